This design comes from an exercise in tuning for small area and a short achievable clock period on the open sky130 flow, not from production work.
At most, simulation tests tie the RTL to the original design; equivalence was not proved.
Order is by start time. A run may have started before the one above it ended, and the first run may already hold edits.
Some runs may be left out. An edit can pass the tests and still lose a function that they never use.
Function not checked in runs 2 to 9: the RTL went through the layout flow alone.

==> flow/design.v <==
package multconst_pkg;
  localparam int MAX_W   = 64;
  localparam int VEC_MAX = 1024;
  function automatic integer res_width(input integer din, input integer cw, input integer sh);
    res_width = din + cw - sh;
  endfunction
  function automatic logic [MAX_W-1:0] lane_slice(input logic [VEC_MAX-1:0] vec,
                                                  input integer lane, input integer width);
    logic [VEC_MAX-1:0] shifted;
    logic [MAX_W-1:0]   mask;
    shifted = vec >> (lane * width);
    mask    = {MAX_W{1'b1}} >> (MAX_W - width);
    lane_slice = shifted[MAX_W-1:0] & mask;
  endfunction
  function automatic logic [VEC_MAX-1:0] lane_place(input logic [MAX_W-1:0] val,
                                                    input integer lane, input integer width);
    logic [MAX_W-1:0] mask;
    mask = {MAX_W{1'b1}} >> (MAX_W - width);
    lane_place = VEC_MAX'(val & mask) << (lane * width);
  endfunction
  function automatic logic [MAX_W-1:0] round_shift(input logic [MAX_W-1:0] p, input integer sh);
    if (sh == 0) round_shift = p;
    else         round_shift = (p + (MAX_W'(1) << (sh - 1))) >> sh;
  endfunction
endpackage
module multconst_stage #(
  parameter int WIDTH = 8
) (
  input  logic             clk,
  input  logic             reset_n,
  input  logic             in_valid,
  input  logic [WIDTH-1:0] in_data,
  input  logic             next_advance,
  output logic             advance,
  output logic             valid,
  output logic [WIDTH-1:0] data
);
  assign advance = !valid || next_advance;
  always_ff @(posedge clk or negedge reset_n) begin
    if (!reset_n) begin
      valid <= 1'b0;
      data  <= '0;
    end else if (advance) begin
      valid <= in_valid;
      if (in_valid) data <= in_data;
    end
  end
endmodule
module multconst_pipe #(
  parameter int DATA_IN_WIDTH = 16,
  parameter int CONST_WIDTH   = 18,
  parameter int CONST_DEFAULT = 78125,
  parameter int LANES         = 4,
  parameter int STAGES        = 2,
  parameter int SHIFT         = 0,
  localparam int RES_WIDTH    = multconst_pkg::res_width(DATA_IN_WIDTH, CONST_WIDTH, SHIFT)
) (
  input  logic                         clk,
  input  logic                         reset_n,
  input  logic                         const_load,
  input  logic [CONST_WIDTH-1:0]       const_in,
  input  logic                         in_valid,
  output logic                         in_ready,
  input  logic [LANES*DATA_IN_WIDTH-1:0] op_a,
  output logic                         out_valid,
  input  logic                         out_ready,
  output logic [LANES*RES_WIDTH-1:0]   result,
  output logic                         busy
);
  localparam int PROD_WIDTH = DATA_IN_WIDTH + CONST_WIDTH;
  localparam int VEC_W      = LANES * RES_WIDTH;
  logic [CONST_WIDTH-1:0] k;
  logic [VEC_W-1:0]       scaled;
  logic [STAGES-1:0]      stage_valid;
  always_ff @(posedge clk or negedge reset_n) begin
    if (!reset_n)        k <= CONST_WIDTH'(CONST_DEFAULT);
    else if (const_load) k <= const_in;
  end
  always_comb begin
    logic [multconst_pkg::VEC_MAX-1:0]    packed_v;
    logic [PROD_WIDTH-1:0] prod;
    packed_v = '0;
    prod     = '0;
    for (int i = 0; i < LANES; i++) begin
      prod     = PROD_WIDTH'(multconst_pkg::lane_slice(multconst_pkg::VEC_MAX'(op_a), i, DATA_IN_WIDTH)) * PROD_WIDTH'(k);
      packed_v = packed_v | multconst_pkg::lane_place(multconst_pkg::round_shift(multconst_pkg::MAX_W'(prod), SHIFT), i, RES_WIDTH);
    end
    scaled = packed_v[VEC_W-1:0];
  end
  for (genvar s = 0; s < STAGES; s++) begin : g_stage
    logic             adv;
    logic             vld;
    logic             nxt;
    logic             src_valid;
    logic [VEC_W-1:0] src_data;
    logic [VEC_W-1:0] dat;
    if (s == 0) begin : g_src
      assign src_valid = in_valid;
      assign src_data  = scaled;
    end else begin : g_src
      assign src_valid = g_stage[s-1].vld;
      assign src_data  = g_stage[s-1].dat;
    end
    if (s == STAGES - 1) begin : g_nxt
      assign nxt = out_ready;
    end else begin : g_nxt
      assign nxt = g_stage[s+1].adv;
    end
    multconst_stage #(.WIDTH(VEC_W)) u_stage (
      .clk          (clk),
      .reset_n      (reset_n),
      .in_valid     (src_valid),
      .in_data      (src_data),
      .next_advance (nxt),
      .advance      (adv),
      .valid        (vld),
      .data         (dat)
    );
    assign stage_valid[s] = vld;
  end
  assign in_ready  = reset_n && g_stage[0].adv;
  assign out_valid = g_stage[STAGES-1].vld;
  assign result    = g_stage[STAGES-1].dat;
  assign busy      = |stage_valid;
endmodule
==> flow/run.sh <==
#!/bin/bash
# synth_recipe.tcl (not shown) runs the flow's synth.tcl, then flattens the netlist and writes it again
# the make line also repeats each setting of config.mk as NAME=value (left out here)
make -C /OpenROAD-flow-scripts/flow DESIGN_CONFIG=/design/flow/config.mk WORK_HOME=/design/flow/orfs CLKGATE_MAP_FILE= SYNTH_SCRIPT=/design/flow/synth_recipe.tcl finish
==> flow/config.mk <==
export PLATFORM = sky130hd
export DESIGN_NAME = multconst_pipe
export DESIGN_NICKNAME = multconst_pipe
export VERILOG_FILES = /design/flow/design.v
export SDC_FILE = /design/flow/constraint.sdc
export NUM_CORES = 4
export LEC_CHECK = 0
export CAP_MARGIN = 20
export CORE_MARGIN = 2
export CORE_UTILIZATION = 45
export SLEW_MARGIN = 20
==> flow/constraint.sdc <==
create_clock -name core_clock -period 7.0 [get_ports {clk}]
set_input_delay 1.4000 -clock core_clock [delete_from_list [all_inputs] [get_ports {clk}]]
set_output_delay 1.4000 -clock core_clock [all_outputs]
set_load 0.01 [all_outputs]
==> results of run 1 <==
[registers in the layout, indices dropped and copies added, names as in the netlist]
name and count:
g_stage.u_stage.valid 2, g_stage.u_stage.data 272, k 18
[layout make-up]
type	instances	area [um2]	share of cell area
Antenna cell	1	2.50	0.0000432
Clock buffer	49	1050	0.0182
Clock inverter	21	275	0.00475
Inverter	959	3600	0.0621
Multi-Input combinational cell	3569	36800	0.634
Timing Repair Buffer	747	7210	0.124
Tap cell	1391	1740	0.0300
Sequential cell	292	7330	0.126
[per-layer routing]
metal	GRT usage	share of wire	vias to the layer above
met3	0.0417	0.056	187
met4	0.0677	0.033	6
li1	-	-	16477
met5	0	0.00033	-
met2	0.387	0.47	836
met1	0.327	0.44	18028
[critical path: stages]
cell and delay, ns:
clkdlybuf4s50_1 0.44, buf_12 0.16, buf_4 0.15, and2_1 0.17
fa_1 0.50, fa_1 0.57, ha_1 0.16, inv_1 0.05
fa_1 0.48, inv_1 0.05, fa_1 0.47, fa_1 0.56
ha_4 0.22, a21o_1 0.21, o41a_1 0.48, o21ai_4 0.22
o221ai_4 0.16, a311oi_4 0.39, a31oi_1 0.16, mux2i_1 0.17
o211ai_1 0.11
[how the worst min path moves through the flow]
stage / startpoint / to / slack [ns] / cells after the start
2_1_floorplan: g_stage[0].u_stage.data[108]$_DFFE_PN0P_ / g_stage[0].u_stage.data[108]$_DFFE_PN0P_ / 0.44 / 2
3_3_place_gp: g_stage[0].u_stage.data[40]$_DFFE_PN0P_ / g_stage[0].u_stage.data[40]$_DFFE_PN0P_ / 0.46 / 2
3_5_place_dp: g_stage[0].u_stage.data[41]$_DFFE_PN0P_ / g_stage[0].u_stage.data[41]$_DFFE_PN0P_ / 0.47 / 2
4_1_cts: g_stage[0].u_stage.data[41]$_DFFE_PN0P_ / g_stage[0].u_stage.data[41]$_DFFE_PN0P_ / 0.48 / 2
5_1_grt: g_stage[0].u_stage.data[43]$_DFFE_PN0P_ / g_stage[0].u_stage.data[43]$_DFFE_PN0P_ / 0.50 / 2
6_report: g_stage[0].u_stage.data[41]$_DFFE_PN0P_ / g_stage[0].u_stage.data[41]$_DFFE_PN0P_ / 0.47 / 2
[through the flow]
| step | hold slack, ns | utilization | instance area, um2 | setup WS, ns | setup TNS (ns) |
|---|---|---|---|---|---|
| 6_report | 0.472 | 0.549 | 58000 | 0.180 | 0 |
| 5_1_grt | 0.496 | 0.548 | 58000 | -0.0228 | -0.0566 |
| 4_1_cts | 0.478 | 0.540 | 57100 | 0.0205 | 0 |
| 3_5_place_dp | 0.466 | 0.527 | 55700 | -0.783 | -31.45 |
| 3_3_place_gp | 0.459 | 0.527 | 55700 | -0.760 | -27.66 |
| 2_1_floorplan | 0.445 | - | 48200 | -0.00572 | -0.00572 |
[what timing repair did]
| action | in CTS | in global routing |
|---|---|---|
| setup buffers | 1 | 20 |
| gates resized for setup | 13 | 142 |
| pin swaps | 6 | 108 |
| endpoints found under the setup margin | 12 | 46 |
| cloned | 0 | 6 |
[synthesized netlist by cell type (all sizes together), types with 4 or more instances]
cell / number
dfstp: 8
or3: 6
a211oi: 15
xor2: 50
nor2: 57
and2: 536
inv: 959
a2111oi: 4
clkbuf: 259
mux2i: 5
o21a: 19
o211ai: 6
o31ai: 12
a21o: 56
nor3: 18
a41oi: 4
a31oi: 11
xnor2: 59
nor3b: 10
nand4: 10
ha: 424
a21boi: 5
nand2b: 16
mux2: 175
dfrtp: 284
nand3: 34
buf: 9
a21oi: 104
and3: 5
fa: 888
a31o: 5
nand2: 799
nor2b: 9
o21ai: 169
o21bai: 14
[logic make-up after synthesis]
kind of cell               after synthesis
and+or+nand+nor                       1512
buffers and inverters                 1227
muxes                                  180
DFF                                    292
xor gates and xnor gates               109
adders and majority gates             1312
AOI/OAI and AO/OA                      456
==> summary.txt, run 1 <==
- Routed wire length: around 130000 um
- Via count: between 30000 and 40000
- CTS Sinks: about 290
- Remaining DRCs: 0
- Primary FF master, synth: dfrtp_1
- Vias per inst: slightly above 5
- Number of global-route vias before repair: between 30000 and 40000
- GRT Util Overall: 0.238
- Core area: between 100000 and 150000 um2
- Status: finished clean
- TritonCTS clock tree: done
- Max_cap viols: 0
- Critical Path End: g_stage[0].u_stage.data[32]$_DFFE_PN0P_
- Post-route ant nets: 0
- Post-synth EDFFs: 0
- Maximum clock rate: about 0.15 GHz
- Post-synthesis adder-cell area fraction: 0.480
- WL per Instance: ~18 um
- H-tree depth: 2
- Largest net degree at the start of global routing: 112
- Post-synthesis simple-gate area fraction: 0.151
- Number of synthesized register bits: just under 300
- Initial antenna violation count: 7
- Clk slew on worst S/H paths: around 0.050 ns
- Final cell count without fillers: 7029
- Net Count, Synth: roughly 6500
- Pins Over Slew Limit: 0
- Post-synthesis compound-gate area fraction: 0.0596
- Most common cell after layout, fill and taps aside: inv_1
- Worst Clk Skew: 0.0261 ns
- Top post-synthesis cells by area: fa_1 (37%), dfrtp_1 (15%), ha_1 (11%), inv_1 (7.5%), and2_1 (7.0%)
- Area Overhead vs Synth: 20.5%
- Die X: between 300 and 400 um
- 1st-iter DRT viols: roughly 1700
- Rows: roughly 120
- Post-synthesis mux area share: 0.0420
- Layout cell share with drive strength beyond 1: 0.158
- Cells after synthesis: between 5000 and 6000
- Root buf cell: clkbuf_16
- CP Capture Type: flip-flop
- Final min period: about 7 ns
- Global route overflow: 0
- Starting Density: 0.455
- Die ar.: ~110000 um2
- Register area share after synthesis: 0.152
- Asr flop ratio synth: 1.00
- DP Cell Count: between 6000 and 7000
- Worst min path class: reg -> reg
- HPWL after detailed placement: 100000 um
- Setup crit start kind: input pin
- Avg Cell Area, Syn: between 9 and 10 um2
- Tcrit/Tclk final: 0.974
- Port Buffers: ~230
- Worst r2r dst: g_stage[0].u_stage.data[98]$_DFFE_PN0P_
- R2R setup slack: between 0.4 and 0.5 ns
- Crit path launch: op_a[1]
- Final Hold Vio Count: 0
- IO Count: about 230
- Synth cell types: 72
- Critical Path RT: 7.47 ns
- First-pass GRT wire length: approximately 210000 um
- Pre-antenna DRT Iters: 5
- Fin nets: about 7000
- Worst path arrival time: about 7.3 ns
- Most frequent cells in the layout: inv_1 (957), fa_1 (873), nand2_1 (795), and2_1 (535), buf_4 (440)
- R2R Path Start: k[7]$_DFFE_PN0P_
- Setup CP Type: in -> reg
- Die H: approximately 330 um
- YS warnings: 2
- Measured slew at the worst slew-check pin: 0.887 ns
- Cts bufs inserted: 38
- GPL Wtd Cong: slightly below 0.9
- Crit-path max FO: 13
- Yosys top cell by area: fa_1
- Main combinational cell family by area after synthesis: adder cells
- Max-slew headroom: 0.409
- CTS Hold Bufs: 0
- Cell Area, Synth: about 48000 um2
- Clock latency (worst-skew pair): between 0.6 and 0.7 ns
- Filler cells: 9537
- Clock buffer depth: 3
- Area share of the largest cell type after synthesis: 0.369
- R2R depth: 23
- Final setup vio count: 0
- Xor and xnor fraction of the mapped netlist area: 0.0198
Power of run 1 is not shown: default switching activity piles up to over one toggle a cycle in this logic, so the estimate is an artifact.
==> run 2, diff against run 1 <==
==> flow/design.v (replaced) <==
package multconst_pkg;
  localparam int MAX_W   = 64;
  localparam int VEC_MAX = 1024;
  function automatic integer res_width(input integer din, input integer cw, input integer sh);
    res_width = din + cw - sh;
  endfunction
  function automatic logic [MAX_W-1:0] lane_slice(input logic [VEC_MAX-1:0] vec,
                                                  input integer lane, input integer width);
    logic [VEC_MAX-1:0] shifted;
    logic [MAX_W-1:0]   mask;
    shifted = vec >> (lane * width);
    mask    = {MAX_W{1'b1}} >> (MAX_W - width);
    lane_slice = shifted[MAX_W-1:0] & mask;
  endfunction
  function automatic logic [VEC_MAX-1:0] lane_place(input logic [MAX_W-1:0] val,
                                                    input integer lane, input integer width);
    logic [MAX_W-1:0] mask;
    mask = {MAX_W{1'b1}} >> (MAX_W - width);
    lane_place = VEC_MAX'(val & mask) << (lane * width);
  endfunction
  function automatic logic [MAX_W-1:0] round_shift(input logic [MAX_W-1:0] p, input integer sh);
    if (sh == 0) round_shift = p;
    else         round_shift = (p + (MAX_W'(1) << (sh - 1))) >> sh;
  endfunction
endpackage
module multconst_stage #(
  parameter int WIDTH = 8
) (
  input  logic             clk,
  input  logic             reset_n,
  input  logic             in_valid,
  input  logic [WIDTH-1:0] in_data,
  input  logic             next_advance,
  output logic             advance,
  output logic             valid,
  output logic [WIDTH-1:0] data
);
  assign advance = !valid || next_advance;
  always_ff @(posedge clk or negedge reset_n) begin
    if (!reset_n) begin
      valid <= 1'b0;
      data  <= '0;
    end else if (advance) begin
      valid <= in_valid;
      if (in_valid) data <= in_data;
    end
  end
endmodule
module multconst_pipe #(
  parameter int DATA_IN_WIDTH = 16,
  parameter int CONST_WIDTH   = 18,
  parameter int CONST_DEFAULT = 78125,
  parameter int LANES         = 4,
  parameter int STAGES        = 2,
  parameter int SHIFT         = 0,
  localparam int RES_WIDTH    = DATA_IN_WIDTH + CONST_WIDTH - SHIFT
) (
  input  logic                           clk,
  input  logic                           reset_n,
  input  logic                           const_load,
  input  logic [CONST_WIDTH-1:0]         const_in,
  input  logic                           in_valid,
  output logic                           in_ready,
  input  logic [LANES*DATA_IN_WIDTH-1:0] op_a,
  output logic                           out_valid,
  input  logic                           out_ready,
  output logic [LANES*RES_WIDTH-1:0]     result,
  output logic                           busy
);
  localparam int PW = DATA_IN_WIDTH + CONST_WIDTH;
  logic [CONST_WIDTH-1:0]         k;
  logic                           v0, v1;
  logic                           adv0, adv1;
  logic [LANES*DATA_IN_WIDTH-1:0] a0;
  logic [CONST_WIDTH-1:0]         k0;
  logic [LANES*RES_WIDTH-1:0]     r1;
  logic [LANES*RES_WIDTH-1:0]     prod;
  assign adv1 = !v1 || out_ready;
  assign adv0 = !v0 || adv1;
  always_ff @(posedge clk or negedge reset_n) begin
    if (!reset_n)        k <= CONST_WIDTH'(CONST_DEFAULT);
    else if (const_load) k <= const_in;
  end
  always_ff @(posedge clk or negedge reset_n) begin
    if (!reset_n) begin
      v0 <= 1'b0;
      v1 <= 1'b0;
    end else begin
      if (adv0) v0 <= in_valid;
      if (adv1) v1 <= v0;
    end
  end
  always_ff @(posedge clk) begin
    if (adv0 && in_valid) begin
      a0 <= op_a;
      k0 <= k;
    end
  end
  for (genvar i = 0; i < LANES; i++) begin : g_lane
    logic [PW-1:0] p;
    assign p = PW'(a0[i*DATA_IN_WIDTH +: DATA_IN_WIDTH]) * PW'(k0);
    assign prod[i*RES_WIDTH +: RES_WIDTH] = RES_WIDTH'(p >> SHIFT);
  end
  always_ff @(posedge clk or negedge reset_n) begin
    if (!reset_n)         r1 <= '0;
    else if (adv1 && v0)  r1 <= prod;
  end
  assign in_ready  = reset_n && adv0;
  assign out_valid = v1;
  assign result    = r1;
  assign busy      = v0 || v1;
endmodule
==> summary.txt, run 2 <==
- Status: finished clean
- GPL Wtd Cong: ~0.87
- Routing usage on met1: 0.328
- Cells after synthesis: 4930
- Count leader, synth: inv_1
- Worst min path class: reg -> reg
- Avg Cell Area, Syn: between 9 and 10 um2
- Post-CTS Setup Inserts: 0
- Worst path arrival time: 7.11 ns
- Final Hold Vio Count: 0
- Rows: around 120
- Final min period: roughly 6.7 ns
- Top post-synthesis cells by area: fa_1 (39%), ha_1 (12%), dfrtp_1 (8.1%), inv_1 (7.9%), and2_1 (7.3%)
- Max-slew headroom: 0.355
- Number of synthesized register bits: about 240
- Pins Over Slew Limit: 0
- Vias per inst: about 5
- Tcrit/Tclk final: 0.951
- Post-synth EDFFs: 82
- First-pass GRT wire length: slightly below 200000 um
- Cell Area, Synth: 45700 um2
- Number of global-route vias before repair: ~36000
- Net Count, Synth: around 6300
- Clock buffer depth: 3
- Cts bufs inserted: 35
- Max_cap viols: 0
- Primary FF master, synth: dfrtp_1
- Setup TNS: 0 ns
- GR Layer Usage met2: 0.406
- Area share of the largest cell type after synthesis: 0.389
- RSZ-0062 raised after global routing: no
- Register area share after synthesis: 0.140
- Measured slew at the worst slew-check pin: just under 1 ns
- Global route overflow: 0
- Setup crit start kind: flip-flop
- YS warnings: 1
- Worst Clk Skew: 0.0170 ns
- Hold depth: 0
- Post-synthesis simple-gate area fraction: 0.162
- Most common cell after layout, fill and taps aside: inv_1
- Final setup vio count: 0
- GRT busiest layer: met2
- WL per Instance: 18.6 um
- Clk slew on worst S/H paths: ~0.06 ns
- Root buf cell: clkbuf_16
- Largest net degree at the start of global routing: about 130
- Top cells by count, synth: inv_1 (960), fa_1 (888), nand2_1 (868), and2_1 (532), ha_1 (424)
- Initial antenna violation count: 6
- R2R depth: 21
- Largest Register: r1
- Post-route ant nets: 0
- Maximum clock rate: ~0.15 GHz
- CTS Sinks: about 240
- CTS Hold Bufs: 0
- Critical Path RT: 7.46 ns
- Area Overhead vs Synth: 11.1%
- Xor and xnor fraction of the mapped netlist area: 0.0226
- Largest register FFs: 136
- Die H: 323 um
- CP Capture Type: flip-flop
- Core area: around 100000 um2
- Starting Density: 0.455
- Fin nets: roughly 6400
- Yosys top cell by area: fa_1
- Die X: 323 um
- Met3 Use GR: 0.0308
- Port Buffers: around 230
- Filler cells: between 9000 and 10000
- Post_cts resized: 0
- Clock latency (worst-skew pair): about 0.60 ns
- Die ar.: 104000 um2
- IO Count: ~230
- Remaining DRCs: 0
- Most frequent cells in the layout: inv_1 (960), fa_1 (888), nand2_1 (867), and2_1 (531), ha_1 (424)
- HPWL after detailed placement: around 94000 um
- Layout cell share with drive strength beyond 1: 0.0426
- Regs by FF count: r1 (136), a0 (64)
- 1st-iter DRT viols: about 1800
- Pre-antenna DRT Iters: 5
- Main combinational cell family by area after synthesis: adder cells
- Post-synthesis adder-cell area fraction: 0.505
- Asr flop ratio synth: 0.655
- Setup CP Type: reg -> reg
- Crit-path max FO: 34
- H-tree depth: 2
- Routed wire length: between 100000 and 150000 um
- Post-synthesis compound-gate area fraction: 0.0661
- GRT Util Overall: 0.241
- Post-synthesis mux area share: 0.00444
- TritonCTS clock tree: done
- Via count: 32789
- Synth cell types: 76
run 2: changes by cell type after synthesis, moves of 11 or more:
cell      change
nand2_1      +69
edfxtp_1     +82
o21ai_0      +29
dfrtp_1     -136
and3_1       +11
nor2_1       -11
mux2_2      -157
a21oi_1      +15
o21ai_1      -17
run 2: metal layers:
layer,wire length (um),part of all wire,up-vias
met4,2700,0.023,0
met2,58100,0.49,815
li1,-,-,15074
met5,0,0,-
met1,52900,0.44,16750
met3,5820,0.049,150
run 2: final timing paths:
path                       slack, ns             endpoint              start
min                             0.46     k0[17]$_DFFE_PP_  k[17]$_DFFE_PN0P_
max reg2reg                     0.34   r1[65]$_DFFE_PN0P_   k0[13]$_DFFE_PP_
min in group asynchronous       0.79  r1[104]$_DFFE_PN0P_            reset_n
max                             0.34   r1[65]$_DFFE_PN0P_   k0[13]$_DFFE_PP_
max in group asynchronous       4.89    k[17]$_DFFE_PN0P_            reset_n
min reg2reg                     0.46     k0[17]$_DFFE_PP_  k[17]$_DFFE_PN0P_
run 2: cell families (layout without fill, tap and decap cells):
logic type,after synthesis,after routing
and+or+nand+nor,1552,1552
adders and majority gates,1312,1312
buffers and inverters,1217,1337
AOI/OAI and AO/OA,475,475
DFF,238,238
xor gates and xnor gates,118,118
muxes,18,18
other,0,6
run 2: layout make-up:
cell class	count	area (um2)	area share
flip-flops and latches	238	6380	0.126
well taps	1357	1700	0.0334
diodes	6	15.0	0.000296
repair buffers	313	3120	0.0614
clock inverters	16	238	0.00468
inverters	960	3600	0.0710
clock buffers	48	986	0.0194
multi-input cells	3475	34700	0.684
run 2: critical path, stage by stage (launching register included):
cell and delay (ns):
edfxtp_1 0.71, buf_12 0.30, nand2_1 0.11, fa_1 0.52, fa_1 0.51, fa_1 0.52, inv_1 0.05, fa_1 0.50
fa_1 0.50, inv_1 0.05, fa_1 0.47, inv_1 0.04, ha_1 0.38, a21oi_2 0.20, o21ai_1 0.09, a21oi_1 0.24
a41oi_1 0.19, a311oi_2 0.45, o221ai_1 0.20, a21oi_1 0.20, xor2_1 0.17, o21ai_1 0.07
run 2: stage by stage:
stage	area, um2	worst slack, ns	utilization	instances	hold WS (ns)
floorplan	45700	0.966	-	4930	0.421
global placement	49500	0.467	0.493	6343	0.452
detailed placement	49500	0.371	0.493	6343	0.452
CTS	50800	0.389	0.505	6407	0.465
global route	50800	0.0921	0.506	6411	0.484
finish	50800	0.344	0.506	6413	0.461
Power of run 2 is left out for the same reason.
==> run 3, diff against run 2 <==
--- a/flow/design.v
+++ b/flow/design.v
@@ -23,28 +23,488 @@
     else         round_shift = (p + (MAX_W'(1) << (sh - 1))) >> sh;
   endfunction
 endpackage
-module multconst_stage #(
-  parameter int WIDTH = 8
-) (
-  input  logic             clk,
-  input  logic             reset_n,
-  input  logic             in_valid,
-  input  logic [WIDTH-1:0] in_data,
-  input  logic             next_advance,
-  output logic             advance,
-  output logic             valid,
-  output logic [WIDTH-1:0] data
+module multconst_mul (
+  input  logic [15:0] a,
+  input  logic [8:0]  one,
+  input  logic [8:0]  two,
+  input  logic [8:0]  neg,
+  input  logic        top,
+  input  logic [16:0] corr,
+  output logic [33:0] p
 );
-  assign advance = !valid || next_advance;
-  always_ff @(posedge clk or negedge reset_n) begin
-    if (!reset_n) begin
-      valid <= 1'b0;
-      data  <= '0;
-    end else if (advance) begin
-      valid <= in_valid;
-      if (in_valid) data <= in_data;
-    end
-  end
+  wire pp0_0 = ((one[0] & a[0]) | (two[0] & 1'b0)) ^ neg[0];
+  wire pp0_1 = ((one[0] & a[1]) | (two[0] & a[0])) ^ neg[0];
+  wire pp0_2 = ((one[0] & a[2]) | (two[0] & a[1])) ^ neg[0];
+  wire pp0_3 = ((one[0] & a[3]) | (two[0] & a[2])) ^ neg[0];
+  wire pp0_4 = ((one[0] & a[4]) | (two[0] & a[3])) ^ neg[0];
+  wire pp0_5 = ((one[0] & a[5]) | (two[0] & a[4])) ^ neg[0];
+  wire pp0_6 = ((one[0] & a[6]) | (two[0] & a[5])) ^ neg[0];
+  wire pp0_7 = ((one[0] & a[7]) | (two[0] & a[6])) ^ neg[0];
+  wire pp0_8 = ((one[0] & a[8]) | (two[0] & a[7])) ^ neg[0];
+  wire pp0_9 = ((one[0] & a[9]) | (two[0] & a[8])) ^ neg[0];
+  wire pp0_10 = ((one[0] & a[10]) | (two[0] & a[9])) ^ neg[0];
+  wire pp0_11 = ((one[0] & a[11]) | (two[0] & a[10])) ^ neg[0];
+  wire pp0_12 = ((one[0] & a[12]) | (two[0] & a[11])) ^ neg[0];
+  wire pp0_13 = ((one[0] & a[13]) | (two[0] & a[12])) ^ neg[0];
+  wire pp0_14 = ((one[0] & a[14]) | (two[0] & a[13])) ^ neg[0];
+  wire pp0_15 = ((one[0] & a[15]) | (two[0] & a[14])) ^ neg[0];
+  wire pp0_16 = ((one[0] & 1'b0) | (two[0] & a[15])) ^ neg[0];
+  wire pp1_0 = ((one[1] & a[0]) | (two[1] & 1'b0)) ^ neg[1];
+  wire pp1_1 = ((one[1] & a[1]) | (two[1] & a[0])) ^ neg[1];
+  wire pp1_2 = ((one[1] & a[2]) | (two[1] & a[1])) ^ neg[1];
+  wire pp1_3 = ((one[1] & a[3]) | (two[1] & a[2])) ^ neg[1];
+  wire pp1_4 = ((one[1] & a[4]) | (two[1] & a[3])) ^ neg[1];
+  wire pp1_5 = ((one[1] & a[5]) | (two[1] & a[4])) ^ neg[1];
+  wire pp1_6 = ((one[1] & a[6]) | (two[1] & a[5])) ^ neg[1];
+  wire pp1_7 = ((one[1] & a[7]) | (two[1] & a[6])) ^ neg[1];
+  wire pp1_8 = ((one[1] & a[8]) | (two[1] & a[7])) ^ neg[1];
+  wire pp1_9 = ((one[1] & a[9]) | (two[1] & a[8])) ^ neg[1];
+  wire pp1_10 = ((one[1] & a[10]) | (two[1] & a[9])) ^ neg[1];
+  wire pp1_11 = ((one[1] & a[11]) | (two[1] & a[10])) ^ neg[1];
+  wire pp1_12 = ((one[1] & a[12]) | (two[1] & a[11])) ^ neg[1];
+  wire pp1_13 = ((one[1] & a[13]) | (two[1] & a[12])) ^ neg[1];
+  wire pp1_14 = ((one[1] & a[14]) | (two[1] & a[13])) ^ neg[1];
+  wire pp1_15 = ((one[1] & a[15]) | (two[1] & a[14])) ^ neg[1];
+  wire pp1_16 = ((one[1] & 1'b0) | (two[1] & a[15])) ^ neg[1];
+  wire pp2_0 = ((one[2] & a[0]) | (two[2] & 1'b0)) ^ neg[2];
+  wire pp2_1 = ((one[2] & a[1]) | (two[2] & a[0])) ^ neg[2];
+  wire pp2_2 = ((one[2] & a[2]) | (two[2] & a[1])) ^ neg[2];
+  wire pp2_3 = ((one[2] & a[3]) | (two[2] & a[2])) ^ neg[2];
+  wire pp2_4 = ((one[2] & a[4]) | (two[2] & a[3])) ^ neg[2];
+  wire pp2_5 = ((one[2] & a[5]) | (two[2] & a[4])) ^ neg[2];
+  wire pp2_6 = ((one[2] & a[6]) | (two[2] & a[5])) ^ neg[2];
+  wire pp2_7 = ((one[2] & a[7]) | (two[2] & a[6])) ^ neg[2];
+  wire pp2_8 = ((one[2] & a[8]) | (two[2] & a[7])) ^ neg[2];
+  wire pp2_9 = ((one[2] & a[9]) | (two[2] & a[8])) ^ neg[2];
+  wire pp2_10 = ((one[2] & a[10]) | (two[2] & a[9])) ^ neg[2];
+  wire pp2_11 = ((one[2] & a[11]) | (two[2] & a[10])) ^ neg[2];
+  wire pp2_12 = ((one[2] & a[12]) | (two[2] & a[11])) ^ neg[2];
+  wire pp2_13 = ((one[2] & a[13]) | (two[2] & a[12])) ^ neg[2];
+  wire pp2_14 = ((one[2] & a[14]) | (two[2] & a[13])) ^ neg[2];
+  wire pp2_15 = ((one[2] & a[15]) | (two[2] & a[14])) ^ neg[2];
+  wire pp2_16 = ((one[2] & 1'b0) | (two[2] & a[15])) ^ neg[2];
+  wire pp3_0 = ((one[3] & a[0]) | (two[3] & 1'b0)) ^ neg[3];
+  wire pp3_1 = ((one[3] & a[1]) | (two[3] & a[0])) ^ neg[3];
+  wire pp3_2 = ((one[3] & a[2]) | (two[3] & a[1])) ^ neg[3];
+  wire pp3_3 = ((one[3] & a[3]) | (two[3] & a[2])) ^ neg[3];
+  wire pp3_4 = ((one[3] & a[4]) | (two[3] & a[3])) ^ neg[3];
+  wire pp3_5 = ((one[3] & a[5]) | (two[3] & a[4])) ^ neg[3];
+  wire pp3_6 = ((one[3] & a[6]) | (two[3] & a[5])) ^ neg[3];
+  wire pp3_7 = ((one[3] & a[7]) | (two[3] & a[6])) ^ neg[3];
+  wire pp3_8 = ((one[3] & a[8]) | (two[3] & a[7])) ^ neg[3];
+  wire pp3_9 = ((one[3] & a[9]) | (two[3] & a[8])) ^ neg[3];
+  wire pp3_10 = ((one[3] & a[10]) | (two[3] & a[9])) ^ neg[3];
+  wire pp3_11 = ((one[3] & a[11]) | (two[3] & a[10])) ^ neg[3];
+  wire pp3_12 = ((one[3] & a[12]) | (two[3] & a[11])) ^ neg[3];
+  wire pp3_13 = ((one[3] & a[13]) | (two[3] & a[12])) ^ neg[3];
+  wire pp3_14 = ((one[3] & a[14]) | (two[3] & a[13])) ^ neg[3];
+  wire pp3_15 = ((one[3] & a[15]) | (two[3] & a[14])) ^ neg[3];
+  wire pp3_16 = ((one[3] & 1'b0) | (two[3] & a[15])) ^ neg[3];
+  wire pp4_0 = ((one[4] & a[0]) | (two[4] & 1'b0)) ^ neg[4];
+  wire pp4_1 = ((one[4] & a[1]) | (two[4] & a[0])) ^ neg[4];
+  wire pp4_2 = ((one[4] & a[2]) | (two[4] & a[1])) ^ neg[4];
+  wire pp4_3 = ((one[4] & a[3]) | (two[4] & a[2])) ^ neg[4];
+  wire pp4_4 = ((one[4] & a[4]) | (two[4] & a[3])) ^ neg[4];
+  wire pp4_5 = ((one[4] & a[5]) | (two[4] & a[4])) ^ neg[4];
+  wire pp4_6 = ((one[4] & a[6]) | (two[4] & a[5])) ^ neg[4];
+  wire pp4_7 = ((one[4] & a[7]) | (two[4] & a[6])) ^ neg[4];
+  wire pp4_8 = ((one[4] & a[8]) | (two[4] & a[7])) ^ neg[4];
+  wire pp4_9 = ((one[4] & a[9]) | (two[4] & a[8])) ^ neg[4];
+  wire pp4_10 = ((one[4] & a[10]) | (two[4] & a[9])) ^ neg[4];
+  wire pp4_11 = ((one[4] & a[11]) | (two[4] & a[10])) ^ neg[4];
+  wire pp4_12 = ((one[4] & a[12]) | (two[4] & a[11])) ^ neg[4];
+  wire pp4_13 = ((one[4] & a[13]) | (two[4] & a[12])) ^ neg[4];
+  wire pp4_14 = ((one[4] & a[14]) | (two[4] & a[13])) ^ neg[4];
+  wire pp4_15 = ((one[4] & a[15]) | (two[4] & a[14])) ^ neg[4];
+  wire pp4_16 = ((one[4] & 1'b0) | (two[4] & a[15])) ^ neg[4];
+  wire pp5_0 = ((one[5] & a[0]) | (two[5] & 1'b0)) ^ neg[5];
+  wire pp5_1 = ((one[5] & a[1]) | (two[5] & a[0])) ^ neg[5];
+  wire pp5_2 = ((one[5] & a[2]) | (two[5] & a[1])) ^ neg[5];
+  wire pp5_3 = ((one[5] & a[3]) | (two[5] & a[2])) ^ neg[5];
+  wire pp5_4 = ((one[5] & a[4]) | (two[5] & a[3])) ^ neg[5];
+  wire pp5_5 = ((one[5] & a[5]) | (two[5] & a[4])) ^ neg[5];
+  wire pp5_6 = ((one[5] & a[6]) | (two[5] & a[5])) ^ neg[5];
+  wire pp5_7 = ((one[5] & a[7]) | (two[5] & a[6])) ^ neg[5];
+  wire pp5_8 = ((one[5] & a[8]) | (two[5] & a[7])) ^ neg[5];
+  wire pp5_9 = ((one[5] & a[9]) | (two[5] & a[8])) ^ neg[5];
+  wire pp5_10 = ((one[5] & a[10]) | (two[5] & a[9])) ^ neg[5];
+  wire pp5_11 = ((one[5] & a[11]) | (two[5] & a[10])) ^ neg[5];
+  wire pp5_12 = ((one[5] & a[12]) | (two[5] & a[11])) ^ neg[5];
+  wire pp5_13 = ((one[5] & a[13]) | (two[5] & a[12])) ^ neg[5];
+  wire pp5_14 = ((one[5] & a[14]) | (two[5] & a[13])) ^ neg[5];
+  wire pp5_15 = ((one[5] & a[15]) | (two[5] & a[14])) ^ neg[5];
+  wire pp5_16 = ((one[5] & 1'b0) | (two[5] & a[15])) ^ neg[5];
+  wire pp6_0 = ((one[6] & a[0]) | (two[6] & 1'b0)) ^ neg[6];
+  wire pp6_1 = ((one[6] & a[1]) | (two[6] & a[0])) ^ neg[6];
+  wire pp6_2 = ((one[6] & a[2]) | (two[6] & a[1])) ^ neg[6];
+  wire pp6_3 = ((one[6] & a[3]) | (two[6] & a[2])) ^ neg[6];
+  wire pp6_4 = ((one[6] & a[4]) | (two[6] & a[3])) ^ neg[6];
+  wire pp6_5 = ((one[6] & a[5]) | (two[6] & a[4])) ^ neg[6];
+  wire pp6_6 = ((one[6] & a[6]) | (two[6] & a[5])) ^ neg[6];
+  wire pp6_7 = ((one[6] & a[7]) | (two[6] & a[6])) ^ neg[6];
+  wire pp6_8 = ((one[6] & a[8]) | (two[6] & a[7])) ^ neg[6];
+  wire pp6_9 = ((one[6] & a[9]) | (two[6] & a[8])) ^ neg[6];
+  wire pp6_10 = ((one[6] & a[10]) | (two[6] & a[9])) ^ neg[6];
+  wire pp6_11 = ((one[6] & a[11]) | (two[6] & a[10])) ^ neg[6];
+  wire pp6_12 = ((one[6] & a[12]) | (two[6] & a[11])) ^ neg[6];
+  wire pp6_13 = ((one[6] & a[13]) | (two[6] & a[12])) ^ neg[6];
+  wire pp6_14 = ((one[6] & a[14]) | (two[6] & a[13])) ^ neg[6];
+  wire pp6_15 = ((one[6] & a[15]) | (two[6] & a[14])) ^ neg[6];
+  wire pp6_16 = ((one[6] & 1'b0) | (two[6] & a[15])) ^ neg[6];
+  wire pp7_0 = ((one[7] & a[0]) | (two[7] & 1'b0)) ^ neg[7];
+  wire pp7_1 = ((one[7] & a[1]) | (two[7] & a[0])) ^ neg[7];
+  wire pp7_2 = ((one[7] & a[2]) | (two[7] & a[1])) ^ neg[7];
+  wire pp7_3 = ((one[7] & a[3]) | (two[7] & a[2])) ^ neg[7];
+  wire pp7_4 = ((one[7] & a[4]) | (two[7] & a[3])) ^ neg[7];
+  wire pp7_5 = ((one[7] & a[5]) | (two[7] & a[4])) ^ neg[7];
+  wire pp7_6 = ((one[7] & a[6]) | (two[7] & a[5])) ^ neg[7];
+  wire pp7_7 = ((one[7] & a[7]) | (two[7] & a[6])) ^ neg[7];
+  wire pp7_8 = ((one[7] & a[8]) | (two[7] & a[7])) ^ neg[7];
+  wire pp7_9 = ((one[7] & a[9]) | (two[7] & a[8])) ^ neg[7];
+  wire pp7_10 = ((one[7] & a[10]) | (two[7] & a[9])) ^ neg[7];
+  wire pp7_11 = ((one[7] & a[11]) | (two[7] & a[10])) ^ neg[7];
+  wire pp7_12 = ((one[7] & a[12]) | (two[7] & a[11])) ^ neg[7];
+  wire pp7_13 = ((one[7] & a[13]) | (two[7] & a[12])) ^ neg[7];
+  wire pp7_14 = ((one[7] & a[14]) | (two[7] & a[13])) ^ neg[7];
+  wire pp7_15 = ((one[7] & a[15]) | (two[7] & a[14])) ^ neg[7];
+  wire pp7_16 = ((one[7] & 1'b0) | (two[7] & a[15])) ^ neg[7];
+  wire pp8_0 = ((one[8] & a[0]) | (two[8] & 1'b0)) ^ neg[8];
+  wire pp8_1 = ((one[8] & a[1]) | (two[8] & a[0])) ^ neg[8];
+  wire pp8_2 = ((one[8] & a[2]) | (two[8] & a[1])) ^ neg[8];
+  wire pp8_3 = ((one[8] & a[3]) | (two[8] & a[2])) ^ neg[8];
+  wire pp8_4 = ((one[8] & a[4]) | (two[8] & a[3])) ^ neg[8];
+  wire pp8_5 = ((one[8] & a[5]) | (two[8] & a[4])) ^ neg[8];
+  wire pp8_6 = ((one[8] & a[6]) | (two[8] & a[5])) ^ neg[8];
+  wire pp8_7 = ((one[8] & a[7]) | (two[8] & a[6])) ^ neg[8];
+  wire pp8_8 = ((one[8] & a[8]) | (two[8] & a[7])) ^ neg[8];
+  wire pp8_9 = ((one[8] & a[9]) | (two[8] & a[8])) ^ neg[8];
+  wire pp8_10 = ((one[8] & a[10]) | (two[8] & a[9])) ^ neg[8];
+  wire pp8_11 = ((one[8] & a[11]) | (two[8] & a[10])) ^ neg[8];
+  wire pp8_12 = ((one[8] & a[12]) | (two[8] & a[11])) ^ neg[8];
+  wire pp8_13 = ((one[8] & a[13]) | (two[8] & a[12])) ^ neg[8];
+  wire pp8_14 = ((one[8] & a[14]) | (two[8] & a[13])) ^ neg[8];
+  wire pp8_15 = ((one[8] & a[15]) | (two[8] & a[14])) ^ neg[8];
+  wire pp8_16 = ((one[8] & 1'b0) | (two[8] & a[15])) ^ neg[8];
+  wire pp9_0 = top & a[0];
+  wire pp9_1 = top & a[1];
+  wire pp9_2 = top & a[2];
+  wire pp9_3 = top & a[3];
+  wire pp9_4 = top & a[4];
+  wire pp9_5 = top & a[5];
+  wire pp9_6 = top & a[6];
+  wire pp9_7 = top & a[7];
+  wire pp9_8 = top & a[8];
+  wire pp9_9 = top & a[9];
+  wire pp9_10 = top & a[10];
+  wire pp9_11 = top & a[11];
+  wire pp9_12 = top & a[12];
+  wire pp9_13 = top & a[13];
+  wire pp9_14 = top & a[14];
+  wire pp9_15 = top & a[15];
+  wire s0 = neg[1] ^ pp0_2;
+  wire c0 = neg[1] & pp0_2;
+  wire s1 = pp0_3 ^ pp1_1;
+  wire c1 = pp0_3 & pp1_1;
+  wire s2 = neg[2] ^ pp0_4 ^ pp1_2;
+  wire c2 = (neg[2] & pp0_4) | (neg[2] & pp1_2) | (pp0_4 & pp1_2);
+  wire s3 = pp2_0 ^ c1;
+  wire c3 = pp2_0 & c1;
+  wire s4 = pp0_5 ^ pp1_3 ^ pp2_1;
+  wire c4 = (pp0_5 & pp1_3) | (pp0_5 & pp2_1) | (pp1_3 & pp2_1);
+  wire s5 = c3 ^ c2;
+  wire c5 = c3 & c2;
+  wire s6 = neg[3] ^ pp0_6 ^ pp1_4;
+  wire c6 = (neg[3] & pp0_6) | (neg[3] & pp1_4) | (pp0_6 & pp1_4);
+  wire s7 = pp2_2 ^ pp3_0 ^ c4;
+  wire c7 = (pp2_2 & pp3_0) | (pp2_2 & c4) | (pp3_0 & c4);
+  wire s8 = s6 ^ c5;
+  wire c8 = s6 & c5;
+  wire s9 = pp0_7 ^ pp1_5 ^ pp2_3;
+  wire c9 = (pp0_7 & pp1_5) | (pp0_7 & pp2_3) | (pp1_5 & pp2_3);
+  wire s10 = pp3_1 ^ c6 ^ s9;
+  wire c10 = (pp3_1 & c6) | (pp3_1 & s9) | (c6 & s9);
+  wire s11 = c8 ^ c7;
+  wire c11 = c8 & c7;
+  wire s12 = neg[4] ^ pp0_8 ^ pp1_6;
+  wire c12 = (neg[4] & pp0_8) | (neg[4] & pp1_6) | (pp0_8 & pp1_6);
+  wire s13 = pp2_4 ^ pp3_2 ^ pp4_0;
+  wire c13 = (pp2_4 & pp3_2) | (pp2_4 & pp4_0) | (pp3_2 & pp4_0);
+  wire s14 = c9 ^ s12 ^ s13;
+  wire c14 = (c9 & s12) | (c9 & s13) | (s12 & s13);
+  wire s15 = c10 ^ s14;
+  wire c15 = c10 & s14;
+  wire s16 = pp0_9 ^ pp1_7 ^ pp2_5;
+  wire c16 = (pp0_9 & pp1_7) | (pp0_9 & pp2_5) | (pp1_7 & pp2_5);
+  wire s17 = pp3_3 ^ pp4_1 ^ c12;
+  wire c17 = (pp3_3 & pp4_1) | (pp3_3 & c12) | (pp4_1 & c12);
+  wire s18 = c13 ^ s16 ^ c14;
+  wire c18 = (c13 & s16) | (c13 & c14) | (s16 & c14);
+  wire s19 = s17 ^ c15;
+  wire c19 = s17 & c15;
+  wire s20 = neg[5] ^ pp0_10 ^ pp1_8;
+  wire c20 = (neg[5] & pp0_10) | (neg[5] & pp1_8) | (pp0_10 & pp1_8);
+  wire s21 = pp2_6 ^ pp3_4 ^ pp4_2;
+  wire c21 = (pp2_6 & pp3_4) | (pp2_6 & pp4_2) | (pp3_4 & pp4_2);
+  wire s22 = pp5_0 ^ c16 ^ s20;
+  wire c22 = (pp5_0 & c16) | (pp5_0 & s20) | (c16 & s20);
+  wire s23 = s21 ^ c17 ^ s22;
+  wire c23 = (s21 & c17) | (s21 & s22) | (c17 & s22);
+  wire s24 = c18 ^ c19;
+  wire c24 = c18 & c19;
+  wire s25 = pp0_11 ^ pp1_9 ^ pp2_7;
+  wire c25 = (pp0_11 & pp1_9) | (pp0_11 & pp2_7) | (pp1_9 & pp2_7);
+  wire s26 = pp3_5 ^ pp4_3 ^ pp5_1;
+  wire c26 = (pp3_5 & pp4_3) | (pp3_5 & pp5_1) | (pp4_3 & pp5_1);
+  wire s27 = c20 ^ c21 ^ s25;
+  wire c27 = (c20 & c21) | (c20 & s25) | (c21 & s25);
+  wire s28 = s26 ^ c22 ^ s27;
+  wire c28 = (s26 & c22) | (s26 & s27) | (c22 & s27);
+  wire s29 = c23 ^ s28;
+  wire c29 = c23 & s28;
+  wire s30 = neg[6] ^ pp0_12 ^ pp1_10;
+  wire c30 = (neg[6] & pp0_12) | (neg[6] & pp1_10) | (pp0_12 & pp1_10);
+  wire s31 = pp2_8 ^ pp3_6 ^ pp4_4;
+  wire c31 = (pp2_8 & pp3_6) | (pp2_8 & pp4_4) | (pp3_6 & pp4_4);
+  wire s32 = pp5_2 ^ pp6_0 ^ c25;
+  wire c32 = (pp5_2 & pp6_0) | (pp5_2 & c25) | (pp6_0 & c25);
+  wire s33 = c26 ^ s30 ^ s31;
+  wire c33 = (c26 & s30) | (c26 & s31) | (s30 & s31);
+  wire s34 = c27 ^ s32 ^ s33;
+  wire c34 = (c27 & s32) | (c27 & s33) | (s32 & s33);
+  wire s35 = c28 ^ s34;
+  wire c35 = c28 & s34;
+  wire s36 = pp0_13 ^ pp1_11 ^ pp2_9;
+  wire c36 = (pp0_13 & pp1_11) | (pp0_13 & pp2_9) | (pp1_11 & pp2_9);
+  wire s37 = pp3_7 ^ pp4_5 ^ pp5_3;
+  wire c37 = (pp3_7 & pp4_5) | (pp3_7 & pp5_3) | (pp4_5 & pp5_3);
+  wire s38 = pp6_1 ^ c30 ^ c31;
+  wire c38 = (pp6_1 & c30) | (pp6_1 & c31) | (c30 & c31);
+  wire s39 = s36 ^ s37 ^ c32;
+  wire c39 = (s36 & s37) | (s36 & c32) | (s37 & c32);
+  wire s40 = c33 ^ s38 ^ s39;
+  wire c40 = (c33 & s38) | (c33 & s39) | (s38 & s39);
+  wire s41 = c34 ^ c35;
+  wire c41 = c34 & c35;
+  wire s42 = neg[7] ^ pp0_14 ^ pp1_12;
+  wire c42 = (neg[7] & pp0_14) | (neg[7] & pp1_12) | (pp0_14 & pp1_12);
+  wire s43 = pp2_10 ^ pp3_8 ^ pp4_6;
+  wire c43 = (pp2_10 & pp3_8) | (pp2_10 & pp4_6) | (pp3_8 & pp4_6);
+  wire s44 = pp5_4 ^ pp6_2 ^ pp7_0;
+  wire c44 = (pp5_4 & pp6_2) | (pp5_4 & pp7_0) | (pp6_2 & pp7_0);
+  wire s45 = c36 ^ c37 ^ s42;
+  wire c45 = (c36 & c37) | (c36 & s42) | (c37 & s42);
+  wire s46 = s43 ^ s44 ^ c38;
+  wire c46 = (s43 & s44) | (s43 & c38) | (s44 & c38);
+  wire s47 = s45 ^ c39 ^ s46;
+  wire c47 = (s45 & c39) | (s45 & s46) | (c39 & s46);
+  wire s48 = c40 ^ s47;
+  wire c48 = c40 & s47;
+  wire s49 = pp0_15 ^ pp1_13 ^ pp2_11;
+  wire c49 = (pp0_15 & pp1_13) | (pp0_15 & pp2_11) | (pp1_13 & pp2_11);
+  wire s50 = pp3_9 ^ pp4_7 ^ pp5_5;
+  wire c50 = (pp3_9 & pp4_7) | (pp3_9 & pp5_5) | (pp4_7 & pp5_5);
+  wire s51 = pp6_3 ^ pp7_1 ^ c42;
+  wire c51 = (pp6_3 & pp7_1) | (pp6_3 & c42) | (pp7_1 & c42);
+  wire s52 = c43 ^ c44 ^ s49;
+  wire c52 = (c43 & c44) | (c43 & s49) | (c44 & s49);
+  wire s53 = s50 ^ c45 ^ s51;
+  wire c53 = (s50 & c45) | (s50 & s51) | (c45 & s51);
+  wire s54 = s52 ^ c46 ^ s53;
+  wire c54 = (s52 & c46) | (s52 & s53) | (c46 & s53);
+  wire s55 = c47 ^ s54;
+  wire c55 = c47 & s54;
+  wire s56 = neg[8] ^ pp0_16 ^ pp1_14;
+  wire c56 = (neg[8] & pp0_16) | (neg[8] & pp1_14) | (pp0_16 & pp1_14);
+  wire s57 = pp2_12 ^ pp3_10 ^ pp4_8;
+  wire c57 = (pp2_12 & pp3_10) | (pp2_12 & pp4_8) | (pp3_10 & pp4_8);
+  wire s58 = pp5_6 ^ pp6_4 ^ pp7_2;
+  wire c58 = (pp5_6 & pp6_4) | (pp5_6 & pp7_2) | (pp6_4 & pp7_2);
+  wire s59 = pp8_0 ^ c49 ^ c50;
+  wire c59 = (pp8_0 & c49) | (pp8_0 & c50) | (c49 & c50);
+  wire s60 = s56 ^ s57 ^ s58;
+  wire c60 = (s56 & s57) | (s56 & s58) | (s57 & s58);
+  wire s61 = c51 ^ c52 ^ s59;
+  wire c61 = (c51 & c52) | (c51 & s59) | (c52 & s59);
+  wire s62 = s60 ^ c53 ^ s61;
+  wire c62 = (s60 & c53) | (s60 & s61) | (c53 & s61);
+  wire s63 = c54 ^ s62;
+  wire c63 = c54 & s62;
+  wire s64 = corr[0] ^ pp1_15 ^ pp2_13;
+  wire c64 = (corr[0] & pp1_15) | (corr[0] & pp2_13) | (pp1_15 & pp2_13);
+  wire s65 = pp3_11 ^ pp4_9 ^ pp5_7;
+  wire c65 = (pp3_11 & pp4_9) | (pp3_11 & pp5_7) | (pp4_9 & pp5_7);
+  wire s66 = pp6_5 ^ pp7_3 ^ pp8_1;
+  wire c66 = (pp6_5 & pp7_3) | (pp6_5 & pp8_1) | (pp7_3 & pp8_1);
+  wire s67 = c56 ^ c57 ^ c58;
+  wire c67 = (c56 & c57) | (c56 & c58) | (c57 & c58);
+  wire s68 = s64 ^ s65 ^ s66;
+  wire c68 = (s64 & s65) | (s64 & s66) | (s65 & s66);
+  wire s69 = c59 ^ c60 ^ s67;
+  wire c69 = (c59 & c60) | (c59 & s67) | (c60 & s67);
+  wire s70 = s68 ^ c61 ^ s69;
+  wire c70 = (s68 & c61) | (s68 & s69) | (c61 & s69);
+  wire s71 = c62 ^ s70;
+  wire c71 = c62 & s70;
+  wire s72 = corr[1] ^ pp9_0 ^ pp1_16;
+  wire c72 = (corr[1] & pp9_0) | (corr[1] & pp1_16) | (pp9_0 & pp1_16);
+  wire s73 = pp2_14 ^ pp3_12 ^ pp4_10;
+  wire c73 = (pp2_14 & pp3_12) | (pp2_14 & pp4_10) | (pp3_12 & pp4_10);
+  wire s74 = pp5_8 ^ pp6_6 ^ pp7_4;
+  wire c74 = (pp5_8 & pp6_6) | (pp5_8 & pp7_4) | (pp6_6 & pp7_4);
+  wire s75 = pp8_2 ^ c64 ^ c65;
+  wire c75 = (pp8_2 & c64) | (pp8_2 & c65) | (c64 & c65);
+  wire s76 = c66 ^ s72 ^ s73;
+  wire c76 = (c66 & s72) | (c66 & s73) | (s72 & s73);
+  wire s77 = s74 ^ c67 ^ c68;
+  wire c77 = (s74 & c67) | (s74 & c68) | (c67 & c68);
+  wire s78 = s75 ^ s76 ^ c69;
+  wire c78 = (s75 & s76) | (s75 & c69) | (s76 & c69);
+  wire s79 = s77 ^ c70 ^ s78;
+  wire c79 = (s77 & c70) | (s77 & s78) | (c70 & s78);
+  wire s80 = corr[2] ^ pp9_1 ^ pp2_15;
+  wire c80 = (corr[2] & pp9_1) | (corr[2] & pp2_15) | (pp9_1 & pp2_15);
+  wire s81 = pp3_13 ^ pp4_11 ^ pp5_9;
+  wire c81 = (pp3_13 & pp4_11) | (pp3_13 & pp5_9) | (pp4_11 & pp5_9);
+  wire s82 = pp6_7 ^ pp7_5 ^ pp8_3;
+  wire c82 = (pp6_7 & pp7_5) | (pp6_7 & pp8_3) | (pp7_5 & pp8_3);
+  wire s83 = c72 ^ c73 ^ c74;
+  wire c83 = (c72 & c73) | (c72 & c74) | (c73 & c74);
+  wire s84 = s80 ^ s81 ^ s82;
+  wire c84 = (s80 & s81) | (s80 & s82) | (s81 & s82);
+  wire s85 = c75 ^ c76 ^ s83;
+  wire c85 = (c75 & c76) | (c75 & s83) | (c76 & s83);
+  wire s86 = s84 ^ c77 ^ s85;
+  wire c86 = (s84 & c77) | (s84 & s85) | (c77 & s85);
+  wire s87 = c78 ^ s86;
+  wire c87 = c78 & s86;
+  wire s88 = corr[3] ^ pp9_2 ^ pp2_16;
+  wire c88 = (corr[3] & pp9_2) | (corr[3] & pp2_16) | (pp9_2 & pp2_16);
+  wire s89 = pp3_14 ^ pp4_12 ^ pp5_10;
+  wire c89 = (pp3_14 & pp4_12) | (pp3_14 & pp5_10) | (pp4_12 & pp5_10);
+  wire s90 = pp6_8 ^ pp7_6 ^ pp8_4;
+  wire c90 = (pp6_8 & pp7_6) | (pp6_8 & pp8_4) | (pp7_6 & pp8_4);
+  wire s91 = c80 ^ c81 ^ c82;
+  wire c91 = (c80 & c81) | (c80 & c82) | (c81 & c82);
+  wire s92 = s88 ^ s89 ^ s90;
+  wire c92 = (s88 & s89) | (s88 & s90) | (s89 & s90);
+  wire s93 = c83 ^ c84 ^ s91;
+  wire c93 = (c83 & c84) | (c83 & s91) | (c84 & s91);
+  wire s94 = s92 ^ c85 ^ s93;
+  wire c94 = (s92 & c85) | (s92 & s93) | (c85 & s93);
+  wire s95 = c86 ^ s94;
+  wire c95 = c86 & s94;
+  wire s96 = corr[4] ^ pp9_3 ^ pp3_15;
+  wire c96 = (corr[4] & pp9_3) | (corr[4] & pp3_15) | (pp9_3 & pp3_15);
+  wire s97 = pp4_13 ^ pp5_11 ^ pp6_9;
+  wire c97 = (pp4_13 & pp5_11) | (pp4_13 & pp6_9) | (pp5_11 & pp6_9);
+  wire s98 = pp7_7 ^ pp8_5 ^ c88;
+  wire c98 = (pp7_7 & pp8_5) | (pp7_7 & c88) | (pp8_5 & c88);
+  wire s99 = c89 ^ c90 ^ s96;
+  wire c99 = (c89 & c90) | (c89 & s96) | (c90 & s96);
+  wire s100 = s97 ^ c91 ^ c92;
+  wire c100 = (s97 & c91) | (s97 & c92) | (c91 & c92);
+  wire s101 = s98 ^ s99 ^ c93;
+  wire c101 = (s98 & s99) | (s98 & c93) | (s99 & c93);
+  wire s102 = s100 ^ c94 ^ s101;
+  wire c102 = (s100 & c94) | (s100 & s101) | (c94 & s101);
+  wire s103 = corr[5] ^ pp9_4 ^ pp3_16;
+  wire c103 = (corr[5] & pp9_4) | (corr[5] & pp3_16) | (pp9_4 & pp3_16);
+  wire s104 = pp4_14 ^ pp5_12 ^ pp6_10;
+  wire c104 = (pp4_14 & pp5_12) | (pp4_14 & pp6_10) | (pp5_12 & pp6_10);
+  wire s105 = pp7_8 ^ pp8_6 ^ c96;
+  wire c105 = (pp7_8 & pp8_6) | (pp7_8 & c96) | (pp8_6 & c96);
+  wire s106 = c97 ^ s103 ^ s104;
+  wire c106 = (c97 & s103) | (c97 & s104) | (s103 & s104);
+  wire s107 = c98 ^ c99 ^ s105;
+  wire c107 = (c98 & c99) | (c98 & s105) | (c99 & s105);
+  wire s108 = s106 ^ c100 ^ s107;
+  wire c108 = (s106 & c100) | (s106 & s107) | (c100 & s107);
+  wire s109 = c101 ^ s108;
+  wire c109 = c101 & s108;
+  wire s110 = corr[6] ^ pp9_5 ^ pp4_15;
+  wire c110 = (corr[6] & pp9_5) | (corr[6] & pp4_15) | (pp9_5 & pp4_15);
+  wire s111 = pp5_13 ^ pp6_11 ^ pp7_9;
+  wire c111 = (pp5_13 & pp6_11) | (pp5_13 & pp7_9) | (pp6_11 & pp7_9);
+  wire s112 = pp8_7 ^ c103 ^ c104;
+  wire c112 = (pp8_7 & c103) | (pp8_7 & c104) | (c103 & c104);
+  wire s113 = s110 ^ s111 ^ c105;
+  wire c113 = (s110 & s111) | (s110 & c105) | (s111 & c105);
+  wire s114 = c106 ^ s112 ^ c107;
+  wire c114 = (c106 & s112) | (c106 & c107) | (s112 & c107);
+  wire s115 = s113 ^ c108 ^ s114;
+  wire c115 = (s113 & c108) | (s113 & s114) | (c108 & s114);
+  wire s116 = corr[7] ^ pp9_6 ^ pp4_16;
+  wire c116 = (corr[7] & pp9_6) | (corr[7] & pp4_16) | (pp9_6 & pp4_16);
+  wire s117 = pp5_14 ^ pp6_12 ^ pp7_10;
+  wire c117 = (pp5_14 & pp6_12) | (pp5_14 & pp7_10) | (pp6_12 & pp7_10);
+  wire s118 = pp8_8 ^ c110 ^ c111;
+  wire c118 = (pp8_8 & c110) | (pp8_8 & c111) | (c110 & c111);
+  wire s119 = s116 ^ s117 ^ c112;
+  wire c119 = (s116 & s117) | (s116 & c112) | (s117 & c112);
+  wire s120 = s118 ^ c113 ^ s119;
+  wire c120 = (s118 & c113) | (s118 & s119) | (c113 & s119);
+  wire s121 = c114 ^ s120;
+  wire c121 = c114 & s120;
+  wire s122 = corr[8] ^ pp9_7 ^ pp5_15;
+  wire c122 = (corr[8] & pp9_7) | (corr[8] & pp5_15) | (pp9_7 & pp5_15);
+  wire s123 = pp6_13 ^ pp7_11 ^ pp8_9;
+  wire c123 = (pp6_13 & pp7_11) | (pp6_13 & pp8_9) | (pp7_11 & pp8_9);
+  wire s124 = c116 ^ c117 ^ s122;
+  wire c124 = (c116 & c117) | (c116 & s122) | (c117 & s122);
+  wire s125 = s123 ^ c118 ^ s124;
+  wire c125 = (s123 & c118) | (s123 & s124) | (c118 & s124);
+  wire s126 = c119 ^ s125 ^ c120;
+  wire c126 = (c119 & s125) | (c119 & c120) | (s125 & c120);
+  wire s127 = corr[9] ^ pp9_8 ^ pp5_16;
+  wire c127 = (corr[9] & pp9_8) | (corr[9] & pp5_16) | (pp9_8 & pp5_16);
+  wire s128 = pp6_14 ^ pp7_12 ^ pp8_10;
+  wire c128 = (pp6_14 & pp7_12) | (pp6_14 & pp8_10) | (pp7_12 & pp8_10);
+  wire s129 = c122 ^ c123 ^ s127;
+  wire c129 = (c122 & c123) | (c122 & s127) | (c123 & s127);
+  wire s130 = s128 ^ c124 ^ s129;
+  wire c130 = (s128 & c124) | (s128 & s129) | (c124 & s129);
+  wire s131 = c125 ^ s130;
+  wire c131 = c125 & s130;
+  wire s132 = corr[10] ^ pp9_9 ^ pp6_15;
+  wire c132 = (corr[10] & pp9_9) | (corr[10] & pp6_15) | (pp9_9 & pp6_15);
+  wire s133 = pp7_13 ^ pp8_11 ^ c127;
+  wire c133 = (pp7_13 & pp8_11) | (pp7_13 & c127) | (pp8_11 & c127);
+  wire s134 = c128 ^ s132 ^ c129;
+  wire c134 = (c128 & s132) | (c128 & c129) | (s132 & c129);
+  wire s135 = s133 ^ c130 ^ s134;
+  wire c135 = (s133 & c130) | (s133 & s134) | (c130 & s134);
+  wire s136 = corr[11] ^ pp9_10 ^ pp6_16;
+  wire c136 = (corr[11] & pp9_10) | (corr[11] & pp6_16) | (pp9_10 & pp6_16);
+  wire s137 = pp7_14 ^ pp8_12 ^ c132;
+  wire c137 = (pp7_14 & pp8_12) | (pp7_14 & c132) | (pp8_12 & c132);
+  wire s138 = s136 ^ c133 ^ s137;
+  wire c138 = (s136 & c133) | (s136 & s137) | (c133 & s137);
+  wire s139 = c134 ^ s138;
+  wire c139 = c134 & s138;
+  wire s140 = corr[12] ^ pp9_11 ^ pp7_15;
+  wire c140 = (corr[12] & pp9_11) | (corr[12] & pp7_15) | (pp9_11 & pp7_15);
+  wire s141 = pp8_13 ^ c136 ^ s140;
+  wire c141 = (pp8_13 & c136) | (pp8_13 & s140) | (c136 & s140);
+  wire s142 = c137 ^ s141 ^ c138;
+  wire c142 = (c137 & s141) | (c137 & c138) | (s141 & c138);
+  wire s143 = corr[13] ^ pp9_12 ^ pp7_16;
+  wire c143 = (corr[13] & pp9_12) | (corr[13] & pp7_16) | (pp9_12 & pp7_16);
+  wire s144 = pp8_14 ^ c140 ^ s143;
+  wire c144 = (pp8_14 & c140) | (pp8_14 & s143) | (c140 & s143);
+  wire s145 = c141 ^ s144;
+  wire c145 = c141 & s144;
+  wire s146 = corr[14] ^ pp9_13 ^ pp8_15;
+  wire c146 = (corr[14] & pp9_13) | (corr[14] & pp8_15) | (pp9_13 & pp8_15);
+  wire s147 = c143 ^ s146 ^ c144;
+  wire c147 = (c143 & s146) | (c143 & c144) | (s146 & c144);
+  wire s148 = corr[15] ^ pp9_14 ^ pp8_16;
+  wire c148 = (corr[15] & pp9_14) | (corr[15] & pp8_16) | (pp9_14 & pp8_16);
+  wire s149 = c146 ^ s148;
+  wire c149 = c146 & s148;
+  wire s150 = corr[16] ^ pp9_15 ^ c148;
+  wire [33:0] row0 = {c149, c147, c145, c142, c139, c135, c131, c126, c121, c115, c109, c102, c95, c87, c79, c71, c63, c55, c48, c41, s40, c29, c24, s23, s18, c11, s10, s7, s4, s2, c0, pp1_0, pp0_1, pp0_0};
+  wire [33:0] row1 = {s150, s149, s147, s145, s142, s139, s135, s131, s126, s121, s115, s109, s102, s95, s87, s79, s71, s63, s55, s48, s41, s35, s29, s24, s19, s15, s11, s8, s5, s3, s1, s0, 1'b0, neg[0]};
+  assign p = row0 + row1;
 endmodule
 module multconst_pipe #(
   parameter int DATA_IN_WIDTH = 16,
@@ -67,12 +527,14 @@
   output logic [LANES*RES_WIDTH-1:0]     result,
   output logic                           busy
 );
-  localparam int PW = DATA_IN_WIDTH + CONST_WIDTH;
+  localparam int ND = 9;    
   logic [CONST_WIDTH-1:0]         k;
   logic                           v0, v1;
   logic                           adv0, adv1;
   logic [LANES*DATA_IN_WIDTH-1:0] a0;
-  logic [CONST_WIDTH-1:0]         k0;
+  logic [ND-1:0]                  one0, two0, neg0;
+  logic                           top0;
+  logic [16:0]                    corr0;
   logic [LANES*RES_WIDTH-1:0]     r1;
   logic [LANES*RES_WIDTH-1:0]     prod;
   assign adv1 = !v1 || out_ready;
@@ -90,16 +552,43 @@
       if (adv1) v1 <= v0;
     end
   end
+  logic [ND-1:0] one_k, two_k, neg_k;
+  logic [16:0]   nsum;
+  always_comb begin
+    logic [CONST_WIDTH+1:0] kx;
+    kx = {2'b00, k};
+    nsum = '0;
+    for (int j = 0; j < ND; j++) begin
+      logic b2, b1, b0;
+      b2 = kx[2*j+1];
+      b1 = kx[2*j];
+      b0 = (j == 0) ? 1'b0 : kx[2*j-1];
+      one_k[j] = b1 ^ b0;
+      two_k[j] = (b2 & !b1 & !b0) | (!b2 & b1 & b0);
+      neg_k[j] = b2 & !(b1 & b0);
+      nsum[2*j] = neg_k[j];
+    end
+  end
   always_ff @(posedge clk) begin
     if (adv0 && in_valid) begin
-      a0 <= op_a;
-      k0 <= k;
+      a0    <= op_a;
+      one0  <= one_k;
+      two0  <= two_k;
+      neg0  <= neg_k;
+      top0  <= k[CONST_WIDTH-1];
+      corr0 <= -nsum;
     end
   end
   for (genvar i = 0; i < LANES; i++) begin : g_lane
-    logic [PW-1:0] p;
-    assign p = PW'(a0[i*DATA_IN_WIDTH +: DATA_IN_WIDTH]) * PW'(k0);
-    assign prod[i*RES_WIDTH +: RES_WIDTH] = RES_WIDTH'(p >> SHIFT);
+    multconst_mul u_mul (
+      .a    (a0[i*DATA_IN_WIDTH +: DATA_IN_WIDTH]),
+      .one  (one0),
+      .two  (two0),
+      .neg  (neg0),
+      .top  (top0),
+      .corr (corr0),
+      .p    (prod[i*RES_WIDTH +: RES_WIDTH])
+    );
   end
   always_ff @(posedge clk or negedge reset_n) begin
     if (!reset_n)         r1 <= '0;
==> summary.txt, run 3 <==
- Status: finished clean
- Critical Path RT: between 7 and 8 ns
- Filler cells: between 8000 and 9000
- H-tree depth: 2
- Critical Path End: r1[66]$_DFFE_PN0P_
- Pre-antenna DRT Iters: 6
- Cells after synthesis: 4336
- Top sig layer: met5
- Setup CP Type: reg -> reg
- Critical Path, Cell by Cell: buf_4 -> a22oi_1 -> xor2_1 -> fa_1 -> fa_1 -> inv_1 -> fa_1 -> inv_1 -> fa_1 -> inv_1 -> ha_1 -> ha_1 -> and2_0 -> a21bo_2 -> a211oi_1 -> a21oi_1 -> a21oi_1 -> o21ai_1 -> a31oi_1 -> or3_1 -> o2111ai_1
- Worst min path class: reg -> reg
- Largest register FFs: ~140
- Max_cap viols: 0
- Post-route ant nets: 0
- Most frequent cells in the layout: inv_1 (542), a22oi_1 (536), fa_1 (504), xnor2_1 (464), nand2_1 (332)
- Metal-1 WL: between 50000 and 60000 um
- Worst Clk Skew: 0.0466 ns
- Rows: 110
- Crit path launch: two0[1]$_DFFE_PP_
- RSZ-0062 raised after global routing: no
- Synth cell types: 90
- Number of synthesized register bits: ~260
- 1st-iter DRT viols: 3305
- CTS Sinks: approximately 260
- Area Overhead vs Synth: 12.2%
- Die X: ~300 um
- YS warnings: 1
- Vias per inst: approximately 5.8
- Post_cts resized: 0
- WL met2: between 50000 and 60000 um
- Final Hold Vio Count: 0
- Starting Density: 0.452
- Yosys top cell by area: fa_1
- R2R depth: 21
- Avg Cell Area, Syn: 9.36 um2
- Clock latency (worst-skew pair): ~0.63 ns
- Setup WS pre-CTS: 0.783 ns
- Post-route setup slack: about 0.67 ns
- Most common cell after layout, fill and taps aside: inv_1
- Tcrit/Tclk final: 0.904
- Count leader, synth: inv_1
- TritonCTS clock tree: done
- Setup crit start kind: flip-flop
- Fin nets: 5198
- Die ar.: just over 90000 um2
- Crit path max-delay family: adder cells
- Area share of the largest cell type after synthesis: 0.249
- R2R Path Start: two0[1]$_DFFE_PP_
- Hold_sp: r1[86]$_DFFE_PN0P_
- Max-slew headroom: 0.366
- CP bufs+invs: 4
- Global route overflow: 0
- Clock buffer depth: 3
- Top post-synthesis cells by area: fa_1 (25%), xnor2_1 (10%), a22oi_1 (9.9%), dfrtp_1 (9.1%), edfxtp_1 (7.9%)
- Regs by FF count: r1 (136), a0 (64), k (18)
- Maximum clock rate: around 0.16 GHz
- Clk slew on worst S/H paths: approximately 0.060 ns
- GRT Util Overall: 0.287
- Die H: between 300 and 400 um
- First-pass GRT wire length: roughly 210000 um
- CP Capture Type: flip-flop
- Final setup vio count: 0
- Via count: around 33000
- # diodes: 0
- Most numerous cell on the critical path: fa_1
- CTS Hold Bufs: 0
- Number of global-route vias before repair: ~34000
- Port Buffers: 225
- Top cells by count, synth: inv_1 (543), a22oi_1 (536), fa_1 (504), xnor2_1 (464), nand2_1 (333)
- Pins Over Slew Limit: 0
- Cts bufs inserted: 37
- Worst path arrival time: slightly below 7 ns
- Measured slew at the worst slew-check pin: around 0.95 ns
- Initial antenna violation count: 2
- Asr flop ratio synth: 0.593
- WP depth: 21
- Worst r2r dst: r1[66]$_DFFE_PN0P_
- Routed wire length: about 130000 um
- Cell Area, Synth: around 41000 um2
- Post-CTS Setup Inserts: 0
- Post-synth EDFFs: ~110
- GPL Wtd Cong: around 0.93
- WL per Instance: 23.6 um
- Setup TNS: 0 ns
- Final min period: roughly 6.3 ns
- Primary FF master, synth: dfrtp_1
- Largest net degree at the start of global routing: around 150
- Met3 wire len: around 14000 um
- Register area share after synthesis: 0.176
- Remaining DRCs: 0
- CP max stage delay: roughly 0.62 ns
- HPWL after detailed placement: between 90000 and 100000 um
- Layout cell share with drive strength beyond 1: 0.0655
- Net Count, Synth: 5163
- R2R setup slack: ~0.67 ns
- Slowest-stage cell, CP: buf_4
- Core area: 89700 um2
- Root buf cell: clkbuf_16
- Largest Register: r1
- Crit-path max FO: 50
- IO Count: about 230
==> run 3: changes by cell type in the layout (fill, tap and decap cells not counted), sizes merged, moves of 25 or more <==
cell and delta:
a22oi +539, and2 -493, buf +65, edfxtp +25
fa -384, ha -188, inv -416, nand2 -535
xnor2 +400, xor2 +229
==> run 3: worst min path at each step <==
stage | endpoint | slack [ns] | cells past startpoint
after global routing | r1[9]$_DFFE_PN0P_ | 0.50 | 2
final | r1[86]$_DFFE_PN0P_ | 0.47 | 2
after global placement | r1[109]$_DFFE_PN0P_ | 0.46 | 2
after floorplan | top0$_DFFE_PP_ | 0.47 | 0
after detailed placement | r1[9]$_DFFE_PN0P_ | 0.46 | 2
after CTS | r1[9]$_DFFE_PN0P_ | 0.48 | 2
==> run 3: kinds of logic after synthesis <==
logic type / synth area share
multiplexers: 0.00657
adder cells (fa/ha/maj): 0.321
XOR/XNOR: 0.161
AO/OA/AOI/OAI: 0.183
flip-flops: 0.176
AND/OR/NAND/NOR: 0.0654
buffers and inverters: 0.0868
==> run 3: through the flow <==
stage               hold WS (ns)   util  std cells  area [um2]
floorplan                  0.471      -       4336       40600
global placement           0.460  0.492       5507       44200
detailed placement         0.464  0.492       5507       44200
CTS                        0.477  0.507       5575       45500
global route               0.500  0.507       5576       45500
finish                     0.474  0.507       5576       45500
==> run 3: per-layer routing <==
metal,global-route usage,vias to the layer above
met5,0,-
met4,0.113,2
met3,0.0767,324
met2,0.438,1619
met1,0.387,16051
li1,-,14524
==> run 3: worst reg2reg max path, stage by stage, from the launching register on <==
cell and delay, ns:
edfxtp_1 0.37, buf_4 0.62, a22oi_1 0.20, xor2_1 0.19, fa_1 0.45, fa_1 0.55, inv_1 0.06, fa_1 0.53
inv_1 0.06, fa_1 0.54, inv_1 0.05, ha_1 0.29, ha_1 0.35, and2_0 0.26, a21bo_2 0.26, a211oi_1 0.34
a21oi_1 0.15, a21oi_1 0.29, o21ai_1 0.14, a31oi_1 0.22, or3_1 0.14, o2111ai_1 0.10
==> run 3: cell type report <==
cell class	instances	area, um2	share of cell area
Clock buffer	51	1060	0.0233
Clock inverter	17	250	0.00550
Inverter	545	2050	0.0449
Multi-Input combinational cell	3146	29900	0.658
Timing Repair Buffer	378	3640	0.0799
Sequential cell	263	7130	0.157
Tap cell	1176	1470	0.0323
Power of run 3 is left out for the same reason.
==> run 4, diff against run 3 <==
--- a/flow/config.mk
+++ b/flow/config.mk
@@ -5,6 +5,7 @@
 export SDC_FILE = /design/flow/constraint.sdc
 export NUM_CORES = 4
 export LEC_CHECK = 0
+export ABC_CLOCK_PERIOD_IN_PS = 3000
 export CAP_MARGIN = 20
 export CORE_MARGIN = 2
 export CORE_UTILIZATION = 45
==> summary.txt, run 4 <==
- 1st-iter DRT viols: about 3300
- CTS Sinks: approximately 260
- Crit path launch: two0[1]$_DFFE_PP_
- CP bufs+invs: 4
- Avg Cell Area, Syn: slightly above 9 um2
- Flip-flop and latch area: between 7000 and 8000 um2
- Asr flop ratio synth: 0.593
- WP depth: 21
- Post-route ant nets: 0
- Final Hold Vio Count: 0
- Max-slew headroom: 0.366
- Die H: between 300 and 400 um
- Port Buffers: ~230
- Die ar.: approximately 90000 um2
- Largest register FFs: 136
- Root buf cell: clkbuf_16
- Setup CP Type: reg -> reg
- Most numerous cell on the critical path: fa_1
- Maximum clock rate: roughly 0.16 GHz
- Clock latency (worst-skew pair): around 0.63 ns
- IO Count: 226
- HPWL after detailed placement: 94300 um
- Critical Path, Cell by Cell: buf_4 -> a22oi_1 -> xor2_1 -> fa_1 -> fa_1 -> inv_1 -> fa_1 -> inv_1 -> fa_1 -> inv_1 -> ha_1 -> ha_1 -> and2_0 -> a21bo_2 -> a211oi_1 -> a21oi_1 -> a21oi_1 -> o21ai_1 -> a31oi_1 -> or3_1 -> o2111ai_1
- Worst min path class: reg -> reg
- Setup crit start kind: flip-flop
- R2R setup slack: 0.67 ns
- Via count: ~33000
- Post-synth EDFFs: approximately 110
- Crit-path max FO: 50
- Area Overhead vs Synth: 12.2%
- Top post-synthesis cells by area: fa_1 (25%), xnor2_1 (10%), a22oi_1 (9.9%), dfrtp_1 (9.1%), edfxtp_1 (7.9%)
- Regs by FF count: r1 (136), a0 (64), k (18)
- Post_cts resized: 0
- YS warnings: 1
- Starting Density: 0.452
- Largest Register: r1
- RSZ-0062 raised after global routing: no
- Net Count, Synth: roughly 5200
- Fin nets: a little over 5000
- Yosys top cell by area: fa_1
- CTS Hold Bufs: 0
- # diodes: 0
- Rows: 110
- Cell Area, Synth: ~41000 um2
- Synth cell types: 90
- Filler cells: between 8000 and 9000
- Worst path arrival time: roughly 6.8 ns
- GRT Util Overall: 0.287
- Tcrit/Tclk final: 0.904
- Cells after synthesis: around 4300
- Layout cell share with drive strength beyond 1: 0.0655
- Max_cap viols: 0
- TritonCTS clock tree: done
- Primary FF master, synth: dfrtp_1
- Number of synthesized register bits: 263
- H-tree depth: 2
- Core area: approximately 90000 um2
- CP Capture Type: flip-flop
- Critical Path RT: ~7.4 ns
- Top cells by count, synth: inv_1 (543), a22oi_1 (536), fa_1 (504), xnor2_1 (464), nand2_1 (333)
- Setup TNS: 0 ns
- Global route overflow: 0
- Most common cell after layout, fill and taps aside: inv_1
- Pins Over Slew Limit: 0
- Count leader, synth: inv_1
- Vias per inst: roughly 6
- Hold depth: 2
- R2R depth: 21
- Worst r2r dst: r1[66]$_DFFE_PN0P_
- Clk slew on worst S/H paths: approximately 0.06 ns
- Remaining DRCs: 0
- DP Cell Count: 5507
- Clock buffer depth: 3
- Crit path max-delay family: adder cells
- First-pass GRT wire length: approximately 210000 um
- Critical Path End: r1[66]$_DFFE_PN0P_
- WL per Instance: 23.6 um
- Area share of the largest cell type after synthesis: 0.249
- Final min period: between 6 and 7 ns
- CP max stage delay: about 0.62 ns
- Slowest-stage cell, CP: buf_4
- Final setup vio count: 0
- Pre-antenna DRT Iters: 6
- Measured slew at the worst slew-check pin: around 0.95 ns
- Most frequent cells in the layout: inv_1 (542), a22oi_1 (536), fa_1 (504), xnor2_1 (464), nand2_1 (332)
- Register area share after synthesis: 0.176
- Routed wire length: 132000 um
- Cts bufs inserted: 37
- GPL Wtd Cong: 0.931
- Initial antenna violation count: 2
- Number of global-route vias before repair: ~34000
- Status: finished clean
- Largest net degree at the start of global routing: approximately 150
- Post-CTS Setup Inserts: 0
- R2R Path Start: two0[1]$_DFFE_PP_
- Final cell count without fillers: between 5000 and 6000
- Area of the multi-input gates: around 30000 um2
- Die X: 304 um
- Worst Clk Skew: ~0.047 ns
-- run 4: cell counts after synthesis --
No cell type changed its count.
-- run 4: tightest hold or removal path: cells and delay by family, from the launching register on --
family / cells / cell delay (ns)
flops: 1 / 0.34
simple gates: 1 / 0.04
compound gates: 1 / 0.06
-- run 4: kinds of logic (layout without fill, tap and decap cells) --
kind of cell             Yosys count  count (layout)  synth area share
flip-flops                       263             263             0.176
AND/OR/NAND/NOR                  579             579            0.0654
AO/OA/AOI/OAI                   1056            1056             0.183
XOR/XNOR                         747             747             0.161
buffers and inverters            927             991            0.0868
multiplexers                      24              24           0.00657
adder cells (fa/ha/maj)          740             740             0.321
-- run 4: per-stage QoR --
step	worst slack (ns)	hold slack (ns)	area, um2	util
2_1_floorplan	0.642	0.471	40600	-
4_1_cts	0.721	0.477	45500	0.507
6_report	0.673	0.474	45500	0.507
5_1_grt	0.384	0.500	45500	0.507
3_5_place_dp	0.783	0.464	44200	0.492
3_3_place_gp	0.757	0.460	44200	0.492
-- run 4: worst min path at each step --
stage               slack, ns                   to           startpoint
floorplan                0.47       top0$_DFFE_PP_    k[17]$_DFFE_PN0P_
global placement         0.46  r1[109]$_DFFE_PN0P_  r1[109]$_DFFE_PN0P_
detailed placement       0.46    r1[9]$_DFFE_PN0P_    r1[9]$_DFFE_PN0P_
CTS                      0.48    r1[9]$_DFFE_PN0P_    r1[9]$_DFFE_PN0P_
global route             0.50    r1[9]$_DFFE_PN0P_    r1[9]$_DFFE_PN0P_
finish                   0.47   r1[86]$_DFFE_PN0P_   r1[86]$_DFFE_PN0P_
-- run 4: cell type report --
cell class                      instances  share of cell area
Sequential cell                       263               0.157
Timing Repair Buffer                  378              0.0799
Clock inverter                         17             0.00550
Clock buffer                           51              0.0233
Tap cell                             1176              0.0323
Multi-Input combinational cell       3146               0.658
Inverter                              545              0.0449
-- run 4: layer usage --
metal  wire, um  global-route usage  share of wire
met5         12                   0       0.000091
met3      13700              0.0767           0.10
met1      54400               0.387           0.41
met2      58100               0.438           0.44
met4       5410               0.113          0.041
Power of run 4 is left out for the same reason.
==> run 5, diff against run 4 <==
--- a/flow/config.mk
+++ b/flow/config.mk
@@ -9,4 +9,5 @@
 export CAP_MARGIN = 20
 export CORE_MARGIN = 2
 export CORE_UTILIZATION = 45
+export SETUP_SLACK_MARGIN = 2.8
 export SLEW_MARGIN = 20
==> summary.txt, run 5 <==
- Post-route setup slack: approximately 1.5 ns
- Filler cells: around 7300
- TritonCTS clock tree: done
- Primary FF master, synth: dfrtp_1
- GPL Wtd Cong: about 0.9
- CTS Sinks: 263
- Starting Density: 0.452
- Largest Register: r1
- Root buf cell: clkbuf_16
- Fin nets: 5690
- Post-synth EDFFs: approximately 110
- WL per Instance: 24.8 um
- Asr flop ratio synth: 0.593
- CP max stage delay: around 0.57 ns
- Area Overhead vs Synth: 36.7%
- Most common cell after layout, fill and taps aside: inv_1
- Top cells by count, synth: inv_1 (543), a22oi_1 (536), fa_1 (504), xnor2_1 (464), nand2_1 (333)
- Max-slew headroom: 0.427
- Clock buffer depth: 3
- Status: finished clean
- Flip-flop and latch area: a little over 7000 um2
- Rows: 110
- Number of synthesized register bits: 263
- Die H: around 300 um
- Number of global-route vias before repair: about 36000
- Area of the multi-input gates: roughly 35000 um2
- Port Buffers: 225
- Register area share after synthesis: 0.176
- Maximum clock rate: approximately 0.18 GHz
- # diodes: 0
- Fin util: 0.618
- Measured slew at the worst slew-check pin: roughly 0.85 ns
- Crit-path max FO: 3
- Tcrit/Tclk final: 0.789
- Worst path arrival time: roughly 6.0 ns
- Synth cell types: 90
- R2R Path Start: one0[7]$_DFFE_PP_
- Remaining DRCs: 0
- Regs by FF count: r1 (136), a0 (64), k (18)
- Routed wire length: between 150000 and 200000 um
- Hold depth: 2
- H-tree depth: 2
- Worst r2r dst: r1[60]$_DFFE_PN0P_
- Final min period: roughly 5.5 ns
- R2R depth: 23
- Global route overflow: 0
- CTS Hold Bufs: 0
- Post-route ant nets: 0
- Die X: slightly above 300 um
- Most frequent cells in the layout: inv_1 (474), buf_4 (424), xnor2_1 (396), fa_1 (396), a22oi_1 (373)
- R2R setup slack: approximately 1.5 ns
- Hold Path Sink: r1[106]$_DFFE_PN0P_
- Area share of the largest cell type after synthesis: 0.249
- Net Count, Synth: ~5200
- CP Capture Type: flip-flop
- Largest net degree at the start of global routing: ~150
- Clock latency (worst-skew pair): between 0.6 and 0.7 ns
- Cell Area, Synth: ~41000 um2
- HPWL after detailed placement: 94700 um
- Avg Cell Area, Syn: roughly 9.4 um2
- Setup CP Type: reg -> reg
- Core area: around 90000 um2
- Yosys top cell by area: fa_1
- IO Count: ~230
- Top post-synthesis cells by area: fa_1 (25%), xnor2_1 (10%), a22oi_1 (9.9%), dfrtp_1 (9.1%), edfxtp_1 (7.9%)
- Count leader, synth: inv_1
- Largest register FFs: 136
- Max_cap viols: 0
- Vias per inst: approximately 5.9
- Slowest-stage cell, CP: fa_1
- Pins Over Slew Limit: 0
- Initial antenna violation count: 1
- Clk slew on worst S/H paths: 0.06 ns
- Setup TNS: 0 ns
- Pre-antenna DRT Iters: 6
- RSZ-0062 raised after global routing: yes
- YS warnings: 1
- Via count: about 36000
- Die ar.: between 90000 and 100000 um2
- GRT Util Overall: 0.315
- Critical Path RT: around 7.5 ns
- 1st-iter DRT viols: around 3800
- Layout cell share with drive strength beyond 1: 0.307
- Setup WS pre-CTS: around 0.7 ns
- Worst Clk Skew: approximately 0.047 ns
- Hold_sp: r1[106]$_DFFE_PN0P_
- First-pass GRT wire length: ~220000 um
- Final Hold Vio Count: 0
- Cts bufs inserted: 35
- Cells after synthesis: about 4300
- Setup crit start kind: flip-flop
- Worst min path class: reg -> reg
- Final setup vio count: 0
- Critical Path, Cell by Cell: buf_6 -> clkbuf_16 -> a22oi_2 -> xnor2_2 -> fa_1 -> inv_2 -> fa_2 -> fa_2 -> fa_1 -> inv_2 -> fa_1 -> inv_2 -> ha_4 -> nand4_1 -> buf_4 -> buf_6 -> nor4_2 -> a31oi_2 -> o31ai_4 -> or3_1 -> a31oi_1 -> xor2_1 -> o21ai_1
run 5: cell count changes in the layout (fill, tap and decap cells not counted), sizes merged:
cell,change
buf,+478
bufbuf,+14
bufinv,-2
clkbuf,-6
clkinv,+8
clkinvlp,-1
inv,-1
run 5: worst max-delay path: cells and delay by family, from the launching register on:
| family | cells | cell delay [ns] |
|---|---|---|
| AOI/OAI and AO/OA | 5 | 0.78 |
| xor gates and xnor gates | 2 | 0.25 |
| adders and majority gates | 6 | 2.64 |
| buffers and inverters | 7 | 0.70 |
| DFF | 1 | 0.46 |
| and+or+nand+nor | 3 | 0.54 |
run 5: per-stage QoR:
| step | instances | hold slack, ns | area, um2 |
|---|---|---|---|
| after floorplan | 4336 | 0.471 | 42300 |
| after global placement | 5525 | 0.453 | 45600 |
| after detailed placement | 5525 | 0.458 | 45600 |
| after CTS | 5964 | 0.471 | 53200 |
| after global routing | 6066 | 0.497 | 55500 |
| final | 6066 | 0.468 | 55500 |
run 5: kinds of logic after synthesis:
kind of cell,Yosys count,synth area share
xor+xnor,747,0.161
simple gates,579,0.0654
mux,24,0.00657
fa+ha+maj,740,0.321
buf+inv,927,0.0868
compound gates,1056,0.183
flops,263,0.176
run 5: layout make-up:
class	instances	share of cell area
inverters	545	0.0376
clock inverters	20	0.00341
multi-input cells	3146	0.622
well taps	1176	0.0265
repair inverters	1	0.000158
flip-flops and latches	263	0.129
repair buffers	871	0.164
clock buffers	44	0.0173
run 5: how the worst max path moves through the flow:
| stage | start | endpoint | slack (ns) |
|---|---|---|---|
| final | one0[7]$_DFFE_PP_ | r1[60]$_DFFE_PN0P_ | 1.47 |
| after global routing | one0[3]$_DFFE_PP_ | r1[99]$_DFFE_PN0P_ | 1.29 |
| after CTS | one0[3]$_DFFE_PP_ | r1[60]$_DFFE_PN0P_ | 1.56 |
| after detailed placement | two0[2]$_DFFE_PP_ | r1[33]$_DFFE_PN0P_ | 0.70 |
| after global placement | neg0[6]$_DFFE_PP_ | r1[33]$_DFFE_PN0P_ | 0.68 |
| after floorplan | neg0[3]$_DFFE_PP_ | r1[134]$_DFFE_PN0P_ | 1.61 |
run 5: routing by layer:
metal  global-route usage  wire length [um]  vias to the layer above
li1                     -                 -                    15515
met1                0.419             59700                    17716
met2                0.478             66300                     2148
met3               0.0919             17200                      494
met4                0.139              7380                        4
met5                    0               106                        -
run 5: timing repair:
| item | in CTS | in global routing |
|---|---|---|
| gates cloned | 26 | 2 |
| endpoints found under the setup margin | 98 | 100 |
| pin swaps | 295 | 235 |
| gates resized for setup | 566 | 329 |
| setup buffers | 349 | 100 |
Power of run 5 is left out for the same reason.
==> run 6, diff against run 5 <==
==> flow/design.v (replaced) <==
package multconst_pkg;
  localparam int MAX_W   = 64;
  localparam int VEC_MAX = 1024;
  function automatic integer res_width(input integer din, input integer cw, input integer sh);
    res_width = din + cw - sh;
  endfunction
  function automatic logic [MAX_W-1:0] lane_slice(input logic [VEC_MAX-1:0] vec,
                                                  input integer lane, input integer width);
    logic [VEC_MAX-1:0] shifted;
    logic [MAX_W-1:0]   mask;
    shifted = vec >> (lane * width);
    mask    = {MAX_W{1'b1}} >> (MAX_W - width);
    lane_slice = shifted[MAX_W-1:0] & mask;
  endfunction
  function automatic logic [VEC_MAX-1:0] lane_place(input logic [MAX_W-1:0] val,
                                                    input integer lane, input integer width);
    logic [MAX_W-1:0] mask;
    mask = {MAX_W{1'b1}} >> (MAX_W - width);
    lane_place = VEC_MAX'(val & mask) << (lane * width);
  endfunction
  function automatic logic [MAX_W-1:0] round_shift(input logic [MAX_W-1:0] p, input integer sh);
    if (sh == 0) round_shift = p;
    else         round_shift = (p + (MAX_W'(1) << (sh - 1))) >> sh;
  endfunction
endpackage
module multconst_mul (
  input  logic [15:0] a,
  input  logic [17:0] a3,
  input  logic [5:0]  s1,
  input  logic [5:0]  s2,
  input  logic [5:0]  s3,
  input  logic [5:0]  s4,
  input  logic [5:0]  neg,
  input  logic        top,
  input  logic [15:0] corr,
  output logic [33:0] p
);
  wire pp0_0 = ((s1[0] & a[0]) | (s3[0] & a3[0])) ^ neg[0];
  wire pp0_1 = ((s1[0] & a[1]) | (s2[0] & a[0]) | (s3[0] & a3[1])) ^ neg[0];
  wire pp0_2 = ((s1[0] & a[2]) | (s2[0] & a[1]) | (s3[0] & a3[2]) | (s4[0] & a[0])) ^ neg[0];
  wire pp0_3 = ((s1[0] & a[3]) | (s2[0] & a[2]) | (s3[0] & a3[3]) | (s4[0] & a[1])) ^ neg[0];
  wire pp0_4 = ((s1[0] & a[4]) | (s2[0] & a[3]) | (s3[0] & a3[4]) | (s4[0] & a[2])) ^ neg[0];
  wire pp0_5 = ((s1[0] & a[5]) | (s2[0] & a[4]) | (s3[0] & a3[5]) | (s4[0] & a[3])) ^ neg[0];
  wire pp0_6 = ((s1[0] & a[6]) | (s2[0] & a[5]) | (s3[0] & a3[6]) | (s4[0] & a[4])) ^ neg[0];
  wire pp0_7 = ((s1[0] & a[7]) | (s2[0] & a[6]) | (s3[0] & a3[7]) | (s4[0] & a[5])) ^ neg[0];
  wire pp0_8 = ((s1[0] & a[8]) | (s2[0] & a[7]) | (s3[0] & a3[8]) | (s4[0] & a[6])) ^ neg[0];
  wire pp0_9 = ((s1[0] & a[9]) | (s2[0] & a[8]) | (s3[0] & a3[9]) | (s4[0] & a[7])) ^ neg[0];
  wire pp0_10 = ((s1[0] & a[10]) | (s2[0] & a[9]) | (s3[0] & a3[10]) | (s4[0] & a[8])) ^ neg[0];
  wire pp0_11 = ((s1[0] & a[11]) | (s2[0] & a[10]) | (s3[0] & a3[11]) | (s4[0] & a[9])) ^ neg[0];
  wire pp0_12 = ((s1[0] & a[12]) | (s2[0] & a[11]) | (s3[0] & a3[12]) | (s4[0] & a[10])) ^ neg[0];
  wire pp0_13 = ((s1[0] & a[13]) | (s2[0] & a[12]) | (s3[0] & a3[13]) | (s4[0] & a[11])) ^ neg[0];
  wire pp0_14 = ((s1[0] & a[14]) | (s2[0] & a[13]) | (s3[0] & a3[14]) | (s4[0] & a[12])) ^ neg[0];
  wire pp0_15 = ((s1[0] & a[15]) | (s2[0] & a[14]) | (s3[0] & a3[15]) | (s4[0] & a[13])) ^ neg[0];
  wire pp0_16 = ((s2[0] & a[15]) | (s3[0] & a3[16]) | (s4[0] & a[14])) ^ neg[0];
  wire pp0_17 = ((s3[0] & a3[17]) | (s4[0] & a[15])) ^ neg[0];
  wire pp1_0 = ((s1[1] & a[0]) | (s3[1] & a3[0])) ^ neg[1];
  wire pp1_1 = ((s1[1] & a[1]) | (s2[1] & a[0]) | (s3[1] & a3[1])) ^ neg[1];
  wire pp1_2 = ((s1[1] & a[2]) | (s2[1] & a[1]) | (s3[1] & a3[2]) | (s4[1] & a[0])) ^ neg[1];
  wire pp1_3 = ((s1[1] & a[3]) | (s2[1] & a[2]) | (s3[1] & a3[3]) | (s4[1] & a[1])) ^ neg[1];
  wire pp1_4 = ((s1[1] & a[4]) | (s2[1] & a[3]) | (s3[1] & a3[4]) | (s4[1] & a[2])) ^ neg[1];
  wire pp1_5 = ((s1[1] & a[5]) | (s2[1] & a[4]) | (s3[1] & a3[5]) | (s4[1] & a[3])) ^ neg[1];
  wire pp1_6 = ((s1[1] & a[6]) | (s2[1] & a[5]) | (s3[1] & a3[6]) | (s4[1] & a[4])) ^ neg[1];
  wire pp1_7 = ((s1[1] & a[7]) | (s2[1] & a[6]) | (s3[1] & a3[7]) | (s4[1] & a[5])) ^ neg[1];
  wire pp1_8 = ((s1[1] & a[8]) | (s2[1] & a[7]) | (s3[1] & a3[8]) | (s4[1] & a[6])) ^ neg[1];
  wire pp1_9 = ((s1[1] & a[9]) | (s2[1] & a[8]) | (s3[1] & a3[9]) | (s4[1] & a[7])) ^ neg[1];
  wire pp1_10 = ((s1[1] & a[10]) | (s2[1] & a[9]) | (s3[1] & a3[10]) | (s4[1] & a[8])) ^ neg[1];
  wire pp1_11 = ((s1[1] & a[11]) | (s2[1] & a[10]) | (s3[1] & a3[11]) | (s4[1] & a[9])) ^ neg[1];
  wire pp1_12 = ((s1[1] & a[12]) | (s2[1] & a[11]) | (s3[1] & a3[12]) | (s4[1] & a[10])) ^ neg[1];
  wire pp1_13 = ((s1[1] & a[13]) | (s2[1] & a[12]) | (s3[1] & a3[13]) | (s4[1] & a[11])) ^ neg[1];
  wire pp1_14 = ((s1[1] & a[14]) | (s2[1] & a[13]) | (s3[1] & a3[14]) | (s4[1] & a[12])) ^ neg[1];
  wire pp1_15 = ((s1[1] & a[15]) | (s2[1] & a[14]) | (s3[1] & a3[15]) | (s4[1] & a[13])) ^ neg[1];
  wire pp1_16 = ((s2[1] & a[15]) | (s3[1] & a3[16]) | (s4[1] & a[14])) ^ neg[1];
  wire pp1_17 = ((s3[1] & a3[17]) | (s4[1] & a[15])) ^ neg[1];
  wire pp2_0 = ((s1[2] & a[0]) | (s3[2] & a3[0])) ^ neg[2];
  wire pp2_1 = ((s1[2] & a[1]) | (s2[2] & a[0]) | (s3[2] & a3[1])) ^ neg[2];
  wire pp2_2 = ((s1[2] & a[2]) | (s2[2] & a[1]) | (s3[2] & a3[2]) | (s4[2] & a[0])) ^ neg[2];
  wire pp2_3 = ((s1[2] & a[3]) | (s2[2] & a[2]) | (s3[2] & a3[3]) | (s4[2] & a[1])) ^ neg[2];
  wire pp2_4 = ((s1[2] & a[4]) | (s2[2] & a[3]) | (s3[2] & a3[4]) | (s4[2] & a[2])) ^ neg[2];
  wire pp2_5 = ((s1[2] & a[5]) | (s2[2] & a[4]) | (s3[2] & a3[5]) | (s4[2] & a[3])) ^ neg[2];
  wire pp2_6 = ((s1[2] & a[6]) | (s2[2] & a[5]) | (s3[2] & a3[6]) | (s4[2] & a[4])) ^ neg[2];
  wire pp2_7 = ((s1[2] & a[7]) | (s2[2] & a[6]) | (s3[2] & a3[7]) | (s4[2] & a[5])) ^ neg[2];
  wire pp2_8 = ((s1[2] & a[8]) | (s2[2] & a[7]) | (s3[2] & a3[8]) | (s4[2] & a[6])) ^ neg[2];
  wire pp2_9 = ((s1[2] & a[9]) | (s2[2] & a[8]) | (s3[2] & a3[9]) | (s4[2] & a[7])) ^ neg[2];
  wire pp2_10 = ((s1[2] & a[10]) | (s2[2] & a[9]) | (s3[2] & a3[10]) | (s4[2] & a[8])) ^ neg[2];
  wire pp2_11 = ((s1[2] & a[11]) | (s2[2] & a[10]) | (s3[2] & a3[11]) | (s4[2] & a[9])) ^ neg[2];
  wire pp2_12 = ((s1[2] & a[12]) | (s2[2] & a[11]) | (s3[2] & a3[12]) | (s4[2] & a[10])) ^ neg[2];
  wire pp2_13 = ((s1[2] & a[13]) | (s2[2] & a[12]) | (s3[2] & a3[13]) | (s4[2] & a[11])) ^ neg[2];
  wire pp2_14 = ((s1[2] & a[14]) | (s2[2] & a[13]) | (s3[2] & a3[14]) | (s4[2] & a[12])) ^ neg[2];
  wire pp2_15 = ((s1[2] & a[15]) | (s2[2] & a[14]) | (s3[2] & a3[15]) | (s4[2] & a[13])) ^ neg[2];
  wire pp2_16 = ((s2[2] & a[15]) | (s3[2] & a3[16]) | (s4[2] & a[14])) ^ neg[2];
  wire pp2_17 = ((s3[2] & a3[17]) | (s4[2] & a[15])) ^ neg[2];
  wire pp3_0 = ((s1[3] & a[0]) | (s3[3] & a3[0])) ^ neg[3];
  wire pp3_1 = ((s1[3] & a[1]) | (s2[3] & a[0]) | (s3[3] & a3[1])) ^ neg[3];
  wire pp3_2 = ((s1[3] & a[2]) | (s2[3] & a[1]) | (s3[3] & a3[2]) | (s4[3] & a[0])) ^ neg[3];
  wire pp3_3 = ((s1[3] & a[3]) | (s2[3] & a[2]) | (s3[3] & a3[3]) | (s4[3] & a[1])) ^ neg[3];
  wire pp3_4 = ((s1[3] & a[4]) | (s2[3] & a[3]) | (s3[3] & a3[4]) | (s4[3] & a[2])) ^ neg[3];
  wire pp3_5 = ((s1[3] & a[5]) | (s2[3] & a[4]) | (s3[3] & a3[5]) | (s4[3] & a[3])) ^ neg[3];
  wire pp3_6 = ((s1[3] & a[6]) | (s2[3] & a[5]) | (s3[3] & a3[6]) | (s4[3] & a[4])) ^ neg[3];
  wire pp3_7 = ((s1[3] & a[7]) | (s2[3] & a[6]) | (s3[3] & a3[7]) | (s4[3] & a[5])) ^ neg[3];
  wire pp3_8 = ((s1[3] & a[8]) | (s2[3] & a[7]) | (s3[3] & a3[8]) | (s4[3] & a[6])) ^ neg[3];
  wire pp3_9 = ((s1[3] & a[9]) | (s2[3] & a[8]) | (s3[3] & a3[9]) | (s4[3] & a[7])) ^ neg[3];
  wire pp3_10 = ((s1[3] & a[10]) | (s2[3] & a[9]) | (s3[3] & a3[10]) | (s4[3] & a[8])) ^ neg[3];
  wire pp3_11 = ((s1[3] & a[11]) | (s2[3] & a[10]) | (s3[3] & a3[11]) | (s4[3] & a[9])) ^ neg[3];
  wire pp3_12 = ((s1[3] & a[12]) | (s2[3] & a[11]) | (s3[3] & a3[12]) | (s4[3] & a[10])) ^ neg[3];
  wire pp3_13 = ((s1[3] & a[13]) | (s2[3] & a[12]) | (s3[3] & a3[13]) | (s4[3] & a[11])) ^ neg[3];
  wire pp3_14 = ((s1[3] & a[14]) | (s2[3] & a[13]) | (s3[3] & a3[14]) | (s4[3] & a[12])) ^ neg[3];
  wire pp3_15 = ((s1[3] & a[15]) | (s2[3] & a[14]) | (s3[3] & a3[15]) | (s4[3] & a[13])) ^ neg[3];
  wire pp3_16 = ((s2[3] & a[15]) | (s3[3] & a3[16]) | (s4[3] & a[14])) ^ neg[3];
  wire pp3_17 = ((s3[3] & a3[17]) | (s4[3] & a[15])) ^ neg[3];
  wire pp4_0 = ((s1[4] & a[0]) | (s3[4] & a3[0])) ^ neg[4];
  wire pp4_1 = ((s1[4] & a[1]) | (s2[4] & a[0]) | (s3[4] & a3[1])) ^ neg[4];
  wire pp4_2 = ((s1[4] & a[2]) | (s2[4] & a[1]) | (s3[4] & a3[2]) | (s4[4] & a[0])) ^ neg[4];
  wire pp4_3 = ((s1[4] & a[3]) | (s2[4] & a[2]) | (s3[4] & a3[3]) | (s4[4] & a[1])) ^ neg[4];
  wire pp4_4 = ((s1[4] & a[4]) | (s2[4] & a[3]) | (s3[4] & a3[4]) | (s4[4] & a[2])) ^ neg[4];
  wire pp4_5 = ((s1[4] & a[5]) | (s2[4] & a[4]) | (s3[4] & a3[5]) | (s4[4] & a[3])) ^ neg[4];
  wire pp4_6 = ((s1[4] & a[6]) | (s2[4] & a[5]) | (s3[4] & a3[6]) | (s4[4] & a[4])) ^ neg[4];
  wire pp4_7 = ((s1[4] & a[7]) | (s2[4] & a[6]) | (s3[4] & a3[7]) | (s4[4] & a[5])) ^ neg[4];
  wire pp4_8 = ((s1[4] & a[8]) | (s2[4] & a[7]) | (s3[4] & a3[8]) | (s4[4] & a[6])) ^ neg[4];
  wire pp4_9 = ((s1[4] & a[9]) | (s2[4] & a[8]) | (s3[4] & a3[9]) | (s4[4] & a[7])) ^ neg[4];
  wire pp4_10 = ((s1[4] & a[10]) | (s2[4] & a[9]) | (s3[4] & a3[10]) | (s4[4] & a[8])) ^ neg[4];
  wire pp4_11 = ((s1[4] & a[11]) | (s2[4] & a[10]) | (s3[4] & a3[11]) | (s4[4] & a[9])) ^ neg[4];
  wire pp4_12 = ((s1[4] & a[12]) | (s2[4] & a[11]) | (s3[4] & a3[12]) | (s4[4] & a[10])) ^ neg[4];
  wire pp4_13 = ((s1[4] & a[13]) | (s2[4] & a[12]) | (s3[4] & a3[13]) | (s4[4] & a[11])) ^ neg[4];
  wire pp4_14 = ((s1[4] & a[14]) | (s2[4] & a[13]) | (s3[4] & a3[14]) | (s4[4] & a[12])) ^ neg[4];
  wire pp4_15 = ((s1[4] & a[15]) | (s2[4] & a[14]) | (s3[4] & a3[15]) | (s4[4] & a[13])) ^ neg[4];
  wire pp4_16 = ((s2[4] & a[15]) | (s3[4] & a3[16]) | (s4[4] & a[14])) ^ neg[4];
  wire pp4_17 = ((s3[4] & a3[17]) | (s4[4] & a[15])) ^ neg[4];
  wire pp5_0 = ((s1[5] & a[0]) | (s3[5] & a3[0])) ^ neg[5];
  wire pp5_1 = ((s1[5] & a[1]) | (s2[5] & a[0]) | (s3[5] & a3[1])) ^ neg[5];
  wire pp5_2 = ((s1[5] & a[2]) | (s2[5] & a[1]) | (s3[5] & a3[2]) | (s4[5] & a[0])) ^ neg[5];
  wire pp5_3 = ((s1[5] & a[3]) | (s2[5] & a[2]) | (s3[5] & a3[3]) | (s4[5] & a[1])) ^ neg[5];
  wire pp5_4 = ((s1[5] & a[4]) | (s2[5] & a[3]) | (s3[5] & a3[4]) | (s4[5] & a[2])) ^ neg[5];
  wire pp5_5 = ((s1[5] & a[5]) | (s2[5] & a[4]) | (s3[5] & a3[5]) | (s4[5] & a[3])) ^ neg[5];
  wire pp5_6 = ((s1[5] & a[6]) | (s2[5] & a[5]) | (s3[5] & a3[6]) | (s4[5] & a[4])) ^ neg[5];
  wire pp5_7 = ((s1[5] & a[7]) | (s2[5] & a[6]) | (s3[5] & a3[7]) | (s4[5] & a[5])) ^ neg[5];
  wire pp5_8 = ((s1[5] & a[8]) | (s2[5] & a[7]) | (s3[5] & a3[8]) | (s4[5] & a[6])) ^ neg[5];
  wire pp5_9 = ((s1[5] & a[9]) | (s2[5] & a[8]) | (s3[5] & a3[9]) | (s4[5] & a[7])) ^ neg[5];
  wire pp5_10 = ((s1[5] & a[10]) | (s2[5] & a[9]) | (s3[5] & a3[10]) | (s4[5] & a[8])) ^ neg[5];
  wire pp5_11 = ((s1[5] & a[11]) | (s2[5] & a[10]) | (s3[5] & a3[11]) | (s4[5] & a[9])) ^ neg[5];
  wire pp5_12 = ((s1[5] & a[12]) | (s2[5] & a[11]) | (s3[5] & a3[12]) | (s4[5] & a[10])) ^ neg[5];
  wire pp5_13 = ((s1[5] & a[13]) | (s2[5] & a[12]) | (s3[5] & a3[13]) | (s4[5] & a[11])) ^ neg[5];
  wire pp5_14 = ((s1[5] & a[14]) | (s2[5] & a[13]) | (s3[5] & a3[14]) | (s4[5] & a[12])) ^ neg[5];
  wire pp5_15 = ((s1[5] & a[15]) | (s2[5] & a[14]) | (s3[5] & a3[15]) | (s4[5] & a[13])) ^ neg[5];
  wire pp5_16 = ((s2[5] & a[15]) | (s3[5] & a3[16]) | (s4[5] & a[14])) ^ neg[5];
  wire pp5_17 = ((s3[5] & a3[17]) | (s4[5] & a[15])) ^ neg[5];
  wire pp6_0 = top & a[0];
  wire pp6_1 = top & a[1];
  wire pp6_2 = top & a[2];
  wire pp6_3 = top & a[3];
  wire pp6_4 = top & a[4];
  wire pp6_5 = top & a[5];
  wire pp6_6 = top & a[6];
  wire pp6_7 = top & a[7];
  wire pp6_8 = top & a[8];
  wire pp6_9 = top & a[9];
  wire pp6_10 = top & a[10];
  wire pp6_11 = top & a[11];
  wire pp6_12 = top & a[12];
  wire pp6_13 = top & a[13];
  wire pp6_14 = top & a[14];
  wire pp6_15 = top & a[15];
  wire ts0 = neg[1] ^ pp0_3;
  wire tc0 = neg[1] & pp0_3;
  wire ts1 = pp0_4 ^ pp1_1;
  wire tc1 = pp0_4 & pp1_1;
  wire ts2 = pp0_5 ^ pp1_2;
  wire tc2 = pp0_5 & pp1_2;
  wire ts3 = neg[2] ^ pp0_6 ^ pp1_3;
  wire tc3 = (neg[2] & pp0_6) | (neg[2] & pp1_3) | (pp0_6 & pp1_3);
  wire ts4 = pp2_0 ^ tc2;
  wire tc4 = pp2_0 & tc2;
  wire ts5 = pp0_7 ^ pp1_4 ^ pp2_1;
  wire tc5 = (pp0_7 & pp1_4) | (pp0_7 & pp2_1) | (pp1_4 & pp2_1);
  wire ts6 = tc4 ^ tc3;
  wire tc6 = tc4 & tc3;
  wire ts7 = pp0_8 ^ pp1_5 ^ pp2_2;
  wire tc7 = (pp0_8 & pp1_5) | (pp0_8 & pp2_2) | (pp1_5 & pp2_2);
  wire ts8 = tc5 ^ ts7;
  wire tc8 = tc5 & ts7;
  wire ts9 = neg[3] ^ pp0_9 ^ pp1_6;
  wire tc9 = (neg[3] & pp0_9) | (neg[3] & pp1_6) | (pp0_9 & pp1_6);
  wire ts10 = pp2_3 ^ pp3_0 ^ tc7;
  wire tc10 = (pp2_3 & pp3_0) | (pp2_3 & tc7) | (pp3_0 & tc7);
  wire ts11 = ts9 ^ tc8;
  wire tc11 = ts9 & tc8;
  wire ts12 = pp0_10 ^ pp1_7 ^ pp2_4;
  wire tc12 = (pp0_10 & pp1_7) | (pp0_10 & pp2_4) | (pp1_7 & pp2_4);
  wire ts13 = pp3_1 ^ tc9 ^ ts12;
  wire tc13 = (pp3_1 & tc9) | (pp3_1 & ts12) | (tc9 & ts12);
  wire ts14 = tc10 ^ tc11;
  wire tc14 = tc10 & tc11;
  wire ts15 = pp0_11 ^ pp1_8 ^ pp2_5;
  wire tc15 = (pp0_11 & pp1_8) | (pp0_11 & pp2_5) | (pp1_8 & pp2_5);
  wire ts16 = pp3_2 ^ tc12 ^ ts15;
  wire tc16 = (pp3_2 & tc12) | (pp3_2 & ts15) | (tc12 & ts15);
  wire ts17 = tc13 ^ ts16;
  wire tc17 = tc13 & ts16;
  wire ts18 = neg[4] ^ pp0_12 ^ pp1_9;
  wire tc18 = (neg[4] & pp0_12) | (neg[4] & pp1_9) | (pp0_12 & pp1_9);
  wire ts19 = pp2_6 ^ pp3_3 ^ pp4_0;
  wire tc19 = (pp2_6 & pp3_3) | (pp2_6 & pp4_0) | (pp3_3 & pp4_0);
  wire ts20 = tc15 ^ ts18 ^ ts19;
  wire tc20 = (tc15 & ts18) | (tc15 & ts19) | (ts18 & ts19);
  wire ts21 = tc16 ^ ts20;
  wire tc21 = tc16 & ts20;
  wire ts22 = pp0_13 ^ pp1_10 ^ pp2_7;
  wire tc22 = (pp0_13 & pp1_10) | (pp0_13 & pp2_7) | (pp1_10 & pp2_7);
  wire ts23 = pp3_4 ^ pp4_1 ^ tc18;
  wire tc23 = (pp3_4 & pp4_1) | (pp3_4 & tc18) | (pp4_1 & tc18);
  wire ts24 = tc19 ^ ts22 ^ tc20;
  wire tc24 = (tc19 & ts22) | (tc19 & tc20) | (ts22 & tc20);
  wire ts25 = ts23 ^ tc21;
  wire tc25 = ts23 & tc21;
  wire ts26 = pp0_14 ^ pp1_11 ^ pp2_8;
  wire tc26 = (pp0_14 & pp1_11) | (pp0_14 & pp2_8) | (pp1_11 & pp2_8);
  wire ts27 = pp3_5 ^ pp4_2 ^ tc22;
  wire tc27 = (pp3_5 & pp4_2) | (pp3_5 & tc22) | (pp4_2 & tc22);
  wire ts28 = ts26 ^ tc23 ^ ts27;
  wire tc28 = (ts26 & tc23) | (ts26 & ts27) | (tc23 & ts27);
  wire ts29 = tc24 ^ tc25;
  wire tc29 = tc24 & tc25;
  wire ts30 = neg[5] ^ pp0_15 ^ pp1_12;
  wire tc30 = (neg[5] & pp0_15) | (neg[5] & pp1_12) | (pp0_15 & pp1_12);
  wire ts31 = pp2_9 ^ pp3_6 ^ pp4_3;
  wire tc31 = (pp2_9 & pp3_6) | (pp2_9 & pp4_3) | (pp3_6 & pp4_3);
  wire ts32 = pp5_0 ^ tc26 ^ ts30;
  wire tc32 = (pp5_0 & tc26) | (pp5_0 & ts30) | (tc26 & ts30);
  wire ts33 = ts31 ^ tc27 ^ ts32;
  wire tc33 = (ts31 & tc27) | (ts31 & ts32) | (tc27 & ts32);
  wire ts34 = tc28 ^ ts33;
  wire tc34 = tc28 & ts33;
  wire ts35 = pp0_16 ^ pp1_13 ^ pp2_10;
  wire tc35 = (pp0_16 & pp1_13) | (pp0_16 & pp2_10) | (pp1_13 & pp2_10);
  wire ts36 = pp3_7 ^ pp4_4 ^ pp5_1;
  wire tc36 = (pp3_7 & pp4_4) | (pp3_7 & pp5_1) | (pp4_4 & pp5_1);
  wire ts37 = tc30 ^ tc31 ^ ts35;
  wire tc37 = (tc30 & tc31) | (tc30 & ts35) | (tc31 & ts35);
  wire ts38 = ts36 ^ tc32 ^ ts37;
  wire tc38 = (ts36 & tc32) | (ts36 & ts37) | (tc32 & ts37);
  wire ts39 = tc33 ^ ts38;
  wire tc39 = tc33 & ts38;
  wire ts40 = pp0_17 ^ pp1_14 ^ pp2_11;
  wire tc40 = (pp0_17 & pp1_14) | (pp0_17 & pp2_11) | (pp1_14 & pp2_11);
  wire ts41 = pp3_8 ^ pp4_5 ^ pp5_2;
  wire tc41 = (pp3_8 & pp4_5) | (pp3_8 & pp5_2) | (pp4_5 & pp5_2);
  wire ts42 = tc35 ^ tc36 ^ ts40;
  wire tc42 = (tc35 & tc36) | (tc35 & ts40) | (tc36 & ts40);
  wire ts43 = ts41 ^ tc37 ^ ts42;
  wire tc43 = (ts41 & tc37) | (ts41 & ts42) | (tc37 & ts42);
  wire ts44 = tc38 ^ ts43;
  wire tc44 = tc38 & ts43;
  wire ts45 = corr[0] ^ pp6_0 ^ pp1_15;
  wire tc45 = (corr[0] & pp6_0) | (corr[0] & pp1_15) | (pp6_0 & pp1_15);
  wire ts46 = pp2_12 ^ pp3_9 ^ pp4_6;
  wire tc46 = (pp2_12 & pp3_9) | (pp2_12 & pp4_6) | (pp3_9 & pp4_6);
  wire ts47 = pp5_3 ^ tc40 ^ tc41;
  wire tc47 = (pp5_3 & tc40) | (pp5_3 & tc41) | (tc40 & tc41);
  wire ts48 = ts45 ^ ts46 ^ tc42;
  wire tc48 = (ts45 & ts46) | (ts45 & tc42) | (ts46 & tc42);
  wire ts49 = ts47 ^ tc43 ^ ts48;
  wire tc49 = (ts47 & tc43) | (ts47 & ts48) | (tc43 & ts48);
  wire ts50 = corr[1] ^ pp6_1 ^ pp1_16;
  wire tc50 = (corr[1] & pp6_1) | (corr[1] & pp1_16) | (pp6_1 & pp1_16);
  wire ts51 = pp2_13 ^ pp3_10 ^ pp4_7;
  wire tc51 = (pp2_13 & pp3_10) | (pp2_13 & pp4_7) | (pp3_10 & pp4_7);
  wire ts52 = pp5_4 ^ tc45 ^ tc46;
  wire tc52 = (pp5_4 & tc45) | (pp5_4 & tc46) | (tc45 & tc46);
  wire ts53 = ts50 ^ ts51 ^ tc47;
  wire tc53 = (ts50 & ts51) | (ts50 & tc47) | (ts51 & tc47);
  wire ts54 = ts52 ^ tc48 ^ ts53;
  wire tc54 = (ts52 & tc48) | (ts52 & ts53) | (tc48 & ts53);
  wire ts55 = corr[2] ^ pp6_2 ^ pp1_17;
  wire tc55 = (corr[2] & pp6_2) | (corr[2] & pp1_17) | (pp6_2 & pp1_17);
  wire ts56 = pp2_14 ^ pp3_11 ^ pp4_8;
  wire tc56 = (pp2_14 & pp3_11) | (pp2_14 & pp4_8) | (pp3_11 & pp4_8);
  wire ts57 = pp5_5 ^ tc50 ^ tc51;
  wire tc57 = (pp5_5 & tc50) | (pp5_5 & tc51) | (tc50 & tc51);
  wire ts58 = ts55 ^ ts56 ^ tc52;
  wire tc58 = (ts55 & ts56) | (ts55 & tc52) | (ts56 & tc52);
  wire ts59 = ts57 ^ tc53 ^ ts58;
  wire tc59 = (ts57 & tc53) | (ts57 & ts58) | (tc53 & ts58);
  wire ts60 = corr[3] ^ pp6_3 ^ pp2_15;
  wire tc60 = (corr[3] & pp6_3) | (corr[3] & pp2_15) | (pp6_3 & pp2_15);
  wire ts61 = pp3_12 ^ pp4_9 ^ pp5_6;
  wire tc61 = (pp3_12 & pp4_9) | (pp3_12 & pp5_6) | (pp4_9 & pp5_6);
  wire ts62 = tc55 ^ tc56 ^ ts60;
  wire tc62 = (tc55 & tc56) | (tc55 & ts60) | (tc56 & ts60);
  wire ts63 = ts61 ^ tc57 ^ ts62;
  wire tc63 = (ts61 & tc57) | (ts61 & ts62) | (tc57 & ts62);
  wire ts64 = tc58 ^ ts63;
  wire tc64 = tc58 & ts63;
  wire ts65 = corr[4] ^ pp6_4 ^ pp2_16;
  wire tc65 = (corr[4] & pp6_4) | (corr[4] & pp2_16) | (pp6_4 & pp2_16);
  wire ts66 = pp3_13 ^ pp4_10 ^ pp5_7;
  wire tc66 = (pp3_13 & pp4_10) | (pp3_13 & pp5_7) | (pp4_10 & pp5_7);
  wire ts67 = tc60 ^ tc61 ^ ts65;
  wire tc67 = (tc60 & tc61) | (tc60 & ts65) | (tc61 & ts65);
  wire ts68 = ts66 ^ tc62 ^ ts67;
  wire tc68 = (ts66 & tc62) | (ts66 & ts67) | (tc62 & ts67);
  wire ts69 = tc63 ^ ts68;
  wire tc69 = tc63 & ts68;
  wire ts70 = corr[5] ^ pp6_5 ^ pp2_17;
  wire tc70 = (corr[5] & pp6_5) | (corr[5] & pp2_17) | (pp6_5 & pp2_17);
  wire ts71 = pp3_14 ^ pp4_11 ^ pp5_8;
  wire tc71 = (pp3_14 & pp4_11) | (pp3_14 & pp5_8) | (pp4_11 & pp5_8);
  wire ts72 = tc65 ^ tc66 ^ ts70;
  wire tc72 = (tc65 & tc66) | (tc65 & ts70) | (tc66 & ts70);
  wire ts73 = ts71 ^ tc67 ^ ts72;
  wire tc73 = (ts71 & tc67) | (ts71 & ts72) | (tc67 & ts72);
  wire ts74 = tc68 ^ ts73;
  wire tc74 = tc68 & ts73;
  wire ts75 = corr[6] ^ pp6_6 ^ pp3_15;
  wire tc75 = (corr[6] & pp6_6) | (corr[6] & pp3_15) | (pp6_6 & pp3_15);
  wire ts76 = pp4_12 ^ pp5_9 ^ tc70;
  wire tc76 = (pp4_12 & pp5_9) | (pp4_12 & tc70) | (pp5_9 & tc70);
  wire ts77 = tc71 ^ ts75 ^ tc72;
  wire tc77 = (tc71 & ts75) | (tc71 & tc72) | (ts75 & tc72);
  wire ts78 = ts76 ^ tc73 ^ ts77;
  wire tc78 = (ts76 & tc73) | (ts76 & ts77) | (tc73 & ts77);
  wire ts79 = corr[7] ^ pp6_7 ^ pp3_16;
  wire tc79 = (corr[7] & pp6_7) | (corr[7] & pp3_16) | (pp6_7 & pp3_16);
  wire ts80 = pp4_13 ^ pp5_10 ^ tc75;
  wire tc80 = (pp4_13 & pp5_10) | (pp4_13 & tc75) | (pp5_10 & tc75);
  wire ts81 = ts79 ^ tc76 ^ ts80;
  wire tc81 = (ts79 & tc76) | (ts79 & ts80) | (tc76 & ts80);
  wire ts82 = tc77 ^ ts81;
  wire tc82 = tc77 & ts81;
  wire ts83 = corr[8] ^ pp6_8 ^ pp3_17;
  wire tc83 = (corr[8] & pp6_8) | (corr[8] & pp3_17) | (pp6_8 & pp3_17);
  wire ts84 = pp4_14 ^ pp5_11 ^ tc79;
  wire tc84 = (pp4_14 & pp5_11) | (pp4_14 & tc79) | (pp5_11 & tc79);
  wire ts85 = ts83 ^ tc80 ^ ts84;
  wire tc85 = (ts83 & tc80) | (ts83 & ts84) | (tc80 & ts84);
  wire ts86 = tc81 ^ ts85;
  wire tc86 = tc81 & ts85;
  wire ts87 = corr[9] ^ pp6_9 ^ pp4_15;
  wire tc87 = (corr[9] & pp6_9) | (corr[9] & pp4_15) | (pp6_9 & pp4_15);
  wire ts88 = pp5_12 ^ tc83 ^ ts87;
  wire tc88 = (pp5_12 & tc83) | (pp5_12 & ts87) | (tc83 & ts87);
  wire ts89 = tc84 ^ ts88 ^ tc85;
  wire tc89 = (tc84 & ts88) | (tc84 & tc85) | (ts88 & tc85);
  wire ts90 = corr[10] ^ pp6_10 ^ pp4_16;
  wire tc90 = (corr[10] & pp6_10) | (corr[10] & pp4_16) | (pp6_10 & pp4_16);
  wire ts91 = pp5_13 ^ tc87 ^ ts90;
  wire tc91 = (pp5_13 & tc87) | (pp5_13 & ts90) | (tc87 & ts90);
  wire ts92 = tc88 ^ ts91;
  wire tc92 = tc88 & ts91;
  wire ts93 = corr[11] ^ pp6_11 ^ pp4_17;
  wire tc93 = (corr[11] & pp6_11) | (corr[11] & pp4_17) | (pp6_11 & pp4_17);
  wire ts94 = pp5_14 ^ tc90 ^ ts93;
  wire tc94 = (pp5_14 & tc90) | (pp5_14 & ts93) | (tc90 & ts93);
  wire ts95 = tc91 ^ ts94;
  wire tc95 = tc91 & ts94;
  wire ts96 = corr[12] ^ pp6_12 ^ pp5_15;
  wire tc96 = (corr[12] & pp6_12) | (corr[12] & pp5_15) | (pp6_12 & pp5_15);
  wire ts97 = tc93 ^ ts96 ^ tc94;
  wire tc97 = (tc93 & ts96) | (tc93 & tc94) | (ts96 & tc94);
  wire ts98 = corr[13] ^ pp6_13 ^ pp5_16;
  wire tc98 = (corr[13] & pp6_13) | (corr[13] & pp5_16) | (pp6_13 & pp5_16);
  wire ts99 = tc96 ^ ts98;
  wire tc99 = tc96 & ts98;
  wire ts100 = corr[14] ^ pp6_14 ^ pp5_17;
  wire tc100 = (corr[14] & pp6_14) | (corr[14] & pp5_17) | (pp6_14 & pp5_17);
  wire ts101 = tc98 ^ ts100;
  wire tc101 = tc98 & ts100;
  wire ts102 = corr[15] ^ pp6_15 ^ tc100;
  wire [33:0] row0 = {tc101, tc99, tc97, tc95, tc92, tc89, tc86, tc82, tc78, tc74, tc69, tc64, tc59, tc54, tc49, tc44, tc39, tc34, tc29, ts28, ts24, tc17, tc14, ts13, ts10, tc6, ts5, ts3, tc1, tc0, pp1_0, pp0_2, pp0_1, pp0_0};
  wire [33:0] row1 = {ts102, ts101, ts99, ts97, ts95, ts92, ts89, ts86, ts82, ts78, ts74, ts69, ts64, ts59, ts54, ts49, ts44, ts39, ts34, ts29, ts25, ts21, ts17, ts14, ts11, ts8, ts6, ts4, ts2, ts1, ts0, 1'b0, 1'b0, neg[0]};
  assign p = row0 + row1;
endmodule
module multconst_pipe #(
  parameter int DATA_IN_WIDTH = 16,
  parameter int CONST_WIDTH   = 18,
  parameter int CONST_DEFAULT = 78125,
  parameter int LANES         = 4,
  parameter int STAGES        = 2,
  parameter int SHIFT         = 0,
  localparam int RES_WIDTH    = DATA_IN_WIDTH + CONST_WIDTH - SHIFT
) (
  input  logic                           clk,
  input  logic                           reset_n,
  input  logic                           const_load,
  input  logic [CONST_WIDTH-1:0]         const_in,
  input  logic                           in_valid,
  output logic                           in_ready,
  input  logic [LANES*DATA_IN_WIDTH-1:0] op_a,
  output logic                           out_valid,
  input  logic                           out_ready,
  output logic [LANES*RES_WIDTH-1:0]     result,
  output logic                           busy
);
  localparam int ND = 6;                    
  localparam int AW = DATA_IN_WIDTH;
  localparam int A3W = DATA_IN_WIDTH + 2;   
  logic [CONST_WIDTH-1:0]  k;
  logic                    v0, v1;
  logic                    adv0, adv1;
  logic [LANES*AW-1:0]     a0;
  logic [LANES*A3W-1:0]    a30;
  logic [ND-1:0]           s10, s20, s30, s40, neg0;
  logic                    top0;
  logic [15:0]             corr0;
  logic [LANES*RES_WIDTH-1:0] r1;
  logic [LANES*RES_WIDTH-1:0] prod;
  assign adv1 = !v1 || out_ready;
  assign adv0 = !v0 || adv1;
  always_ff @(posedge clk or negedge reset_n) begin
    if (!reset_n)        k <= CONST_WIDTH'(CONST_DEFAULT);
    else if (const_load) k <= const_in;
  end
  always_ff @(posedge clk or negedge reset_n) begin
    if (!reset_n) begin
      v0 <= 1'b0;
      v1 <= 1'b0;
    end else begin
      if (adv0) v0 <= in_valid;
      if (adv1) v1 <= v0;
    end
  end
  logic [ND-1:0] s1_k, s2_k, s3_k, s4_k, neg_k;
  logic [15:0]   nsum;
  always_comb begin
    logic [CONST_WIDTH+1:0] kx;
    kx = {2'b00, k};
    nsum = '0;
    for (int j = 0; j < ND; j++) begin
      logic [3:0] w;
      w = {kx[3*j+2], kx[3*j+1], kx[3*j], (j == 0) ? 1'b0 : kx[3*j-1]};
      s1_k[j]  = (w == 4'b0001) || (w == 4'b0010) || (w == 4'b1101) || (w == 4'b1110);
      s2_k[j]  = (w == 4'b0011) || (w == 4'b0100) || (w == 4'b1011) || (w == 4'b1100);
      s3_k[j]  = (w == 4'b0101) || (w == 4'b0110) || (w == 4'b1001) || (w == 4'b1010);
      s4_k[j]  = (w == 4'b0111) || (w == 4'b1000);
      neg_k[j] = w[3] && (w[2:0] != 3'b111);
      nsum[3*j] = neg_k[j];
    end
  end
  always_ff @(posedge clk) begin
    if (adv0 && in_valid) begin
      for (int i = 0; i < LANES; i++) begin
        a0[i*AW +: AW]    <= op_a[i*AW +: AW];
        a30[i*A3W +: A3W] <= {1'b0, op_a[i*AW +: AW], 1'b0} + A3W'(op_a[i*AW +: AW]);
      end
      s10   <= s1_k;
      s20   <= s2_k;
      s30   <= s3_k;
      s40   <= s4_k;
      neg0  <= neg_k;
      top0  <= k[CONST_WIDTH-1];
      corr0 <= -nsum;
    end
  end
  for (genvar i = 0; i < LANES; i++) begin : g_lane
    multconst_mul u_mul (
      .a    (a0[i*AW +: AW]),
      .a3   (a30[i*A3W +: A3W]),
      .s1   (s10),
      .s2   (s20),
      .s3   (s30),
      .s4   (s40),
      .neg  (neg0),
      .top  (top0),
      .corr (corr0),
      .p    (prod[i*RES_WIDTH +: RES_WIDTH])
    );
  end
  always_ff @(posedge clk or negedge reset_n) begin
    if (!reset_n)         r1 <= '0;
    else if (adv1 && v0)  r1 <= prod;
  end
  assign in_ready  = reset_n && adv0;
  assign out_valid = v1;
  assign result    = r1;
  assign busy      = v0 || v1;
endmodule
--- a/flow/config.mk
+++ b/flow/config.mk
@@ -5,7 +5,6 @@
 export SDC_FILE = /design/flow/constraint.sdc
 export NUM_CORES = 4
 export LEC_CHECK = 0
-export ABC_CLOCK_PERIOD_IN_PS = 3000
 export CAP_MARGIN = 20
 export CORE_MARGIN = 2
 export CORE_UTILIZATION = 45
==> summary.txt, run 6 <==
- Critical Path RT: between 7 and 8 ns
- Cts bufs inserted: 38
- Crit-path max FO: 7
- Largest net degree at the start of global routing: 157
- Post-route ant nets: 0
- Worst min path class: reg -> reg
- Via count: just under 40000
- Main combinational cell family by area after synthesis: compound AO/OA/AOI/OAI gates
- Critical Path, Cell by Cell: buf_12 -> buf_8 -> a22o_1 -> a221oi_2 -> xnor2_2 -> fa_2 -> fa_1 -> inv_2 -> fa_2 -> inv_2 -> ha_4 -> ha_4 -> nand2_4 -> nor4b_4 -> o21a_1 -> a211oi_4 -> a21oi_2 -> o21ai_2 -> and2_4 -> o2111a_1 -> a221o_1
- Number of synthesized register bits: ~330
- Most frequent cells in the layout: buf_4 (376), inv_1 (366), a22o_1 (335), xnor2_1 (333), nand2_1 (263)
- CTS Hold Bufs: 0
- Global route overflow: 0
- Largest Register: r1
- Top cells by count, synth: inv_1 (408), xnor2_1 (367), a221oi_1 (337), a22o_1 (335), fa_1 (316)
- Area share of the largest cell type after synthesis: 0.151
- Cell Area, Synth: roughly 42000 um2
- Clock latency (worst-skew pair): ~0.62 ns
- Initial antenna violation count: 2
- Die ar.: around 95000 um2
- Max_cap viols: 0
- Area Overhead vs Synth: 29.3%
- Clk slew on worst S/H paths: roughly 0.060 ns
- Routed wire length: about 160000 um
- Root buf cell: clkbuf_16
- Yosys top cell by area: fa_1
- Cells after synthesis: around 4500
- Slowest-stage cell, CP: fa_2
- Flip-flop and latch area: 9170 um2
- # diodes: 0
- Most common cell after layout, fill and taps aside: buf_4
- WP depth: 21
- RSZ-0062 raised after global routing: yes
- Largest register FFs: around 140
- Worst path arrival time: between 5 and 6 ns
- Setup crit start kind: flip-flop
- Clock buffer depth: 3
- 1st-iter DRT viols: around 6400
- Pre-antenna DRT Iters: 11
- Post-layout instance area: roughly 54000 um2
- R2R setup slack: 1.61 ns
- Port Buffers: between 200 and 250
- TritonCTS clock tree: done
- Starting Density: 0.455
- Net Count, Synth: roughly 5000
- Final min period: 5.39 ns
- Vias per inst: between 6 and 7
- CTS Sinks: 331
- Post-synthesis mux area share: 0.00563
- First-pass GRT wire length: 235000 um
- Post-DP Area: ~46000 um2
- Max-slew headroom: 0.254
- Worst r2r dst: r1[101]$_DFFE_PN0P_
- Setup TNS: 0 ns
- Setup CP Type: reg -> reg
- Layout cell share with drive strength beyond 1: 0.249
- HPWL after detailed placement: ~110000 um
- Primary FF master, synth: edfxtp_1
- IO Count: ~230
- Asr flop ratio synth: 0.471
- WL per Instance: around 26 um
- Register area share after synthesis: 0.219
- Avg Cell Area, Syn: 9.38 um2
- Maximum clock rate: 0.186 GHz
- Final Hold Vio Count: 0
- CP bufs+invs: 4
- CP Capture Type: flip-flop
- Status: finished clean
- CP max stage delay: just under 0.6 ns
- Filler cells: 7769
- H-tree depth: 2
- R2R Path Start: s30[1]$_DFFE_PP_
- Die H: 309 um
- Crit path max-delay family: adder cells
- Post-synthesis simple-gate area fraction: 0.0752
- Core area: around 90000 um2
- Critical Path End: r1[101]$_DFFE_PN0P_
- Count leader, synth: inv_1
- Crit path launch: s30[1]$_DFFE_PP_
- Post-synth EDFFs: 175
- Top post-synthesis cells by area: fa_1 (15%), edfxtp_1 (13%), dfrtp_1 (8.9%), ha_1 (8.8%), xnor2_1 (7.7%)
- Post-synthesis compound-gate area fraction: 0.257
- Die X: 309 um
- Xor and xnor fraction of the mapped netlist area: 0.129
- Tcrit/Tclk final: 0.769
- Final setup vio count: 0
- Rows: 111
- Remaining DRCs: 0
- Synth cell types: 89
- Post-synthesis adder-cell area fraction: 0.239
- Number of global-route vias before repair: 36321
- Pins Over Slew Limit: 0
- Fin nets: 5503
- Measured slew at the worst slew-check pin: ~1.1 ns
- Regs by FF count: r1 (136), a30 (72), a0 (60)
- YS warnings: 1
- GPL Wtd Cong: ~0.96
- Worst Clk Skew: between 0.04 and 0.05 ns
- Area of the multi-input gates: roughly 33000 um2
- R2R depth: 21
- GRT Util Overall: 0.324
-- run 6: cell count changes in the layout (fill, tap and decap cells not counted), sizes merged, moves of 53 or more --
cell	previous run	this run
fa	504	316
a22oi	540	32
a221oi	3	340
buf	631	504
ha	236	293
nand2	333	280
a22o	0	335
xnor2	465	367
inv	548	411
edfxtp	107	175
-- run 6: kinds of logic after synthesis --
group,count (synthesis)
adders and majority gates,609
xor gates and xnor gates,613
muxes,21
buffers and inverters,828
AOI/OAI and AO/OA,1400
and+or+nand+nor,651
DFF,331
-- run 6: how the worst min path moves through the flow --
stage,cells past startpoint,start,endpoint
6_report,2,r1[1]$_DFFE_PN0P_,r1[1]$_DFFE_PN0P_
5_1_grt,2,r1[34]$_DFFE_PN0P_,r1[34]$_DFFE_PN0P_
4_1_cts,2,r1[77]$_DFFE_PN0P_,r1[77]$_DFFE_PN0P_
3_5_place_dp,2,r1[77]$_DFFE_PN0P_,r1[77]$_DFFE_PN0P_
3_3_place_gp,2,r1[115]$_DFFE_PN0P_,r1[115]$_DFFE_PN0P_
2_1_floorplan,1,v0$_DFFE_PN0N_,v1$_DFFE_PN0P_
-- run 6: per-layer routing --
metal	vias to the layer above	track usage	routed length (um)
li1	16911	-	-
met1	18741	0.505	72900
met2	2544	0.401	58800
met3	441	0.117	22400
met4	4	0.105	6760
met5	-	0.00202	23
-- run 6: metrics by stage --
step / utilization / hold slack [ns] / worst slack [ns] / cells
global placement: 0.501 / 0.461 / 1.06 / 5624
detailed placement: 0.501 / 0.464 / 1.02 / 5625
finish: 0.589 / 0.471 / 1.61 / 6079
floorplan: - / 0.485 / 1.90 / 4453
CTS: 0.565 / 0.479 / 1.63 / 5986
global route: 0.589 / 0.502 / 1.44 / 6079
-- run 6: what timing repair did --
item | CTS | global route
cloned | 4 | 4
resized for setup | 420 | 291
pin swaps | 226 | 224
endpoints found under the setup margin | 102 | 95
setup buffers | 288 | 89
-- run 6: worst register-to-register path: stages, from the launching register on --
cell,delay [ns]
edfxtp_1,0.52
buf_12,0.22
buf_8,0.12
a22o_1,0.20
a221oi_2,0.24
xnor2_2,0.17
fa_2,0.47
fa_1,0.50
inv_2,0.05
fa_2,0.59
inv_2,0.07
ha_4,0.24
ha_4,0.30
nand2_4,0.07
nor4b_4,0.29
o21a_1,0.21
a211oi_4,0.06
a21oi_2,0.18
o21ai_2,0.09
and2_4,0.16
o2111a_1,0.24
a221o_1,0.25
-- run 6: area by class of cell --
type                            instances  area share
Multi-Input combinational cell       3294       0.615
Sequential cell                       331       0.170
Timing Repair Buffer                  733       0.134
Tap cell                             1243      0.0288
Inverter                              409      0.0286
Clock buffer                           53      0.0196
Clock inverter                         16     0.00387
Power of run 6 is left out for the same reason.
==> run 7, diff against run 6 <==
--- a/flow/design.v
+++ b/flow/design.v
@@ -33,7 +33,9 @@
   input  logic [5:0]  neg,
   input  logic        top,
   input  logic [15:0] corr,
-  output logic [33:0] p
+  output logic [33:0] s,
+  output logic [2:0] g,
+  output logic [2:0] pr
 );
   wire pp0_0 = ((s1[0] & a[0]) | (s3[0] & a3[0])) ^ neg[0];
   wire pp0_1 = ((s1[0] & a[1]) | (s2[0] & a[0]) | (s3[0] & a3[1])) ^ neg[0];
@@ -366,7 +368,13 @@
   wire ts102 = corr[15] ^ pp6_15 ^ tc100;
   wire [33:0] row0 = {tc101, tc99, tc97, tc95, tc92, tc89, tc86, tc82, tc78, tc74, tc69, tc64, tc59, tc54, tc49, tc44, tc39, tc34, tc29, ts28, ts24, tc17, tc14, ts13, ts10, tc6, ts5, ts3, tc1, tc0, pp1_0, pp0_2, pp0_1, pp0_0};
   wire [33:0] row1 = {ts102, ts101, ts99, ts97, ts95, ts92, ts89, ts86, ts82, ts78, ts74, ts69, ts64, ts59, ts54, ts49, ts44, ts39, ts34, ts29, ts25, ts21, ts17, ts14, ts11, ts8, ts6, ts4, ts2, ts1, ts0, 1'b0, 1'b0, neg[0]};
-  assign p = row0 + row1;
+  assign {g[0], s[7:0]} = {1'b0, row0[7:0]} + {1'b0, row1[7:0]};
+  assign pr[0] = &(row0[7:0] ^ row1[7:0]);
+  assign {g[1], s[15:8]} = {1'b0, row0[15:8]} + {1'b0, row1[15:8]};
+  assign pr[1] = &(row0[15:8] ^ row1[15:8]);
+  assign {g[2], s[23:16]} = {1'b0, row0[23:16]} + {1'b0, row1[23:16]};
+  assign pr[2] = &(row0[23:16] ^ row1[23:16]);
+  assign s[33:24] = row0[33:24] + row1[33:24];
 endmodule
 module multconst_pipe #(
   parameter int DATA_IN_WIDTH = 16,
@@ -400,8 +408,9 @@
   logic [ND-1:0]           s10, s20, s30, s40, neg0;
   logic                    top0;
   logic [15:0]             corr0;
-  logic [LANES*RES_WIDTH-1:0] r1;
-  logic [LANES*RES_WIDTH-1:0] prod;
+  logic [LANES*RES_WIDTH-1:0] s1r, sum;
+  logic [LANES*3-1:0]         g1r, gen;
+  logic [LANES*2-1:0]         p1r, prop;
   assign adv1 = !v1 || out_ready;
   assign adv0 = !v0 || adv1;
   always_ff @(posedge clk or negedge reset_n) begin
@@ -450,6 +459,7 @@
     end
   end
   for (genvar i = 0; i < LANES; i++) begin : g_lane
+    logic [2:0] pr_full;
     multconst_mul u_mul (
       .a    (a0[i*AW +: AW]),
       .a3   (a30[i*A3W +: A3W]),
@@ -460,15 +470,37 @@
       .neg  (neg0),
       .top  (top0),
       .corr (corr0),
-      .p    (prod[i*RES_WIDTH +: RES_WIDTH])
+      .s    (sum[i*RES_WIDTH +: RES_WIDTH]),
+      .g    (gen[i*3 +: 3]),
+      .pr   (pr_full)
     );
+    assign prop[i*2 +: 2] = pr_full[2:1];
   end
   always_ff @(posedge clk or negedge reset_n) begin
-    if (!reset_n)         r1 <= '0;
-    else if (adv1 && v0)  r1 <= prod;
+    if (!reset_n) begin
+      s1r <= '0;
+      g1r <= '0;
+      p1r <= '0;
+    end else if (adv1 && v0) begin
+      s1r <= sum;
+      g1r <= gen;
+      p1r <= prop;
+    end
+  end
+  for (genvar i = 0; i < LANES; i++) begin : g_out
+    logic [RES_WIDTH-1:0] sl;
+    logic [2:0] g, c;
+    logic [1:0] p;
+    assign sl = s1r[i*RES_WIDTH +: RES_WIDTH];
+    assign g  = g1r[i*3 +: 3];
+    assign p  = p1r[i*2 +: 2];
+    assign c[0] = g[0];
+    assign c[1] = g[1] | (p[0] & g[0]);
+    assign c[2] = g[2] | (p[1] & g[1]) | (p[1] & p[0] & g[0]);
+    assign result[i*RES_WIDTH +: RES_WIDTH] = {sl[33:24] + 10'(c[2]), sl[23:16] + 8'(c[1]),
+                                               sl[15:8] + 8'(c[0]), sl[7:0]};
   end
   assign in_ready  = reset_n && adv0;
   assign out_valid = v1;
-  assign result    = r1;
   assign busy      = v0 || v1;
 endmodule
--- a/flow/config.mk
+++ b/flow/config.mk
@@ -8,5 +8,4 @@
 export CAP_MARGIN = 20
 export CORE_MARGIN = 2
 export CORE_UTILIZATION = 45
-export SETUP_SLACK_MARGIN = 2.8
 export SLEW_MARGIN = 20
==> summary.txt, run 7 <==
- Starting Density: 0.454
- Root buf cell: clkbuf_16
- Count leader, synth: xnor2_1
- Pre-antenna DRT Iters: 12
- Number of global-route vias before repair: roughly 34000
- Area share of the largest cell type after synthesis: 0.152
- Remaining DRCs: 0
- Crit-path max FO: 24
- Via count: about 36000
- CTS Hold Bufs: 0
- Layout cell share with drive strength beyond 1: 0.0521
- Top cells by count, synth: xnor2_1 (411), inv_1 (381), a221oi_1 (335), a22o_1 (332), fa_1 (328)
- Area Overhead vs Synth: 10.0%
- Post-DP Area: around 46000 um2
- Post-route ant nets: 0
- Clock buffer depth: 3
- Final min period: approximately 5.7 ns
- HPWL after detailed placement: between 100000 and 150000 um
- Cell Area, Synth: between 40000 and 50000 um2
- Maximum clock rate: between 0.15 and 0.2 GHz
- Worst r2r dst: s1r[124]$_DFFE_PN0P_
- Regs by FF count: s1r (136), a30 (72), a0 (60)
- Hold Path Sink: g1r[11]$_DFFE_PN0P_
- YS warnings: 1
- Largest net degree at the start of global routing: 204
- Clock latency (worst-skew pair): 0.60 ns
- Final Hold Vio Count: 0
- Largest register FFs: ~140
- 1st-iter DRT viols: 5435
- Worst min path class: reg -> reg
- Hold depth: 2
- First-pass GRT wire length: approximately 220000 um
- Cells after synthesis: 4510
- Register area share after synthesis: 0.224
- Clk slew on worst S/H paths: roughly 0.06 ns
- Post-synth EDFFs: about 180
- Setup TNS: 0 ns
- GPL Wtd Cong: 0.958
- Synth cell types: 72
- Net Count, Synth: approximately 5200
- TritonCTS clock tree: done
- WL per Instance: approximately 25 um
- Number of synthesized register bits: between 300 and 400
- Pins Over Slew Limit: 0
- Tcrit/Tclk final: 0.818
- Yosys top cell by area: fa_1
- Die H: ~310 um
- Global route overflow: 0
- Die X: 313 um
- IO Count: around 230
- Fin nets: just over 5000
- R2R depth: 19
- R2R setup slack: 1.28 ns
- Post-CTS Setup Inserts: 0
- Avg Cell Area, Syn: 9.55 um2
- Most frequent cells in the layout: xnor2_1 (411), inv_1 (381), a221oi_1 (335), a22o_1 (332), fa_1 (328)
- R2R Path Start: s30[0]$_DFFE_PP_
- Worst path arrival time: 6.16 ns
- Asr flop ratio synth: 0.501
- Initial antenna violation count: 1
- Port Buffers: roughly 230
- Measured slew at the worst slew-check pin: between 1 and 1.5 ns
- GRT Util Overall: 0.287
- Max-slew headroom: 0.251
- Flip-flop and latch area: 9670 um2
- CTS Sinks: around 350
- Post_cts resized: 0
- Max_cap viols: 0
- Area of the multi-input gates: ~30000 um2
- Final setup vio count: 0
- Critical Path RT: 7.44 ns
- CP Capture Type: flip-flop
- Top post-synthesis cells by area: fa_1 (15%), edfxtp_1 (12%), dfrtp_1 (9.8%), ha_1 (9.2%), xnor2_1 (8.4%)
- Primary FF master, synth: edfxtp_1
- RSZ-0062 raised after global routing: no
- Worst Clk Skew: 0.0198 ns
- Hold_sp: g1r[11]$_DFFE_PN0P_
- Vias per inst: 6.27
- Die ar.: between 90000 and 100000 um2
- Setup CP Type: reg -> reg
- H-tree depth: 2
- Routed wire length: 144000 um
- Status: finished clean
- Setup crit start kind: flip-flop
- Filler cells: ~8800
- Cts bufs inserted: 40
- Most common cell after layout, fill and taps aside: xnor2_1
- Core area: 95000 um2
- Post-layout instance area: 47400 um2
- Largest Register: s1r
- Rows: 113
[run 7: worst max-delay path: stages, from the launching register on]
cell	delay, ns
edfxtp_1	0.81
buf_4	0.36
buf_4	0.37
a222oi_1	0.14
xnor2_1	0.21
fa_1	0.56
inv_1	0.05
fa_1	0.47
inv_1	0.05
fa_1	0.49
inv_1	0.05
ha_1	0.27
ha_1	0.25
fa_1	0.42
a21o_1	0.20
a21oi_1	0.27
o21ai_0	0.12
a21oi_1	0.18
xor2_1	0.15
o21ai_0	0.08
[run 7: through the flow]
step	util	hold WS (ns)	worst slack, ns	instances
3_5_place_dp	0.485	0.464	1.35	5663
5_1_grt	0.499	0.508	1.02	5735
6_report	0.499	0.471	1.28	5736
3_3_place_gp	0.485	0.451	1.44	5663
4_1_cts	0.499	0.477	1.34	5735
2_1_floorplan	-	0.441	0.913	4510
[run 7: how the worst max path moves through the flow]
stage	from	endpoint	depth (start not counted)
final	s30[0]$_DFFE_PP_	s1r[124]$_DFFE_PN0P_	19
after global routing	s30[2]$_DFFE_PP_	s1r[32]$_DFFE_PN0P_	18
after CTS	s30[2]$_DFFE_PP_	s1r[32]$_DFFE_PN0P_	18
after detailed placement	s30[2]$_DFFE_PP_	s1r[32]$_DFFE_PN0P_	18
after global placement	s40[2]$_DFFE_PP_	s1r[134]$_DFFE_PN0P_	18
after floorplan	out_ready	a0[10]$_DFFE_PP_	2
[run 7: area by class of cell]
type / instances / area share
Antenna cell: 1 / 0.0000528
Clock buffer: 51 / 0.0237
Clock inverter: 21 / 0.00467
Inverter: 382 / 0.0303
Multi-Input combinational cell: 3331 / 0.636
Sequential cell: 351 / 0.204
Tap cell: 1265 / 0.0334
Timing Repair Buffer: 334 / 0.0681
[run 7: kinds of logic (layout without fill, tap and decap cells)]
| logic type | after synthesis | after routing | share of synthesized area |
|---|---|---|---|
| AOI/OAI and AO/OA | 1283 | 1283 | 0.231 |
| buffers and inverters | 828 | 788 | 0.0765 |
| xor gates and xnor gates | 653 | 653 | 0.133 |
| other | 0 | 1 | 0 |
| muxes | 29 | 29 | 0.00726 |
| and+or+nand+nor | 721 | 721 | 0.0837 |
| adders and majority gates | 645 | 645 | 0.244 |
| DFF | 351 | 351 | 0.224 |
[run 7: per-layer routing]
layer  vias up  routed length [um]  global-route usage
met2      2175               53400               0.366
met4         2                3790              0.0683
li1      16182                   -                   -
met1     17295               67900               0.455
met3       283               18800              0.0922
met5         -                  13                   0
Power of run 7 is not shown: the default activity estimate is doubtful for this run.
==> run 8, diff against run 7 <==
==> flow/flow/run.sh (new file) <==
#!/bin/bash
# The standard layout, except that the ports are buffered with buf_2 cells
# instead of the delay-buffer cells buffer_ports picks by default.
set -euo pipefail
bash standard.sh "BUFFER_PORTS_ARGS=-buffer_cell sky130_fd_sc_hd__buf_2" finish > standard.log 2>&1
==> flow/standard.sh (new file) <==
#!/bin/bash
# synth_recipe.tcl (not shown) runs the flow's synth.tcl, then flattens the netlist and writes it again
# the make line also repeats each setting of config.mk as NAME=value (left out here)
make -C /OpenROAD-flow-scripts/flow DESIGN_CONFIG=/design/flow/config.mk WORK_HOME=/design/flow/orfs CLKGATE_MAP_FILE= SYNTH_SCRIPT=/design/flow/synth_recipe.tcl "${@:-finish}"
removed: flow/run.sh
==> summary.txt, run 8 <==
- Met3 wire len: approximately 18000 um
- CP max stage delay: ~1.1 ns
- Pins Over Slew Limit: 0
- Global route overflow: 0
- Hold Path Sink: g1r[8]$_DFFE_PN0P_
- Primary FF master, synth: edfxtp_1
- Most frequent cells in the layout: xnor2_1 (411), inv_1 (381), a221oi_1 (335), a22o_1 (332), fa_1 (328)
- Count leader, synth: xnor2_1
- Die ar.: a little under 100000 um2
- Clk slew on worst S/H paths: roughly 0.060 ns
- Hold depth: 2
- Area share of the largest cell type after synthesis: 0.152
- Worst min path class: reg -> reg
- GPL Wtd Cong: 0.957
- Top post-synthesis cells by area: fa_1 (15%), edfxtp_1 (12%), dfrtp_1 (9.8%), ha_1 (9.2%), xnor2_1 (8.4%)
- Starting Density: 0.454
- CP Capture Type: flip-flop
- Fin nets: between 5000 and 6000
- Top cells by count, synth: xnor2_1 (411), inv_1 (381), a221oi_1 (335), a22o_1 (332), fa_1 (328)
- Worst Clk Skew: 0.0272 ns
- Routed wire length: approximately 140000 um
- Post_cts resized: 0
- Worst path arrival time: between 6 and 7 ns
- Largest net degree at the start of global routing: between 150 and 200
- Post-synth EDFFs: around 180
- Critical Path, Cell by Cell: buf_4 -> a22o_1 -> a221oi_1 -> xnor2_1 -> fa_1 -> fa_1 -> inv_1 -> fa_1 -> inv_1 -> ha_1 -> ha_1 -> fa_1 -> a21o_1 -> a21oi_1 -> o21ai_0 -> a21oi_1 -> xor2_1 -> o21ai_0
- Final setup vio count: 0
- YS warnings: 1
- Top sig layer: met5
- Clock latency (worst-skew pair): slightly above 0.6 ns
- R2R setup slack: between 1 and 1.5 ns
- CTS Sinks: approximately 350
- Cell Area, Synth: approximately 43000 um2
- Cts bufs inserted: roughly 40
- Remaining DRCs: 0
- # diodes: 0
- Setup crit start kind: flip-flop
- Number of synthesized register bits: 351
- Post-CTS Setup Inserts: 0
- Register area share after synthesis: 0.224
- WL per Instance: between 20 and 30 um
- Status: finished clean
- Cells after synthesis: ~4500
- Clock buffer depth: 3
- Most common cell after layout, fill and taps aside: xnor2_1
- Layout cell share with drive strength beyond 1: 0.109
- H-tree depth: 2
- First-pass GRT wire length: roughly 220000 um
- WL met2: between 50000 and 60000 um
- Post-route ant nets: 0
- RSZ-0062 raised after global routing: no
- Tcrit/Tclk final: 0.818
- Initial antenna violation count: 5
- Area Overhead vs Synth: 7.75%
- Largest register FFs: ~140
- Critical Path RT: approximately 7.4 ns
- Net Count, Synth: 5242
- R2R Path Start: s40[2]$_DFFE_PP_
- Vias per inst: 6.30
- HPWL after detailed placement: around 110000 um
- Metal-1 WL: roughly 67000 um
- Rows: between 100 and 150
- Hold_sp: g1r[8]$_DFFE_PN0P_
- TritonCTS clock tree: done
- Most numerous cell on the critical path: fa_1
- Number of global-route vias before repair: approximately 34000
- Crit-path max FO: 23
- IO Count: roughly 230
- Slowest-stage cell, CP: edfxtp_1
- 1st-iter DRT viols: approximately 5400
- GRT Util Overall: 0.287
- Root buf cell: clkbuf_16
- Core area: approximately 95000 um2
- CTS Hold Bufs: 0
- Final min period: about 5.7 ns
- Asr flop ratio synth: 0.501
- Measured slew at the worst slew-check pin: approximately 1.2 ns
- Regs by FF count: s1r (136), a30 (72), a0 (60)
- Synth cell types: 72
- Die H: 313 um
- Final Hold Vio Count: 0
- Setup CP Type: reg -> reg
- R2R depth: 18
- Max_cap viols: 0
- Pre-antenna DRT Iters: 9
- Worst r2r dst: s1r[22]$_DFFE_PN0P_
- Die X: between 300 and 400 um
- Max-slew headroom: 0.203
- Avg Cell Area, Syn: 9.55 um2
- Maximum clock rate: ~0.17 GHz
- Largest Register: s1r
- Via count: about 36000
- Port Buffers: 225
- Setup TNS: 0 ns
- Yosys top cell by area: fa_1
[run 8: cell count changes in the layout (fill, tap and decap cells not counted), sizes merged]
cell / change
inv: +2
buf: +249
diode: -1
clkbuf: -2
clkinv: -2
clkinvlp: +4
clkdlybuf4s50: -224
[run 8: area by class of cell]
type	count	area, um2
Clock buffer	49	1110
Timing Repair Buffer	359	2240
Clock inverter	25	263
Sequential cell	351	9670
Inverter	382	1430
Tap cell	1265	1580
Multi-Input combinational cell	3331	30100
Fill cell	9009	48600
[run 8: logic make-up after synthesis]
| family | after synthesis | synth area share |
|---|---|---|
| AO/OA/AOI/OAI | 1283 | 0.231 |
| XOR/XNOR | 653 | 0.133 |
| adder cells (fa/ha/maj) | 645 | 0.244 |
| buffers and inverters | 828 | 0.0765 |
| flip-flops | 351 | 0.224 |
| multiplexers | 29 | 0.00726 |
| AND/OR/NAND/NOR | 721 | 0.0837 |
[run 8: worst max path at each step]
stage                     start             endpoint  slack [ns]  cells after the start
3_5_place_dp   s30[2]$_DFFE_PP_  s1r[22]$_DFFE_PN0P_        1.29                     18
3_3_place_gp   s30[2]$_DFFE_PP_  s1r[90]$_DFFE_PN0P_        1.38                     18
2_1_floorplan         out_ready     a0[10]$_DFFE_PP_        0.91                      2
6_report       s40[2]$_DFFE_PP_  s1r[22]$_DFFE_PN0P_        1.27                     18
5_1_grt        s40[2]$_DFFE_PP_  s1r[22]$_DFFE_PN0P_        1.08                     18
4_1_cts        s30[2]$_DFFE_PP_  s1r[22]$_DFFE_PN0P_        1.26                     18
[run 8: through the flow]
stage / hold WS, ns / setup WS, ns / utilization / std cells / instance area (um2)
floorplan: 0.441 / 0.913 / - / 4510 / 43100
global placement: 0.455 / 1.38 / 0.474 / 5687 / 45000
detailed placement: 0.460 / 1.29 / 0.474 / 5687 / 45000
CTS: 0.472 / 1.26 / 0.488 / 5761 / 46400
global route: 0.500 / 1.08 / 0.489 / 5762 / 46400
finish: 0.472 / 1.27 / 0.489 / 5762 / 46400
[run 8: metal layers]
layer | track usage | up-vias
li1 | - | 16250
met1 | 0.453 | 17514
met2 | 0.372 | 2206
met3 | 0.0822 | 305
met4 | 0.0783 | 10
met5 | 0.000484 | -
[run 8: worst max-delay path, delay by kind of cell, from the launching register on]
family	cells	cell delay, ns
DFF	1	1.07
buffers and inverters	3	0.49
adders and majority gates	6	2.52
AOI/OAI and AO/OA	7	1.10
xor gates and xnor gates	2	0.35
Power of run 8 is not shown: the default activity estimate is doubtful for this run.
==> run 9, diff against run 8 <==
--- a/flow/design.v
+++ b/flow/design.v
@@ -167,207 +167,249 @@
   wire tc1 = pp0_4 & pp1_1;
   wire ts2 = pp0_5 ^ pp1_2;
   wire tc2 = pp0_5 & pp1_2;
-  wire ts3 = neg[2] ^ pp0_6 ^ pp1_3;
-  wire tc3 = (neg[2] & pp0_6) | (neg[2] & pp1_3) | (pp0_6 & pp1_3);
-  wire ts4 = pp2_0 ^ tc2;
-  wire tc4 = pp2_0 & tc2;
-  wire ts5 = pp0_7 ^ pp1_4 ^ pp2_1;
-  wire tc5 = (pp0_7 & pp1_4) | (pp0_7 & pp2_1) | (pp1_4 & pp2_1);
-  wire ts6 = tc4 ^ tc3;
-  wire tc6 = tc4 & tc3;
-  wire ts7 = pp0_8 ^ pp1_5 ^ pp2_2;
-  wire tc7 = (pp0_8 & pp1_5) | (pp0_8 & pp2_2) | (pp1_5 & pp2_2);
-  wire ts8 = tc5 ^ ts7;
-  wire tc8 = tc5 & ts7;
-  wire ts9 = neg[3] ^ pp0_9 ^ pp1_6;
-  wire tc9 = (neg[3] & pp0_9) | (neg[3] & pp1_6) | (pp0_9 & pp1_6);
-  wire ts10 = pp2_3 ^ pp3_0 ^ tc7;
-  wire tc10 = (pp2_3 & pp3_0) | (pp2_3 & tc7) | (pp3_0 & tc7);
-  wire ts11 = ts9 ^ tc8;
-  wire tc11 = ts9 & tc8;
-  wire ts12 = pp0_10 ^ pp1_7 ^ pp2_4;
-  wire tc12 = (pp0_10 & pp1_7) | (pp0_10 & pp2_4) | (pp1_7 & pp2_4);
-  wire ts13 = pp3_1 ^ tc9 ^ ts12;
-  wire tc13 = (pp3_1 & tc9) | (pp3_1 & ts12) | (tc9 & ts12);
-  wire ts14 = tc10 ^ tc11;
-  wire tc14 = tc10 & tc11;
-  wire ts15 = pp0_11 ^ pp1_8 ^ pp2_5;
-  wire tc15 = (pp0_11 & pp1_8) | (pp0_11 & pp2_5) | (pp1_8 & pp2_5);
-  wire ts16 = pp3_2 ^ tc12 ^ ts15;
-  wire tc16 = (pp3_2 & tc12) | (pp3_2 & ts15) | (tc12 & ts15);
-  wire ts17 = tc13 ^ ts16;
-  wire tc17 = tc13 & ts16;
-  wire ts18 = neg[4] ^ pp0_12 ^ pp1_9;
-  wire tc18 = (neg[4] & pp0_12) | (neg[4] & pp1_9) | (pp0_12 & pp1_9);
-  wire ts19 = pp2_6 ^ pp3_3 ^ pp4_0;
-  wire tc19 = (pp2_6 & pp3_3) | (pp2_6 & pp4_0) | (pp3_3 & pp4_0);
-  wire ts20 = tc15 ^ ts18 ^ ts19;
-  wire tc20 = (tc15 & ts18) | (tc15 & ts19) | (ts18 & ts19);
-  wire ts21 = tc16 ^ ts20;
-  wire tc21 = tc16 & ts20;
-  wire ts22 = pp0_13 ^ pp1_10 ^ pp2_7;
-  wire tc22 = (pp0_13 & pp1_10) | (pp0_13 & pp2_7) | (pp1_10 & pp2_7);
-  wire ts23 = pp3_4 ^ pp4_1 ^ tc18;
-  wire tc23 = (pp3_4 & pp4_1) | (pp3_4 & tc18) | (pp4_1 & tc18);
-  wire ts24 = tc19 ^ ts22 ^ tc20;
-  wire tc24 = (tc19 & ts22) | (tc19 & tc20) | (ts22 & tc20);
-  wire ts25 = ts23 ^ tc21;
-  wire tc25 = ts23 & tc21;
-  wire ts26 = pp0_14 ^ pp1_11 ^ pp2_8;
-  wire tc26 = (pp0_14 & pp1_11) | (pp0_14 & pp2_8) | (pp1_11 & pp2_8);
-  wire ts27 = pp3_5 ^ pp4_2 ^ tc22;
-  wire tc27 = (pp3_5 & pp4_2) | (pp3_5 & tc22) | (pp4_2 & tc22);
-  wire ts28 = ts26 ^ tc23 ^ ts27;
-  wire tc28 = (ts26 & tc23) | (ts26 & ts27) | (tc23 & ts27);
-  wire ts29 = tc24 ^ tc25;
-  wire tc29 = tc24 & tc25;
-  wire ts30 = neg[5] ^ pp0_15 ^ pp1_12;
-  wire tc30 = (neg[5] & pp0_15) | (neg[5] & pp1_12) | (pp0_15 & pp1_12);
-  wire ts31 = pp2_9 ^ pp3_6 ^ pp4_3;
-  wire tc31 = (pp2_9 & pp3_6) | (pp2_9 & pp4_3) | (pp3_6 & pp4_3);
-  wire ts32 = pp5_0 ^ tc26 ^ ts30;
-  wire tc32 = (pp5_0 & tc26) | (pp5_0 & ts30) | (tc26 & ts30);
-  wire ts33 = ts31 ^ tc27 ^ ts32;
-  wire tc33 = (ts31 & tc27) | (ts31 & ts32) | (tc27 & ts32);
-  wire ts34 = tc28 ^ ts33;
-  wire tc34 = tc28 & ts33;
-  wire ts35 = pp0_16 ^ pp1_13 ^ pp2_10;
-  wire tc35 = (pp0_16 & pp1_13) | (pp0_16 & pp2_10) | (pp1_13 & pp2_10);
-  wire ts36 = pp3_7 ^ pp4_4 ^ pp5_1;
-  wire tc36 = (pp3_7 & pp4_4) | (pp3_7 & pp5_1) | (pp4_4 & pp5_1);
-  wire ts37 = tc30 ^ tc31 ^ ts35;
-  wire tc37 = (tc30 & tc31) | (tc30 & ts35) | (tc31 & ts35);
-  wire ts38 = ts36 ^ tc32 ^ ts37;
-  wire tc38 = (ts36 & tc32) | (ts36 & ts37) | (tc32 & ts37);
-  wire ts39 = tc33 ^ ts38;
-  wire tc39 = tc33 & ts38;
-  wire ts40 = pp0_17 ^ pp1_14 ^ pp2_11;
-  wire tc40 = (pp0_17 & pp1_14) | (pp0_17 & pp2_11) | (pp1_14 & pp2_11);
-  wire ts41 = pp3_8 ^ pp4_5 ^ pp5_2;
-  wire tc41 = (pp3_8 & pp4_5) | (pp3_8 & pp5_2) | (pp4_5 & pp5_2);
-  wire ts42 = tc35 ^ tc36 ^ ts40;
-  wire tc42 = (tc35 & tc36) | (tc35 & ts40) | (tc36 & ts40);
-  wire ts43 = ts41 ^ tc37 ^ ts42;
-  wire tc43 = (ts41 & tc37) | (ts41 & ts42) | (tc37 & ts42);
-  wire ts44 = tc38 ^ ts43;
-  wire tc44 = tc38 & ts43;
-  wire ts45 = corr[0] ^ pp6_0 ^ pp1_15;
-  wire tc45 = (corr[0] & pp6_0) | (corr[0] & pp1_15) | (pp6_0 & pp1_15);
-  wire ts46 = pp2_12 ^ pp3_9 ^ pp4_6;
-  wire tc46 = (pp2_12 & pp3_9) | (pp2_12 & pp4_6) | (pp3_9 & pp4_6);
-  wire ts47 = pp5_3 ^ tc40 ^ tc41;
-  wire tc47 = (pp5_3 & tc40) | (pp5_3 & tc41) | (tc40 & tc41);
-  wire ts48 = ts45 ^ ts46 ^ tc42;
-  wire tc48 = (ts45 & ts46) | (ts45 & tc42) | (ts46 & tc42);
-  wire ts49 = ts47 ^ tc43 ^ ts48;
-  wire tc49 = (ts47 & tc43) | (ts47 & ts48) | (tc43 & ts48);
-  wire ts50 = corr[1] ^ pp6_1 ^ pp1_16;
-  wire tc50 = (corr[1] & pp6_1) | (corr[1] & pp1_16) | (pp6_1 & pp1_16);
-  wire ts51 = pp2_13 ^ pp3_10 ^ pp4_7;
-  wire tc51 = (pp2_13 & pp3_10) | (pp2_13 & pp4_7) | (pp3_10 & pp4_7);
-  wire ts52 = pp5_4 ^ tc45 ^ tc46;
-  wire tc52 = (pp5_4 & tc45) | (pp5_4 & tc46) | (tc45 & tc46);
-  wire ts53 = ts50 ^ ts51 ^ tc47;
-  wire tc53 = (ts50 & ts51) | (ts50 & tc47) | (ts51 & tc47);
-  wire ts54 = ts52 ^ tc48 ^ ts53;
-  wire tc54 = (ts52 & tc48) | (ts52 & ts53) | (tc48 & ts53);
-  wire ts55 = corr[2] ^ pp6_2 ^ pp1_17;
-  wire tc55 = (corr[2] & pp6_2) | (corr[2] & pp1_17) | (pp6_2 & pp1_17);
-  wire ts56 = pp2_14 ^ pp3_11 ^ pp4_8;
-  wire tc56 = (pp2_14 & pp3_11) | (pp2_14 & pp4_8) | (pp3_11 & pp4_8);
-  wire ts57 = pp5_5 ^ tc50 ^ tc51;
-  wire tc57 = (pp5_5 & tc50) | (pp5_5 & tc51) | (tc50 & tc51);
-  wire ts58 = ts55 ^ ts56 ^ tc52;
-  wire tc58 = (ts55 & ts56) | (ts55 & tc52) | (ts56 & tc52);
-  wire ts59 = ts57 ^ tc53 ^ ts58;
-  wire tc59 = (ts57 & tc53) | (ts57 & ts58) | (tc53 & ts58);
-  wire ts60 = corr[3] ^ pp6_3 ^ pp2_15;
-  wire tc60 = (corr[3] & pp6_3) | (corr[3] & pp2_15) | (pp6_3 & pp2_15);
-  wire ts61 = pp3_12 ^ pp4_9 ^ pp5_6;
-  wire tc61 = (pp3_12 & pp4_9) | (pp3_12 & pp5_6) | (pp4_9 & pp5_6);
-  wire ts62 = tc55 ^ tc56 ^ ts60;
-  wire tc62 = (tc55 & tc56) | (tc55 & ts60) | (tc56 & ts60);
-  wire ts63 = ts61 ^ tc57 ^ ts62;
-  wire tc63 = (ts61 & tc57) | (ts61 & ts62) | (tc57 & ts62);
-  wire ts64 = tc58 ^ ts63;
-  wire tc64 = tc58 & ts63;
-  wire ts65 = corr[4] ^ pp6_4 ^ pp2_16;
-  wire tc65 = (corr[4] & pp6_4) | (corr[4] & pp2_16) | (pp6_4 & pp2_16);
-  wire ts66 = pp3_13 ^ pp4_10 ^ pp5_7;
-  wire tc66 = (pp3_13 & pp4_10) | (pp3_13 & pp5_7) | (pp4_10 & pp5_7);
-  wire ts67 = tc60 ^ tc61 ^ ts65;
-  wire tc67 = (tc60 & tc61) | (tc60 & ts65) | (tc61 & ts65);
-  wire ts68 = ts66 ^ tc62 ^ ts67;
-  wire tc68 = (ts66 & tc62) | (ts66 & ts67) | (tc62 & ts67);
-  wire ts69 = tc63 ^ ts68;
-  wire tc69 = tc63 & ts68;
-  wire ts70 = corr[5] ^ pp6_5 ^ pp2_17;
-  wire tc70 = (corr[5] & pp6_5) | (corr[5] & pp2_17) | (pp6_5 & pp2_17);
-  wire ts71 = pp3_14 ^ pp4_11 ^ pp5_8;
-  wire tc71 = (pp3_14 & pp4_11) | (pp3_14 & pp5_8) | (pp4_11 & pp5_8);
-  wire ts72 = tc65 ^ tc66 ^ ts70;
-  wire tc72 = (tc65 & tc66) | (tc65 & ts70) | (tc66 & ts70);
-  wire ts73 = ts71 ^ tc67 ^ ts72;
-  wire tc73 = (ts71 & tc67) | (ts71 & ts72) | (tc67 & ts72);
-  wire ts74 = tc68 ^ ts73;
-  wire tc74 = tc68 & ts73;
-  wire ts75 = corr[6] ^ pp6_6 ^ pp3_15;
-  wire tc75 = (corr[6] & pp6_6) | (corr[6] & pp3_15) | (pp6_6 & pp3_15);
-  wire ts76 = pp4_12 ^ pp5_9 ^ tc70;
-  wire tc76 = (pp4_12 & pp5_9) | (pp4_12 & tc70) | (pp5_9 & tc70);
-  wire ts77 = tc71 ^ ts75 ^ tc72;
-  wire tc77 = (tc71 & ts75) | (tc71 & tc72) | (ts75 & tc72);
-  wire ts78 = ts76 ^ tc73 ^ ts77;
-  wire tc78 = (ts76 & tc73) | (ts76 & ts77) | (tc73 & ts77);
-  wire ts79 = corr[7] ^ pp6_7 ^ pp3_16;
-  wire tc79 = (corr[7] & pp6_7) | (corr[7] & pp3_16) | (pp6_7 & pp3_16);
-  wire ts80 = pp4_13 ^ pp5_10 ^ tc75;
-  wire tc80 = (pp4_13 & pp5_10) | (pp4_13 & tc75) | (pp5_10 & tc75);
-  wire ts81 = ts79 ^ tc76 ^ ts80;
-  wire tc81 = (ts79 & tc76) | (ts79 & ts80) | (tc76 & ts80);
-  wire ts82 = tc77 ^ ts81;
-  wire tc82 = tc77 & ts81;
-  wire ts83 = corr[8] ^ pp6_8 ^ pp3_17;
-  wire tc83 = (corr[8] & pp6_8) | (corr[8] & pp3_17) | (pp6_8 & pp3_17);
-  wire ts84 = pp4_14 ^ pp5_11 ^ tc79;
-  wire tc84 = (pp4_14 & pp5_11) | (pp4_14 & tc79) | (pp5_11 & tc79);
-  wire ts85 = ts83 ^ tc80 ^ ts84;
-  wire tc85 = (ts83 & tc80) | (ts83 & ts84) | (tc80 & ts84);
-  wire ts86 = tc81 ^ ts85;
-  wire tc86 = tc81 & ts85;
-  wire ts87 = corr[9] ^ pp6_9 ^ pp4_15;
-  wire tc87 = (corr[9] & pp6_9) | (corr[9] & pp4_15) | (pp6_9 & pp4_15);
-  wire ts88 = pp5_12 ^ tc83 ^ ts87;
-  wire tc88 = (pp5_12 & tc83) | (pp5_12 & ts87) | (tc83 & ts87);
-  wire ts89 = tc84 ^ ts88 ^ tc85;
-  wire tc89 = (tc84 & ts88) | (tc84 & tc85) | (ts88 & tc85);
-  wire ts90 = corr[10] ^ pp6_10 ^ pp4_16;
-  wire tc90 = (corr[10] & pp6_10) | (corr[10] & pp4_16) | (pp6_10 & pp4_16);
-  wire ts91 = pp5_13 ^ tc87 ^ ts90;
-  wire tc91 = (pp5_13 & tc87) | (pp5_13 & ts90) | (tc87 & ts90);
-  wire ts92 = tc88 ^ ts91;
-  wire tc92 = tc88 & ts91;
-  wire ts93 = corr[11] ^ pp6_11 ^ pp4_17;
-  wire tc93 = (corr[11] & pp6_11) | (corr[11] & pp4_17) | (pp6_11 & pp4_17);
-  wire ts94 = pp5_14 ^ tc90 ^ ts93;
-  wire tc94 = (pp5_14 & tc90) | (pp5_14 & ts93) | (tc90 & ts93);
-  wire ts95 = tc91 ^ ts94;
-  wire tc95 = tc91 & ts94;
-  wire ts96 = corr[12] ^ pp6_12 ^ pp5_15;
-  wire tc96 = (corr[12] & pp6_12) | (corr[12] & pp5_15) | (pp6_12 & pp5_15);
-  wire ts97 = tc93 ^ ts96 ^ tc94;
-  wire tc97 = (tc93 & ts96) | (tc93 & tc94) | (ts96 & tc94);
-  wire ts98 = corr[13] ^ pp6_13 ^ pp5_16;
-  wire tc98 = (corr[13] & pp6_13) | (corr[13] & pp5_16) | (pp6_13 & pp5_16);
-  wire ts99 = tc96 ^ ts98;
-  wire tc99 = tc96 & ts98;
-  wire ts100 = corr[14] ^ pp6_14 ^ pp5_17;
-  wire tc100 = (corr[14] & pp6_14) | (corr[14] & pp5_17) | (pp6_14 & pp5_17);
-  wire ts101 = tc98 ^ ts100;
-  wire tc101 = tc98 & ts100;
-  wire ts102 = corr[15] ^ pp6_15 ^ tc100;
-  wire [33:0] row0 = {tc101, tc99, tc97, tc95, tc92, tc89, tc86, tc82, tc78, tc74, tc69, tc64, tc59, tc54, tc49, tc44, tc39, tc34, tc29, ts28, ts24, tc17, tc14, ts13, ts10, tc6, ts5, ts3, tc1, tc0, pp1_0, pp0_2, pp0_1, pp0_0};
-  wire [33:0] row1 = {ts102, ts101, ts99, ts97, ts95, ts92, ts89, ts86, ts82, ts78, ts74, ts69, ts64, ts59, ts54, ts49, ts44, ts39, ts34, ts29, ts25, ts21, ts17, ts14, ts11, ts8, ts6, ts4, ts2, ts1, ts0, 1'b0, 1'b0, neg[0]};
+  wire u3 = neg[2] ^ pp0_6;
+  wire w3 = u3 ^ pp1_3 ^ pp2_0;
+  wire ts3 = w3 ^ tc2;
+  wire tc3 = w3 ? tc2 : pp2_0;
+  wire to3 = u3 ? pp1_3 : neg[2];
+  wire u4 = pp0_7 ^ pp1_4;
+  wire w4 = u4 ^ pp2_1 ^ to3;
+  wire ts4 = w4 ^ tc3;
+  wire tc4 = w4 ? tc3 : to3;
+  wire to4 = u4 ? pp2_1 : pp0_7;
+  wire u5 = pp0_8 ^ pp1_5;
+  wire w5 = u5 ^ pp2_2 ^ to4;
+  wire ts5 = w5 ^ tc4;
+  wire tc5 = w5 ? tc4 : to4;
+  wire to5 = u5 ? pp2_2 : pp0_8;
+  wire u6 = neg[3] ^ pp0_9;
+  wire w6 = u6 ^ pp1_6 ^ pp2_3;
+  wire ts6 = w6 ^ pp3_0;
+  wire tc6 = w6 ? pp3_0 : pp2_3;
+  wire to6 = u6 ? pp1_6 : neg[3];
+  wire ts7 = to5 ^ ts6;
+  wire tc7 = to5 & ts6;
+  wire u8 = pp0_10 ^ pp1_7;
+  wire w8 = u8 ^ pp2_4 ^ pp3_1;
+  wire ts8 = w8 ^ to6;
+  wire tc8 = w8 ? to6 : pp3_1;
+  wire to8 = u8 ? pp2_4 : pp0_10;
+  wire ts9 = tc6 ^ ts8;
+  wire tc9 = tc6 & ts8;
+  wire u10 = pp0_11 ^ pp1_8;
+  wire w10 = u10 ^ pp2_5 ^ pp3_2;
+  wire ts10 = w10 ^ to8;
+  wire tc10 = w10 ? to8 : pp3_2;
+  wire to10 = u10 ? pp2_5 : pp0_11;
+  wire ts11 = tc8 ^ ts10;
+  wire tc11 = tc8 & ts10;
+  wire u12 = neg[4] ^ pp0_12;
+  wire w12 = u12 ^ pp1_9 ^ pp2_6;
+  wire ts12 = w12 ^ pp3_3;
+  wire tc12 = w12 ? pp3_3 : pp2_6;
+  wire to12 = u12 ? pp1_9 : neg[4];
+  wire u13 = pp4_0 ^ to10;
+  wire w13 = u13 ^ tc10 ^ ts12;
+  wire ts13 = w13 ^ tc11;
+  wire tc13 = w13 ? tc11 : ts12;
+  wire to13 = u13 ? tc10 : pp4_0;
+  wire u14 = pp0_13 ^ pp1_10;
+  wire w14 = u14 ^ pp2_7 ^ pp3_4;
+  wire ts14 = w14 ^ pp4_1;
+  wire tc14 = w14 ? pp4_1 : pp3_4;
+  wire to14 = u14 ? pp2_7 : pp0_13;
+  wire u15 = to12 ^ tc12;
+  wire w15 = u15 ^ ts14 ^ to13;
+  wire ts15 = w15 ^ tc13;
+  wire tc15 = w15 ? tc13 : to13;
+  wire to15 = u15 ? ts14 : to12;
+  wire u16 = pp0_14 ^ pp1_11;
+  wire w16 = u16 ^ pp2_8 ^ pp3_5;
+  wire ts16 = w16 ^ pp4_2;
+  wire tc16 = w16 ? pp4_2 : pp3_5;
+  wire to16 = u16 ? pp2_8 : pp0_14;
+  wire u17 = to14 ^ tc14;
+  wire w17 = u17 ^ ts16 ^ to15;
+  wire ts17 = w17 ^ tc15;
+  wire tc17 = w17 ? tc15 : to15;
+  wire to17 = u17 ? ts16 : to14;
+  wire u18 = neg[5] ^ pp0_15;
+  wire w18 = u18 ^ pp1_12 ^ pp2_9;
+  wire ts18 = w18 ^ pp3_6;
+  wire tc18 = w18 ? pp3_6 : pp2_9;
+  wire to18 = u18 ? pp1_12 : neg[5];
+  wire u19 = pp4_3 ^ pp5_0;
+  wire w19 = u19 ^ to16 ^ tc16;
+  wire ts19 = w19 ^ ts18;
+  wire tc19 = w19 ? ts18 : tc16;
+  wire to19 = u19 ? to16 : pp4_3;
+  wire ts20 = to17 ^ ts19;
+  wire tc20 = to17 & ts19;
+  wire u21 = pp0_16 ^ pp1_13;
+  wire w21 = u21 ^ pp2_10 ^ pp3_7;
+  wire ts21 = w21 ^ pp4_4;
+  wire tc21 = w21 ? pp4_4 : pp3_7;
+  wire to21 = u21 ? pp2_10 : pp0_16;
+  wire u22 = pp5_1 ^ to18;
+  wire w22 = u22 ^ tc18 ^ to19;
+  wire ts22 = w22 ^ ts21;
+  wire tc22 = w22 ? ts21 : to19;
+  wire to22 = u22 ? tc18 : pp5_1;
+  wire ts23 = tc19 ^ ts22;
+  wire tc23 = tc19 & ts22;
+  wire u24 = pp0_17 ^ pp1_14;
+  wire w24 = u24 ^ pp2_11 ^ pp3_8;
+  wire ts24 = w24 ^ pp4_5;
+  wire tc24 = w24 ? pp4_5 : pp3_8;
+  wire to24 = u24 ? pp2_11 : pp0_17;
+  wire u25 = pp5_2 ^ to21;
+  wire w25 = u25 ^ tc21 ^ ts24;
+  wire ts25 = w25 ^ to22;
+  wire tc25 = w25 ? to22 : ts24;
+  wire to25 = u25 ? tc21 : pp5_2;
+  wire ts26 = tc22 ^ ts25;
+  wire tc26 = tc22 & ts25;
+  wire u27 = corr[0] ^ pp6_0;
+  wire w27 = u27 ^ pp1_15 ^ pp2_12;
+  wire ts27 = w27 ^ pp3_9;
+  wire tc27 = w27 ? pp3_9 : pp2_12;
+  wire to27 = u27 ? pp1_15 : corr[0];
+  wire u28 = pp4_6 ^ pp5_3;
+  wire w28 = u28 ^ to24 ^ tc24;
+  wire ts28 = w28 ^ ts27;
+  wire tc28 = w28 ? ts27 : tc24;
+  wire to28 = u28 ? to24 : pp4_6;
+  wire ts29 = to25 ^ tc25 ^ ts28;
+  wire tc29 = (to25 & tc25) | (to25 & ts28) | (tc25 & ts28);
+  wire u30 = corr[1] ^ pp6_1;
+  wire w30 = u30 ^ pp1_16 ^ pp2_13;
+  wire ts30 = w30 ^ pp3_10;
+  wire tc30 = w30 ? pp3_10 : pp2_13;
+  wire to30 = u30 ? pp1_16 : corr[1];
+  wire u31 = pp4_7 ^ pp5_4;
+  wire w31 = u31 ^ to27 ^ tc27;
+  wire ts31 = w31 ^ to28;
+  wire tc31 = w31 ? to28 : tc27;
+  wire to31 = u31 ? to27 : pp4_7;
+  wire ts32 = ts30 ^ tc28 ^ ts31;
+  wire tc32 = (ts30 & tc28) | (ts30 & ts31) | (tc28 & ts31);
+  wire u33 = corr[2] ^ pp6_2;
+  wire w33 = u33 ^ pp1_17 ^ pp2_14;
+  wire ts33 = w33 ^ pp3_11;
+  wire tc33 = w33 ? pp3_11 : pp2_14;
+  wire to33 = u33 ? pp1_17 : corr[2];
+  wire u34 = pp4_8 ^ pp5_5;
+  wire w34 = u34 ^ to30 ^ to31;
+  wire ts34 = w34 ^ tc30;
+  wire tc34 = w34 ? tc30 : to31;
+  wire to34 = u34 ? to30 : pp4_8;
+  wire ts35 = ts33 ^ ts34 ^ tc31;
+  wire tc35 = (ts33 & ts34) | (ts33 & tc31) | (ts34 & tc31);
+  wire u36 = corr[3] ^ pp6_3;
+  wire w36 = u36 ^ pp2_15 ^ pp3_12;
+  wire ts36 = w36 ^ pp4_9;
+  wire tc36 = w36 ? pp4_9 : pp3_12;
+  wire to36 = u36 ? pp2_15 : corr[3];
+  wire u37 = pp5_6 ^ to33;
+  wire w37 = u37 ^ to34 ^ tc33;
+  wire ts37 = w37 ^ ts36;
+  wire tc37 = w37 ? ts36 : tc33;
+  wire to37 = u37 ? to34 : pp5_6;
+  wire ts38 = tc34 ^ ts37;
+  wire tc38 = tc34 & ts37;
+  wire u39 = corr[4] ^ pp6_4;
+  wire w39 = u39 ^ pp2_16 ^ pp3_13;
+  wire ts39 = w39 ^ pp4_10;
+  wire tc39 = w39 ? pp4_10 : pp3_13;
+  wire to39 = u39 ? pp2_16 : corr[4];
+  wire u40 = pp5_7 ^ to36;
+  wire w40 = u40 ^ tc36 ^ to37;
+  wire ts40 = w40 ^ ts39;
+  wire tc40 = w40 ? ts39 : to37;
+  wire to40 = u40 ? tc36 : pp5_7;
+  wire ts41 = tc37 ^ ts40;
+  wire tc41 = tc37 & ts40;
+  wire u42 = corr[5] ^ pp6_5;
+  wire w42 = u42 ^ pp2_17 ^ pp3_14;
+  wire ts42 = w42 ^ pp4_11;
+  wire tc42 = w42 ? pp4_11 : pp3_14;
+  wire to42 = u42 ? pp2_17 : corr[5];
+  wire u43 = pp5_8 ^ to39;
+  wire w43 = u43 ^ tc39 ^ ts42;
+  wire ts43 = w43 ^ to40;
+  wire tc43 = w43 ? to40 : ts42;
+  wire to43 = u43 ? tc39 : pp5_8;
+  wire ts44 = tc40 ^ ts43;
+  wire tc44 = tc40 & ts43;
+  wire u45 = corr[6] ^ pp6_6;
+  wire w45 = u45 ^ pp3_15 ^ pp4_12;
+  wire ts45 = w45 ^ pp5_9;
+  wire tc45 = w45 ? pp5_9 : pp4_12;
+  wire to45 = u45 ? pp3_15 : corr[6];
+  wire u46 = to42 ^ tc42;
+  wire w46 = u46 ^ ts45 ^ to43;
+  wire ts46 = w46 ^ tc43;
+  wire tc46 = w46 ? tc43 : to43;
+  wire to46 = u46 ? ts45 : to42;
+  wire u47 = corr[7] ^ pp6_7;
+  wire w47 = u47 ^ pp3_16 ^ pp4_13;
+  wire ts47 = w47 ^ pp5_10;
+  wire tc47 = w47 ? pp5_10 : pp4_13;
+  wire to47 = u47 ? pp3_16 : corr[7];
+  wire u48 = to45 ^ tc45;
+  wire w48 = u48 ^ ts47 ^ to46;
+  wire ts48 = w48 ^ tc46;
+  wire tc48 = w48 ? tc46 : to46;
+  wire to48 = u48 ? ts47 : to45;
+  wire u49 = corr[8] ^ pp6_8;
+  wire w49 = u49 ^ pp3_17 ^ pp4_14;
+  wire ts49 = w49 ^ pp5_11;
+  wire tc49 = w49 ? pp5_11 : pp4_14;
+  wire to49 = u49 ? pp3_17 : corr[8];
+  wire u50 = to47 ^ tc47;
+  wire w50 = u50 ^ ts49 ^ to48;
+  wire ts50 = w50 ^ tc48;
+  wire tc50 = w50 ? tc48 : to48;
+  wire to50 = u50 ? ts49 : to47;
+  wire u51 = corr[9] ^ pp6_9;
+  wire w51 = u51 ^ pp4_15 ^ pp5_12;
+  wire ts51 = w51 ^ to49;
+  wire tc51 = w51 ? to49 : pp5_12;
+  wire to51 = u51 ? pp4_15 : corr[9];
+  wire ts52 = tc49 ^ ts51 ^ to50;
+  wire tc52 = (tc49 & ts51) | (tc49 & to50) | (ts51 & to50);
+  wire u53 = corr[10] ^ pp6_10;
+  wire w53 = u53 ^ pp4_16 ^ pp5_13;
+  wire ts53 = w53 ^ to51;
+  wire tc53 = w53 ? to51 : pp5_13;
+  wire to53 = u53 ? pp4_16 : corr[10];
+  wire ts54 = tc51 ^ ts53;
+  wire tc54 = tc51 & ts53;
+  wire u55 = corr[11] ^ pp6_11;
+  wire w55 = u55 ^ pp4_17 ^ pp5_14;
+  wire ts55 = w55 ^ to53;
+  wire tc55 = w55 ? to53 : pp5_14;
+  wire to55 = u55 ? pp4_17 : corr[11];
+  wire ts56 = tc53 ^ ts55;
+  wire tc56 = tc53 & ts55;
+  wire u57 = corr[12] ^ pp6_12;
+  wire w57 = u57 ^ pp5_15 ^ to55;
+  wire ts57 = w57 ^ tc55;
+  wire tc57 = w57 ? tc55 : to55;
+  wire to57 = u57 ? pp5_15 : corr[12];
+  wire u58 = corr[13] ^ pp6_13;
+  wire w58 = u58 ^ pp5_16 ^ to57;
+  wire ts58 = w58 ^ tc57;
+  wire tc58 = w58 ? tc57 : to57;
+  wire to58 = u58 ? pp5_16 : corr[13];
+  wire u59 = corr[14] ^ pp6_14;
+  wire w59 = u59 ^ pp5_17 ^ to58;
+  wire ts59 = w59 ^ tc58;
+  wire tc59 = w59 ? tc58 : to58;
+  wire to59 = u59 ? pp5_17 : corr[14];
+  wire ts60 = corr[15] ^ pp6_15 ^ to59;
+  wire [33:0] row0 = {tc59, ts59, ts58, tc56, tc54, tc52, tc50, ts50, ts48, tc44, tc41, tc38, tc35, tc32, tc29, tc26, tc23, tc20, tc17, ts17, ts15, ts13, tc9, tc7, tc5, ts5, ts4, ts3, tc1, tc0, pp1_0, pp0_2, pp0_1, pp0_0};
+  wire [33:0] row1 = {ts60, 1'b0, 1'b0, ts57, ts56, ts54, ts52, 1'b0, 1'b0, ts46, ts44, ts41, ts38, ts35, ts32, ts29, ts26, ts23, ts20, 1'b0, 1'b0, 1'b0, ts11, ts9, ts7, 1'b0, 1'b0, 1'b0, ts2, ts1, ts0, 1'b0, 1'b0, neg[0]};
   assign {g[0], s[7:0]} = {1'b0, row0[7:0]} + {1'b0, row1[7:0]};
   assign pr[0] = &(row0[7:0] ^ row1[7:0]);
   assign {g[1], s[15:8]} = {1'b0, row0[15:8]} + {1'b0, row1[15:8]};
--- a/flow/config.mk
+++ b/flow/config.mk
@@ -7,5 +7,5 @@
 export LEC_CHECK = 0
 export CAP_MARGIN = 20
 export CORE_MARGIN = 2
-export CORE_UTILIZATION = 45
+export CORE_UTILIZATION = 35
 export SLEW_MARGIN = 20
==> summary.txt, run 9 <==
- Maximum clock rate: roughly 0.17 GHz
- Asr flop ratio synth: 0.501
- Avg Cell Area, Syn: between 8 and 9 um2
- Initial antenna violation count: 14
- Worst r2r dst: s1r[67]$_DFFE_PN0P_
- Area share of the largest cell type after synthesis: 0.189
- DP Cell Count: approximately 6700
- R2R Path Start: top0$_DFFE_PP_
- Register area share after synthesis: 0.214
- Hold Path Sink: s1r[7]$_DFFE_PN0P_
- Max_cap viols: 0
- Final Hold Vio Count: 0
- Die ar.: about 130000 um2
- Synth cell types: 89
- Cts bufs inserted: 46
- Tcrit/Tclk final: 0.839
- Clock latency (worst-skew pair): roughly 0.66 ns
- Largest Register: s1r
- Critical Path RT: about 7.5 ns
- Setup CP Type: reg -> reg
- Layout cell share with drive strength beyond 1: 0.102
- Top sig layer: met5
- Root buf cell: clkbuf_16
- WL met2: 70300 um
- Final setup vio count: 0
- Regs by FF count: s1r (136), a30 (72), a0 (60)
- First-pass GRT wire length: about 250000 um
- RSZ-0062 raised after global routing: no
- Worst min path class: reg -> reg
- Die X: around 360 um
- Net Count, Synth: ~5500
- Clock buffer depth: 3
- Count leader, synth: xnor2_1
- Largest register FFs: about 140
- Post-synth EDFFs: around 180
- Pre-antenna DRT Iters: 7
- Metal-1 WL: 76700 um
- Pins Over Slew Limit: 0
- Routed wire length: approximately 170000 um
- Post_cts resized: 0
- HPWL after detailed placement: around 130000 um
- R2R depth: 19
- Status: finished clean
- YS warnings: 1
- CP Capture Type: flip-flop
- Hold depth: 2
- Setup TNS: 0 ns
- Setup WS pre-CTS: 1.24 ns
- Post-route ant nets: 0
- Top post-synthesis cells by area: xnor2_1 (19%), edfxtp_1 (12%), dfrtp_1 (9.3%), ha_1 (6.7%), a221oi_1 (5.7%)
- Most common cell after layout, fill and taps aside: xnor2_1
- Final min period: 5.88 ns
- CTS Hold Bufs: 0
- Cells after synthesis: ~5200
- Core area: between 100000 and 150000 um2
- Post-route setup slack: 1.12 ns
- Vias per inst: 5.98
- Worst Clk Skew: approximately 0.039 ns
- TritonCTS clock tree: done
- Post-CTS Setup Inserts: 0
- Measured slew at the worst slew-check pin: approximately 1.2 ns
- Post-layout instance area: 49100 um2
- Setup crit start kind: flip-flop
- Number of global-route vias before repair: approximately 39000
- Post-DP Area: about 47000 um2
- GPL Wtd Cong: 1.00
- WL per Instance: approximately 25 um
- 1st-iter DRT viols: between 5000 and 6000
- Rows: about 130
- GRT Util Overall: 0.255
- Number of synthesized register bits: 351
- Most frequent cells in the layout: xnor2_1 (975), nand2_1 (470), a221oi_1 (293), a22o_1 (292), xor2_1 (273)
- Crit-path max FO: 22
- Clk slew on worst S/H paths: ~0.06 ns
- Global route overflow: 0
- Starting Density: 0.353
- Met3 wire len: 17300 um
- Fin nets: around 5500
- Max-slew headroom: 0.211
- Final cell count without fillers: ~6800
- Die H: approximately 360 um
- Top cells by count, synth: xnor2_1 (975), nand2_1 (471), a221oi_1 (293), a22o_1 (292), xor2_1 (273)
- Via count: 40824
- H-tree depth: 2
- Area Overhead vs Synth: 8.73%
- Yosys top cell by area: xnor2_1
- R2R setup slack: 1.12 ns
- Port Buffers: around 230
- IO Count: 226
- CTS Sinks: approximately 350
- Worst path arrival time: between 6 and 7 ns
- Cell Area, Synth: between 40000 and 50000 um2
- Largest net degree at the start of global routing: approximately 150
- Remaining DRCs: 0
- Primary FF master, synth: edfxtp_1
- Hold_sp: s1r[7]$_DFFE_PN0P_
==> run 9: changes by cell type after synthesis, sizes merged, moves of 35 or more <==
cell,previous run,this run
a221oi,335,300
fa,328,28
o21ai,192,280
inv,382,171
xnor2,411,982
maj3,0,234
a22oi,32,118
ha,317,242
nand2,295,471
a22o,332,292
nor2,63,208
==> run 9: area by class of cell <==
cell class	count	area (um2)
antenna	9	22.5
clock buffer	55	1280
clock inverter	30	298
fill	12964	78800
inverter	172	646
multi-input combinational	4201	32900
sequential	351	9670
tap	1662	2080
timing repair buffer	352	2220
==> run 9: cell families after synthesis <==
| group | synth area share |
|---|---|
| compound gates | 0.229 |
| simple gates | 0.0982 |
| xor+xnor | 0.260 |
| fa+ha+maj | 0.132 |
| buf+inv | 0.0579 |
| mux | 0.00895 |
| flops | 0.214 |
==> run 9: worst max path at each step <==
stage,startpoint,endpoint,slack [ns]
3_3_place_gp,s40[4]$_DFFE_PP_,s1r[101]$_DFFE_PN0P_,1.11
3_5_place_dp,top0$_DFFE_PP_,s1r[101]$_DFFE_PN0P_,1.24
5_1_grt,top0$_DFFE_PP_,s1r[101]$_DFFE_PN0P_,0.79
6_report,top0$_DFFE_PP_,s1r[67]$_DFFE_PN0P_,1.12
4_1_cts,top0$_DFFE_PP_,s1r[101]$_DFFE_PN0P_,1.20
2_1_floorplan,out_ready,a0[10]$_DFFE_PP_,0.91
==> run 9: worst max-delay path, stage by stage, from the launching register on <==
cell	delay [ns]
edfxtp_1	0.85
buf_4	0.43
nand2_1	0.15
xnor2_1	0.16
xnor2_1	0.17
maj3_1	0.39
maj3_2	0.34
maj3_1	0.41
o21ai_2	0.58
nand2_1	0.15
a21oi_1	0.18
maj3_1	0.18
o21ai_0	0.13
ha_1	0.41
nand4_1	0.11
o2111a_1	0.27
or4b_1	0.52
o211ai_1	0.11
xnor2_1	0.14
o21ai_1	0.07
==> run 9: through the flow <==
stage               hold WS (ns)   util
floorplan                  0.441      -
global placement           0.454  0.371
detailed placement         0.460  0.371
CTS                        0.473  0.384
global route               0.489  0.384
finish                     0.467  0.384
==> run 9: layer usage <==
layer,global-route usage,vias to the layer above
li1,-,18612
met1,0.356,19576
met2,0.368,2169
met3,0.0612,459
met4,0.115,8
met5,0,-
Power of run 9 is not shown: the default activity estimate is doubtful for this run.
==> run 10, diff against run 9 <==
--- a/flow/design.v
+++ b/flow/design.v
@@ -167,249 +167,207 @@
   wire tc1 = pp0_4 & pp1_1;
   wire ts2 = pp0_5 ^ pp1_2;
   wire tc2 = pp0_5 & pp1_2;
-  wire u3 = neg[2] ^ pp0_6;
-  wire w3 = u3 ^ pp1_3 ^ pp2_0;
-  wire ts3 = w3 ^ tc2;
-  wire tc3 = w3 ? tc2 : pp2_0;
-  wire to3 = u3 ? pp1_3 : neg[2];
-  wire u4 = pp0_7 ^ pp1_4;
-  wire w4 = u4 ^ pp2_1 ^ to3;
-  wire ts4 = w4 ^ tc3;
-  wire tc4 = w4 ? tc3 : to3;
-  wire to4 = u4 ? pp2_1 : pp0_7;
-  wire u5 = pp0_8 ^ pp1_5;
-  wire w5 = u5 ^ pp2_2 ^ to4;
-  wire ts5 = w5 ^ tc4;
-  wire tc5 = w5 ? tc4 : to4;
-  wire to5 = u5 ? pp2_2 : pp0_8;
-  wire u6 = neg[3] ^ pp0_9;
-  wire w6 = u6 ^ pp1_6 ^ pp2_3;
-  wire ts6 = w6 ^ pp3_0;
-  wire tc6 = w6 ? pp3_0 : pp2_3;
-  wire to6 = u6 ? pp1_6 : neg[3];
-  wire ts7 = to5 ^ ts6;
-  wire tc7 = to5 & ts6;
-  wire u8 = pp0_10 ^ pp1_7;
-  wire w8 = u8 ^ pp2_4 ^ pp3_1;
-  wire ts8 = w8 ^ to6;
-  wire tc8 = w8 ? to6 : pp3_1;
-  wire to8 = u8 ? pp2_4 : pp0_10;
-  wire ts9 = tc6 ^ ts8;
-  wire tc9 = tc6 & ts8;
-  wire u10 = pp0_11 ^ pp1_8;
-  wire w10 = u10 ^ pp2_5 ^ pp3_2;
-  wire ts10 = w10 ^ to8;
-  wire tc10 = w10 ? to8 : pp3_2;
-  wire to10 = u10 ? pp2_5 : pp0_11;
-  wire ts11 = tc8 ^ ts10;
-  wire tc11 = tc8 & ts10;
-  wire u12 = neg[4] ^ pp0_12;
-  wire w12 = u12 ^ pp1_9 ^ pp2_6;
-  wire ts12 = w12 ^ pp3_3;
-  wire tc12 = w12 ? pp3_3 : pp2_6;
-  wire to12 = u12 ? pp1_9 : neg[4];
-  wire u13 = pp4_0 ^ to10;
-  wire w13 = u13 ^ tc10 ^ ts12;
-  wire ts13 = w13 ^ tc11;
-  wire tc13 = w13 ? tc11 : ts12;
-  wire to13 = u13 ? tc10 : pp4_0;
-  wire u14 = pp0_13 ^ pp1_10;
-  wire w14 = u14 ^ pp2_7 ^ pp3_4;
-  wire ts14 = w14 ^ pp4_1;
-  wire tc14 = w14 ? pp4_1 : pp3_4;
-  wire to14 = u14 ? pp2_7 : pp0_13;
-  wire u15 = to12 ^ tc12;
-  wire w15 = u15 ^ ts14 ^ to13;
-  wire ts15 = w15 ^ tc13;
-  wire tc15 = w15 ? tc13 : to13;
-  wire to15 = u15 ? ts14 : to12;
-  wire u16 = pp0_14 ^ pp1_11;
-  wire w16 = u16 ^ pp2_8 ^ pp3_5;
-  wire ts16 = w16 ^ pp4_2;
-  wire tc16 = w16 ? pp4_2 : pp3_5;
-  wire to16 = u16 ? pp2_8 : pp0_14;
-  wire u17 = to14 ^ tc14;
-  wire w17 = u17 ^ ts16 ^ to15;
-  wire ts17 = w17 ^ tc15;
-  wire tc17 = w17 ? tc15 : to15;
-  wire to17 = u17 ? ts16 : to14;
-  wire u18 = neg[5] ^ pp0_15;
-  wire w18 = u18 ^ pp1_12 ^ pp2_9;
-  wire ts18 = w18 ^ pp3_6;
-  wire tc18 = w18 ? pp3_6 : pp2_9;
-  wire to18 = u18 ? pp1_12 : neg[5];
-  wire u19 = pp4_3 ^ pp5_0;
-  wire w19 = u19 ^ to16 ^ tc16;
-  wire ts19 = w19 ^ ts18;
-  wire tc19 = w19 ? ts18 : tc16;
-  wire to19 = u19 ? to16 : pp4_3;
-  wire ts20 = to17 ^ ts19;
-  wire tc20 = to17 & ts19;
-  wire u21 = pp0_16 ^ pp1_13;
-  wire w21 = u21 ^ pp2_10 ^ pp3_7;
-  wire ts21 = w21 ^ pp4_4;
-  wire tc21 = w21 ? pp4_4 : pp3_7;
-  wire to21 = u21 ? pp2_10 : pp0_16;
-  wire u22 = pp5_1 ^ to18;
-  wire w22 = u22 ^ tc18 ^ to19;
-  wire ts22 = w22 ^ ts21;
-  wire tc22 = w22 ? ts21 : to19;
-  wire to22 = u22 ? tc18 : pp5_1;
-  wire ts23 = tc19 ^ ts22;
-  wire tc23 = tc19 & ts22;
-  wire u24 = pp0_17 ^ pp1_14;
-  wire w24 = u24 ^ pp2_11 ^ pp3_8;
-  wire ts24 = w24 ^ pp4_5;
-  wire tc24 = w24 ? pp4_5 : pp3_8;
-  wire to24 = u24 ? pp2_11 : pp0_17;
-  wire u25 = pp5_2 ^ to21;
-  wire w25 = u25 ^ tc21 ^ ts24;
-  wire ts25 = w25 ^ to22;
-  wire tc25 = w25 ? to22 : ts24;
-  wire to25 = u25 ? tc21 : pp5_2;
-  wire ts26 = tc22 ^ ts25;
-  wire tc26 = tc22 & ts25;
-  wire u27 = corr[0] ^ pp6_0;
-  wire w27 = u27 ^ pp1_15 ^ pp2_12;
-  wire ts27 = w27 ^ pp3_9;
-  wire tc27 = w27 ? pp3_9 : pp2_12;
-  wire to27 = u27 ? pp1_15 : corr[0];
-  wire u28 = pp4_6 ^ pp5_3;
-  wire w28 = u28 ^ to24 ^ tc24;
-  wire ts28 = w28 ^ ts27;
-  wire tc28 = w28 ? ts27 : tc24;
-  wire to28 = u28 ? to24 : pp4_6;
-  wire ts29 = to25 ^ tc25 ^ ts28;
-  wire tc29 = (to25 & tc25) | (to25 & ts28) | (tc25 & ts28);
-  wire u30 = corr[1] ^ pp6_1;
-  wire w30 = u30 ^ pp1_16 ^ pp2_13;
-  wire ts30 = w30 ^ pp3_10;
-  wire tc30 = w30 ? pp3_10 : pp2_13;
-  wire to30 = u30 ? pp1_16 : corr[1];
-  wire u31 = pp4_7 ^ pp5_4;
-  wire w31 = u31 ^ to27 ^ tc27;
-  wire ts31 = w31 ^ to28;
-  wire tc31 = w31 ? to28 : tc27;
-  wire to31 = u31 ? to27 : pp4_7;
-  wire ts32 = ts30 ^ tc28 ^ ts31;
-  wire tc32 = (ts30 & tc28) | (ts30 & ts31) | (tc28 & ts31);
-  wire u33 = corr[2] ^ pp6_2;
-  wire w33 = u33 ^ pp1_17 ^ pp2_14;
-  wire ts33 = w33 ^ pp3_11;
-  wire tc33 = w33 ? pp3_11 : pp2_14;
-  wire to33 = u33 ? pp1_17 : corr[2];
-  wire u34 = pp4_8 ^ pp5_5;
-  wire w34 = u34 ^ to30 ^ to31;
-  wire ts34 = w34 ^ tc30;
-  wire tc34 = w34 ? tc30 : to31;
-  wire to34 = u34 ? to30 : pp4_8;
-  wire ts35 = ts33 ^ ts34 ^ tc31;
-  wire tc35 = (ts33 & ts34) | (ts33 & tc31) | (ts34 & tc31);
-  wire u36 = corr[3] ^ pp6_3;
-  wire w36 = u36 ^ pp2_15 ^ pp3_12;
-  wire ts36 = w36 ^ pp4_9;
-  wire tc36 = w36 ? pp4_9 : pp3_12;
-  wire to36 = u36 ? pp2_15 : corr[3];
-  wire u37 = pp5_6 ^ to33;
-  wire w37 = u37 ^ to34 ^ tc33;
-  wire ts37 = w37 ^ ts36;
-  wire tc37 = w37 ? ts36 : tc33;
-  wire to37 = u37 ? to34 : pp5_6;
-  wire ts38 = tc34 ^ ts37;
-  wire tc38 = tc34 & ts37;
-  wire u39 = corr[4] ^ pp6_4;
-  wire w39 = u39 ^ pp2_16 ^ pp3_13;
-  wire ts39 = w39 ^ pp4_10;
-  wire tc39 = w39 ? pp4_10 : pp3_13;
-  wire to39 = u39 ? pp2_16 : corr[4];
-  wire u40 = pp5_7 ^ to36;
-  wire w40 = u40 ^ tc36 ^ to37;
-  wire ts40 = w40 ^ ts39;
-  wire tc40 = w40 ? ts39 : to37;
-  wire to40 = u40 ? tc36 : pp5_7;
-  wire ts41 = tc37 ^ ts40;
-  wire tc41 = tc37 & ts40;
-  wire u42 = corr[5] ^ pp6_5;
-  wire w42 = u42 ^ pp2_17 ^ pp3_14;
-  wire ts42 = w42 ^ pp4_11;
-  wire tc42 = w42 ? pp4_11 : pp3_14;
-  wire to42 = u42 ? pp2_17 : corr[5];
-  wire u43 = pp5_8 ^ to39;
-  wire w43 = u43 ^ tc39 ^ ts42;
-  wire ts43 = w43 ^ to40;
-  wire tc43 = w43 ? to40 : ts42;
-  wire to43 = u43 ? tc39 : pp5_8;
-  wire ts44 = tc40 ^ ts43;
-  wire tc44 = tc40 & ts43;
-  wire u45 = corr[6] ^ pp6_6;
-  wire w45 = u45 ^ pp3_15 ^ pp4_12;
-  wire ts45 = w45 ^ pp5_9;
-  wire tc45 = w45 ? pp5_9 : pp4_12;
-  wire to45 = u45 ? pp3_15 : corr[6];
-  wire u46 = to42 ^ tc42;
-  wire w46 = u46 ^ ts45 ^ to43;
-  wire ts46 = w46 ^ tc43;
-  wire tc46 = w46 ? tc43 : to43;
-  wire to46 = u46 ? ts45 : to42;
-  wire u47 = corr[7] ^ pp6_7;
-  wire w47 = u47 ^ pp3_16 ^ pp4_13;
-  wire ts47 = w47 ^ pp5_10;
-  wire tc47 = w47 ? pp5_10 : pp4_13;
-  wire to47 = u47 ? pp3_16 : corr[7];
-  wire u48 = to45 ^ tc45;
-  wire w48 = u48 ^ ts47 ^ to46;
-  wire ts48 = w48 ^ tc46;
-  wire tc48 = w48 ? tc46 : to46;
-  wire to48 = u48 ? ts47 : to45;
-  wire u49 = corr[8] ^ pp6_8;
-  wire w49 = u49 ^ pp3_17 ^ pp4_14;
-  wire ts49 = w49 ^ pp5_11;
-  wire tc49 = w49 ? pp5_11 : pp4_14;
-  wire to49 = u49 ? pp3_17 : corr[8];
-  wire u50 = to47 ^ tc47;
-  wire w50 = u50 ^ ts49 ^ to48;
-  wire ts50 = w50 ^ tc48;
-  wire tc50 = w50 ? tc48 : to48;
-  wire to50 = u50 ? ts49 : to47;
-  wire u51 = corr[9] ^ pp6_9;
-  wire w51 = u51 ^ pp4_15 ^ pp5_12;
-  wire ts51 = w51 ^ to49;
-  wire tc51 = w51 ? to49 : pp5_12;
-  wire to51 = u51 ? pp4_15 : corr[9];
-  wire ts52 = tc49 ^ ts51 ^ to50;
-  wire tc52 = (tc49 & ts51) | (tc49 & to50) | (ts51 & to50);
-  wire u53 = corr[10] ^ pp6_10;
-  wire w53 = u53 ^ pp4_16 ^ pp5_13;
-  wire ts53 = w53 ^ to51;
-  wire tc53 = w53 ? to51 : pp5_13;
-  wire to53 = u53 ? pp4_16 : corr[10];
-  wire ts54 = tc51 ^ ts53;
-  wire tc54 = tc51 & ts53;
-  wire u55 = corr[11] ^ pp6_11;
-  wire w55 = u55 ^ pp4_17 ^ pp5_14;
-  wire ts55 = w55 ^ to53;
-  wire tc55 = w55 ? to53 : pp5_14;
-  wire to55 = u55 ? pp4_17 : corr[11];
-  wire ts56 = tc53 ^ ts55;
-  wire tc56 = tc53 & ts55;
-  wire u57 = corr[12] ^ pp6_12;
-  wire w57 = u57 ^ pp5_15 ^ to55;
-  wire ts57 = w57 ^ tc55;
-  wire tc57 = w57 ? tc55 : to55;
-  wire to57 = u57 ? pp5_15 : corr[12];
-  wire u58 = corr[13] ^ pp6_13;
-  wire w58 = u58 ^ pp5_16 ^ to57;
-  wire ts58 = w58 ^ tc57;
-  wire tc58 = w58 ? tc57 : to57;
-  wire to58 = u58 ? pp5_16 : corr[13];
-  wire u59 = corr[14] ^ pp6_14;
-  wire w59 = u59 ^ pp5_17 ^ to58;
-  wire ts59 = w59 ^ tc58;
-  wire tc59 = w59 ? tc58 : to58;
-  wire to59 = u59 ? pp5_17 : corr[14];
-  wire ts60 = corr[15] ^ pp6_15 ^ to59;
-  wire [33:0] row0 = {tc59, ts59, ts58, tc56, tc54, tc52, tc50, ts50, ts48, tc44, tc41, tc38, tc35, tc32, tc29, tc26, tc23, tc20, tc17, ts17, ts15, ts13, tc9, tc7, tc5, ts5, ts4, ts3, tc1, tc0, pp1_0, pp0_2, pp0_1, pp0_0};
-  wire [33:0] row1 = {ts60, 1'b0, 1'b0, ts57, ts56, ts54, ts52, 1'b0, 1'b0, ts46, ts44, ts41, ts38, ts35, ts32, ts29, ts26, ts23, ts20, 1'b0, 1'b0, 1'b0, ts11, ts9, ts7, 1'b0, 1'b0, 1'b0, ts2, ts1, ts0, 1'b0, 1'b0, neg[0]};
+  wire ts3 = neg[2] ^ pp0_6 ^ pp1_3;
+  wire tc3 = (neg[2] & pp0_6) | (neg[2] & pp1_3) | (pp0_6 & pp1_3);
+  wire ts4 = pp2_0 ^ tc2;
+  wire tc4 = pp2_0 & tc2;
+  wire ts5 = pp0_7 ^ pp1_4 ^ pp2_1;
+  wire tc5 = (pp0_7 & pp1_4) | (pp0_7 & pp2_1) | (pp1_4 & pp2_1);
+  wire ts6 = tc4 ^ tc3;
+  wire tc6 = tc4 & tc3;
+  wire ts7 = pp0_8 ^ pp1_5 ^ pp2_2;
+  wire tc7 = (pp0_8 & pp1_5) | (pp0_8 & pp2_2) | (pp1_5 & pp2_2);
+  wire ts8 = tc5 ^ ts7;
+  wire tc8 = tc5 & ts7;
+  wire ts9 = neg[3] ^ pp0_9 ^ pp1_6;
+  wire tc9 = (neg[3] & pp0_9) | (neg[3] & pp1_6) | (pp0_9 & pp1_6);
+  wire ts10 = pp2_3 ^ pp3_0 ^ tc7;
+  wire tc10 = (pp2_3 & pp3_0) | (pp2_3 & tc7) | (pp3_0 & tc7);
+  wire ts11 = ts9 ^ tc8;
+  wire tc11 = ts9 & tc8;
+  wire ts12 = pp0_10 ^ pp1_7 ^ pp2_4;
+  wire tc12 = (pp0_10 & pp1_7) | (pp0_10 & pp2_4) | (pp1_7 & pp2_4);
+  wire ts13 = pp3_1 ^ tc9 ^ ts12;
+  wire tc13 = (pp3_1 & tc9) | (pp3_1 & ts12) | (tc9 & ts12);
+  wire ts14 = tc10 ^ tc11;
+  wire tc14 = tc10 & tc11;
+  wire ts15 = pp0_11 ^ pp1_8 ^ pp2_5;
+  wire tc15 = (pp0_11 & pp1_8) | (pp0_11 & pp2_5) | (pp1_8 & pp2_5);
+  wire ts16 = pp3_2 ^ tc12 ^ ts15;
+  wire tc16 = (pp3_2 & tc12) | (pp3_2 & ts15) | (tc12 & ts15);
+  wire ts17 = tc13 ^ ts16;
+  wire tc17 = tc13 & ts16;
+  wire ts18 = neg[4] ^ pp0_12 ^ pp1_9;
+  wire tc18 = (neg[4] & pp0_12) | (neg[4] & pp1_9) | (pp0_12 & pp1_9);
+  wire ts19 = pp2_6 ^ pp3_3 ^ pp4_0;
+  wire tc19 = (pp2_6 & pp3_3) | (pp2_6 & pp4_0) | (pp3_3 & pp4_0);
+  wire ts20 = tc15 ^ ts18 ^ ts19;
+  wire tc20 = (tc15 & ts18) | (tc15 & ts19) | (ts18 & ts19);
+  wire ts21 = tc16 ^ ts20;
+  wire tc21 = tc16 & ts20;
+  wire ts22 = pp0_13 ^ pp1_10 ^ pp2_7;
+  wire tc22 = (pp0_13 & pp1_10) | (pp0_13 & pp2_7) | (pp1_10 & pp2_7);
+  wire ts23 = pp3_4 ^ pp4_1 ^ tc18;
+  wire tc23 = (pp3_4 & pp4_1) | (pp3_4 & tc18) | (pp4_1 & tc18);
+  wire ts24 = tc19 ^ ts22 ^ tc20;
+  wire tc24 = (tc19 & ts22) | (tc19 & tc20) | (ts22 & tc20);
+  wire ts25 = ts23 ^ tc21;
+  wire tc25 = ts23 & tc21;
+  wire ts26 = pp0_14 ^ pp1_11 ^ pp2_8;
+  wire tc26 = (pp0_14 & pp1_11) | (pp0_14 & pp2_8) | (pp1_11 & pp2_8);
+  wire ts27 = pp3_5 ^ pp4_2 ^ tc22;
+  wire tc27 = (pp3_5 & pp4_2) | (pp3_5 & tc22) | (pp4_2 & tc22);
+  wire ts28 = ts26 ^ tc23 ^ ts27;
+  wire tc28 = (ts26 & tc23) | (ts26 & ts27) | (tc23 & ts27);
+  wire ts29 = tc24 ^ tc25;
+  wire tc29 = tc24 & tc25;
+  wire ts30 = neg[5] ^ pp0_15 ^ pp1_12;
+  wire tc30 = (neg[5] & pp0_15) | (neg[5] & pp1_12) | (pp0_15 & pp1_12);
+  wire ts31 = pp2_9 ^ pp3_6 ^ pp4_3;
+  wire tc31 = (pp2_9 & pp3_6) | (pp2_9 & pp4_3) | (pp3_6 & pp4_3);
+  wire ts32 = pp5_0 ^ tc26 ^ ts30;
+  wire tc32 = (pp5_0 & tc26) | (pp5_0 & ts30) | (tc26 & ts30);
+  wire ts33 = ts31 ^ tc27 ^ ts32;
+  wire tc33 = (ts31 & tc27) | (ts31 & ts32) | (tc27 & ts32);
+  wire ts34 = tc28 ^ ts33;
+  wire tc34 = tc28 & ts33;
+  wire ts35 = pp0_16 ^ pp1_13 ^ pp2_10;
+  wire tc35 = (pp0_16 & pp1_13) | (pp0_16 & pp2_10) | (pp1_13 & pp2_10);
+  wire ts36 = pp3_7 ^ pp4_4 ^ pp5_1;
+  wire tc36 = (pp3_7 & pp4_4) | (pp3_7 & pp5_1) | (pp4_4 & pp5_1);
+  wire ts37 = tc30 ^ tc31 ^ ts35;
+  wire tc37 = (tc30 & tc31) | (tc30 & ts35) | (tc31 & ts35);
+  wire ts38 = ts36 ^ tc32 ^ ts37;
+  wire tc38 = (ts36 & tc32) | (ts36 & ts37) | (tc32 & ts37);
+  wire ts39 = tc33 ^ ts38;
+  wire tc39 = tc33 & ts38;
+  wire ts40 = pp0_17 ^ pp1_14 ^ pp2_11;
+  wire tc40 = (pp0_17 & pp1_14) | (pp0_17 & pp2_11) | (pp1_14 & pp2_11);
+  wire ts41 = pp3_8 ^ pp4_5 ^ pp5_2;
+  wire tc41 = (pp3_8 & pp4_5) | (pp3_8 & pp5_2) | (pp4_5 & pp5_2);
+  wire ts42 = tc35 ^ tc36 ^ ts40;
+  wire tc42 = (tc35 & tc36) | (tc35 & ts40) | (tc36 & ts40);
+  wire ts43 = ts41 ^ tc37 ^ ts42;
+  wire tc43 = (ts41 & tc37) | (ts41 & ts42) | (tc37 & ts42);
+  wire ts44 = tc38 ^ ts43;
+  wire tc44 = tc38 & ts43;
+  wire ts45 = corr[0] ^ pp6_0 ^ pp1_15;
+  wire tc45 = (corr[0] & pp6_0) | (corr[0] & pp1_15) | (pp6_0 & pp1_15);
+  wire ts46 = pp2_12 ^ pp3_9 ^ pp4_6;
+  wire tc46 = (pp2_12 & pp3_9) | (pp2_12 & pp4_6) | (pp3_9 & pp4_6);
+  wire ts47 = pp5_3 ^ tc40 ^ tc41;
+  wire tc47 = (pp5_3 & tc40) | (pp5_3 & tc41) | (tc40 & tc41);
+  wire ts48 = ts45 ^ ts46 ^ tc42;
+  wire tc48 = (ts45 & ts46) | (ts45 & tc42) | (ts46 & tc42);
+  wire ts49 = ts47 ^ tc43 ^ ts48;
+  wire tc49 = (ts47 & tc43) | (ts47 & ts48) | (tc43 & ts48);
+  wire ts50 = corr[1] ^ pp6_1 ^ pp1_16;
+  wire tc50 = (corr[1] & pp6_1) | (corr[1] & pp1_16) | (pp6_1 & pp1_16);
+  wire ts51 = pp2_13 ^ pp3_10 ^ pp4_7;
+  wire tc51 = (pp2_13 & pp3_10) | (pp2_13 & pp4_7) | (pp3_10 & pp4_7);
+  wire ts52 = pp5_4 ^ tc45 ^ tc46;
+  wire tc52 = (pp5_4 & tc45) | (pp5_4 & tc46) | (tc45 & tc46);
+  wire ts53 = ts50 ^ ts51 ^ tc47;
+  wire tc53 = (ts50 & ts51) | (ts50 & tc47) | (ts51 & tc47);
+  wire ts54 = ts52 ^ tc48 ^ ts53;
+  wire tc54 = (ts52 & tc48) | (ts52 & ts53) | (tc48 & ts53);
+  wire ts55 = corr[2] ^ pp6_2 ^ pp1_17;
+  wire tc55 = (corr[2] & pp6_2) | (corr[2] & pp1_17) | (pp6_2 & pp1_17);
+  wire ts56 = pp2_14 ^ pp3_11 ^ pp4_8;
+  wire tc56 = (pp2_14 & pp3_11) | (pp2_14 & pp4_8) | (pp3_11 & pp4_8);
+  wire ts57 = pp5_5 ^ tc50 ^ tc51;
+  wire tc57 = (pp5_5 & tc50) | (pp5_5 & tc51) | (tc50 & tc51);
+  wire ts58 = ts55 ^ ts56 ^ tc52;
+  wire tc58 = (ts55 & ts56) | (ts55 & tc52) | (ts56 & tc52);
+  wire ts59 = ts57 ^ tc53 ^ ts58;
+  wire tc59 = (ts57 & tc53) | (ts57 & ts58) | (tc53 & ts58);
+  wire ts60 = corr[3] ^ pp6_3 ^ pp2_15;
+  wire tc60 = (corr[3] & pp6_3) | (corr[3] & pp2_15) | (pp6_3 & pp2_15);
+  wire ts61 = pp3_12 ^ pp4_9 ^ pp5_6;
+  wire tc61 = (pp3_12 & pp4_9) | (pp3_12 & pp5_6) | (pp4_9 & pp5_6);
+  wire ts62 = tc55 ^ tc56 ^ ts60;
+  wire tc62 = (tc55 & tc56) | (tc55 & ts60) | (tc56 & ts60);
+  wire ts63 = ts61 ^ tc57 ^ ts62;
+  wire tc63 = (ts61 & tc57) | (ts61 & ts62) | (tc57 & ts62);
+  wire ts64 = tc58 ^ ts63;
+  wire tc64 = tc58 & ts63;
+  wire ts65 = corr[4] ^ pp6_4 ^ pp2_16;
+  wire tc65 = (corr[4] & pp6_4) | (corr[4] & pp2_16) | (pp6_4 & pp2_16);
+  wire ts66 = pp3_13 ^ pp4_10 ^ pp5_7;
+  wire tc66 = (pp3_13 & pp4_10) | (pp3_13 & pp5_7) | (pp4_10 & pp5_7);
+  wire ts67 = tc60 ^ tc61 ^ ts65;
+  wire tc67 = (tc60 & tc61) | (tc60 & ts65) | (tc61 & ts65);
+  wire ts68 = ts66 ^ tc62 ^ ts67;
+  wire tc68 = (ts66 & tc62) | (ts66 & ts67) | (tc62 & ts67);
+  wire ts69 = tc63 ^ ts68;
+  wire tc69 = tc63 & ts68;
+  wire ts70 = corr[5] ^ pp6_5 ^ pp2_17;
+  wire tc70 = (corr[5] & pp6_5) | (corr[5] & pp2_17) | (pp6_5 & pp2_17);
+  wire ts71 = pp3_14 ^ pp4_11 ^ pp5_8;
+  wire tc71 = (pp3_14 & pp4_11) | (pp3_14 & pp5_8) | (pp4_11 & pp5_8);
+  wire ts72 = tc65 ^ tc66 ^ ts70;
+  wire tc72 = (tc65 & tc66) | (tc65 & ts70) | (tc66 & ts70);
+  wire ts73 = ts71 ^ tc67 ^ ts72;
+  wire tc73 = (ts71 & tc67) | (ts71 & ts72) | (tc67 & ts72);
+  wire ts74 = tc68 ^ ts73;
+  wire tc74 = tc68 & ts73;
+  wire ts75 = corr[6] ^ pp6_6 ^ pp3_15;
+  wire tc75 = (corr[6] & pp6_6) | (corr[6] & pp3_15) | (pp6_6 & pp3_15);
+  wire ts76 = pp4_12 ^ pp5_9 ^ tc70;
+  wire tc76 = (pp4_12 & pp5_9) | (pp4_12 & tc70) | (pp5_9 & tc70);
+  wire ts77 = tc71 ^ ts75 ^ tc72;
+  wire tc77 = (tc71 & ts75) | (tc71 & tc72) | (ts75 & tc72);
+  wire ts78 = ts76 ^ tc73 ^ ts77;
+  wire tc78 = (ts76 & tc73) | (ts76 & ts77) | (tc73 & ts77);
+  wire ts79 = corr[7] ^ pp6_7 ^ pp3_16;
+  wire tc79 = (corr[7] & pp6_7) | (corr[7] & pp3_16) | (pp6_7 & pp3_16);
+  wire ts80 = pp4_13 ^ pp5_10 ^ tc75;
+  wire tc80 = (pp4_13 & pp5_10) | (pp4_13 & tc75) | (pp5_10 & tc75);
+  wire ts81 = ts79 ^ tc76 ^ ts80;
+  wire tc81 = (ts79 & tc76) | (ts79 & ts80) | (tc76 & ts80);
+  wire ts82 = tc77 ^ ts81;
+  wire tc82 = tc77 & ts81;
+  wire ts83 = corr[8] ^ pp6_8 ^ pp3_17;
+  wire tc83 = (corr[8] & pp6_8) | (corr[8] & pp3_17) | (pp6_8 & pp3_17);
+  wire ts84 = pp4_14 ^ pp5_11 ^ tc79;
+  wire tc84 = (pp4_14 & pp5_11) | (pp4_14 & tc79) | (pp5_11 & tc79);
+  wire ts85 = ts83 ^ tc80 ^ ts84;
+  wire tc85 = (ts83 & tc80) | (ts83 & ts84) | (tc80 & ts84);
+  wire ts86 = tc81 ^ ts85;
+  wire tc86 = tc81 & ts85;
+  wire ts87 = corr[9] ^ pp6_9 ^ pp4_15;
+  wire tc87 = (corr[9] & pp6_9) | (corr[9] & pp4_15) | (pp6_9 & pp4_15);
+  wire ts88 = pp5_12 ^ tc83 ^ ts87;
+  wire tc88 = (pp5_12 & tc83) | (pp5_12 & ts87) | (tc83 & ts87);
+  wire ts89 = tc84 ^ ts88 ^ tc85;
+  wire tc89 = (tc84 & ts88) | (tc84 & tc85) | (ts88 & tc85);
+  wire ts90 = corr[10] ^ pp6_10 ^ pp4_16;
+  wire tc90 = (corr[10] & pp6_10) | (corr[10] & pp4_16) | (pp6_10 & pp4_16);
+  wire ts91 = pp5_13 ^ tc87 ^ ts90;
+  wire tc91 = (pp5_13 & tc87) | (pp5_13 & ts90) | (tc87 & ts90);
+  wire ts92 = tc88 ^ ts91;
+  wire tc92 = tc88 & ts91;
+  wire ts93 = corr[11] ^ pp6_11 ^ pp4_17;
+  wire tc93 = (corr[11] & pp6_11) | (corr[11] & pp4_17) | (pp6_11 & pp4_17);
+  wire ts94 = pp5_14 ^ tc90 ^ ts93;
+  wire tc94 = (pp5_14 & tc90) | (pp5_14 & ts93) | (tc90 & ts93);
+  wire ts95 = tc91 ^ ts94;
+  wire tc95 = tc91 & ts94;
+  wire ts96 = corr[12] ^ pp6_12 ^ pp5_15;
+  wire tc96 = (corr[12] & pp6_12) | (corr[12] & pp5_15) | (pp6_12 & pp5_15);
+  wire ts97 = tc93 ^ ts96 ^ tc94;
+  wire tc97 = (tc93 & ts96) | (tc93 & tc94) | (ts96 & tc94);
+  wire ts98 = corr[13] ^ pp6_13 ^ pp5_16;
+  wire tc98 = (corr[13] & pp6_13) | (corr[13] & pp5_16) | (pp6_13 & pp5_16);
+  wire ts99 = tc96 ^ ts98;
+  wire tc99 = tc96 & ts98;
+  wire ts100 = corr[14] ^ pp6_14 ^ pp5_17;
+  wire tc100 = (corr[14] & pp6_14) | (corr[14] & pp5_17) | (pp6_14 & pp5_17);
+  wire ts101 = tc98 ^ ts100;
+  wire tc101 = tc98 & ts100;
+  wire ts102 = corr[15] ^ pp6_15 ^ tc100;
+  wire [33:0] row0 = {tc101, tc99, tc97, tc95, tc92, tc89, tc86, tc82, tc78, tc74, tc69, tc64, tc59, tc54, tc49, tc44, tc39, tc34, tc29, ts28, ts24, tc17, tc14, ts13, ts10, tc6, ts5, ts3, tc1, tc0, pp1_0, pp0_2, pp0_1, pp0_0};
+  wire [33:0] row1 = {ts102, ts101, ts99, ts97, ts95, ts92, ts89, ts86, ts82, ts78, ts74, ts69, ts64, ts59, ts54, ts49, ts44, ts39, ts34, ts29, ts25, ts21, ts17, ts14, ts11, ts8, ts6, ts4, ts2, ts1, ts0, 1'b0, 1'b0, neg[0]};
   assign {g[0], s[7:0]} = {1'b0, row0[7:0]} + {1'b0, row1[7:0]};
   assign pr[0] = &(row0[7:0] ^ row1[7:0]);
   assign {g[1], s[15:8]} = {1'b0, row0[15:8]} + {1'b0, row1[15:8]};
@@ -439,17 +397,17 @@
   output logic [LANES*RES_WIDTH-1:0]     result,
   output logic                           busy
 );
-  localparam int ND = 6;                    
-  localparam int AW = DATA_IN_WIDTH;
+  localparam int ND  = 6;                   
+  localparam int AW  = DATA_IN_WIDTH;
   localparam int A3W = DATA_IN_WIDTH + 2;   
-  logic [CONST_WIDTH-1:0]  k;
-  logic                    v0, v1;
-  logic                    adv0, adv1;
-  logic [LANES*AW-1:0]     a0;
-  logic [LANES*A3W-1:0]    a30;
-  logic [ND-1:0]           s10, s20, s30, s40, neg0;
-  logic                    top0;
-  logic [15:0]             corr0;
+  localparam int SW  = 5 * ND + 1;          
+  logic [CONST_WIDTH-1:0]     k;
+  logic                       v0, v1;
+  logic                       adv0, adv1;
+  logic [LANES*AW-1:0]        a0;
+  logic [LANES*A3W-1:0]       a30;
+  logic [SW-1:0]              sel_p, sel_n;
+  logic [15:0]                corr0;
   logic [LANES*RES_WIDTH-1:0] s1r, sum;
   logic [LANES*3-1:0]         g1r, gen;
   logic [LANES*2-1:0]         p1r, prop;
@@ -485,32 +443,32 @@
       nsum[3*j] = neg_k[j];
     end
   end
+  logic [SW-1:0] sel_k;
+  assign sel_k = {k[CONST_WIDTH-1], neg_k, s4_k, s3_k, s2_k, s1_k};
   always_ff @(posedge clk) begin
     if (adv0 && in_valid) begin
       for (int i = 0; i < LANES; i++) begin
         a0[i*AW +: AW]    <= op_a[i*AW +: AW];
         a30[i*A3W +: A3W] <= {1'b0, op_a[i*AW +: AW], 1'b0} + A3W'(op_a[i*AW +: AW]);
       end
-      s10   <= s1_k;
-      s20   <= s2_k;
-      s30   <= s3_k;
-      s40   <= s4_k;
-      neg0  <= neg_k;
-      top0  <= k[CONST_WIDTH-1];
+      sel_p <= sel_k;
+      sel_n <= ~sel_k;
       corr0 <= -nsum;
     end
   end
   for (genvar i = 0; i < LANES; i++) begin : g_lane
-    logic [2:0] pr_full;
+    logic [SW-1:0] sel;
+    logic [2:0]    pr_full;
+    assign sel = (i < LANES / 2) ? sel_p : ~sel_n;
     multconst_mul u_mul (
       .a    (a0[i*AW +: AW]),
       .a3   (a30[i*A3W +: A3W]),
-      .s1   (s10),
-      .s2   (s20),
-      .s3   (s30),
-      .s4   (s40),
-      .neg  (neg0),
-      .top  (top0),
+      .s1   (sel[0*ND +: ND]),
+      .s2   (sel[1*ND +: ND]),
+      .s3   (sel[2*ND +: ND]),
+      .s4   (sel[3*ND +: ND]),
+      .neg  (sel[4*ND +: ND]),
+      .top  (sel[5*ND]),
       .corr (corr0),
       .s    (sum[i*RES_WIDTH +: RES_WIDTH]),
       .g    (gen[i*3 +: 3]),
@@ -530,7 +488,7 @@
     end
   end
   for (genvar i = 0; i < LANES; i++) begin : g_out
-    logic [RES_WIDTH-1:0] sl;
+    logic [RES_WIDTH-1:0] sl, inc;
     logic [2:0] g, c;
     logic [1:0] p;
     assign sl = s1r[i*RES_WIDTH +: RES_WIDTH];
@@ -539,8 +497,19 @@
     assign c[0] = g[0];
     assign c[1] = g[1] | (p[0] & g[0]);
     assign c[2] = g[2] | (p[1] & g[1]) | (p[1] & p[0] & g[0]);
-    assign result[i*RES_WIDTH +: RES_WIDTH] = {sl[33:24] + 10'(c[2]), sl[23:16] + 8'(c[1]),
-                                               sl[15:8] + 8'(c[0]), sl[7:0]};
+    always_comb begin
+      inc = '0;
+      for (int b = 8; b < RES_WIDTH; b++) begin
+        int lo;
+        logic ones;
+        lo = (b < 16) ? 8 : (b < 24) ? 16 : 24;
+        ones = 1'b1;
+        for (int m = 8; m < RES_WIDTH; m++)
+          if (m >= lo && m < b) ones = ones & sl[m];
+        inc[b] = ones & c[(lo / 8) - 1];
+      end
+    end
+    assign result[i*RES_WIDTH +: RES_WIDTH] = sl ^ inc;
   end
   assign in_ready  = reset_n && adv0;
   assign out_valid = v1;
==> summary.txt, run 10 <==
- Top cells by count, synth: inv_1 (484), xnor2_1 (449), nand2_1 (336), a221oi_1 (334), fa_1 (328)
- Post-synth EDFFs: 206
- Primary FF master, synth: edfxtp_1
- Count leader, synth: inv_1
- Tcrit/Tclk final: 0.796
- Most frequent cells in the layout: inv_1 (484), xnor2_1 (449), nand2_1 (335), a221oi_1 (334), fa_1 (328)
- Port Buffers: 225
- Worst r2r dst: s1r[90]$_DFFE_PN0P_
- 1st-iter DRT viols: roughly 5600
- Global route overflow: 0
- WL per Instance: between 20 and 25 um
- Avg Cell Area, Syn: 9.47 um2
- GPL Wtd Cong: between 1 and 1.5
- Clock latency (worst-skew pair): about 0.62 ns
- Post-CTS Setup Inserts: 0
- Area share of the largest cell type after synthesis: 0.151
- Met3 Use GR: 0.0837
- Crit-path max FO: 24
- Routing usage on met1: 0.363
- Measured slew at the worst slew-check pin: about 1.2 ns
- Setup crit start kind: flip-flop
- Worst path arrival time: between 6 and 7 ns
- GRT busiest layer: met1
- CTS Sinks: between 300 and 400
- Status: finished clean
- Crit path launch: sel_n[1]$_DFFE_PP_
- Final Hold Vio Count: 0
- Fin Hold WS: about 0.47 ns
- Worst min path class: reg -> reg
- Rows: roughly 130
- Die H: 356 um
- Setup CP Type: reg -> reg
- Largest Register: s1r
- Pins Over Slew Limit: 0
- HPWL after detailed placement: about 120000 um
- GRT Util Overall: 0.239
- H-tree depth: 2
- Pre-antenna DRT Iters: 12
- Hold_sp: g1r[11]$_DFFE_PN0P_
- Die ar.: approximately 130000 um2
- YS warnings: 1
- Root buf cell: clkbuf_16
- Hold Path Sink: g1r[11]$_DFFE_PN0P_
- Net Count, Synth: approximately 5300
- CTS Hold Bufs: 0
- Hold depth: 2
- Post_cts resized: 0
- Number of synthesized register bits: between 300 and 400
- Largest net degree at the start of global routing: 150
- Routed wire length: about 160000 um
- Final setup vio count: 0
- Vias per inst: about 6
- Via count: roughly 36000
- Yosys top cell by area: fa_1
- Filler cells: approximately 12000
- Post-layout instance area: approximately 47000 um2
- Worst Clk Skew: 0.0309 ns
- Layout cell share with drive strength beyond 1: 0.101
- Cts bufs inserted: 45
- IO Count: between 200 and 250
- Maximum clock rate: 0.180 GHz
- Clock buffer depth: 3
- Max-slew headroom: 0.203
- R2R setup slack: roughly 1.4 ns
- Post-route ant nets: 0
- Remaining DRCs: 0
- Synth cell types: 66
- Max_cap viols: 0
- Regs by FF count: s1r (136), a30 (72), a0 (60)
- Setup TNS: 0 ns
- Initial antenna violation count: 24
- Asr flop ratio synth: 0.461
- Clk slew on worst S/H paths: ~0.05 ns
- Fin nets: approximately 5300
- Post-DP Area: around 46000 um2
- CP Capture Type: flip-flop
- Most common cell after layout, fill and taps aside: inv_1
- R2R depth: 17
- Number of global-route vias before repair: roughly 35000
- Cell Area, Synth: about 43000 um2
- Cells after synthesis: roughly 4600
- Starting Density: 0.352
- Critical Path RT: 7.45 ns
- R2R Path Start: sel_n[1]$_DFFE_PP_
- Final min period: between 5 and 6 ns
- Die X: between 300 and 400 um
- First-pass GRT wire length: ~230000 um
- Largest register FFs: between 100 and 150
- Register area share after synthesis: 0.244
- GR Layer Usage met2: 0.315
- TritonCTS clock tree: done
- Top post-synthesis cells by area: fa_1 (15%), edfxtp_1 (14%), dfrtp_1 (9.7%), xnor2_1 (9.1%), ha_1 (8.8%)
- RSZ-0062 raised after global routing: no
- Area Overhead vs Synth: 9.21%
- Core area: approximately 120000 um2
## run 10: critical path: stages (launching register included)
cell and delay (ns):
edfxtp_1 0.38, inv_1 0.82, a221oi_1 0.28, xnor2_1 0.47, fa_1 0.49, inv_1 0.08
fa_1 0.41, inv_1 0.09, fa_1 0.42, ha_1 0.32, ha_1 0.24, fa_1 0.42
a21o_1 0.20, a21oi_1 0.25, o21ai_0 0.11, a21oi_1 0.21, xor2_1 0.16, o21ai_0 0.08
## run 10: worst max-delay path by stage
stage | to | slack, ns | cells after the start
floorplan | a0[10]$_DFFE_PP_ | 0.18 | 2
global placement | s1r[124]$_DFFE_PN0P_ | 1.61 | 18
detailed placement | s1r[124]$_DFFE_PN0P_ | 1.58 | 19
CTS | s1r[124]$_DFFE_PN0P_ | 1.60 | 19
global route | s1r[124]$_DFFE_PN0P_ | 1.23 | 18
finish | s1r[90]$_DFFE_PN0P_ | 1.43 | 17
## run 10: logic make-up after synthesis
| family | Yosys count | share of synthesized area |
|---|---|---|
| fa+ha+maj | 633 | 0.239 |
| mux | 26 | 0.00652 |
| compound gates | 1238 | 0.212 |
| xor+xnor | 670 | 0.135 |
| buf+inv | 877 | 0.0792 |
| flops | 382 | 0.244 |
| simple gates | 752 | 0.0834 |
## run 10: stage by stage
| stage | utilization | cells | setup slack, ns |
|---|---|---|---|
| 3_3_place_gp | 0.372 | 6164 | 1.61 |
| 4_1_cts | 0.384 | 6245 | 1.60 |
| 3_5_place_dp | 0.372 | 6164 | 1.58 |
| 6_report | 0.384 | 6252 | 1.43 |
| 5_1_grt | 0.384 | 6251 | 1.23 |
| 2_1_floorplan | - | 4578 | 0.183 |
## run 10: final cells by class
cell class | instances | area (um2) | area share
sequential | 382 | 10600 | 0.224
clock buffer | 57 | 1260 | 0.0267
antenna | 5 | 12.5 | 0.000264
inverter | 490 | 1840 | 0.0388
clock inverter | 24 | 233 | 0.00491
multi-input combinational | 3319 | 29400 | 0.620
tap | 1637 | 2050 | 0.0432
timing repair buffer | 338 | 2010 | 0.0425
## run 10: metal layers
metal	wire [um]	part of all wire
met5	228	0.0015
met4	4970	0.032
met3	20000	0.13
met2	58800	0.38
met1	71800	0.46
Power of run 10 is not shown: the default activity estimate is doubtful for this run.
==> run 11, diff against run 10 <==
--- a/flow/design.v
+++ b/flow/design.v
@@ -1,26 +1,20 @@
 package multconst_pkg;
-  localparam int MAX_W   = 64;
-  localparam int VEC_MAX = 1024;
-  function automatic integer res_width(input integer din, input integer cw, input integer sh);
-    res_width = din + cw - sh;
-  endfunction
-  function automatic logic [MAX_W-1:0] lane_slice(input logic [VEC_MAX-1:0] vec,
-                                                  input integer lane, input integer width);
-    logic [VEC_MAX-1:0] shifted;
-    logic [MAX_W-1:0]   mask;
-    shifted = vec >> (lane * width);
-    mask    = {MAX_W{1'b1}} >> (MAX_W - width);
-    lane_slice = shifted[MAX_W-1:0] & mask;
-  endfunction
-  function automatic logic [VEC_MAX-1:0] lane_place(input logic [MAX_W-1:0] val,
-                                                    input integer lane, input integer width);
-    logic [MAX_W-1:0] mask;
-    mask = {MAX_W{1'b1}} >> (MAX_W - width);
-    lane_place = VEC_MAX'(val & mask) << (lane * width);
-  endfunction
-  function automatic logic [MAX_W-1:0] round_shift(input logic [MAX_W-1:0] p, input integer sh);
-    if (sh == 0) round_shift = p;
-    else         round_shift = (p + (MAX_W'(1) << (sh - 1))) >> sh;
+  function automatic logic [30:0] booth8_sel(input logic [17:0] k);
+    logic [19:0] kx;
+    logic [3:0]  w;
+    logic [30:0] r;
+    kx = {2'b00, k};
+    r  = '0;
+    for (integer j = 0; j < 6; j = j + 1) begin
+      w = {kx[3*j+2], kx[3*j+1], kx[3*j], (j == 0) ? 1'b0 : kx[3*j-1]};
+      r[j]      = (w == 4'b0001) || (w == 4'b0010) || (w == 4'b1101) || (w == 4'b1110);
+      r[6 + j]  = (w == 4'b0011) || (w == 4'b0100) || (w == 4'b1011) || (w == 4'b1100);
+      r[12 + j] = (w == 4'b0101) || (w == 4'b0110) || (w == 4'b1001) || (w == 4'b1010);
+      r[18 + j] = (w == 4'b0111) || (w == 4'b1000);
+      r[24 + j] = w[3] && (w[2:0] != 3'b111);
+    end
+    r[30] = k[17];
+    booth8_sel = r;
   endfunction
 endpackage
 module multconst_mul (
@@ -406,7 +400,7 @@
   logic                       adv0, adv1;
   logic [LANES*AW-1:0]        a0;
   logic [LANES*A3W-1:0]       a30;
-  logic [SW-1:0]              sel_p, sel_n;
+  logic [SW-1:0]              sel_a, sel_b;
   logic [15:0]                corr0;
   logic [LANES*RES_WIDTH-1:0] s1r, sum;
   logic [LANES*3-1:0]         g1r, gen;
@@ -426,40 +420,34 @@
       if (adv1) v1 <= v0;
     end
   end
-  logic [ND-1:0] s1_k, s2_k, s3_k, s4_k, neg_k;
+  localparam logic [SW-1:0] SEL_DEFAULT = multconst_pkg::booth8_sel(CONST_WIDTH'(CONST_DEFAULT));
+  logic [SW-1:0] sel_k;
   logic [15:0]   nsum;
   always_comb begin
-    logic [CONST_WIDTH+1:0] kx;
-    kx = {2'b00, k};
-    nsum = '0;
-    for (int j = 0; j < ND; j++) begin
-      logic [3:0] w;
-      w = {kx[3*j+2], kx[3*j+1], kx[3*j], (j == 0) ? 1'b0 : kx[3*j-1]};
-      s1_k[j]  = (w == 4'b0001) || (w == 4'b0010) || (w == 4'b1101) || (w == 4'b1110);
-      s2_k[j]  = (w == 4'b0011) || (w == 4'b0100) || (w == 4'b1011) || (w == 4'b1100);
-      s3_k[j]  = (w == 4'b0101) || (w == 4'b0110) || (w == 4'b1001) || (w == 4'b1010);
-      s4_k[j]  = (w == 4'b0111) || (w == 4'b1000);
-      neg_k[j] = w[3] && (w[2:0] != 3'b111);
-      nsum[3*j] = neg_k[j];
-    end
+    sel_k = multconst_pkg::booth8_sel(k);
+    nsum  = '0;
+    for (int j = 0; j < ND; j++) nsum[3*j] = sel_k[4*ND + j];
+  end
+  logic [SW-1:0] kb;
+  always_ff @(posedge clk or negedge reset_n) begin
+    if (!reset_n)        kb <= SEL_DEFAULT;
+    else if (const_load) kb <= multconst_pkg::booth8_sel(const_in);
   end
-  logic [SW-1:0] sel_k;
-  assign sel_k = {k[CONST_WIDTH-1], neg_k, s4_k, s3_k, s2_k, s1_k};
   always_ff @(posedge clk) begin
     if (adv0 && in_valid) begin
       for (int i = 0; i < LANES; i++) begin
         a0[i*AW +: AW]    <= op_a[i*AW +: AW];
         a30[i*A3W +: A3W] <= {1'b0, op_a[i*AW +: AW], 1'b0} + A3W'(op_a[i*AW +: AW]);
       end
-      sel_p <= sel_k;
-      sel_n <= ~sel_k;
+      sel_a <= sel_k;
+      sel_b <= kb;
       corr0 <= -nsum;
     end
   end
   for (genvar i = 0; i < LANES; i++) begin : g_lane
     logic [SW-1:0] sel;
     logic [2:0]    pr_full;
-    assign sel = (i < LANES / 2) ? sel_p : ~sel_n;
+    assign sel = (i < LANES / 2) ? sel_a : sel_b;
     multconst_mul u_mul (
       .a    (a0[i*AW +: AW]),
       .a3   (a30[i*A3W +: A3W]),
--- a/flow/config.mk
+++ b/flow/config.mk
@@ -7,5 +7,7 @@
 export LEC_CHECK = 0
 export CAP_MARGIN = 20
 export CORE_MARGIN = 2
-export CORE_UTILIZATION = 35
+export CORE_UTILIZATION = 45
+export SETUP_SLACK_MARGIN = 2.7
 export SLEW_MARGIN = 20
+export TNS_END_PERCENT = 0
==> summary.txt, run 11 <==
- Status: finished clean
- Slowest-stage cell, CP: or4b_2
- Tcrit/Tclk final: 0.702
- Hold_sp: kb[9]$_DFFE_PN0P_
- Max_cap viols: 0
- RSZ-0062 raised after global routing: yes
- H-tree depth: 2
- Final Hold Vio Count: 0
- Initial antenna violation count: 9
- Post-synth EDFFs: between 200 and 250
- Setup WS pre-CTS: 1.82 ns
- Number of synthesized register bits: between 400 and 500
- Largest register FFs: 136
- Asr flop ratio synth: 0.501
- R2R Path Start: sel_b[14]$_DFFE_PP_
- First-pass GRT wire length: 238000 um
- R2R depth: 15
- Global route overflow: 0
- Via count: 38600
- Top cells by count, synth: inv_1 (404), xnor2_1 (398), nand2_1 (337), a22o_1 (336), a221oi_1 (332)
- Setup CP Type: reg -> reg
- Register area share after synthesis: 0.253
- CP max stage delay: 0.62 ns
- Final min period: ~4.9 ns
- Cts bufs inserted: between 40 and 50
- HPWL after detailed placement: 109000 um
- Layout cell share with drive strength beyond 1: 0.168
- Pre-antenna DRT Iters: 9
- Crit-path max FO: 36
- Avg Cell Area, Syn: approximately 9.7 um2
- Root buf cell: clkbuf_16
- Rows: between 100 and 150
- Max-slew headroom: 0.403
- Hold depth: 0
- Largest Register: s1r
- Post-route ant nets: 0
- Most common cell after layout, fill and taps aside: inv_1
- Die ar.: approximately 100000 um2
- Post-layout instance area: roughly 50000 um2
- Number of global-route vias before repair: around 37000
- Count leader, synth: inv_1
- Critical Path RT: between 7 and 8 ns
- Primary FF master, synth: edfxtp_1
- Yosys top cell by area: fa_1
- Worst r2r dst: s1r[91]$_DFFE_PN0P_
- CP Capture Type: flip-flop
- Cells after synthesis: ~4600
- Setup crit start kind: flip-flop
- Maximum clock rate: around 0.2 GHz
- Most frequent cells in the layout: inv_1 (400), xnor2_1 (396), a22o_1 (336), nand2_1 (336), buf_4 (312)
- Vias per inst: between 6 and 7
- Cell Area, Synth: around 45000 um2
- Final setup vio count: 0
- CTS Sinks: 409
- Top post-synthesis cells by area: fa_1 (15%), edfxtp_1 (14%), dfrtp_1 (11%), ha_1 (8.5%), xnor2_1 (7.8%)
- 1st-iter DRT viols: approximately 6000
- R2R setup slack: around 2.1 ns
- Crit path launch: sel_b[14]$_DFFE_PP_
- Regs by FF count: s1r (136), a30 (72), a0 (60)
- Critical Path, Cell by Cell: buf_6 -> a22o_1 -> a221oi_1 -> xor2_1 -> fa_1 -> fa_1 -> fa_1 -> fa_1 -> inv_1 -> ha_4 -> a21oi_1 -> o21ai_1 -> a31oi_1 -> or4b_2 -> nand3_1
- Area share of the largest cell type after synthesis: 0.147
- YS warnings: 1
- CTS Hold Bufs: 0
- TritonCTS clock tree: done
- Clk slew on worst S/H paths: approximately 0.060 ns
- Post-DP Area: 46600 um2
- Die H: 319 um
- Remaining DRCs: 0
- WL per Instance: between 20 and 30 um
- Worst min path class: reg -> reg
- Core area: slightly below 100000 um2
- Worst Clk Skew: between 0.02 and 0.025 ns
- IO Count: around 230
- Net Count, Synth: between 5000 and 6000
- Worst path arrival time: between 5 and 6 ns
- GPL Wtd Cong: between 0.9 and 1
- Clock buffer depth: 3
- Area Overhead vs Synth: 14.4%
- Post-route setup slack: 2.09 ns
- Crit path max-delay family: adder cells
- Synth cell types: between 70 and 80
- Largest net degree at the start of global routing: roughly 160
- Hold Path Sink: sel_b[9]$_DFFE_PP_
- CP bufs+invs: 2
- Starting Density: 0.454
- Fin nets: around 5600
- Die X: 319 um
- Measured slew at the worst slew-check pin: about 0.9 ns
- Most numerous cell on the critical path: fa_1
- Setup TNS: 0 ns
- Pins Over Slew Limit: 0
- GRT Util Overall: 0.304
- Routed wire length: about 160000 um
- Port Buffers: 225
- Clock latency (worst-skew pair): 0.63 ns
run 11: kinds of logic (layout without fill, tap and decap cells):
| logic type | after synthesis | in the layout | share of synthesized area |
|---|---|---|---|
| other | 0 | 2 | 0 |
| DFF | 409 | 409 | 0.253 |
| buffers and inverters | 834 | 1093 | 0.0736 |
| adders and majority gates | 633 | 633 | 0.233 |
| and+or+nand+nor | 754 | 754 | 0.0802 |
| AOI/OAI and AO/OA | 1294 | 1294 | 0.224 |
| muxes | 23 | 23 | 0.00555 |
| xor gates and xnor gates | 668 | 668 | 0.131 |
run 11: final cells by class:
type / instances / area (um2)
tap: 1287 / 1610
multi-input combinational: 3372 / 30500
timing repair buffer: 601 / 4570
inverter: 407 / 1540
clock inverter: 23 / 243
clock buffer: 62 / 1320
antenna: 2 / 5.00
fill: 9093 / 47400
sequential: 409 / 11300
run 11: worst max-delay path by stage:
stage / endpoint / cells after the start
finish: s1r[91]$_DFFE_PN0P_ / 15
global route: s1r[90]$_DFFE_PN0P_ / 20
CTS: s1r[134]$_DFFE_PN0P_ / 18
detailed placement: s1r[22]$_DFFE_PN0P_ / 17
global placement: s1r[22]$_DFFE_PN0P_ / 17
floorplan: s1r[32]$_DFFE_PN0P_ / 19
run 11: per-stage QoR:
stage | instances | util | hold slack [ns]
floorplan | 4615 | - | 0.425
global placement | 5794 | 0.473 | 0.432
detailed placement | 5794 | 0.473 | 0.436
CTS | 6153 | 0.517 | 0.451
global route | 6162 | 0.519 | 0.467
finish | 6163 | 0.519 | 0.448
run 11: worst reg2reg max path, stage by stage (launching register included):
cell      delay, ns
edfxtp_1       0.41
buf_6          0.24
a22o_1         0.27
a221oi_1       0.32
xor2_1         0.22
fa_1           0.46
fa_1           0.47
fa_1           0.40
fa_1           0.56
inv_1          0.09
ha_4           0.29
a21oi_1        0.10
o21ai_1        0.21
a31oi_1        0.13
or4b_2         0.62
nand3_1        0.08
run 11: layer usage:
| layer | global-route usage | vias up | part of all wire |
|---|---|---|---|
| li1 | - | 17061 | - |
| met1 | 0.467 | 18414 | 0.46 |
| met2 | 0.377 | 2574 | 0.35 |
| met3 | 0.125 | 535 | 0.15 |
| met4 | 0.0903 | 16 | 0.039 |
| met5 | 0.00473 | - | 0.00088 |
run 11: what timing repair did:
item / 4_1_cts / 5_1_grt
setup endpoints to repair: 96 / 91
setup buffers: 272 / 7
pin swaps: 20 / 13
resized for setup: 61 / 18
gates cloned: 2 / 1
Power of run 11 is not shown: the default activity estimate is doubtful for this run.
==> run 12, diff against run 11 <==
--- a/flow/config.mk
+++ b/flow/config.mk
@@ -8,6 +8,6 @@
 export CAP_MARGIN = 20
 export CORE_MARGIN = 2
 export CORE_UTILIZATION = 45
-export SETUP_SLACK_MARGIN = 2.7
+export SETUP_SLACK_MARGIN = 2.2
 export SLEW_MARGIN = 20
 export TNS_END_PERCENT = 0
==> summary.txt, run 12 <==
- Status: finished clean
- GPL Wtd Cong: 0.984
- Area of the multi-input gates: just over 30000 um2
- Post-route ant nets: 0
- Number of global-route vias before repair: ~36000
- Avg Cell Area, Syn: 9.67 um2
- Worst path arrival time: approximately 5.4 ns
- Regs by FF count: s1r (136), a30 (72), a0 (60)
- Area Overhead vs Synth: 14.7%
- 1st-iter DRT viols: approximately 5800
- Area share of the largest cell type after synthesis: 0.147
- Post-synth EDFFs: 204
- CP Capture Type: flip-flop
- Die ar.: just over 100000 um2
- Tcrit/Tclk final: 0.709
- Rows: between 100 and 150
- CP max stage delay: between 0.8 and 0.9 ns
- Top cells by count, synth: inv_1 (404), xnor2_1 (398), nand2_1 (337), a22o_1 (336), a221oi_1 (332)
- Core area: roughly 98000 um2
- Count leader, synth: inv_1
- Maximum clock rate: 0.201 GHz
- Clk slew on worst S/H paths: 0.06 ns
- Number of synthesized register bits: 409
- Asr flop ratio synth: 0.501
- Vias per inst: 6.24
- CTS Sinks: ~400
- Critical Path, Cell by Cell: a22o_1 -> a221oi_1 -> xor2_1 -> fa_1 -> fa_1 -> inv_1 -> ha_1 -> ha_1 -> fa_1 -> a21o_1 -> a21oi_2 -> o21bai_1 -> a21oi_1 -> xor2_1 -> o21ai_0
- Cells after synthesis: 4615
- IO Count: approximately 230
- Setup crit start kind: flip-flop
- Fin nets: approximately 5600
- Clock buffer depth: 3
- Remaining DRCs: 0
- Fin Hold WS: ~0.45 ns
- Synth cell types: between 70 and 80
- R2R setup slack: approximately 2.0 ns
- Routed wire length: roughly 160000 um
- Largest net degree at the start of global routing: between 150 and 200
- Global route overflow: 0
- GRT Util Overall: 0.307
- Setup TNS: 0 ns
- Die X: roughly 320 um
- Setup CP Type: reg -> reg
- Flip-flop and latch area: about 11000 um2
- Worst min path class: reg -> reg
- Net Count, Synth: approximately 5300
- Most common cell after layout, fill and taps aside: inv_1
- H-tree depth: 2
- Starting Density: 0.454
- Root buf cell: clkbuf_16
- Final min period: 4.97 ns
- Clock latency (worst-skew pair): 0.67 ns
- Filler cells: roughly 9000
- First-pass GRT wire length: between 200000 and 250000 um
- Cell Area, Synth: about 45000 um2
- Register area share after synthesis: 0.253
- Largest register FFs: approximately 140
- Initial antenna violation count: 7
- Layout cell share with drive strength beyond 1: 0.178
- Cts bufs inserted: 47
- Largest Register: s1r
- Max-slew headroom: 0.124
- CTS Hold Bufs: 0
- Measured slew at the worst slew-check pin: roughly 1.3 ns
- Via count: 38663
- Most numerous cell on the critical path: fa_1
- Primary FF master, synth: edfxtp_1
- YS warnings: 1
- Pins Over Slew Limit: 0
- Top post-synthesis cells by area: fa_1 (15%), edfxtp_1 (14%), dfrtp_1 (11%), ha_1 (8.5%), xnor2_1 (7.8%)
- Worst Clk Skew: between 0.06 and 0.07 ns
- Final setup vio count: 0
- Port Buffers: ~230
- Critical Path RT: about 7.5 ns
- Crit-path max FO: 19
- Die H: about 320 um
- Slowest-stage cell, CP: a221oi_1
- Final Hold Vio Count: 0
- Max_cap viols: 0
- Pre-antenna DRT Iters: 13
- WL per Instance: 25.9 um
- HPWL after detailed placement: between 100000 and 150000 um
- Most frequent cells in the layout: inv_1 (401), xnor2_1 (394), buf_4 (360), a22o_1 (336), nand2_1 (336)
- TritonCTS clock tree: done
- Yosys top cell by area: fa_1
- RSZ-0062 raised after global routing: yes
[run 12: worst max-delay path: cells and delay by family, from the launching register on]
family | cells | cell delay [ns]
adders and majority gates | 5 | 1.78
xor gates and xnor gates | 2 | 0.34
DFF | 1 | 0.71
AOI/OAI and AO/OA | 7 | 1.93
buffers and inverters | 1 | 0.04
[run 12: per-stage QoR]
step	utilization	worst slack [ns]	instances	instance area, um2
floorplan	-	1.76	4615	44600
CTS	0.513	2.12	6150	50500
finish	0.520	2.03	6192	51200
global placement	0.471	1.68	5794	46400
detailed placement	0.471	1.62	5794	46400
global route	0.520	1.89	6191	51200
[run 12: final timing paths]
check,start,to,depth (start not counted)
setup reg to reg,a30[18]$_DFFE_PP_,s1r[56]$_DFFE_PN0P_,15
hold / removal,kb[9]$_DFFE_PN0P_,sel_b[9]$_DFFE_PP_,0
hold reg to reg,kb[9]$_DFFE_PN0P_,sel_b[9]$_DFFE_PP_,0
setup / recovery,a30[18]$_DFFE_PP_,s1r[56]$_DFFE_PN0P_,15
max in group asynchronous,reset_n,g1r[10]$_DFFE_PN0P_,2
min in group asynchronous,reset_n,kb[10]$_DFFE_PN0P_,1
[run 12: cell families (layout without fill, tap and decap cells)]
| kind of cell | Yosys count | after routing | synth area share |
|---|---|---|---|
| buf+inv | 834 | 1122 | 0.0736 |
| flops | 409 | 409 | 0.253 |
| simple gates | 754 | 754 | 0.0802 |
| other cells | 0 | 2 | 0 |
| compound gates | 1294 | 1294 | 0.224 |
| fa+ha+maj | 633 | 633 | 0.233 |
| xor+xnor | 668 | 668 | 0.131 |
| mux | 23 | 23 | 0.00555 |
[run 12: what timing repair did]
action	4_1_cts	5_1_grt
setup buffers	268	39
endpoints found under the hold margin	0	0
pin swaps	14	39
setup endpoints to repair	43	52
gates resized for setup	68	72
[run 12: final cells by class]
| type | instances | area share |
|---|---|---|
| diodes | 2 | 0.0000978 |
| clock buffers | 55 | 0.0243 |
| clock inverters | 33 | 0.00848 |
| inverters | 407 | 0.0300 |
| multi-input cells | 3372 | 0.599 |
| flip-flops and latches | 409 | 0.220 |
| well taps | 1287 | 0.0315 |
| repair buffers | 627 | 0.0864 |
[run 12: layer usage]
layer  GRT usage  share of wire
met1       0.470           0.46
met2       0.377           0.35
met3       0.142           0.15
met4      0.0767          0.031
met5           0        0.00034
Power of run 12 is not shown: the default activity estimate is doubtful for this run.
==> run 13, diff against run 12 <==
--- a/flow/config.mk
+++ b/flow/config.mk
@@ -8,6 +8,6 @@
 export CAP_MARGIN = 20
 export CORE_MARGIN = 2
 export CORE_UTILIZATION = 45
-export SETUP_SLACK_MARGIN = 2.2
+export SETUP_SLACK_MARGIN = 3.2
 export SLEW_MARGIN = 20
 export TNS_END_PERCENT = 0
==> summary.txt, run 13 <==
- Root buf cell: clkbuf_16
- DP Cell Count: between 5000 and 6000
- Register area share after synthesis: 0.253
- Crit path max-delay family: adder cells
- Net Count, Synth: 5335
- H-tree depth: 2
- Final min period: between 4 and 5 ns
- Critical Path, Cell by Cell: buf_6 -> a22o_1 -> a221oi_1 -> xor2_1 -> fa_1 -> fa_1 -> fa_1 -> fa_1 -> inv_1 -> ha_4 -> a21oi_1 -> o21ai_1 -> a31oi_1 -> or4b_2 -> nand3_1
- Final cell count without fillers: roughly 6200
- Starting Density: 0.454
- Setup WS pre-CTS: between 1.5 and 2 ns
- CP Capture Type: flip-flop
- Cts bufs inserted: 48
- Final setup vio count: 0
- Regs by FF count: s1r (136), a30 (72), a0 (60)
- Pins Over Slew Limit: 0
- Worst Clk Skew: between 0.02 and 0.025 ns
- WP depth: 15
- Vias per inst: about 6.3
- TritonCTS clock tree: done
- Area of the multi-input gates: between 30000 and 40000 um2
- Flip-flop and latch area: around 11000 um2
- Cell Area, Synth: about 45000 um2
- Avg Cell Area, Syn: slightly below 10 um2
- Routed wire length: 158000 um
- Area Overhead vs Synth: 14.4%
- Largest Register: s1r
- Post-route setup slack: roughly 2.1 ns
- GPL Wtd Cong: 0.967
- 1st-iter DRT viols: 5975
- Setup CP Type: reg -> reg
- Worst path arrival time: about 5.5 ns
- Number of global-route vias before repair: between 30000 and 40000
- Maximum clock rate: between 0.2 and 0.25 GHz
- CTS Sinks: just over 400
- Area share of the largest cell type after synthesis: 0.147
- Setup TNS: 0 ns
- Number of synthesized register bits: between 400 and 500
- WL met2: 56100 um
- Metal-1 WL: 72500 um
- Hold depth: 0
- Clock buffer depth: 3
- Filler cells: between 9000 and 10000
- Clock latency (worst-skew pair): ~0.63 ns
- Via count: 38600
- Count leader, synth: inv_1
- Largest register FFs: 136
- Remaining DRCs: 0
- Post-synth EDFFs: about 200
- Most frequent cells in the layout: inv_1 (400), xnor2_1 (396), a22o_1 (336), nand2_1 (336), buf_4 (312)
- Post-route ant nets: 0
- Rows: approximately 120
- Top cells by count, synth: inv_1 (404), xnor2_1 (398), nand2_1 (337), a22o_1 (336), a221oi_1 (332)
- Crit path launch: sel_b[14]$_DFFE_PP_
- GRT Util Overall: 0.304
- Pre-antenna DRT Iters: 9
- Met3 wire len: 23200 um
- Primary FF master, synth: edfxtp_1
- Asr flop ratio synth: 0.501
- Setup crit start kind: flip-flop
- Core area: between 90000 and 100000 um2
- Top sig layer: met5
- CP max stage delay: between 0.6 and 0.7 ns
- RSZ-0062 raised after global routing: yes
- Tcrit/Tclk final: 0.702
- Critical Path RT: ~7.6 ns
- Die ar.: 102000 um2
- Max_cap viols: 0
- Max-slew headroom: 0.403
- IO Count: between 200 and 250
- Slowest-stage cell, CP: or4b_2
- Most common cell after layout, fill and taps aside: inv_1
- R2R Path Start: sel_b[14]$_DFFE_PP_
- Yosys top cell by area: fa_1
- YS warnings: 1
- Layout cell share with drive strength beyond 1: 0.168
- Die H: around 320 um
- Global route overflow: 0
- Die X: between 300 and 400 um
- Fin util: 0.519
- Status: finished clean
- R2R depth: 15
- First-pass GRT wire length: between 200000 and 250000 um
- HPWL after detailed placement: roughly 110000 um
- WL per Instance: ~26 um
- Measured slew at the worst slew-check pin: about 0.9 ns
- CTS Hold Bufs: 0
- Hold_sp: kb[9]$_DFFE_PN0P_
- Largest net degree at the start of global routing: about 160
- Top post-synthesis cells by area: fa_1 (15%), edfxtp_1 (14%), dfrtp_1 (11%), ha_1 (8.5%), xnor2_1 (7.8%)
- Synth cell types: 76
- CP bufs+invs: 2
- Cells after synthesis: approximately 4600
- Clk slew on worst S/H paths: approximately 0.060 ns
- Worst min path class: reg -> reg
- Port Buffers: ~230
- Fin nets: around 5600
- Initial antenna violation count: 9
- Crit-path max FO: 36
- Final Hold Vio Count: 0
- Most numerous cell on the critical path: fa_1
-- run 13: cell counts after synthesis --
No cell type changed its count.
-- run 13: path summary, 6_finish.rpt --
kind | endpoint | slack, ns
min | sel_b[9]$_DFFE_PP_ | 0.45
max reg2reg | s1r[91]$_DFFE_PN0P_ | 2.09
max | s1r[91]$_DFFE_PN0P_ | 2.09
min reg2reg | sel_b[9]$_DFFE_PP_ | 0.45
max in group asynchronous | s1r[114]$_DFFE_PN0P_ | 5.05
min in group asynchronous | kb[19]$_DFFE_PN0P_ | 0.69
-- run 13: layout make-up --
cell class,instances,area share
multi-input cells,3372,0.597
well taps,1287,0.0315
clock inverters,23,0.00475
repair buffers,601,0.0896
diodes,2,0.0000980
clock buffers,62,0.0259
flip-flops and latches,409,0.221
inverters,407,0.0301
-- run 13: cells by family (layout without fill, tap and decap cells) --
| kind of cell | count (synthesis) | in the layout | share of synthesized area |
|---|---|---|---|
| muxes | 23 | 23 | 0.00555 |
| AOI/OAI and AO/OA | 1294 | 1294 | 0.224 |
| and+or+nand+nor | 754 | 754 | 0.0802 |
| adders and majority gates | 633 | 633 | 0.233 |
| DFF | 409 | 409 | 0.253 |
| other | 0 | 2 | 0 |
| xor gates and xnor gates | 668 | 668 | 0.131 |
| buffers and inverters | 834 | 1093 | 0.0736 |
-- run 13: routing by layer --
metal,vias up,GRT usage
li1,17061,-
met1,18414,0.467
met2,2574,0.377
met3,535,0.125
met4,16,0.0903
met5,-,0.00473
-- run 13: stage by stage --
step / hold slack, ns / instance area, um2
floorplan: 0.425 / 45100
global placement: 0.432 / 46600
detailed placement: 0.436 / 46600
CTS: 0.451 / 50900
global route: 0.467 / 51100
finish: 0.448 / 51100
-- run 13: worst register-to-register path, delay by kind of cell, from the launching register on --
family / cells / cell delay (ns)
adder cells (fa/ha/maj): 5 / 2.18
AO/OA/AOI/OAI: 5 / 1.03
AND/OR/NAND/NOR: 2 / 0.70
flip-flops: 1 / 0.41
buffers and inverters: 2 / 0.33
XOR/XNOR: 1 / 0.22
-- run 13: repair_timing --
item | CTS | global route
gates resized for setup | 61 | 18
endpoints found under the setup margin | 130 | 137
pin swaps | 20 | 13
gates cloned | 2 | 1
setup buffers | 272 | 7
Power of run 13 is not shown: the default activity estimate is doubtful for this run.

what the ideal ports hide:
In the flow no input, the clock included, has a driving cell. The finished layouts below were timed again as built, in two steps.
Step 1, drivers: a clkbuf_16 drives clk and a buf_2 each remaining input, both assumed.
Step 2, shift: input delay + t, output delay - t, t = (earliest + latest rising clock arrival at the registers) / 2. This alone moves slack from input paths to output paths.
Slacks: no drivers / after step 1 / after step 2; pairs: no drivers / after step 1.
run | shift t [ns] | setup WS [ns] | worst hold slack (ns) | clock arrival spread, ns
run 1 | 0.669 | 0.180 / 0.178 / -0.492 | 0.472 / 0.472 / 0.472 | 0.027 / 0.027
run 2 | 0.667 | 0.344 / 0.344 / 0.344 | 0.461 / 0.461 / 0.461 | 0.017 / 0.017
run 3 | 0.677 | 0.673 / 0.673 / 0.673 | 0.474 / 0.474 / 0.474 | 0.050 / 0.050
run 4 | 0.677 | 0.673 / 0.673 / 0.673 | 0.474 / 0.474 / 0.474 | 0.050 / 0.050
run 5 | 0.685 | 1.474 / 1.474 / 1.474 | 0.468 / 0.468 / 0.468 | 0.050 / 0.050
run 6 | 0.670 | 1.614 / 1.614 / 1.614 | 0.471 / 0.471 / 0.471 | 0.051 / 0.052
run 7 | 0.655 | 1.276 / 1.276 / 1.276 | 0.471 / 0.471 / 0.471 | 0.023 / 0.024
run 8 | 0.665 | 1.273 / 1.273 / 1.273 | 0.472 / 0.472 / 0.472 | 0.027 / 0.028
run 9 | 0.719 | 1.125 / 1.125 / 1.125 | 0.467 / 0.467 / 0.467 | 0.040 / 0.040
run 10 | 0.679 | 1.431 / 1.431 / 1.431 | 0.468 / 0.468 / 0.468 | 0.034 / 0.034
run 11 | 0.688 | 2.089 / 2.089 / 2.089 | 0.448 / 0.448 / 0.448 | 0.025 / 0.024
run 12 | 0.699 | 2.034 / 2.034 / 2.034 | 0.451 / 0.451 / 0.451 | 0.069 / 0.068
run 13 | 0.688 | 2.089 / 2.089 / 2.089 | 0.448 / 0.448 / 0.448 | 0.025 / 0.024
With both steps, setup timing fails in run 1, where it was met with ideal ports. The setup slack of run 1, which loses most, moves by -0.002 ns with the drivers and by -0.672 ns with both steps.
